Context: an optimization exercise on an open-source flow, tuned for small area, a short achievable clock period and few clock cycles per item. The choices shown serve that exercise and are no tape-out recipe.
The RTL was checked by simulation tests, not by an equivalence proof against the original design.
The runs stand in the order in which they began. Some may have run side by side, so a run need not build on the results above it, and the first need not be the original design.
The series may have gaps, and a smaller design here may also do less where the tests do not look.
Power figures rest on the tool's default switching activity, not on a simulated workload. The clock port is modelled as an ideal driver; clocking choices that lean on that would not hold on a real chip.

==> flow/design.v <==
module instr_mem_fetch #(
  parameter int                DATA_W = 16,
  parameter int                ADDR_W = 16,
  parameter int                DEPTH  = 128,
  parameter logic [DATA_W-1:0] NOP    = '0
) (
  input  logic              clk,
  input  logic              rst_n,
  input  logic              ld_start,
  input  logic              ld_valid,
  input  logic [DATA_W-1:0] ld_data,
  input  logic              ld_last,
  output logic              ld_ovf,
  output logic              running,
  input  logic              req_valid,
  input  logic [ADDR_W-1:0] req_addr,
  output logic              req_ready,
  output logic              rsp_valid,
  output logic [DATA_W-1:0] rsp_instr,
  output logic [ADDR_W-1:0] rsp_addr,
  output logic              rsp_err,
  input  logic              rsp_ready
);
  localparam int PTR_W = $clog2(DEPTH + 1);
  localparam int IDX_W = (DEPTH > 1) ? $clog2(DEPTH) : 1;
  localparam logic [PTR_W-1:0]  DEPTH_PTR  = PTR_W'(DEPTH);
  localparam logic [ADDR_W:0]   DEPTH_ADDR = (ADDR_W + 1)'(DEPTH);
  typedef enum logic {
    LOAD = 1'b0,
    RUN  = 1'b1
  } state_t;
  state_t            state_q;
  state_t            state_d;
  logic [PTR_W-1:0]  wptr_q;
  logic [DATA_W-1:0] mem [0:DEPTH-1];
  logic ld_accept;
  logic ld_in_range;
  logic mem_we;
  logic req_in_range;
  logic req_fire;
  always_ff @(posedge clk) begin
    if (!rst_n) state_q <= LOAD;
    else        state_q <= state_d;
  end
  always_comb begin
    state_d = state_q;
    if (ld_start) begin
      state_d = LOAD;
    end else if ((state_q == LOAD) && ld_valid && ld_last) begin
      state_d = RUN;
    end
  end
  assign running = (state_q == RUN);
  assign ld_accept   = (state_q == LOAD) & ld_valid & ~ld_start;
  assign ld_in_range = (wptr_q < DEPTH_PTR);
  assign mem_we      = rst_n & ld_accept & ld_in_range;
  always_ff @(posedge clk) begin
    if (mem_we) mem[wptr_q[IDX_W-1:0]] <= ld_data;
  end
  always_ff @(posedge clk) begin
    if (!rst_n) begin
      wptr_q <= '0;
      ld_ovf <= 1'b0;
    end else if (ld_start) begin
      wptr_q <= '0;
      ld_ovf <= 1'b0;
    end else if (ld_accept) begin
      if (!ld_in_range) ld_ovf <= 1'b1;
      if (wptr_q != DEPTH_PTR) wptr_q <= wptr_q + 1'b1;
    end
  end
  assign req_ready    = running & (~rsp_valid | rsp_ready);
  assign req_fire     = req_valid & req_ready;
  assign req_in_range = ({1'b0, req_addr} < DEPTH_ADDR);
  always_ff @(posedge clk) begin
    if (!rst_n) begin
      rsp_valid <= 1'b0;
      rsp_instr <= NOP;
      rsp_addr  <= '0;
      rsp_err   <= 1'b0;
    end else if (ld_start) begin
      rsp_valid <= 1'b0;
    end else if (req_fire) begin
      rsp_valid <= 1'b1;
      rsp_addr  <= req_addr;
      rsp_err   <= ~req_in_range;
      rsp_instr <= req_in_range ? mem[req_addr[IDX_W-1:0]] : NOP;
    end else if (rsp_ready) begin
      rsp_valid <= 1'b0;
    end
  end
endmodule
==> flow/run.sh <==
#!/bin/bash
# synth_recipe.tcl (not shown) runs the flow's synth.tcl, then flattens the netlist and writes it again
# the make line also repeats each setting of config.mk as NAME=value (left out here)
make -C /OpenROAD-flow-scripts/flow DESIGN_CONFIG=/design/flow/config.mk WORK_HOME=/design/flow/orfs CLKGATE_MAP_FILE= SYNTH_SCRIPT=/design/flow/synth_recipe.tcl finish
==> flow/config.mk <==
export PLATFORM = sky130hd
export DESIGN_NAME = instr_mem_fetch
export DESIGN_NICKNAME = instr_mem_fetch
export VERILOG_FILES = /design/flow/design.v
export SDC_FILE = /design/flow/constraint.sdc
export NUM_CORES = 4
export LEC_CHECK = 0
export CAP_MARGIN = 20
export CORE_MARGIN = 2
export CORE_UTILIZATION = 40
export SLEW_MARGIN = 20
==> flow/constraint.sdc <==
create_clock -name core_clock -period 3.3 [get_ports {clk}]
set_input_delay 0.6600 -clock core_clock [delete_from_list [all_inputs] [get_ports {clk}]]
set_output_delay 0.6600 -clock core_clock [all_outputs]
set_load 0.01 [all_outputs]
==> results.json, run 1 <==
{
  "finalCriticalPeriod_ns": 3.06,
  "rr_endpoint": "rsp_instr[14]",
  "grt_pass1_wl_um": 299000,
  "worstPathMaxFanout": 29,
  "ctsLongestPathBuffers": 3,
  "clock-sinks": 2092,
  "rrSetupSlack_ns": 0.70,
  "cp_cell_sequence": "buf_8 > buf_12 > buf_12 > buf_12 > buf_4 > mux4_2 > a22oi_1 > a21oi_1 > nor4_1 > o21ai_1",
  "start_util_pct": 40.2,
  "setup_viol": 0,
  "num_io_pins": 76,
  "hold_depth": 1,
  "core_area_mm2": 0.199,
  "syn_area_mm2": 0.0801,
  "cp.required_ns": 4.01,
  "crit_slowest_cell": "nor4_1",
  "grt_pass1_vias": 40500,
  "worst_pin_slew_ns": 1.13,
  "fmax_mhz": 327,
  "hold_viol_final": 0,
  "final_cell_mix": "edfxtp_1 (2,048), mux4_2 (460), buf_4 (347), clkbuf_16 (208), nor2_1 (183)",
  "dieArea_mm2": 0.204,
  "cts_tree": "done",
  "instances_no_fill": 7153,
  "crit_family": "buffers and inverters",
  "final_common_cell": "edfxtp_1",
  "slew_headroom_pct": 25.0,
  "postCtsHoldBufs": 0,
  "drive_gt1_share_pct": 28.5,
  "crit_path_start_kind": "input pin",
  "grt_max_degree": 81,
  "crit_top_cell": "buf_12",
  "ys_warn_count": 1,
  "wl_per_cell_um": 29.2,
  "gp_congestion": 0.871,
  "first_pass_iters": 7,
  "hold_end": "mem[24][10]",
  "min_from": "ld_data[10]",
  "r2r_cells": 7,
  "outcome": "timing/DRC/antenna clean",
  "r2r_start": "mem[118][14]",
  "synth_seq_cells": 2092,
  "die_w_um": 452,
  "syn_nets": 3794,
  "synthCells": 3753,
  "final_core_util_pct": 47.8,
  "ctsResizeCount": 0,
  "peakVddDrop_mv": 0.539,
  "yosysUniqueCellTypes": 57,
  "root_buffer": "clkbuf_16",
  "clock_skew_ns": 0.0311,
  "worstSetupEndpointType": "flop",
  "path_buf_inv": 5,
  "synthArstFlopShare_pct": 0,
  "wl_um": 209000,
  "port_buffers": 75,
  "post-route-period-util_pct": 92.7,
  "die_h_um": 452,
  "antenna_found_initial": 8,
  "final-max-slew-violation-count": 0,
  "gr-total-overflow": 0,
  "dp_hpwl_um": 136000,
  "drc": 0,
  "num_rows": 164,
  "drtAntennaViolNets": 0,
  "viasPerCell": 5.65,
  "critPathMaxStageDelay_ns": 0.80,
  "power_density_mw_per_mm2": 570,
  "place_inst": 6766,
  "cellLeakagePower_nw": 30.3,
  "holdCritPathClass": "in -> reg",
  "htree_levels": 4,
  "numCtsBuffers": 207,
  "clock_latency_ns": 0.86,
  "post-cts-setup-buffer-count": 0,
  "worstSetupPathType": "in -> reg",
  "cp.arrival_ns": 3.77,
  "area_delta_synth_final_pct": 18.9,
  "cap_violations": 0,
  "final_nets": 4360,
  "drt-initial-drc-count": 4413,
  "ys_seq_area_share_pct": 77.8,
  "synth_edf_count": 2048,
  "syn_avg_cell_area_um2": 21.4,
  "dr_total_vias": 40400,
  "synth_flop_cell": "edfxtp_1",
  "rsz0062_at_grt": "false",
  "grt_usage_pct": 20.4,
  "clk_pin_slew_ns": 0.06
}
final cells by class:
| cell class | instances | area [µm²] |
|---|---|---|
| fillers | 16300 | 104000 |
| flip-flops and latches | 2092 | 62400 |
| multi-input cells | 1442 | 16700 |
| repair buffers | 568 | 6450 |
| clock buffers | 280 | 5570 |
| well taps | 2656 | 3320 |
| clock inverters | 104 | 841 |
| inverters | 8 | 31.3 |
| diodes | 3 | 7.51 |
flip-flops by register name, indices dropped and copies added, names as in the netlist:
register and cells:
rsp_addr 16, rsp_valid 1, mem 2048, wptr_q 8, ld_ovf 1, rsp_instr 16, state_q 1, rsp_err 1
metal layers:
metal / up-vias / routed length, µm / global-route usage, %
met5: - / 13 / 0
met4: 2 / 8350 / 7.79
met3: 282 / 13300 / 3.20
met2: 1436 / 97800 / 31.5
met1: 21800 / 89500 / 29.4
li1: 16900 / - / -
stage by stage:
stage | setup WS [ns] | setup TNS, ns | total power, mW | hold WS (ns) | instance area, µm²
3_5_place_dp | -0.716 | -4.07 | 32.5 | 0.458 | 88900
6_report | 0.240 | 0 | 54.3 | 0.247 | 95300
2_1_floorplan | 0.299 | 0 | 31.0 | 0.470 | 80100
4_1_cts | 0.207 | 0 | 54.7 | 0.192 | 95300
3_3_place_gp | -1.53 | -7.14 | 32.5 | 0.451 | 88800
5_1_grt | 0.178 | 0 | 55.8 | 0.228 | 95300
cells by family after synthesis:
| group | after synthesis | synth area share [%] |
|---|---|---|
| AO/OA/AOI/OAI | 426 | 3.61 |
| XOR/XNOR | 5 | 0.0547 |
| AND/OR/NAND/NOR | 393 | 2.14 |
| buffers and inverters | 219 | 1.42 |
| flip-flops | 2092 | 77.8 |
| multiplexers | 616 | 14.9 |
| adder cells (fa/ha/maj) | 2 | 0.0312 |
power breakdown:
group	leakage (nW)	total [mW]	switching, mW	internal, mW
combinational	8.38	2.75	1.67	1.08
sequential	18.8	29.2	0.00615	29.2
clock	3.12	22.3	9.95	12.4
total	30.3	54.3	11.6	42.6
Yosys cell counts, types with 3 or more instances:
library cell / number / share of area [%]
a22o_1: 8 / 0.087
clkbuf_1: 89 / 0.42
nand2_1: 115 / 0.54
or4_1: 9 / 0.084
a21boi_0: 16 / 0.15
inv_1: 7 / 0.033
mux2_2: 19 / 0.27
a211oi_1: 29 / 0.27
o31ai_1: 3 / 0.028
buf_4: 34 / 0.32
nand2b_1: 5 / 0.039
a2111oi_0: 6 / 0.066
nor4_1: 12 / 0.094
xor2_1: 3 / 0.033
buf_2: 52 / 0.32
a21oi_1: 100 / 0.62
buf_1: 22 / 0.10
a32oi_1: 5 / 0.055
or3_1: 10 / 0.078
o221ai_1: 3 / 0.033
nand3_1: 10 / 0.062
o211ai_1: 7 / 0.066
a221oi_1: 53 / 0.58
nor4_2: 3 / 0.047
and2_1: 6 / 0.047
mux4_2: 460 / 13
o21ai_0: 54 / 0.34
dfxtp_1: 44 / 1.1
nor2b_1: 19 / 0.15
o21ai_1: 14 / 0.087
a22oi_1: 110 / 1.0
edfxtp_1: 2048 / 77
mux2i_1: 137 / 1.7
buf_6: 12 / 0.17
nor2_1: 184 / 0.86
nor3_1: 13 / 0.081
o2111ai_1: 5 / 0.055
worst reg2reg max path: cells and delay by family, from the launching register on:
kind	cells	cell delay, ns
simple gates	1	0.69
buf+inv	2	0.36
compound gates	3	0.58
flops	1	0.36
mux	1	0.48
worst max path at each step:
stage,startpoint,end,slack (ns),cells after the start
6_report,req_addr[0],rsp_instr[14],0.24,10
5_1_grt,req_addr[0],rsp_instr[14],0.18,10
4_1_cts,req_addr[0],rsp_instr[14],0.21,10
3_5_place_dp,req_addr[0],rsp_instr[14],-0.72,10
3_3_place_gp,req_addr[0],rsp_instr[0],-1.53,10
2_1_floorplan,rst_n,mem[127][0],0.30,6
Testbench counts, summed over its fixed seeds: cycles 29,192, items 24,000.
==> inputs of run 2 (changes only) <==
==> flow/design.v (replaced) <==
module imf_aoi22 (
  input  logic s0, d0, s1, d1,
  output logic yn
);
  assign yn = ~((s0 & d0) | (s1 & d1));
endmodule
module imf_a21oi (
  input  logic a, b, c,
  output logic yn
);
  assign yn = ~((a & b) | c);
endmodule
module imf_nand #(
  parameter int N = 4
) (
  input  logic [N-1:0] a,
  output logic         y
);
  assign y = ~(&a);
endmodule
module imf_nor #(
  parameter int N = 2
) (
  input  logic [N-1:0] a,
  output logic         y
);
  assign y = ~(|a);
endmodule
module imf_ao32 (
  input  logic [31:0] sel,
  input  logic [31:0] d,
  output logic        y
);
  logic [15:0] l1;    
  logic [3:0]  l2;    
  logic [1:0]  l3;    
  for (genvar g = 0; g < 16; g++) begin : g_l1
    imf_aoi22 u (.s0(sel[2*g]), .d0(d[2*g]), .s1(sel[2*g+1]), .d1(d[2*g+1]), .yn(l1[g]));
  end
  for (genvar g = 0; g < 4; g++) begin : g_l2
    imf_nand #(.N(4)) u (.a(l1[4*g +: 4]), .y(l2[g]));
  end
  for (genvar g = 0; g < 2; g++) begin : g_l3
    imf_nor #(.N(2)) u (.a(l2[2*g +: 2]), .y(l3[g]));
  end
  imf_nand #(.N(2)) u_l4 (.a(l3), .y(y));
endmodule
module imf_ao4k (
  input  logic [3:0] sel,
  input  logic [3:0] d,
  input  logic       kill,
  output logic       y
);
  logic [1:0] l1;     
  imf_aoi22 u_l1_0 (.s0(sel[0]), .d0(d[0]), .s1(sel[1]), .d1(d[1]), .yn(l1[0]));
  imf_aoi22 u_l1_1 (.s0(sel[2]), .d0(d[2]), .s1(sel[3]), .d1(d[3]), .yn(l1[1]));
  imf_a21oi u_l2 (.a(l1[0]), .b(l1[1]), .c(kill), .yn(y));
endmodule
module imf_sel2 #(
  parameter int NA = 4,
  parameter int NB = 8
) (
  input  logic [NA-1:0]    pa,
  input  logic [NB-1:0]    pb,
  output logic [NA*NB-1:0] sel
);
  always_comb begin
    for (int i = 0; i < NA * NB; i++) sel[i] = pa[i % NA] & pb[i / NA];
  end
endmodule
module instr_mem_fetch #(
  parameter int                DATA_W = 16,
  parameter int                ADDR_W = 16,
  parameter int                DEPTH  = 128,
  parameter logic [DATA_W-1:0] NOP    = '0
) (
  input  logic              clk,
  input  logic              rst_n,
  input  logic              ld_start,
  input  logic              ld_valid,
  input  logic [DATA_W-1:0] ld_data,
  input  logic              ld_last,
  output logic              ld_ovf,
  output logic              running,
  input  logic              req_valid,
  input  logic [ADDR_W-1:0] req_addr,
  output logic              req_ready,
  output logic              rsp_valid,
  output logic [DATA_W-1:0] rsp_instr,
  output logic [ADDR_W-1:0] rsp_addr,
  output logic              rsp_err,
  input  logic              rsp_ready
);
  localparam int IDX_W = 7;
  localparam int NL = 4;             
  localparam int NG = DEPTH / NL;    
  logic [DATA_W-1:0] mem [0:DEPTH-1];
  always_ff @(posedge clk) begin
    if (!rst_n || ld_start)                   running <= 1'b0;
    else if (!running && ld_valid && ld_last) running <= 1'b1;
  end
  logic [3:0] wa;      
  logic [3:0] wb;      
  logic [7:0] wc;      
  logic       wfull;   
  logic       ld_accept;
  logic       mem_we;
  logic [7:0] wce;
  logic [NG-1:0]    wgrp;
  logic [DEPTH-1:0] wsel;
  assign ld_accept = ~running & ld_valid & ~ld_start;
  assign mem_we    = rst_n & ld_accept & ~wfull;
  assign wce       = wc & {8{mem_we}};
  imf_sel2 #(.NA(4), .NB(8))  u_wgrp (.pa(wb), .pb(wce), .sel(wgrp));
  imf_sel2 #(.NA(4), .NB(NG)) u_wsel (.pa(wa), .pb(wgrp), .sel(wsel));
  always_ff @(posedge clk) begin
    for (int i = 0; i < DEPTH; i++)
      if (wsel[i]) mem[i] <= ld_data;
  end
  always_ff @(posedge clk) begin
    if (!rst_n || ld_start) begin
      wa     <= 4'b0001;
      wb     <= 4'b0001;
      wc     <= 8'b0000_0001;
      wfull  <= 1'b0;
      ld_ovf <= 1'b0;
    end else if (ld_accept) begin
      if (wfull) begin
        ld_ovf <= 1'b1;
      end else begin
        wa <= {wa[2:0], wa[3]};
        if (wa[3]) wb <= {wb[2:0], wb[3]};
        if (wa[3] && wb[3]) wc <= {wc[6:0], wc[7]};
        if (wa[3] && wb[3] && wc[7]) wfull <= 1'b1;
      end
    end
  end
  logic                s1_v;
  logic [ADDR_W-1:0]   s1_addr;
  logic                s1_err;
  logic [NL-1:0]       s1_lo;                  
  logic [DATA_W-1:0]   s1_word [0:NL-1];       
  logic out_en;
  logic s1_en;
  logic req_fire;
  logic req_in_range;
  logic [3:0]        pb;
  logic [7:0]        pc;
  logic [NL-1:0]     plo;
  logic [NG-1:0]     grp;
  logic [DATA_W-1:0] grp_word [0:NL-1];
  logic [DATA_W-1:0] rd_data;
  assign out_en       = ~rsp_valid | rsp_ready;
  assign s1_en        = ~s1_v | out_en;
  assign req_ready    = running & s1_en;
  assign req_fire     = req_valid & req_ready;
  assign req_in_range = (req_addr[ADDR_W-1:IDX_W] == '0);
  always_comb begin
    for (int i = 0; i < NL; i++) plo[i] = (req_addr[1:0] == 2'(i));
    for (int i = 0; i < 4; i++)  pb[i]  = (req_addr[3:2] == 2'(i));
    for (int i = 0; i < 8; i++)  pc[i]  = (req_addr[6:4] == 3'(i));
  end
  imf_sel2 #(.NA(4), .NB(8)) u_grp (.pa(pb), .pb(pc), .sel(grp));
  for (genvar k = 0; k < NL; k++) begin : g_lane
    for (genvar b = 0; b < DATA_W; b++) begin : g_bit
      logic [NG-1:0] col;
      for (genvar j = 0; j < NG; j++) begin : g_w
        assign col[j] = mem[NL*j+k][b];
      end
      imf_ao32 u_ao (.sel(grp), .d(col), .y(grp_word[k][b]));
    end
  end
  always_ff @(posedge clk) begin
    if (!rst_n || ld_start) s1_v <= 1'b0;
    else if (s1_en)         s1_v <= req_fire;
  end
  always_ff @(posedge clk) begin
    if (req_fire) begin
      s1_addr <= req_addr;
      s1_err  <= ~req_in_range;
      s1_lo   <= plo;
      for (int k = 0; k < NL; k++) s1_word[k] <= grp_word[k];
    end
  end
  for (genvar b = 0; b < DATA_W; b++) begin : g_out
    logic [NL-1:0] d4;
    for (genvar k = 0; k < NL; k++) begin : g_k
      assign d4[k] = s1_word[k][b];
    end
    imf_ao4k u_ao (.sel(s1_lo), .d(d4), .kill(s1_err), .y(rd_data[b]));
  end
  always_ff @(posedge clk) begin
    if (!rst_n || ld_start) rsp_valid <= 1'b0;
    else if (out_en)        rsp_valid <= s1_v;
  end
  always_ff @(posedge clk) begin
    if (out_en && s1_v) begin
      rsp_addr  <= s1_addr;
      rsp_err   <= s1_err;
      rsp_instr <= rd_data;
    end
  end
endmodule
--- a/flow/config.mk
+++ b/flow/config.mk
@@ -7,5 +7,8 @@
 export LEC_CHECK = 0
 export CAP_MARGIN = 20
 export CORE_MARGIN = 2
-export CORE_UTILIZATION = 40
+export CORE_UTILIZATION = 65
+export SETUP_SLACK_MARGIN = 1.0
 export SLEW_MARGIN = 20
+export SYNTH_HIERARCHICAL = 1
+export SYNTH_MINIMUM_KEEP_SIZE = 0
==> run 2 against run 1 <==
Compared with the run above: still clean on timing, DRC and antenna; largest power group unchanged; setup slack improved by 0.74 ns; clock skew decreased by 0.0076 ns; synthesized area increased by 3.6%; clock power increased by 3%.
==> results.json, run 2 <==
{
  "yosysUniqueCellTypes": 29,
  "cp.arrival_ns": 2.76,
  "dieArea_mm2": 0.131,
  "min_from": "ld_data[12]",
  "rrSetupSlack_ns": 0.98,
  "ys_seq_area_share_pct": 78.8,
  "clock_latency_ns": 0.82,
  "num_io_pins": 76,
  "cts_tree": "done",
  "clk_pin_slew_ns": 0.06,
  "port_buffers": 75,
  "wl_per_cell_um": 33.6,
  "power_density_mw_per_mm2": 560,
  "worstSetupEndpoint": "mem[118][14]",
  "routed.top_layer": "met5",
  "synth_top_area_cell": "edfxtp_1",
  "synth.top_cells.by_area": "edfxtp_1 (78%), a22oi_2 (16%), nand4_1 (1.9%), and2_1 (0.95%), nor2_1 (0.64%)",
  "synthCells": 4000,
  "worstSetupStartpoint": "wfull",
  "hold_slack_ns": 0.149,
  "die_w_um": 361,
  "viasPerCell": 6.78,
  "clock_skew_ns": 0.0235,
  "postCtsHoldBufs": 0,
  "met1_length_um": 88800,
  "r2r_start": "wfull",
  "outcome": "timing/DRC/antenna clean",
  "r2r_cells": 5,
  "root_buffer": "clkbuf_16",
  "peakVddDrop_mv": 0.572,
  "ys_warn_count": 14,
  "final_cell_mix": "edfxtp_1 (2,166), a22oi_2 (1,056), buf_4 (290), nand4_1 (256), clkbuf_16 (211)",
  "dp_hpwl_um": 145000,
  "synthArstFlopShare_pct": 0,
  "synth_flop_cell": "edfxtp_1",
  "final_common_cell": "edfxtp_1",
  "antenna_found_initial": 10,
  "final_nets": 4795,
  "regArea_mm2": 0.0655,
  "area_delta_synth_final_pct": 19.1,
  "place_area_mm2": 0.0921,
  "num_rows": 131,
  "fmax_mhz": 431,
  "syn_nets": 4039,
  "worst_pin_slew_ns": 1.07,
  "yosys-top-cells-count": "edfxtp_1 (2,166), a22oi_2 (1,056), nand4_1 (256), nor2_1 (142), and2_1 (126)",
  "cp.required_ns": 3.74,
  "fillers": 6788,
  "numCtsBuffers": 208,
  "drc": 0,
  "gp_congestion": 0.868,
  "slew_headroom_pct": 28.6,
  "yosysMostFrequentCell": "edfxtp_1",
  "wl_met2_um": 101000,
  "core_area_mm2": 0.127,
  "start_util_pct": 65.3,
  "ctsLongestPathBuffers": 3,
  "holdCritPathClass": "in -> reg",
  "wl_um": 222000,
  "drive_gt1_share_pct": 42.1,
  "first_pass_iters": 6,
  "grt_pass1_vias": 43500,
  "post-route-period-util_pct": 70.3,
  "netlist.area_leader.share_pct": 78.3,
  "synth_edf_count": 2166,
  "worstSetupEndpointType": "flop",
  "final-max-slew-violation-count": 0,
  "wl_met3_um": 26000,
  "die_h_um": 361,
  "cap_violations": 0,
  "largest_reg_flops": 2048,
  "clock-sinks": 2187,
  "final_core_util_pct": 77.7,
  "multiInputGateArea_mm2": 0.0178,
  "rsz0062_at_grt": "true",
  "drtAntennaViolNets": 0,
  "syn_area_mm2": 0.0830,
  "worstPathMaxFanout": 16,
  "worstSetupPathType": "reg -> reg",
  "crit_path_start_kind": "flop",
  "htree_levels": 4,
  "grt_max_degree": 107,
  "grt_usage_pct": 34.3,
  "cellLeakagePower_nw": 30.4,
  "final_cell_area_mm2": 0.0989,
  "drt-initial-drc-count": 6118,
  "synth_seq_cells": 2187,
  "syn_avg_cell_area_um2": 20.8,
  "hold_viol_final": 0,
  "finalCriticalPeriod_ns": 2.32,
  "dr_total_vias": 44700,
  "rr_endpoint": "mem[118][14]",
  "grt_pass1_wl_um": 315000,
  "setup_viol": 0,
  "gr-total-overflow": 0
}
==> run 2: cell types whose count changed in the layout (fill, tap and decap cells not counted), sizes merged, moves of 118 or more <==
cell	delta
and2	+187
mux2i	-123
nand4	+255
mux4	-460
edfxtp	+118
a22oi	+946
==> run 2: how the worst min path moves through the flow <==
stage	to	cells after the start
floorplan	rsp_addr[0]	0
global placement	rsp_addr[14]	0
detailed placement	rsp_addr[14]	0
CTS	mem[11][12]	1
global route	mem[15][12]	1
finish	mem[51][12]	1
==> run 2: metrics by stage <==
stage	power [mW]	instances	setup TNS [ns]	setup slack (ns)
floorplan	31.8	4000	0	0.727
global placement	33.0	6189	-4.29	-0.323
detailed placement	33.0	6191	-5.97	-0.332
CTS	55.6	6578	0	1.01
global route	56.7	6594	0	0.937
finish	55.4	6595	0	0.981
==> run 2: final cells by class <==
cell class                      instances  share of cell area, %
Timing Repair Buffer                  562                   7.04
Clock inverter                        118                  0.969
Multi-Input combinational cell       1796                   18.0
Clock buffer                          268                   5.65
Antenna cell                            1                0.00253
Sequential cell                      2187                   66.2
Tap cell                             1662                   2.10
Inverter                                1                0.00380
==> run 2: cell families after synthesis <==
kind of cell / after synthesis / synth area share, %
muxes: 14 / 0.169
and+or+nand+nor: 703 / 4.76
DFF: 2187 / 78.8
buffers and inverters: 17 / 0.107
AOI/OAI and AO/OA: 1079 / 16.1
==> run 2: per-module statistics from Yosys, one instance, submodules excluded, excerpt <==
module	cell area (µm²)	times used
imf_aoi22	12.5	1056
instr_mem_fetch	66000	1
imf_a21oi	8.76	16
==> run 2: worst max-delay path, cell delays in order (launching register included) <==
cell	delay [ns]
dfxtp_1	0.39
nor4b_4	0.35
buf_12	0.19
and3_1	0.21
and2_1	0.26
and2_2	0.52
==> run 2: repair_timing <==
item,CTS,global route
gates cloned,0,0
gates resized for setup,99,31
pin swaps,2,6
endpoints found under the setup margin,331,490
setup buffers,1,16
==> run 2: power breakdown <==
part	total (mW)	internal, mW	leakage [nW]	switching (mW)
Clock	22.9	12.9	3.21	9.98
Combinational	1.91	0.548	7.55	1.37
Sequential	30.6	30.6	19.6	0.0304
Total	55.4	44.0	30.4	11.4
==> run 2: per-layer routing <==
layer  up-vias  track usage [%]
met5         -                0
met4        12             9.59
met3       327             9.54
met2      2509             50.8
met1     23200             50.8
li1      18700                -
Testbench counts for the RTL of run 2, summed over its fixed seeds: cycles 29,198, items 24,000.
==> inputs of run 3 (changes only) <==
--- a/flow/design.v
+++ b/flow/design.v
@@ -55,6 +55,16 @@
   imf_aoi22 u_l1_0 (.s0(sel[0]), .d0(d[0]), .s1(sel[1]), .d1(d[1]), .yn(l1[0]));
   imf_aoi22 u_l1_1 (.s0(sel[2]), .d0(d[2]), .s1(sel[3]), .d1(d[3]), .yn(l1[1]));
   imf_a21oi u_l2 (.a(l1[0]), .b(l1[1]), .c(kill), .yn(y));
+endmodule
+module imf_hold #(
+  parameter int W = 1
+) (
+  input  logic         en,
+  input  logic [W-1:0] d,
+  input  logic [W-1:0] q,
+  output logic [W-1:0] y
+);
+  assign y = en ? d : q;
 endmodule
 module imf_sel2 #(
   parameter int NA = 4,
@@ -95,44 +105,48 @@
   localparam int NL = 4;             
   localparam int NG = DEPTH / NL;    
   logic [DATA_W-1:0] mem [0:DEPTH-1];
-  always_ff @(posedge clk) begin
-    if (!rst_n || ld_start)                   running <= 1'b0;
-    else if (!running && ld_valid && ld_last) running <= 1'b1;
-  end
-  logic [3:0] wa;      
-  logic [3:0] wb;      
-  logic [7:0] wc;      
-  logic       wfull;   
-  logic       ld_accept;
-  logic       mem_we;
-  logic [7:0] wce;
-  logic [NG-1:0]    wgrp;
-  logic [DEPTH-1:0] wsel;
+  logic running_n;
+  assign running_n = rst_n & ~ld_start & (running | (ld_valid & ld_last));
+  always_ff @(posedge clk) running <= running_n;
+  logic [NL-1:0]     wa;
+  logic [NG-1:0]     wg;
+  logic              wfull;
+  logic              wr_q;
+  logic [DATA_W-1:0] wd_q;
+  logic              ld_accept;
+  logic              mem_we;
+  logic              last_slot;
+  logic [NL-1:0]     wae;
+  logic [DEPTH-1:0]  wsel;
   assign ld_accept = ~running & ld_valid & ~ld_start;
   assign mem_we    = rst_n & ld_accept & ~wfull;
-  assign wce       = wc & {8{mem_we}};
-  imf_sel2 #(.NA(4), .NB(8))  u_wgrp (.pa(wb), .pb(wce), .sel(wgrp));
-  imf_sel2 #(.NA(4), .NB(NG)) u_wsel (.pa(wa), .pb(wgrp), .sel(wsel));
+  assign last_slot = wg[NG-1] & (wr_q ? wa[NL-2] : wa[NL-1]);
+  always_ff @(posedge clk) begin
+    wr_q <= mem_we;
+    if (mem_we) wd_q <= ld_data;
+  end
+  assign wae = wa & {NL{wr_q}};
+  imf_sel2 #(.NA(NL), .NB(NG)) u_wsel (.pa(wae), .pb(wg), .sel(wsel));
   always_ff @(posedge clk) begin
     for (int i = 0; i < DEPTH; i++)
-      if (wsel[i]) mem[i] <= ld_data;
+      if (wsel[i]) mem[i] <= wd_q;
   end
   always_ff @(posedge clk) begin
     if (!rst_n || ld_start) begin
-      wa     <= 4'b0001;
-      wb     <= 4'b0001;
-      wc     <= 8'b0000_0001;
+      wa <= NL'(1);
+      wg <= NG'(1);
+    end else if (wr_q) begin
+      wa <= {wa[NL-2:0], wa[NL-1]};
+      if (wa[NL-1]) wg <= {wg[NG-2:0], wg[NG-1]};
+    end
+  end
+  always_ff @(posedge clk) begin
+    if (!rst_n || ld_start) begin
       wfull  <= 1'b0;
       ld_ovf <= 1'b0;
     end else if (ld_accept) begin
-      if (wfull) begin
-        ld_ovf <= 1'b1;
-      end else begin
-        wa <= {wa[2:0], wa[3]};
-        if (wa[3]) wb <= {wb[2:0], wb[3]};
-        if (wa[3] && wb[3]) wc <= {wc[6:0], wc[7]};
-        if (wa[3] && wb[3] && wc[7]) wfull <= 1'b1;
-      end
+      if (wfull)          ld_ovf <= 1'b1;
+      else if (last_slot) wfull  <= 1'b1;
     end
   end
   logic                s1_v;
@@ -150,9 +164,13 @@
   logic [NG-1:0]     grp;
   logic [DATA_W-1:0] grp_word [0:NL-1];
   logic [DATA_W-1:0] rd_data;
+  logic rdy_q;
+  logic run2_q;
+  logic s1_v_n;
+  logic rsp_valid_n;
   assign out_en       = ~rsp_valid | rsp_ready;
   assign s1_en        = ~s1_v | out_en;
-  assign req_ready    = running & s1_en;
+  assign req_ready    = rdy_q | (run2_q & rsp_ready);
   assign req_fire     = req_valid & req_ready;
   assign req_in_range = (req_addr[ADDR_W-1:IDX_W] == '0);
   always_comb begin
@@ -170,9 +188,13 @@
       imf_ao32 u_ao (.sel(grp), .d(col), .y(grp_word[k][b]));
     end
   end
-  always_ff @(posedge clk) begin
-    if (!rst_n || ld_start) s1_v <= 1'b0;
-    else if (s1_en)         s1_v <= req_fire;
+  assign s1_v_n      = rst_n & ~ld_start & (s1_en ? req_fire : s1_v);
+  assign rsp_valid_n = rst_n & ~ld_start & (out_en ? s1_v : rsp_valid);
+  always_ff @(posedge clk) begin
+    s1_v      <= s1_v_n;
+    rsp_valid <= rsp_valid_n;
+    run2_q    <= running_n & running;
+    rdy_q     <= running_n & running & ~(s1_v_n & rsp_valid_n);
   end
   always_ff @(posedge clk) begin
     if (req_fire) begin
@@ -189,15 +211,17 @@
     end
     imf_ao4k u_ao (.sel(s1_lo), .d(d4), .kill(s1_err), .y(rd_data[b]));
   end
-  always_ff @(posedge clk) begin
-    if (!rst_n || ld_start) rsp_valid <= 1'b0;
-    else if (out_en)        rsp_valid <= s1_v;
-  end
-  always_ff @(posedge clk) begin
-    if (out_en && s1_v) begin
-      rsp_addr  <= s1_addr;
-      rsp_err   <= s1_err;
-      rsp_instr <= rd_data;
-    end
-  end
-endmodule
+  logic              out_ld;
+  logic [ADDR_W-1:0] rsp_addr_d;
+  logic              rsp_err_d;
+  logic [DATA_W-1:0] rsp_instr_d;
+  assign out_ld = out_en & s1_v;
+  imf_hold #(.W(ADDR_W)) u_hold_addr  (.en(out_ld), .d(s1_addr), .q(rsp_addr),  .y(rsp_addr_d));
+  imf_hold #(.W(1))      u_hold_err   (.en(out_ld), .d(s1_err),  .q(rsp_err),   .y(rsp_err_d));
+  imf_hold #(.W(DATA_W)) u_hold_instr (.en(out_ld), .d(rd_data), .q(rsp_instr), .y(rsp_instr_d));
+  always_ff @(posedge clk) begin
+    rsp_addr  <= rsp_addr_d;
+    rsp_err   <= rsp_err_d;
+    rsp_instr <= rsp_instr_d;
+  end
+endmodule
==> flow/flow/run.sh (new file) <==
#!/bin/bash
# Layout: the standard ORFS flow (standard.sh) with three make settings:
#  - port buffers use buf_4 (the default pick is a delay cell),
#  - the resizer may swap cells across footprints (so it can size those),
#  - CTS without dummy loads.
# All output goes to flow_make.log in this folder; ORFS keeps its per-step
# logs under orfs/logs.
set -euo pipefail
bash standard.sh \
  "MATCH_CELL_FOOTPRINT=0" \
  "BUFFER_PORTS_ARGS=-buffer_cell sky130_fd_sc_hd__buf_4" \
  "CTS_ARGS=-sink_clustering_enable -repair_clock_nets -dont_use_dummy_load" \
  finish > flow_make.log 2>&1
==> flow/standard.sh (new file) <==
#!/bin/bash
# synth_recipe.tcl (not shown) runs the flow's synth.tcl, then flattens the netlist and writes it again
# the make line also repeats each setting of config.mk as NAME=value (left out here)
make -C /OpenROAD-flow-scripts/flow DESIGN_CONFIG=/design/flow/config.mk WORK_HOME=/design/flow/orfs CLKGATE_MAP_FILE= SYNTH_SCRIPT=/design/flow/synth_recipe.tcl "${@:-finish}"
--- a/flow/config.mk
+++ b/flow/config.mk
@@ -8,7 +8,7 @@
 export CAP_MARGIN = 20
 export CORE_MARGIN = 2
 export CORE_UTILIZATION = 65
-export SETUP_SLACK_MARGIN = 1.0
+export SETUP_SLACK_MARGIN = 1.2
 export SLEW_MARGIN = 20
 export SYNTH_HIERARCHICAL = 1
 export SYNTH_MINIMUM_KEEP_SIZE = 0
removed: flow/run.sh
==> run 3 against run 2 <==
Compared with the run above: still clean on timing, DRC and antenna; non-clock buffer count shrank 130; maximum frequency grew 6.4%; sequential share of layout area grew 2.6 points; cell count shrank 1.5%; critical endpoint is now s1_word[2][15]; largest power group unchanged.
==> results.json, run 3 <==
{
  "post-route-period-util_pct": 66.1,
  "synth-xor-area-share_pct": 0,
  "switching_share_pct": 19.7,
  "fillers": 7415,
  "worstSetupEndpointType": "flop",
  "power_density_mw_per_mm2": 553,
  "cts_tree": "done",
  "rsz0062_at_grt": "true",
  "ys_warn_count": 14,
  "clkPwrFrac_pct": 38.3,
  "drt-initial-drc-count": 6246,
  "num_rows": 132,
  "gp_congestion": 0.835,
  "num_io_pins": 76,
  "htree_levels": 4,
  "hold_viol_final": 0,
  "drive_gt1_share_pct": 40.1,
  "combPwrFrac_pct": 3.4,
  "cp_cell_sequence": "buf_4 > nor2b_4 > buf_12 > buf_4 > and2_4 > buf_16 > buf_6 > a22oi_2 > nand4_1 > nor2_1 > nand2_1",
  "synth_edf_count": 2149,
  "synth_comb_area_leader": "compound AO/OA/AOI/OAI gates",
  "synthCells": 4119,
  "grt_pass1_wl_um": 310000,
  "synth_compound_area_share_pct": 16.1,
  "clock_skew_ns": 0.0345,
  "drtAntennaViolNets": 0,
  "ctsLongestPathBuffers": 3,
  "syn_area_mm2": 0.0842,
  "finalSetupTns_ns": 0,
  "viasPerCell": 6.87,
  "synth_top_area_cell": "edfxtp_1",
  "syn_nets": 4158,
  "regArea_mm2": 0.0661,
  "final_common_cell": "edfxtp_1",
  "dr_total_vias": 44600,
  "worstSetupPathType": "in -> reg",
  "worst_pin_slew_ns": 1.13,
  "critPathMaxStageDelay_ns": 0.39,
  "port_buffers": 75,
  "clock-sinks": 2226,
  "clk_pin_slew_ns": 0.06,
  "synth.area.mux_share_pct": 0.548,
  "core_area_mm2": 0.129,
  "drc": 0,
  "synthArstFlopShare_pct": 0,
  "crit_slowest_cell": "nor2_1",
  "syn_avg_cell_area_um2": 20.4,
  "dp_hpwl_um": 130000,
  "fmax_mhz": 459,
  "area_delta_synth_final_pct": 14.1,
  "outcome": "timing/DRC/antenna clean",
  "cp.arrival_ns": 2.72,
  "finalCriticalPeriod_ns": 2.18,
  "hold_slack_ns": 0.0592,
  "synth.top_cells.by_area": "edfxtp_1 (77%), a22oi_2 (16%), nand4_1 (1.9%), dfxtp_1 (1.8%), and2_1 (0.74%)",
  "yosys-top-cells-count": "edfxtp_1 (2,149), a22oi_2 (1,056), nand4_1 (256), nor2_1 (138), nand2_1 (132)",
  "clock_latency_ns": 0.82,
  "die_w_um": 364,
  "grt_max_degree": 129,
  "wl_um": 222000,
  "synth_flop_cell": "edfxtp_1",
  "synthSimpleGateAreaFrac_pct": 4.63,
  "p_switching_mw": 10.5,
  "peakVddDrop_mv": 0.584,
  "final_cell_mix": "edfxtp_1 (2,149), a22oi_2 (1,056), buf_4 (348), nand4_1 (256), clkbuf_16 (213)",
  "cp.required_ns": 3.84,
  "setup_viol": 0,
  "cellLeakagePower_nw": 29.1,
  "yosysMostFrequentCell": "edfxtp_1",
  "p_int_mw": 42.6,
  "wl_per_cell_um": 34.2,
  "grt_pass1_vias": 42700,
  "ys_seq_area_share_pct": 78.5,
  "yosysUniqueCellTypes": 33,
  "netlist.area_leader.share_pct": 76.6,
  "first_pass_iters": 5,
  "crit_path_start_kind": "input pin",
  "numCtsBuffers": 211,
  "final-max-slew-violation-count": 0,
  "largest_reg_flops": 2048,
  "start_util_pct": 65.3,
  "antenna_found_initial": 9,
  "multiInputGateArea_mm2": 0.0184,
  "slew_headroom_pct": 24.8,
  "die_h_um": 364,
  "grt_usage_pct": 33.3,
  "holdCritPathClass": "in -> reg",
  "finalPower_mw": 53.1,
  "cap_violations": 0,
  "crit_top_cell": "buf_4",
  "root_buffer": "clkbuf_16",
  "dieArea_mm2": 0.132,
  "final_nets": 4791,
  "synth-adder-area-share_pct": 0,
  "worstPathMaxFanout": 8,
  "seq_power_share_pct": 58.3,
  "gr-total-overflow": 0,
  "synth_seq_cells": 2226
}
-- run 3: kinds of logic after synthesis --
family	count (synthesis)
DFF	2226
AOI/OAI and AO/OA	1113
and+or+nand+nor	716
muxes	34
buffers and inverters	30
-- run 3: power by group through the flow --
| stage | registers, mW | clock network (mW) | logic, mW |
|---|---|---|---|
| 2_1_floorplan | 31.6 | 0 | 0.670 |
| 3_3_place_gp | 31.5 | 0 | 1.63 |
| 3_5_place_dp | 31.5 | 0 | 1.65 |
| 4_1_cts | 30.9 | 20.6 | 1.71 |
| 5_1_grt | 30.9 | 21.5 | 1.89 |
| 6_report | 30.9 | 20.3 | 1.81 |
-- run 3: path summary, 6_finish.rpt --
path                     start             end  slack, ns  cells after the start
setup / recovery   req_addr[3]  s1_word[2][15]       1.12                     11
hold / removal    req_addr[13]     s1_addr[13]       0.06                      1
setup reg to reg      s1_lo[3]    rsp_instr[7]       1.23                      3
hold reg to reg     s1_addr[2]     rsp_addr[2]       0.46                      1
-- run 3: metal layers --
metal | GRT usage (%) | vias up | part of all wire (%)
met5 | 1.60 | - | 0.15
met4 | 9.45 | 8 | 2.9
met3 | 6.80 | 350 | 11
met2 | 49.4 | 2526 | 46
met1 | 50.8 | 23100 | 41
li1 | - | 18600 | -
-- run 3: what timing repair did --
| item | in CTS | in global routing |
|---|---|---|
| pin swaps | 8 | 23 |
| endpoints found under the setup margin | 227 | 192 |
| endpoints found under the hold margin | 19 | 0 |
| setup buffers | 3 | 67 |
| gates resized for setup | 45 | 38 |
| cloned | 7 | 9 |
| hold buffers | 19 | 0 |
-- run 3: stage by stage --
stage / instances / instance area [µm²] / utilization [%] / setup slack [ns]
after floorplan: 4119 / 84400 / - / 0.722
after global placement: 6176 / 89600 / 69.4 / -0.0427
after detailed placement: 6176 / 89600 / 69.4 / -0.0411
after CTS: 6416 / 95300 / 73.9 / 1.18
after global routing: 6493 / 96000 / 74.5 / 1.16
final: 6494 / 96000 / 74.5 / 1.12
-- run 3: layout make-up --
cell class,count,share of cell area (%)
sequential,2226,68.8
multi-input combinational,1877,19.2
clock buffer,211,5.50
tap,1742,2.27
inverter,4,0.0248
timing repair buffer,432,4.24
antenna,2,0.00521
-- run 3: modules after synthesis, one instance, submodules excluded, a selection --
module / flops+latches / cells / copies in the design
imf_a21oi: 0 / 1 / 16
imf_aoi22: 0 / 1 / 1056
instr_mem_fetch: 2226 / 2390 / 1
-- run 3: critical path: cells and delay by family --
family,cells,cell delay (ns)
simple gates,5,1.11
buf+inv,5,0.74
compound gates,1,0.18
Testbench counts for the RTL of run 3, summed over its fixed seeds: cycles 29,206, items 24,000.
==> inputs of run 4 (changes only) <==
==> flow/flow/run.sh (replaced) <==
#!/bin/bash
# Layout: the standard ORFS flow (standard.sh) with three make settings:
#  - port buffers use buf_4 (the default pick is a delay cell),
#  - the resizer may swap cells across footprints (so it can size those),
#  - CTS without dummy loads and with larger sink clusters (fewer buffers).
# All output goes to flow_make.log in this folder; ORFS keeps its per-step
# logs under orfs/logs.
set -euo pipefail
bash standard.sh \
  "MATCH_CELL_FOOTPRINT=0" \
  "BUFFER_PORTS_ARGS=-buffer_cell sky130_fd_sc_hd__buf_4" \
  "CTS_ARGS=-sink_clustering_enable -repair_clock_nets -dont_use_dummy_load -sink_clustering_size 30 -sink_clustering_max_diameter 100" \
  finish > flow_make.log 2>&1
==> run 4 against run 3 <==
Compared with the run above: still clean on timing, DRC and antenna; cell area fell by 3.3%; sequential power barely moved; clock skew rose by 0.026 ns; clock-buffer cell count fell by 127; critical endpoint is now s1_word[3][1].
==> results.json, run 4 <==
{
  "syn_area_mm2": 0.0842,
  "dp_hpwl_um": 130000,
  "fillers": 7819,
  "area_delta_synth_final_pct": 10.3,
  "crit_path_start_kind": "input pin",
  "synth_flop_cell": "edfxtp_1",
  "synthSimpleGateAreaFrac_pct": 4.63,
  "grt_pass1_wl_um": 310000,
  "final_nets": 4653,
  "yosys-top-cells-count": "edfxtp_1 (2,149), a22oi_2 (1,056), nand4_1 (256), nor2_1 (138), nand2_1 (132)",
  "htree_levels": 3,
  "instances_no_fill": 6358,
  "critPathMaxStageDelay_ns": 0.36,
  "postCtsHoldBufs": 0,
  "worstSetupEndpointType": "flop",
  "setup_viol": 0,
  "cts_tree": "done",
  "final_common_cell": "edfxtp_1",
  "die_h_um": 364,
  "wl_per_cell_um": 34.7,
  "synth-xor-area-share_pct": 0,
  "synth_comb_area_leader": "compound AO/OA/AOI/OAI gates",
  "syn_avg_cell_area_um2": 20.4,
  "port_buffers": 75,
  "num_rows": 132,
  "grt_pass1_vias": 41700,
  "synth.top_cells.by_area": "edfxtp_1 (77%), a22oi_2 (16%), nand4_1 (1.9%), dfxtp_1 (1.8%), and2_1 (0.74%)",
  "synthCells": 4119,
  "cellLeakagePower_nw": 27.5,
  "fmax_mhz": 461,
  "drt-initial-drc-count": 6527,
  "yosysUniqueCellTypes": 33,
  "worstSetupPathType": "in -> reg",
  "ctsLongestPathBuffers": 3,
  "setup_ws_ns": 1.13,
  "post-route-period-util_pct": 65.8,
  "netlist.area_leader.share_pct": 76.6,
  "worstPathMaxFanout": 33,
  "core_area_mm2": 0.129,
  "peakVddDrop_mv": 0.464,
  "cp_cell_sequence": "buf_4 > nor2_4 > buf_4 > buf_4 > and2_4 > buf_12 > a22oi_2 > nand4_1 > nor2_4 > nand2_1",
  "yosysMostFrequentCell": "edfxtp_1",
  "slew_headroom_pct": 22.0,
  "holdCritPathClass": "in -> reg",
  "hold_viol_final": 0,
  "die_w_um": 364,
  "synthArstFlopShare_pct": 0,
  "finalCriticalPeriod_ns": 2.17,
  "clock-sinks": 2226,
  "gr-total-overflow": 0,
  "clk_pin_slew_ns": 0.11,
  "drc": 0,
  "drive_gt1_share_pct": 38.9,
  "ys_warn_count": 14,
  "first_pass_iters": 5,
  "crit_family": "simple AND/OR/NAND/NOR gates",
  "rsz0062_at_grt": "true",
  "path_buf_inv": 4,
  "antenna_found_initial": 5,
  "gp_congestion": 0.835,
  "multiInputGateArea_mm2": 0.0185,
  "clock_skew_ns": 0.0604,
  "crit_slowest_cell": "nor2_4",
  "largest_reg_flops": 2048,
  "synth_seq_cells": 2226,
  "synth_compound_area_share_pct": 16.1,
  "dr_total_vias": 44000,
  "syn_nets": 4158,
  "synth-adder-area-share_pct": 0,
  "power_density_mw_per_mm2": 486,
  "crit_top_cell": "buf_4",
  "grt_usage_pct": 33.4,
  "synth_top_area_cell": "edfxtp_1",
  "ys_seq_area_share_pct": 78.5,
  "numCtsBuffers": 84,
  "viasPerCell": 6.92,
  "synth_edf_count": 2149,
  "place_inst": 6176,
  "wl_um": 221000,
  "clock_latency_ns": 0.74,
  "cp.arrival_ns": 2.65,
  "worst_pin_slew_ns": 1.17,
  "final_cell_mix": "edfxtp_1 (2,149), a22oi_2 (1,056), buf_4 (339), nand4_1 (256), nand2_1 (130)",
  "post-place-ws_ns": -0.0411,
  "grt_max_degree": 129,
  "finalPower_mw": 45.2,
  "drtAntennaViolNets": 0,
  "cp.required_ns": 3.78,
  "outcome": "timing/DRC/antenna clean",
  "root_buffer": "clkbuf_16",
  "dieArea_mm2": 0.132,
  "finalSetupTns_ns": 0,
  "num_io_pins": 76,
  "synth.area.mux_share_pct": 0.548,
  "start_util_pct": 65.3,
  "final-max-slew-violation-count": 0,
  "cap_violations": 0,
  "regArea_mm2": 0.0661
}
-- run 4: cell counts after synthesis --
Identical to the previous run, type by type.
-- run 4: cell families after synthesis --
| family | after synthesis |
|---|---|
| flops | 2226 |
| mux | 34 |
| simple gates | 716 |
| compound gates | 1113 |
| buf+inv | 30 |
-- run 4: report_power, final --
group	switching [mW]	leakage (nW)	internal [mW]	total, mW
sequential	0.0731	20.0	30.8	30.9
combinational	1.18	6.51	0.638	1.81
clock	7.85	1.04	4.61	12.5
-- run 4: layout make-up --
class                      instances  share of cell area (%)
timing repair buffer             417                    4.36
sequential                      2226                    71.1
antenna                            4                  0.0108
multi-input combinational       1881                    19.9
tap                             1742                    2.35
clock buffer                      84                    2.26
inverter                           4                  0.0256
-- run 4: worst reg2reg max path, stage by stage (launching register included) --
cell and delay (ns):
edfxtp_1 1.06, a22oi_2 0.29, a21oi_2 0.45, mux2_4 0.23
-- run 4: what timing repair did --
item / CTS / global route
gates cloned: 19 / 1
setup buffers: 37 / 37
pin swaps: 18 / 32
setup endpoints to repair: 220 / 156
resized for setup: 55 / 48
endpoints found under the hold margin: 0 / 0
-- run 4: worst paths after layout --
kind,startpoint,to,slack [ns],cells after the start
worst max-delay path,req_addr[2],s1_word[3][1],1.13,10
worst min-delay path,ld_data[5],wd_q[5],0.1,1
worst max register to register,s1_lo[3],rsp_instr[7],1.24,3
worst min register to register,s1_addr[15],rsp_addr[15],0.48,1
-- run 4: layer usage --
| layer | GRT usage [%] | up-vias | routed length (µm) | share of wire (%) |
|---|---|---|---|---|
| met5 | 0 | - | 0 | 0 |
| met4 | 9.17 | 0 | 6240 | 2.8 |
| met3 | 5.10 | 297 | 21800 | 9.9 |
| met2 | 50.6 | 2375 | 102000 | 46 |
| met1 | 51.3 | 23000 | 91200 | 41 |
| li1 | - | 18300 | - | - |
-- run 4: stage by stage --
stage	util, %	cell area, µm²	hold WS (ns)
after global routing	72.0	92900	0.0907
after floorplan	-	84400	0.433
final	72.0	92900	0.0958
after detailed placement	69.4	89600	0.460
after CTS	71.6	92400	0.0636
after global placement	69.4	89600	0.443
-- run 4: Yosys stat by module (local to each module, per instance), a selection --
module           cells  flops+latches  area (µm²)  times used
imf_a21oi            1              0        8.76          16
instr_mem_fetch   2390           2226       66900           1
imf_aoi22            1              0        12.5        1056
==> inputs of run 5 (changes only) <==
--- a/flow/design.v
+++ b/flow/design.v
@@ -117,6 +117,7 @@
   logic              mem_we;
   logic              last_slot;
   logic [NL-1:0]     wae;
+  logic [NL-1:0]     wae_q;
   logic [DEPTH-1:0]  wsel;
   assign ld_accept = ~running & ld_valid & ~ld_start;
   assign mem_we    = rst_n & ld_accept & ~wfull;
@@ -125,7 +126,9 @@
     wr_q <= mem_we;
     if (mem_we) wd_q <= ld_data;
   end
-  assign wae = wa & {NL{wr_q}};
+  always_ff @(posedge clk)
+    wae_q <= {NL{mem_we}} & (wr_q ? {wa[NL-2:0], wa[NL-1]} : wa);
+  assign wae = wae_q;
   imf_sel2 #(.NA(NL), .NB(NG)) u_wsel (.pa(wae), .pb(wg), .sel(wsel));
   always_ff @(posedge clk) begin
     for (int i = 0; i < DEPTH; i++)
@@ -149,13 +152,14 @@
       else if (last_slot) wfull  <= 1'b1;
     end
   end
+  localparam int RW = 1 + ADDR_W + DATA_W;    
   logic                s1_v;
   logic [ADDR_W-1:0]   s1_addr;
   logic                s1_err;
   logic [NL-1:0]       s1_lo;                  
   logic [DATA_W-1:0]   s1_word [0:NL-1];       
-  logic out_en;
-  logic s1_en;
+  logic                sk_v;
+  logic [RW-1:0]       sk_q;
   logic req_fire;
   logic req_in_range;
   logic [3:0]        pb;
@@ -164,14 +168,21 @@
   logic [NG-1:0]     grp;
   logic [DATA_W-1:0] grp_word [0:NL-1];
   logic [DATA_W-1:0] rd_data;
-  logic rdy_q;
-  logic run2_q;
-  logic s1_v_n;
-  logic rsp_valid_n;
-  assign out_en       = ~rsp_valid | rsp_ready;
-  assign s1_en        = ~s1_v | out_en;
-  assign req_ready    = rdy_q | (run2_q & rsp_ready);
-  assign req_fire     = req_valid & req_ready;
+  logic          rdy_q;
+  logic          take;
+  logic          s1_mv;
+  logic          out_ld;
+  logic          sk_ld;
+  logic          s1_v_n;
+  logic          sk_v_n;
+  logic          rsp_valid_n;
+  logic [RW-1:0] s1_res;
+  logic [RW-1:0] out_q;
+  logic [RW-1:0] out_new;
+  logic [RW-1:0] out_d;
+  logic [RW-1:0] sk_d;
+  assign req_ready    = rdy_q;
+  assign req_fire     = req_valid & rdy_q;
   assign req_in_range = (req_addr[ADDR_W-1:IDX_W] == '0);
   always_comb begin
     for (int i = 0; i < NL; i++) plo[i] = (req_addr[1:0] == 2'(i));
@@ -188,13 +199,18 @@
       imf_ao32 u_ao (.sel(grp), .d(col), .y(grp_word[k][b]));
     end
   end
-  assign s1_v_n      = rst_n & ~ld_start & (s1_en ? req_fire : s1_v);
-  assign rsp_valid_n = rst_n & ~ld_start & (out_en ? s1_v : rsp_valid);
+  assign take   = rsp_valid & rsp_ready;
+  assign s1_mv  = s1_v & (~sk_v | take);          
+  assign out_ld = ~rsp_valid | take;              
+  assign sk_ld  = rsp_valid & ~(take ^ sk_v);     
+  assign s1_v_n      = rst_n & ~ld_start & (req_fire | (s1_v & ~s1_mv));
+  assign rsp_valid_n = rst_n & ~ld_start & (out_ld ? (sk_v | s1_v) : 1'b1);
+  assign sk_v_n      = rst_n & ~ld_start & (sk_ld ? s1_v : (sk_v & ~take));
   always_ff @(posedge clk) begin
     s1_v      <= s1_v_n;
     rsp_valid <= rsp_valid_n;
-    run2_q    <= running_n & running;
-    rdy_q     <= running_n & running & ~(s1_v_n & rsp_valid_n);
+    sk_v      <= sk_v_n;
+    rdy_q     <= running_n & running & ~(s1_v_n & sk_v_n);
   end
   always_ff @(posedge clk) begin
     if (req_fire) begin
@@ -211,17 +227,13 @@
     end
     imf_ao4k u_ao (.sel(s1_lo), .d(d4), .kill(s1_err), .y(rd_data[b]));
   end
-  logic              out_ld;
-  logic [ADDR_W-1:0] rsp_addr_d;
-  logic              rsp_err_d;
-  logic [DATA_W-1:0] rsp_instr_d;
-  assign out_ld = out_en & s1_v;
-  imf_hold #(.W(ADDR_W)) u_hold_addr  (.en(out_ld), .d(s1_addr), .q(rsp_addr),  .y(rsp_addr_d));
-  imf_hold #(.W(1))      u_hold_err   (.en(out_ld), .d(s1_err),  .q(rsp_err),   .y(rsp_err_d));
-  imf_hold #(.W(DATA_W)) u_hold_instr (.en(out_ld), .d(rd_data), .q(rsp_instr), .y(rsp_instr_d));
-  always_ff @(posedge clk) begin
-    rsp_addr  <= rsp_addr_d;
-    rsp_err   <= rsp_err_d;
-    rsp_instr <= rsp_instr_d;
-  end
-endmodule
+  assign s1_res  = {s1_err, s1_addr, rd_data};
+  assign out_q   = {rsp_err, rsp_addr, rsp_instr};
+  assign out_new = sk_v ? sk_q : s1_res;
+  imf_hold #(.W(RW)) u_hold_out (.en(out_ld), .d(out_new), .q(out_q), .y(out_d));
+  imf_hold #(.W(RW)) u_hold_sk  (.en(sk_ld),  .d(s1_res),  .q(sk_q),  .y(sk_d));
+  always_ff @(posedge clk) begin
+    {rsp_err, rsp_addr, rsp_instr} <= out_d;
+    sk_q <= sk_d;
+  end
+endmodule
==> flow/flow/run.sh (replaced) <==
#!/bin/bash
# Layout: the standard ORFS flow (standard.sh) with these make settings:
#  - ABC maps for a light load (ABC_LOAD_IN_FF=1), so the many small read
#    and write gates come out at drive strength 1; the resizer sizes up the
#    ones on critical paths,
#  - port buffers use buf_4 (the default pick is a delay cell),
#  - the resizer may swap cells across footprints (so it can size those),
#  - CTS without dummy loads and with larger sink clusters (fewer buffers).
# All output goes to flow_make.log in this folder; ORFS keeps its per-step
# logs under orfs/logs.
set -euo pipefail
bash standard.sh \
  "ABC_LOAD_IN_FF=1" \
  "MATCH_CELL_FOOTPRINT=0" \
  "BUFFER_PORTS_ARGS=-buffer_cell sky130_fd_sc_hd__buf_4" \
  "CTS_ARGS=-sink_clustering_enable -repair_clock_nets -dont_use_dummy_load -sink_clustering_size 30 -sink_clustering_max_diameter 100" \
  finish > flow_make.log 2>&1
==> run 5 against run 4 <==
Compared with the run above: still clean; register-to-register slack worse by 0.03 ns; sequential power is 1% higher; synthesized area is 4.2% lower; wire length is 2.3% higher; critical path depth stayed put; cell area is 4.4% lower; sequential cell count is 37 higher; non-clock buffer count is 57 lower; power is 0.39% higher; hold slack better by 0.015 ns; clock-buffer cell count is 1 higher; critical path type unchanged.
==> results.json, run 5 <==
{
  "outcome": "timing/DRC/antenna clean",
  "power_density_mw_per_mm2": 510,
  "slew_headroom_pct": 26.3,
  "drc": 0,
  "rsz0062_at_grt": "true",
  "clock_skew_ns": 0.0537,
  "fillers": 7557,
  "drive_gt1_share_pct": 15.9,
  "holdCritPathClass": "in -> reg",
  "largest_reg_flops": 2048,
  "first_pass_iters": 6,
  "start_util_pct": 65.3,
  "critPathMaxStageDelay_ns": 0.37,
  "dr_total_vias": 45300,
  "cp.required_ns": 3.76,
  "postCtsHoldBufs": 0,
  "crit_path_start_kind": "input pin",
  "drtAntennaViolNets": 0,
  "cellLeakagePower_nw": 27.5,
  "dieArea_mm2": 0.127,
  "setup_viol": 0,
  "gp_congestion": 0.889,
  "combPwrFrac_pct": 3.3,
  "instances_no_fill": 6310,
  "final_nets": 4711,
  "cp_cell_sequence": "buf_6 > nor3b_1 > buf_4 > buf_12 > and2_4 > buf_6 > a22oi_2 > nand4_1 > nor2_4 > nand2_1",
  "post-route-period-util_pct": 66.1,
  "core_area_mm2": 0.123,
  "dp_hpwl_um": 131000,
  "worstSetupPathType": "in -> reg",
  "area_delta_synth_final_pct": 10.1,
  "p_int_mw": 36.3,
  "drt-initial-drc-count": 7736,
  "cts_tree": "done",
  "rrSetupSlack_ns": 1.21,
  "num_rows": 129,
  "final-max-slew-violation-count": 0,
  "ctsLongestPathBuffers": 3,
  "final_cell_mix": "edfxtp_1 (2,149), a22oi_1 (1,026), buf_4 (280), nand4_1 (256), nand2_1 (133)",
  "fmax_mhz": 458,
  "netlist.area_leader.share_pct": 80.0,
  "syn_nets": 4280,
  "wl_um": 226000,
  "r2r_start": "s1_lo[2]",
  "synthArstFlopShare_pct": 0,
  "synth_edf_count": 2149,
  "port_buffers": 75,
  "clk_pin_slew_ns": 0.11,
  "clock_latency_ns": 0.72,
  "wl_per_cell_um": 35.8,
  "seq_power_share_pct": 68.9,
  "grt_pass1_vias": 42100,
  "crit_slowest_cell": "nor2_4",
  "die_w_um": 356,
  "grt_max_degree": 129,
  "final_common_cell": "edfxtp_1",
  "peakVddDrop_mv": 0.487,
  "synth_top_area_cell": "edfxtp_1",
  "worst_pin_slew_ns": 1.10,
  "htree_levels": 3,
  "yosys-top-cells-count": "edfxtp_1 (2,149), a22oi_1 (1,056), nand4_1 (256), nor2_1 (144), nand2_1 (133)",
  "antenna_found_initial": 7,
  "worstSetupStartpoint": "req_addr[4]",
  "hold_slack_ns": 0.111,
  "synth_flop_cell": "edfxtp_1",
  "clkPwrFrac_pct": 27.8,
  "synth.top_cells.by_area": "edfxtp_1 (80%), a22oi_1 (9.8%), dfxtp_1 (2.8%), nand4_1 (2.0%), mux2_4 (1.1%)",
  "grt_usage_pct": 35.3,
  "finalCriticalPeriod_ns": 2.18,
  "worstPathMaxFanout": 9,
  "gr-total-overflow": 0,
  "yosysMostFrequentCell": "edfxtp_1",
  "grt_pass1_wl_um": 315000,
  "numCtsBuffers": 85,
  "crit_top_cell": "buf_6",
  "p_switching_mw": 9.01,
  "syn_avg_cell_area_um2": 19.0,
  "finalSetupTns_ns": 0,
  "finalPower_mw": 45.3,
  "clock-sinks": 2263,
  "synthCells": 4240,
  "switching_share_pct": 19.9,
  "ys_warn_count": 14,
  "num_io_pins": 76,
  "worstSetupEndpointType": "flop",
  "place_inst": 6164,
  "hold_viol_final": 0,
  "cp.arrival_ns": 2.64,
  "yosysUniqueCellTypes": 37,
  "syn_area_mm2": 0.0807,
  "cap_violations": 0,
  "die_h_um": 356,
  "synth_seq_cells": 2263,
  "min_from": "ld_data[10]",
  "root_buffer": "clkbuf_16",
  "viasPerCell": 7.18,
  "ys_seq_area_share_pct": 82.8
}
==> run 5: cell count changes after synthesis, moves of 4 or more <==
cell / delta
a22oi_2: -1056
and2_0: +34
a22oi_1: +1056
buf_12: +4
nor2_1: +6
a21oi_2: -16
mux2_4: +39
mux2_1: +33
mux2_2: -7
and2_1: -38
a21oi_1: +15
dfxtp_1: +37
==> run 5: timing repair <==
item / 4_1_cts / 5_1_grt
gates resized for setup: 71 / 75
pin swaps: 22 / 36
cloned: 17 / 7
setup endpoints to repair: 252 / 61
endpoints found under the hold margin: 0 / 0
setup buffers: 18 / 15
==> run 5: layout make-up <==
| type | instances | area (µm²) | area share (%) |
|---|---|---|---|
| diodes | 4 | 10.0 | 0.0113 |
| clock buffers | 85 | 2130 | 2.40 |
| inverters | 5 | 18.8 | 0.0211 |
| multi-input cells | 1956 | 14200 | 16.0 |
| flip-flops and latches | 2263 | 66800 | 75.2 |
| well taps | 1637 | 2050 | 2.31 |
| repair buffers | 360 | 3610 | 4.07 |
==> run 5: power by group through the flow <==
stage,clock [mW],sequential (mW),combinational (mW)
floorplan,0,32.0,0.494
global placement,0,31.9,1.29
detailed placement,0,31.9,1.31
CTS,12.6,31.2,1.39
global route,13.5,31.3,1.54
finish,12.6,31.3,1.48
==> run 5: modules after synthesis, one instance, submodules excluded, excerpt <==
module           flip-flops and latches  cells
imf_a21oi                             0      1
instr_mem_fetch                    2263   2474
imf_aoi22                             0      1
==> run 5: metrics by stage <==
stage | worst slack [ns] | utilization, % | cell area, µm²
floorplan | 1.03 | - | 80700
global placement | -0.0651 | 69.3 | 85600
detailed placement | -0.0669 | 69.3 | 85600
CTS | 1.14 | 71.5 | 88300
global route | 1.14 | 71.9 | 88800
finish | 1.12 | 71.9 | 88800
==> run 5: logic make-up (layout without fill, tap and decap cells) <==
group,count (synthesis),count (layout),share of synthesized area (%)
AOI/OAI and AO/OA,1114,1114,10.2
adders and majority gates,1,1,0.0155
buffers and inverters,42,450,0.408
DFF,2263,2263,82.8
muxes,102,102,1.70
other,0,4,0
and+or+nand+nor,718,739,4.84
==> run 5: final timing paths <==
path	end	depth (start not counted)
setup / recovery	s1_word[0][12]	10
hold reg to reg	sk_q[30]	1
setup reg to reg	rsp_instr[14]	5
hold / removal	wd_q[10]	1
==> run 5: metal layers <==
| metal | global-route usage [%] | vias to the layer above | wire, µm |
|---|---|---|---|
| met5 | 0 | - | 28 |
| met4 | 10.3 | 6 | 7410 |
| met3 | 5.36 | 333 | 25000 |
| met2 | 54.9 | 2919 | 107000 |
| met1 | 53.1 | 23400 | 86200 |
| li1 | - | 18600 | - |
==> run 5: critical path: cells and delay by family <==
| family | cells | cell delay [ns] |
|---|---|---|
| simple gates | 5 | 1.18 |
| buf+inv | 4 | 0.62 |
| compound gates | 1 | 0.14 |
Testbench counts for the RTL of run 5, summed over its fixed seeds: cycles 29,206, items 24,000.
==> inputs of run 6 (changes only) <==
--- a/flow/design.v
+++ b/flow/design.v
@@ -3,12 +3,6 @@
   output logic yn
 );
   assign yn = ~((s0 & d0) | (s1 & d1));
-endmodule
-module imf_a21oi (
-  input  logic a, b, c,
-  output logic yn
-);
-  assign yn = ~((a & b) | c);
 endmodule
 module imf_nand #(
   parameter int N = 4
@@ -45,17 +39,6 @@
   end
   imf_nand #(.N(2)) u_l4 (.a(l3), .y(y));
 endmodule
-module imf_ao4k (
-  input  logic [3:0] sel,
-  input  logic [3:0] d,
-  input  logic       kill,
-  output logic       y
-);
-  logic [1:0] l1;     
-  imf_aoi22 u_l1_0 (.s0(sel[0]), .d0(d[0]), .s1(sel[1]), .d1(d[1]), .yn(l1[0]));
-  imf_aoi22 u_l1_1 (.s0(sel[2]), .d0(d[2]), .s1(sel[3]), .d1(d[3]), .yn(l1[1]));
-  imf_a21oi u_l2 (.a(l1[0]), .b(l1[1]), .c(kill), .yn(y));
-endmodule
 module imf_hold #(
   parameter int W = 1
 ) (
@@ -65,6 +48,17 @@
   output logic [W-1:0] y
 );
   assign y = en ? d : q;
+endmodule
+module imf_wmux #(
+  parameter int W = 16
+) (
+  input  logic         we,
+  input  logic         hold,
+  input  logic [W-1:0] d,
+  input  logic [W-1:0] q,
+  output logic [W-1:0] y
+);
+  assign y = ({W{we}} & d) | ({W{hold}} & q);
 endmodule
 module imf_sel2 #(
   parameter int NA = 4,
@@ -130,9 +124,14 @@
     wae_q <= {NL{mem_we}} & (wr_q ? {wa[NL-2:0], wa[NL-1]} : wa);
   assign wae = wae_q;
   imf_sel2 #(.NA(NL), .NB(NG)) u_wsel (.pa(wae), .pb(wg), .sel(wsel));
-  always_ff @(posedge clk) begin
-    for (int i = 0; i < DEPTH; i++)
-      if (wsel[i]) mem[i] <= wd_q;
+  for (genvar i = 0; i < DEPTH; i++) begin : g_word
+    logic [DATA_W-1:0] word_d;
+    logic hold;
+    assign hold = ~wsel[i];
+    for (genvar b = 0; b < DATA_W; b++) begin : g_bit
+      imf_wmux #(.W(1)) u_wmux (.we(wsel[i]), .hold(hold), .d(wd_q[b]), .q(mem[i][b]), .y(word_d[b]));
+    end
+    always_ff @(posedge clk) mem[i] <= word_d;
   end
   always_ff @(posedge clk) begin
     if (!rst_n || ld_start) begin
@@ -152,14 +151,12 @@
       else if (last_slot) wfull  <= 1'b1;
     end
   end
-  localparam int RW = 1 + ADDR_W + DATA_W;    
   logic                s1_v;
   logic [ADDR_W-1:0]   s1_addr;
   logic                s1_err;
   logic [NL-1:0]       s1_lo;                  
   logic [DATA_W-1:0]   s1_word [0:NL-1];       
   logic                sk_v;
-  logic [RW-1:0]       sk_q;
   logic req_fire;
   logic req_in_range;
   logic [3:0]        pb;
@@ -167,7 +164,6 @@
   logic [NL-1:0]     plo;
   logic [NG-1:0]     grp;
   logic [DATA_W-1:0] grp_word [0:NL-1];
-  logic [DATA_W-1:0] rd_data;
   logic          rdy_q;
   logic          take;
   logic          s1_mv;
@@ -176,11 +172,6 @@
   logic          s1_v_n;
   logic          sk_v_n;
   logic          rsp_valid_n;
-  logic [RW-1:0] s1_res;
-  logic [RW-1:0] out_q;
-  logic [RW-1:0] out_new;
-  logic [RW-1:0] out_d;
-  logic [RW-1:0] sk_d;
   assign req_ready    = rdy_q;
   assign req_fire     = req_valid & rdy_q;
   assign req_in_range = (req_addr[ADDR_W-1:IDX_W] == '0);
@@ -220,20 +211,52 @@
       for (int k = 0; k < NL; k++) s1_word[k] <= grp_word[k];
     end
   end
+  localparam int AW = 1 + ADDR_W;              
+  logic          sel_sk;      
+  logic          sel_s1;      
+  logic          sel_q;       
+  logic [NL-1:0] sel_lane;    
+  logic [NL-1:0] sk_lane;     
+  logic          sk_hold;     
+  assign sel_sk   = out_ld & sk_v;
+  assign sel_s1   = out_ld & ~sk_v;
+  assign sel_q    = ~out_ld;
+  assign sel_lane = s1_lo & {NL{sel_s1 & ~s1_err}};
+  assign sk_lane  = s1_lo & {NL{sk_ld & ~s1_err}};
+  assign sk_hold  = ~sk_ld;
+  logic [DATA_W-1:0] sk_instr;
+  logic [AW-1:0]     sk_ae;
+  logic [DATA_W-1:0] out_instr_d;
+  logic [DATA_W-1:0] sk_instr_d;
+  logic [AW-1:0]     out_ae_d;
+  logic [AW-1:0]     sk_ae_d;
+  logic [AW-1:0]     s1_ae;
+  logic [AW-1:0]     out_ae;
   for (genvar b = 0; b < DATA_W; b++) begin : g_out
-    logic [NL-1:0] d4;
-    for (genvar k = 0; k < NL; k++) begin : g_k
-      assign d4[k] = s1_word[k][b];
-    end
-    imf_ao4k u_ao (.sel(s1_lo), .d(d4), .kill(s1_err), .y(rd_data[b]));
-  end
-  assign s1_res  = {s1_err, s1_addr, rd_data};
-  assign out_q   = {rsp_err, rsp_addr, rsp_instr};
-  assign out_new = sk_v ? sk_q : s1_res;
-  imf_hold #(.W(RW)) u_hold_out (.en(out_ld), .d(out_new), .q(out_q), .y(out_d));
-  imf_hold #(.W(RW)) u_hold_sk  (.en(sk_ld),  .d(s1_res),  .q(sk_q),  .y(sk_d));
-  always_ff @(posedge clk) begin
-    {rsp_err, rsp_addr, rsp_instr} <= out_d;
-    sk_q <= sk_d;
-  end
-endmodule
+    logic [2:0] t;
+    logic [2:0] u;
+    imf_aoi22 u_t0 (.s0(sel_lane[0]), .d0(s1_word[0][b]), .s1(sel_lane[1]), .d1(s1_word[1][b]), .yn(t[0]));
+    imf_aoi22 u_t1 (.s0(sel_lane[2]), .d0(s1_word[2][b]), .s1(sel_lane[3]), .d1(s1_word[3][b]), .yn(t[1]));
+    imf_aoi22 u_t2 (.s0(sel_sk), .d0(sk_instr[b]), .s1(sel_q), .d1(rsp_instr[b]), .yn(t[2]));
+    imf_nand #(.N(3)) u_t (.a(t), .y(out_instr_d[b]));
+    imf_aoi22 u_u0 (.s0(sk_lane[0]), .d0(s1_word[0][b]), .s1(sk_lane[1]), .d1(s1_word[1][b]), .yn(u[0]));
+    imf_aoi22 u_u1 (.s0(sk_lane[2]), .d0(s1_word[2][b]), .s1(sk_lane[3]), .d1(s1_word[3][b]), .yn(u[1]));
+    imf_nand #(.N(2)) u_u2 (.a({sk_hold, sk_instr[b]}), .y(u[2]));
+    imf_nand #(.N(3)) u_u (.a(u), .y(sk_instr_d[b]));
+  end
+  assign s1_ae  = {s1_err, s1_addr};
+  assign out_ae = {rsp_err, rsp_addr};
+  for (genvar b = 0; b < AW; b++) begin : g_out_ae
+    logic [1:0] t;
+    imf_aoi22 u_t0 (.s0(sel_sk), .d0(sk_ae[b]), .s1(sel_s1), .d1(s1_ae[b]), .yn(t[0]));
+    imf_nand #(.N(2)) u_t1 (.a({sel_q, out_ae[b]}), .y(t[1]));
+    imf_nand #(.N(2)) u_t (.a(t), .y(out_ae_d[b]));
+  end
+  imf_hold #(.W(AW)) u_hold_sk (.en(sk_ld), .d(s1_ae), .q(sk_ae), .y(sk_ae_d));
+  always_ff @(posedge clk) begin
+    rsp_instr           <= out_instr_d;
+    {rsp_err, rsp_addr} <= out_ae_d;
+    sk_instr            <= sk_instr_d;
+    sk_ae               <= sk_ae_d;
+  end
+endmodule
--- a/flow/config.mk
+++ b/flow/config.mk
@@ -8,7 +8,7 @@
 export CAP_MARGIN = 20
 export CORE_MARGIN = 2
 export CORE_UTILIZATION = 65
-export SETUP_SLACK_MARGIN = 1.2
+export SETUP_SLACK_MARGIN = 1.3
 export SLEW_MARGIN = 20
 export SYNTH_HIERARCHICAL = 1
 export SYNTH_MINIMUM_KEEP_SIZE = 0
==> run 6 against run 5 <==
Compared with the run above: synthesized cell count up 52%; combinational power is about 10% lower; still clean on timing, DRC and antenna; non-clock buffer count is 60 higher; sequential cell count unchanged; largest cell class unchanged; clock power about the same.
==> results.json, run 6 <==
{
  "synthCells": 6465,
  "grt_pass1_vias": 60300,
  "worstPathMaxFanout": 32,
  "setup_ws_ns": 1.18,
  "syn_nets": 6505,
  "rsz0062_at_grt": "true",
  "area_delta_synth_final_pct": 12.7,
  "drive_gt1_share_pct": 12.6,
  "clk_pin_slew_ns": 0.11,
  "antenna_found_initial": 11,
  "syn_avg_cell_area_um2": 12.1,
  "die_w_um": 351,
  "drtAntennaViolNets": 0,
  "p_switching_mw": 9.30,
  "slew_headroom_pct": 28.4,
  "seq_power_share_pct": 66.4,
  "num_rows": 127,
  "fillers": 8408,
  "numCtsBuffers": 85,
  "cellLeakagePower_nw": 33.2,
  "largest_reg_flops": 2048,
  "clock-sinks": 2263,
  "setup_viol": 0,
  "syn_area_mm2": 0.0781,
  "cp.arrival_ns": 2.60,
  "finalSetupTns_ns": 0,
  "yosys-top-cells-count": "dfxtp_1 (2,162), a22o_1 (2,048), a22oi_1 (1,121), nand4_1 (256), nand2_1 (185)",
  "gp_congestion": 0.928,
  "ys_warn_count": 14,
  "grt_usage_pct": 44.1,
  "rrSetupSlack_ns": 1.29,
  "gr-total-overflow": 0,
  "hold_viol_final": 0,
  "synth.top_cells.by_area": "dfxtp_1 (55%), a22o_1 (23%), a22oi_1 (11%), edfxtp_1 (3.9%), nand4_1 (2.0%)",
  "port_buffers": 75,
  "drt-initial-drc-count": 11000,
  "synth_edf_count": 101,
  "instances_no_fill": 8597,
  "clock_skew_ns": 0.0448,
  "clock_latency_ns": 0.73,
  "wl_um": 289000,
  "clkPwrFrac_pct": 30.4,
  "power_density_mw_per_mm2": 481,
  "start_util_pct": 65.3,
  "netlist.area_leader.share_pct": 55.4,
  "peakVddDrop_mv": 0.519,
  "combPwrFrac_pct": 3.1,
  "synth_seq_cells": 2263,
  "final_cell_mix": "dfxtp_1 (2,140), a22o_1 (2,048), a22oi_1 (1,033), buf_4 (298), nand4_1 (256)",
  "grt_max_degree": 129,
  "post-place-ws_ns": -0.0619,
  "final_nets": 7021,
  "holdCritPathClass": "in -> reg",
  "place_inst": 8357,
  "crit_path_start_kind": "input pin",
  "dp_hpwl_um": 162000,
  "dieArea_mm2": 0.123,
  "finalPower_mw": 42.3,
  "yosysMostFrequentCell": "dfxtp_1",
  "final_core_util_pct": 73.6,
  "post-route-period-util_pct": 64.2,
  "postCtsHoldBufs": 0,
  "htree_levels": 3,
  "worstSetupPathType": "in -> reg",
  "viasPerCell": 7.68,
  "p_int_mw": 33.0,
  "ys_seq_area_share_pct": 59.3,
  "cap_violations": 0,
  "finalCriticalPeriod_ns": 2.12,
  "final_common_cell": "dfxtp_1",
  "first_pass_iters": 7,
  "core_area_mm2": 0.120,
  "outcome": "timing/DRC/antenna clean",
  "synthArstFlopShare_pct": 0,
  "switching_share_pct": 22.0,
  "cts_tree": "done",
  "root_buffer": "clkbuf_16",
  "grt_pass1_wl_um": 408000,
  "final-max-slew-violation-count": 0,
  "num_io_pins": 76,
  "cp.required_ns": 3.78,
  "dr_total_vias": 66000,
  "ctsLongestPathBuffers": 3,
  "worst_pin_slew_ns": 1.07,
  "wl_per_cell_um": 33.7,
  "worstSetupEndpointType": "flop",
  "drc": 0,
  "fmax_mhz": 472,
  "yosysUniqueCellTypes": 36,
  "synth_flop_cell": "dfxtp_1",
  "die_h_um": 351,
  "synth_top_area_cell": "dfxtp_1"
}
[run 6: per-module statistics from Yosys (local to each module, per instance), excerpt]
module	flops+latches	area [µm²]	cells inside	times used
instr_mem_fetch	2263	47700	2575	1
imf_aoi22	0	7.51	1	1121
[run 6: what timing repair did]
item	4_1_cts	5_1_grt
setup buffers	41	61
endpoints found under the setup margin	489	832
pin swaps	38	114
cloned	27	20
gates resized for setup	187	206
[run 6: final cells by class]
cell class,instances,area (µm²),area share (%)
inverter,134,556,0.631
tap,1612,2020,2.29
clock buffer,85,2130,2.41
multi-input combinational,4077,32500,37.0
timing repair buffer,420,4440,5.04
sequential,2263,46400,52.7
antenna,6,15.0,0.0170
[run 6: metal layers]
| metal | part of all wire [%] | GRT usage, % | wire length [µm] | vias to the layer above |
|---|---|---|---|---|
| met5 | 0.026 | 0 | 76 | - |
| met2 | 42 | 64.1 | 121000 | 5026 |
| met4 | 7.5 | 25.4 | 21600 | 12 |
| met1 | 37 | 59.2 | 106000 | 32400 |
| li1 | - | - | - | 27500 |
| met3 | 14 | 12.1 | 40300 | 1003 |
[run 6: power groups by stage]
stage	sequential [mW]	clock, mW	combinational (mW)
3_5_place_dp	28.7	0	1.08
3_3_place_gp	28.7	0	1.05
4_1_cts	28.1	12.8	1.17
6_report	28.1	12.9	1.33
2_1_floorplan	28.8	0	0.479
5_1_grt	28.2	13.7	1.34
[run 6: cell families (layout without fill, tap and decap cells)]
family	after synthesis	after routing	synth area share (%)
AND/OR/NAND/NOR	812	848	5.51
multiplexers	21	21	0.344
flip-flops	2263	2263	59.3
other	0	6	0
buffers and inverters	161	639	0.858
AO/OA/AOI/OAI	3207	3207	34.0
adder cells (fa/ha/maj)	1	1	0.0160
[run 6: path summary, 6_finish.rpt]
path | from | to | cells past startpoint
worst min register to register | rsp_addr[10] | rsp_addr[10] | 2
worst max-delay path | req_addr[2] | s1_word[1][13] | 8
worst max register to register | sk_v | sk_instr[15] | 6
worst min-delay path | ld_data[6] | wd_q[6] | 1
[run 6: critical path: stages]
cell and delay, ns:
buf_6 0.12, and2_2 0.36, and2_4 0.26, buf_12 0.17, a22oi_1 0.20, nand4_1 0.34, nor2_4 0.36, nand2_1 0.08
[run 6: stage by stage]
stage / hold slack [ns] / cell area [µm²]
after floorplan: 0.440 / 78300
final: 0.0953 / 88100
after global routing: 0.0872 / 88100
after CTS: 0.0783 / 86300
after detailed placement: 0.438 / 83000
after global placement: 0.432 / 83000
Testbench counts for the RTL of run 6, summed over its fixed seeds: cycles 29,206, items 24,000.
==> inputs of run 7 (changes only) <==
--- a/flow/config.mk
+++ b/flow/config.mk
@@ -7,7 +7,7 @@
 export LEC_CHECK = 0
 export CAP_MARGIN = 20
 export CORE_MARGIN = 2
-export CORE_UTILIZATION = 65
+export CORE_UTILIZATION = 80
 export SETUP_SLACK_MARGIN = 1.3
 export SLEW_MARGIN = 20
 export SYNTH_HIERARCHICAL = 1
==> run 7 against run 6 <==
Compared with the run above: hold slack better by 0.0027 ns; power fell by 0.29%; sequential power is essentially flat; setup slack worse by 0.26 ns; global-route usage grew 9.7 points; cell count down 4.8%; synthesized area stayed put; critical path type unchanged.
==> results.json, run 7 <==
{
  "first_pass_iters": 15,
  "crit_slowest_cell": "a22oi_1",
  "cp.required_ns": 3.79,
  "outcome": "timing/DRC/antenna clean",
  "synthArstFlopShare_pct": 0,
  "clk_pin_slew_ns": 0.11,
  "postCtsHoldBufs": 0,
  "path_buf_inv": 2,
  "final_nets": 6934,
  "grt_pass1_wl_um": 409000,
  "antenna_found_initial": 24,
  "rrSetupSlack_ns": 1.20,
  "met1_length_um": 94100,
  "ys_seq_area_share_pct": 59.3,
  "num_io_pins": 76,
  "synth_edf_count": 101,
  "dp_hpwl_um": 166000,
  "viasPerCell": 8.47,
  "wl_um": 289000,
  "crit_path_start_kind": "input pin",
  "routed.top_layer": "met5",
  "core_area_mm2": 0.0967,
  "synth_top_area_cell": "dfxtp_1",
  "finalPower_mw": 42.2,
  "hold_slack_ns": 0.0980,
  "syn_area_mm2": 0.0781,
  "die_w_um": 317,
  "dr_total_vias": 69400,
  "finalSetupTns_ns": 0,
  "r2r_cells": 3,
  "ys_warn_count": 14,
  "root_buffer": "clkbuf_16",
  "clock-sinks": 2263,
  "cts_tree": "done",
  "grt_max_degree": 129,
  "syn_nets": 6505,
  "grt_pass1_vias": 65100,
  "cp.arrival_ns": 2.87,
  "drt-initial-drc-count": 14500,
  "min_from": "ld_data[6]",
  "worst_pin_slew_ns": 1.19,
  "cap_violations": 0,
  "grt_usage_pct": 53.8,
  "synthCells": 6465,
  "cellLeakagePower_nw": 32.6,
  "ctsLongestPathBuffers": 3,
  "drive_gt1_share_pct": 11.0,
  "finalCriticalPeriod_ns": 2.38,
  "power_density_mw_per_mm2": 488,
  "r2r_start": "wg[17]",
  "synth_seq_cells": 2263,
  "dieArea_mm2": 0.100,
  "wl_met2_um": 116000,
  "synth_flop_cell": "dfxtp_1",
  "drtAntennaViolNets": 0,
  "final-max-slew-violation-count": 0,
  "area_delta_synth_final_pct": 10.7,
  "wl_per_cell_um": 35.3,
  "setup_viol": 0,
  "worstSetupPathType": "in -> reg",
  "hold_end": "wd_q[6]",
  "start_util_pct": 80.8,
  "numCtsBuffers": 85,
  "final_cell_mix": "dfxtp_1 (2,144), a22o_1 (2,048), a22oi_1 (1,049), buf_4 (279), nand4_1 (256)",
  "port_buffers": 75,
  "post-route-period-util_pct": 72.3,
  "die_h_um": 317,
  "worstSetupEndpointType": "flop",
  "drc": 0,
  "syn_avg_cell_area_um2": 12.1,
  "final_cell_area_mm2": 0.0865,
  "critPathMaxStageDelay_ns": 0.62,
  "place_area_mm2": 0.0827,
  "fmax_mhz": 419,
  "yosysUniqueCellTypes": 36,
  "worst-path-stages": 8,
  "cp_cell_sequence": "buf_4 > nor3b_4 > and2_4 > buf_12 > a22oi_1 > nand4_1 > nor2_4 > nand2_1",
  "gr-total-overflow": 0,
  "final_common_cell": "dfxtp_1",
  "yosys-top-cells-count": "dfxtp_1 (2,162), a22o_1 (2,048), a22oi_1 (1,121), nand4_1 (256), nand2_1 (185)",
  "rr_endpoint": "mem[69][3]",
  "final_core_util_pct": 89.4,
  "clock_latency_ns": 0.74,
  "netlist.area_leader.share_pct": 55.4,
  "peakVddDrop_mv": 0.527,
  "slew_headroom_pct": 20.7,
  "htree_levels": 3,
  "num_rows": 114,
  "wl_met3_um": 50400,
  "clock_skew_ns": 0.0510,
  "crit_family": "simple AND/OR/NAND/NOR gates",
  "hold_depth": 1,
  "synth.top_cells.by_area": "dfxtp_1 (55%), a22o_1 (23%), a22oi_1 (11%), edfxtp_1 (3.9%), nand4_1 (2.0%)",
  "yosysMostFrequentCell": "dfxtp_1",
  "worstPathMaxFanout": 35,
  "holdCritPathClass": "in -> reg",
  "rsz0062_at_grt": "true",
  "gp_congestion": 0.985,
  "hold_viol_final": 0,
  "largest_reg_flops": 2048
}
run 7: how the worst max path moves through the flow:
stage           startpoint        endpoint
6_report       req_addr[5]   s1_word[1][3]
5_1_grt        req_addr[5]  s1_word[1][13]
4_1_cts        req_addr[2]   s1_word[0][2]
3_5_place_dp   req_addr[4]   s1_word[3][9]
3_3_place_gp   req_addr[4]   s1_word[3][9]
2_1_floorplan      wd_q[0]       mem[0][0]
run 7: report_power, final:
group	switching, mW	internal [mW]
sequential	0.283	27.9
clock	8.15	4.67
combinational	0.788	0.443
total	9.22	33.0
run 7: repair_timing:
item,CTS,global route
resized for setup,132,153
gates cloned,10,9
pin swaps,18,67
setup endpoints to repair,285,407
setup buffers,14,19
run 7: Yosys stat by module, one instance, submodules excluded, excerpt:
module,flip-flops and latches,cell area [µm²],copies in the design,cells
imf_aoi22,0,7.51,1121,1
instr_mem_fetch,2263,47700,1,2575
run 7: kinds of logic (layout without fill, tap and decap cells):
| logic type | after synthesis | in the layout | share of synthesized area (%) |
|---|---|---|---|
| AOI/OAI and AO/OA | 3207 | 3207 | 34.0 |
| DFF | 2263 | 2263 | 59.3 |
| and+or+nand+nor | 812 | 824 | 5.51 |
| buffers and inverters | 161 | 576 | 0.858 |
| muxes | 21 | 21 | 0.344 |
| adders and majority gates | 1 | 1 | 0.0160 |
| other | 0 | 16 | 0 |
run 7: worst reg2reg max path, stage by stage (launching register included):
cell and delay (ns):
dfxtp_1 0.80, and2_4 0.45, inv_1 0.40, a22o_1 0.35
run 7: layout make-up:
cell class              count  area (µm²)
multi-input cells        4053       32200
well taps                1276        1600
fillers                  4320       10200
clock buffers              85        2130
flip-flops and latches   2263       46400
diodes                     16        40.0
inverters                 134         526
repair buffers            357        3590
run 7: metrics by stage:
stage / instances / worst slack [ns]
finish: 8184 / 0.915
global placement: 8030 / 0.100
CTS: 8139 / 1.22
global route: 8170 / 1.05
detailed placement: 8030 / 0.114
floorplan: 6465 / 0.686
run 7: per-layer routing:
layer / up-vias / GRT usage [%]
met5: - / 0
met4: 22 / 40.6
met3: 1969 / 22.1
met2: 7218 / 74.7
met1: 32800 / 66.9
li1: 27400 / -
==> inputs of run 8 (changes only) <==
--- a/flow/design.v
+++ b/flow/design.v
@@ -3,6 +3,12 @@
   output logic yn
 );
   assign yn = ~((s0 & d0) | (s1 & d1));
+endmodule
+module imf_a21o (
+  input  logic a, b, c,
+  output logic y
+);
+  assign y = (a & b) | c;
 endmodule
 module imf_nand #(
   parameter int N = 4
@@ -151,12 +157,12 @@
       else if (last_slot) wfull  <= 1'b1;
     end
   end
+  localparam int AW = 1 + ADDR_W;              
   logic                s1_v;
   logic [ADDR_W-1:0]   s1_addr;
   logic                s1_err;
   logic [NL-1:0]       s1_lo;                  
   logic [DATA_W-1:0]   s1_word [0:NL-1];       
-  logic                sk_v;
   logic req_fire;
   logic req_in_range;
   logic [3:0]        pb;
@@ -164,17 +170,17 @@
   logic [NL-1:0]     plo;
   logic [NG-1:0]     grp;
   logic [DATA_W-1:0] grp_word [0:NL-1];
-  logic          rdy_q;
-  logic          take;
-  logic          s1_mv;
-  logic          out_ld;
-  logic          sk_ld;
-  logic          s1_v_n;
-  logic          sk_v_n;
-  logic          rsp_valid_n;
-  assign req_ready    = rdy_q;
-  assign req_fire     = req_valid & rdy_q;
+  logic rdy_q;
+  logic run2_q;
+  logic out_en;
+  logic s1_en;
+  logic s1_v_n;
+  logic rsp_valid_n;
+  assign out_en       = ~rsp_valid | rsp_ready;
+  assign s1_en        = ~s1_v | out_en;
+  assign req_fire     = req_valid & (rdy_q | (run2_q & rsp_ready));
   assign req_in_range = (req_addr[ADDR_W-1:IDX_W] == '0);
+  imf_a21o u_req_ready (.a(run2_q), .b(rsp_ready), .c(rdy_q), .y(req_ready));
   always_comb begin
     for (int i = 0; i < NL; i++) plo[i] = (req_addr[1:0] == 2'(i));
     for (int i = 0; i < 4; i++)  pb[i]  = (req_addr[3:2] == 2'(i));
@@ -190,18 +196,13 @@
       imf_ao32 u_ao (.sel(grp), .d(col), .y(grp_word[k][b]));
     end
   end
-  assign take   = rsp_valid & rsp_ready;
-  assign s1_mv  = s1_v & (~sk_v | take);          
-  assign out_ld = ~rsp_valid | take;              
-  assign sk_ld  = rsp_valid & ~(take ^ sk_v);     
-  assign s1_v_n      = rst_n & ~ld_start & (req_fire | (s1_v & ~s1_mv));
-  assign rsp_valid_n = rst_n & ~ld_start & (out_ld ? (sk_v | s1_v) : 1'b1);
-  assign sk_v_n      = rst_n & ~ld_start & (sk_ld ? s1_v : (sk_v & ~take));
+  assign s1_v_n      = rst_n & ~ld_start & (s1_en ? req_fire : s1_v);
+  assign rsp_valid_n = rst_n & ~ld_start & (out_en ? s1_v : rsp_valid);
   always_ff @(posedge clk) begin
     s1_v      <= s1_v_n;
     rsp_valid <= rsp_valid_n;
-    sk_v      <= sk_v_n;
-    rdy_q     <= running_n & running & ~(s1_v_n & sk_v_n);
+    run2_q    <= running_n & running;
+    rdy_q     <= running_n & running & ~(s1_v_n & rsp_valid_n);
   end
   always_ff @(posedge clk) begin
     if (req_fire) begin
@@ -211,52 +212,22 @@
       for (int k = 0; k < NL; k++) s1_word[k] <= grp_word[k];
     end
   end
-  localparam int AW = 1 + ADDR_W;              
-  logic          sel_sk;      
-  logic          sel_s1;      
   logic          sel_q;       
   logic [NL-1:0] sel_lane;    
-  logic [NL-1:0] sk_lane;     
-  logic          sk_hold;     
-  assign sel_sk   = out_ld & sk_v;
-  assign sel_s1   = out_ld & ~sk_v;
-  assign sel_q    = ~out_ld;
-  assign sel_lane = s1_lo & {NL{sel_s1 & ~s1_err}};
-  assign sk_lane  = s1_lo & {NL{sk_ld & ~s1_err}};
-  assign sk_hold  = ~sk_ld;
-  logic [DATA_W-1:0] sk_instr;
-  logic [AW-1:0]     sk_ae;
+  assign sel_q    = ~out_en;
+  assign sel_lane = s1_lo & {NL{out_en & ~s1_err}};
   logic [DATA_W-1:0] out_instr_d;
-  logic [DATA_W-1:0] sk_instr_d;
   logic [AW-1:0]     out_ae_d;
-  logic [AW-1:0]     sk_ae_d;
-  logic [AW-1:0]     s1_ae;
-  logic [AW-1:0]     out_ae;
   for (genvar b = 0; b < DATA_W; b++) begin : g_out
     logic [2:0] t;
-    logic [2:0] u;
     imf_aoi22 u_t0 (.s0(sel_lane[0]), .d0(s1_word[0][b]), .s1(sel_lane[1]), .d1(s1_word[1][b]), .yn(t[0]));
     imf_aoi22 u_t1 (.s0(sel_lane[2]), .d0(s1_word[2][b]), .s1(sel_lane[3]), .d1(s1_word[3][b]), .yn(t[1]));
-    imf_aoi22 u_t2 (.s0(sel_sk), .d0(sk_instr[b]), .s1(sel_q), .d1(rsp_instr[b]), .yn(t[2]));
+    imf_nand #(.N(2)) u_t2 (.a({sel_q, rsp_instr[b]}), .y(t[2]));
     imf_nand #(.N(3)) u_t (.a(t), .y(out_instr_d[b]));
-    imf_aoi22 u_u0 (.s0(sk_lane[0]), .d0(s1_word[0][b]), .s1(sk_lane[1]), .d1(s1_word[1][b]), .yn(u[0]));
-    imf_aoi22 u_u1 (.s0(sk_lane[2]), .d0(s1_word[2][b]), .s1(sk_lane[3]), .d1(s1_word[3][b]), .yn(u[1]));
-    imf_nand #(.N(2)) u_u2 (.a({sk_hold, sk_instr[b]}), .y(u[2]));
-    imf_nand #(.N(3)) u_u (.a(u), .y(sk_instr_d[b]));
-  end
-  assign s1_ae  = {s1_err, s1_addr};
-  assign out_ae = {rsp_err, rsp_addr};
-  for (genvar b = 0; b < AW; b++) begin : g_out_ae
-    logic [1:0] t;
-    imf_aoi22 u_t0 (.s0(sel_sk), .d0(sk_ae[b]), .s1(sel_s1), .d1(s1_ae[b]), .yn(t[0]));
-    imf_nand #(.N(2)) u_t1 (.a({sel_q, out_ae[b]}), .y(t[1]));
-    imf_nand #(.N(2)) u_t (.a(t), .y(out_ae_d[b]));
-  end
-  imf_hold #(.W(AW)) u_hold_sk (.en(sk_ld), .d(s1_ae), .q(sk_ae), .y(sk_ae_d));
+  end
+  imf_hold #(.W(AW)) u_hold_ae (.en(out_en), .d({s1_err, s1_addr}), .q({rsp_err, rsp_addr}), .y(out_ae_d));
   always_ff @(posedge clk) begin
     rsp_instr           <= out_instr_d;
     {rsp_err, rsp_addr} <= out_ae_d;
-    sk_instr            <= sk_instr_d;
-    sk_ae               <= sk_ae_d;
-  end
-endmodule
+  end
+endmodule
--- a/flow/config.mk
+++ b/flow/config.mk
@@ -7,7 +7,7 @@
 export LEC_CHECK = 0
 export CAP_MARGIN = 20
 export CORE_MARGIN = 2
-export CORE_UTILIZATION = 80
+export CORE_UTILIZATION = 75
 export SETUP_SLACK_MARGIN = 1.3
 export SLEW_MARGIN = 20
 export SYNTH_HIERARCHICAL = 1
==> run 8 against run 7 <==
Compared with the run above: hold slack got worse by 0.015 ns; synthesized cell count is 2.4% lower; utilization shrank 5.8 points; first-iteration DRC count is 12% lower; critical path depth grew 1; synthesized area is 1.8% lower; sequential power shrank 1%; cell count shrank 0.60%; maximum frequency is 7.0% higher.
==> results.json, run 8 <==
{
  "gr-total-overflow": 0,
  "slew_headroom_pct": 25.3,
  "wl_met3_um": 45500,
  "finalCriticalPeriod_ns": 2.23,
  "cap_violations": 0,
  "htree_levels": 3,
  "fmax_mhz": 448,
  "peakVddDrop_mv": 0.512,
  "r2r_start": "wae_q[1]",
  "clk_pin_slew_ns": 0.11,
  "hold_depth": 1,
  "wl_met2_um": 113000,
  "synth_edf_count": 101,
  "holdCritPathClass": "in -> reg",
  "wl_um": 277000,
  "switching_share_pct": 21.9,
  "place_area_mm2": 0.0814,
  "wl_per_cell_um": 34.0,
  "post-route-period-util_pct": 67.6,
  "hold_viol_final": 0,
  "port_buffers": 75,
  "yosysUniqueCellTypes": 36,
  "setup_ws_ns": 1.07,
  "area_delta_synth_final_pct": 10.7,
  "outcome": "timing/DRC/antenna clean",
  "hold_slack_ns": 0.0826,
  "die_w_um": 324,
  "core_area_mm2": 0.102,
  "worst_pin_slew_ns": 1.12,
  "crit_path_start_kind": "input pin",
  "clkPwrFrac_pct": 30.3,
  "rr_endpoint": "mem[25][1]",
  "seq_power_share_pct": 66.6,
  "root_buffer": "clkbuf_16",
  "synth_top_area_cell": "dfxtp_1",
  "synth.top_cells.by_area": "dfxtp_1 (56%), a22o_1 (23%), a22oi_1 (10%), edfxtp_1 (4.0%), nand4_1 (2.1%)",
  "p_switching_mw": 9.14,
  "worstSetupEndpointType": "flop",
  "die_h_um": 324,
  "ys_warn_count": 14,
  "syn_area_mm2": 0.0767,
  "grt_pass1_vias": 61200,
  "clock_skew_ns": 0.0515,
  "met1_length_um": 96600,
  "numCtsBuffers": 84,
  "synthArstFlopShare_pct": 0,
  "place_inst": 7977,
  "syn_nets": 6347,
  "grt_max_degree": 129,
  "ctsLongestPathBuffers": 3,
  "drive_gt1_share_pct": 11.3,
  "synth_flop_cell": "dfxtp_1",
  "dp_hpwl_um": 162000,
  "largest_reg_flops": 2048,
  "first_pass_iters": 10,
  "finalPower_mw": 41.7,
  "dr_total_vias": 66400,
  "power_density_mw_per_mm2": 491,
  "num_rows": 117,
  "clock-sinks": 2230,
  "yosysMostFrequentCell": "dfxtp_1",
  "antenna_found_initial": 10,
  "routed.top_layer": "met5",
  "worstSetupPathType": "in -> reg",
  "cp.arrival_ns": 2.83,
  "drtAntennaViolNets": 0,
  "synthCells": 6308,
  "r2r_cells": 5,
  "worstPathMaxFanout": 45,
  "gp_congestion": 0.944,
  "cellLeakagePower_nw": 32.0,
  "final-max-slew-violation-count": 0,
  "combPwrFrac_pct": 3.1,
  "viasPerCell": 8.16,
  "clock_latency_ns": 0.75,
  "finalSetupTns_ns": 0,
  "start_util_pct": 75.5,
  "grt_pass1_wl_um": 400000,
  "setup_viol": 0,
  "p_int_mw": 32.6,
  "syn_avg_cell_area_um2": 12.2,
  "ys_seq_area_share_pct": 59.5,
  "rrSetupSlack_ns": 1.26,
  "dieArea_mm2": 0.105,
  "final_core_util_pct": 83.6,
  "post-place-ws_ns": 0.218,
  "cts_tree": "done",
  "drc": 0,
  "netlist.area_leader.share_pct": 55.5,
  "num_io_pins": 76,
  "grt_usage_pct": 50.4,
  "synth_seq_cells": 2230,
  "final_nets": 6799,
  "hold_end": "wd_q[1]",
  "final_common_cell": "dfxtp_1",
  "yosys-top-cells-count": "dfxtp_1 (2,129), a22o_1 (2,048), a22oi_1 (1,056), nand4_1 (256), nand2_1 (149)",
  "final_cell_mix": "dfxtp_1 (2,112), a22o_1 (2,048), a22oi_1 (976), buf_4 (299), nand4_1 (256)",
  "rsz0062_at_grt": "true",
  "drt-initial-drc-count": 12800,
  "min_from": "ld_data[1]",
  "cp.required_ns": 3.90,
  "instances_no_fill": 8135,
  "final_cell_area_mm2": 0.0850
}
[run 8: cell type report]
class | count | area (µm²)
diodes | 9 | 22.5
clock buffers | 84 | 2100
fillers | 5872 | 16600
inverters | 133 | 518
multi-input cells | 3949 | 31500
flip-flops and latches | 2230 | 45700
well taps | 1368 | 1710
repair buffers | 362 | 3480
[run 8: timing repair]
action | CTS | global route
setup endpoints to repair | 760 | 560
setup buffers | 18 | 15
gates cloned | 28 | 3
resized for setup | 113 | 143
hold buffers | 0 | 0
pin swaps | 40 | 46
[run 8: logic make-up after synthesis]
family,share of synthesized area (%)
flops,59.5
compound gates,34.0
mux,0.338
simple gates,5.30
buf+inv,0.897
[run 8: modules after synthesis (local to each module, per instance), excerpt]
| module | times used | cell area, µm² |
|---|---|---|
| imf_aoi22 | 1056 | 7.51 |
| instr_mem_fetch | 1 | 47000 |
| imf_a21o | 1 | 7.51 |
[run 8: power groups by stage]
| stage | clock network (mW) | registers, mW | logic, mW |
|---|---|---|---|
| global placement | 0 | 28.4 | 1.03 |
| floorplan | 0 | 28.4 | 0.487 |
| detailed placement | 0 | 28.4 | 1.08 |
| finish | 12.7 | 27.8 | 1.28 |
| global route | 13.4 | 27.8 | 1.29 |
| CTS | 12.5 | 27.8 | 1.17 |
[run 8: worst max-delay path by stage]
stage	startpoint	to	depth (start not counted)
2_1_floorplan	wd_q[0]	mem[0][0]	1
3_3_place_gp	req_addr[3]	s1_word[1][6]	8
3_5_place_dp	req_addr[3]	s1_word[1][6]	8
4_1_cts	wae_q[1]	mem[25][1]	4
5_1_grt	req_addr[3]	s1_word[3][7]	9
6_report	req_addr[2]	s1_word[2][1]	9
[run 8: worst max-delay path: stages]
cell and delay (ns):
buf_4 0.13, nor2b_4 0.59, and2_4 0.36, buf_16 0.25, buf_4 0.23, a22oi_1 0.08, nand4_1 0.29, nor2_2 0.11
nand2_1 0.08
[run 8: layer usage]
metal / vias to the layer above / track usage (%)
li1: 26800 / -
met1: 32000 / 67.0
met5: - / 0
met4: 2 / 30.0
met2: 6294 / 71.1
met3: 1291 / 17.5
Testbench counts for the RTL of run 8, summed over its fixed seeds: cycles 29,206, items 24,000.
==> inputs of run 9 (changes only) <==
--- a/flow/config.mk
+++ b/flow/config.mk
@@ -7,7 +7,7 @@
 export LEC_CHECK = 0
 export CAP_MARGIN = 20
 export CORE_MARGIN = 2
-export CORE_UTILIZATION = 75
+export CORE_UTILIZATION = 65
 export SETUP_SLACK_MARGIN = 1.3
 export SLEW_MARGIN = 20
 export SYNTH_HIERARCHICAL = 1
==> run 9 against run 8 <==
Compared with the run above: non-clock buffer count up 86; clock skew up 0.0033 ns; clock-buffer cell count unchanged; die area up 15%; register-to-register slack better by 0.03 ns; critical path depth up 1; cell count up 3.0%; power up 0.34%; combinational power up 4%; largest power group unchanged.
==> results.json, run 9 <==
{
  "final_core_util_pct": 73.6,
  "setup_viol": 0,
  "clock_latency_ns": 0.74,
  "drt-initial-drc-count": 10600,
  "holdCritPathClass": "in -> reg",
  "grt_max_degree": 129,
  "postCtsHoldBufs": 0,
  "clk_pin_slew_ns": 0.12,
  "clock-sinks": 2230,
  "yosysUniqueCellTypes": 36,
  "power_density_mw_per_mm2": 484,
  "die_h_um": 348,
  "finalCriticalPeriod_ns": 2.11,
  "antenna_found_initial": 15,
  "combPwrFrac_pct": 3.2,
  "port_buffers": 75,
  "gr-total-overflow": 0,
  "num_io_pins": 76,
  "cp.arrival_ns": 2.61,
  "rsz0062_at_grt": "true",
  "htree_levels": 3,
  "core_area_mm2": 0.118,
  "cp.required_ns": 3.80,
  "cellLeakagePower_nw": 32.6,
  "yosys-top-cells-count": "dfxtp_1 (2,129), a22o_1 (2,048), a22oi_1 (1,056), nand4_1 (256), nand2_1 (149)",
  "largest_reg_flops": 2048,
  "final_common_cell": "dfxtp_1",
  "yosysMostFrequentCell": "dfxtp_1",
  "synth_seq_cells": 2230,
  "drtAntennaViolNets": 0,
  "grt_usage_pct": 43.5,
  "crit_slowest_cell": "nor2_4",
  "area_delta_synth_final_pct": 12.8,
  "synth_flop_cell": "dfxtp_1",
  "synth_top_area_cell": "dfxtp_1",
  "grt_pass1_wl_um": 400000,
  "num_rows": 126,
  "dieArea_mm2": 0.121,
  "seq_power_share_pct": 66.4,
  "start_util_pct": 65.2,
  "synthCells": 6308,
  "viasPerCell": 7.69,
  "hold_viol_final": 0,
  "syn_avg_cell_area_um2": 12.2,
  "p_int_mw": 32.6,
  "wl_um": 278000,
  "cts_tree": "done",
  "final_nets": 6879,
  "syn_nets": 6347,
  "critPathMaxStageDelay_ns": 0.36,
  "ys_seq_area_share_pct": 59.5,
  "dr_total_vias": 64500,
  "crit_top_cell": "buf_6",
  "final-max-slew-violation-count": 0,
  "die_w_um": 348,
  "netlist.area_leader.share_pct": 55.5,
  "first_pass_iters": 6,
  "crit_path_start_kind": "input pin",
  "finalPower_mw": 41.9,
  "worstPathMaxFanout": 32,
  "clkPwrFrac_pct": 30.5,
  "syn_area_mm2": 0.0767,
  "numCtsBuffers": 84,
  "slew_headroom_pct": 23.1,
  "ys_warn_count": 14,
  "worstSetupEndpointType": "flop",
  "p_switching_mw": 9.23,
  "drive_gt1_share_pct": 12.9,
  "synthArstFlopShare_pct": 0,
  "synth.top_cells.by_area": "dfxtp_1 (56%), a22o_1 (23%), a22oi_1 (10%), edfxtp_1 (4.0%), nand4_1 (2.1%)",
  "wl_per_cell_um": 33.2,
  "grt_pass1_vias": 59200,
  "fillers": 8168,
  "outcome": "timing/DRC/antenna clean",
  "root_buffer": "clkbuf_16",
  "fmax_mhz": 473,
  "post-route-period-util_pct": 64.0,
  "worstSetupPathType": "in -> reg",
  "cap_violations": 0,
  "gp_congestion": 0.919,
  "peakVddDrop_mv": 0.505,
  "drc": 0,
  "worst_pin_slew_ns": 1.15,
  "cp_cell_sequence": "buf_8 > buf_6 > nor2b_4 > buf_6 > and2_4 > buf_12 > a22oi_1 > nand4_1 > nor2_4 > nand2_1",
  "switching_share_pct": 22.0,
  "clock_skew_ns": 0.0548,
  "synth_edf_count": 101,
  "dp_hpwl_um": 164000,
  "ctsLongestPathBuffers": 3,
  "final_cell_mix": "dfxtp_1 (2,112), a22o_1 (2,048), a22oi_1 (975), buf_4 (334), nand4_1 (256)"
}
## run 9: cell types whose count changed in the layout (fill, tap and decap cells not counted), moves of 7 or more
cell / previous run / this run
buf_4: 299 / 334
buf_6: 4 / 19
nor2_4: 14 / 48
clkbuf_16: 85 / 95
dfxtp_2: 8 / 15
clkinvlp_4: 5 / 17
buf_12: 53 / 75
nor2_2: 40 / 29
inv_1: 128 / 116
nor2_1: 92 / 69
dfxtp_4: 9 / 2
## run 9: logic make-up after synthesis
family          count (synthesis)  share of synthesized area (%)
buf+inv                       159                          0.897
simple gates                  756                           5.30
flops                        2230                           59.5
mux                            20                          0.338
compound gates               3143                           34.0
## run 9: metal layers
metal | GRT usage (%) | wire, µm
met3 | 12.2 | 39400
met5 | 0 | 66
met2 | 61.5 | 115000
met1 | 60.8 | 106000
met4 | 22.2 | 17400
## run 9: power groups by stage
stage	combinational, mW	clock, mW	sequential [mW]
final	1.33	12.8	27.8
after global routing	1.35	13.5	27.8
after CTS	1.22	12.7	27.8
after detailed placement	1.10	0	28.4
after global placement	1.07	0	28.4
after floorplan	0.487	0	28.4
## run 9: cell type report
class | instances | area, µm² | area share (%)
antenna | 7 | 17.5 | 0.0202
clock buffer | 84 | 2100 | 2.43
inverter | 133 | 563 | 0.650
multi-input combinational | 3943 | 31600 | 36.5
sequential | 2230 | 45700 | 52.8
tap | 1536 | 1920 | 2.22
timing repair buffer | 448 | 4660 | 5.38
## run 9: what timing repair did
action,in CTS,in global routing
setup endpoints to repair,455,502
pin swaps,66,102
setup buffers,61,23
cloned,25,11
gates resized for setup,189,151
## run 9: Yosys stat by module (local to each module, per instance), excerpt
module / flops+latches / times used
instr_mem_fetch: 2230 / 1
imf_a21o: 0 / 1
imf_aoi22: 0 / 1056
## run 9: worst max-delay path, delay by kind of cell
kind | cells | cell delay [ns]
and+or+nand+nor | 5 | 1.12
buffers and inverters | 4 | 0.56
AOI/OAI and AO/OA | 1 | 0.21
## run 9: worst paths after layout
path               startpoint             to  slack, ns  depth (start not counted)
setup reg to reg     wae_q[1]     mem[53][7]       1.29                          5
hold reg to reg   mem[17][10]    mem[17][10]       0.48                          1
setup / recovery  req_addr[2]  s1_word[1][6]       1.19                         10
hold / removal     ld_data[4]        wd_q[4]       0.09                          1
## run 9: per-stage QoR
step	hold slack (ns)	area, µm²	setup TNS, ns	instances	setup slack [ns]
after CTS	0.0763	85500	0	8340	1.20
after global placement	0.451	81900	-0.815	8169	-0.180
after detailed placement	0.453	82000	-1.02	8170	-0.223
after floorplan	0.438	76800	0	6308	0.686
after global routing	0.0823	86600	0	8374	1.18
final	0.0936	86600	0	8381	1.19
==> inputs of run 10 (changes only) <==
--- a/flow/design.v
+++ b/flow/design.v
@@ -27,23 +27,23 @@
   assign y = ~(|a);
 endmodule
 module imf_ao32 (
-  input  logic [31:0] sel,
+  input  logic [3:0]  pb,
+  input  logic [7:0]  pc,
   input  logic [31:0] d,
   output logic        y
 );
   logic [15:0] l1;    
-  logic [3:0]  l2;    
-  logic [1:0]  l3;    
-  for (genvar g = 0; g < 16; g++) begin : g_l1
-    imf_aoi22 u (.s0(sel[2*g]), .d0(d[2*g]), .s1(sel[2*g+1]), .d1(d[2*g+1]), .yn(l1[g]));
-  end
-  for (genvar g = 0; g < 4; g++) begin : g_l2
-    imf_nand #(.N(4)) u (.a(l1[4*g +: 4]), .y(l2[g]));
-  end
-  for (genvar g = 0; g < 2; g++) begin : g_l3
-    imf_nor #(.N(2)) u (.a(l2[2*g +: 2]), .y(l3[g]));
-  end
-  imf_nand #(.N(2)) u_l4 (.a(l3), .y(y));
+  logic [7:0]  m;     
+  logic [3:0]  l3;    
+  for (genvar c = 0; c < 8; c++) begin : g_c
+    imf_aoi22 u_a (.s0(pb[0]), .d0(d[4*c+0]), .s1(pb[1]), .d1(d[4*c+1]), .yn(l1[2*c]));
+    imf_aoi22 u_b (.s0(pb[2]), .d0(d[4*c+2]), .s1(pb[3]), .d1(d[4*c+3]), .yn(l1[2*c+1]));
+    imf_nand #(.N(2)) u_m (.a(l1[2*c +: 2]), .y(m[c]));
+  end
+  for (genvar g = 0; g < 4; g++) begin : g_o
+    imf_aoi22 u (.s0(pc[2*g]), .d0(m[2*g]), .s1(pc[2*g+1]), .d1(m[2*g+1]), .yn(l3[g]));
+  end
+  imf_nand #(.N(4)) u_y (.a(l3), .y(y));
 endmodule
 module imf_hold #(
   parameter int W = 1
@@ -168,7 +168,6 @@
   logic [3:0]        pb;
   logic [7:0]        pc;
   logic [NL-1:0]     plo;
-  logic [NG-1:0]     grp;
   logic [DATA_W-1:0] grp_word [0:NL-1];
   logic rdy_q;
   logic run2_q;
@@ -186,14 +185,13 @@
     for (int i = 0; i < 4; i++)  pb[i]  = (req_addr[3:2] == 2'(i));
     for (int i = 0; i < 8; i++)  pc[i]  = (req_addr[6:4] == 3'(i));
   end
-  imf_sel2 #(.NA(4), .NB(8)) u_grp (.pa(pb), .pb(pc), .sel(grp));
   for (genvar k = 0; k < NL; k++) begin : g_lane
     for (genvar b = 0; b < DATA_W; b++) begin : g_bit
       logic [NG-1:0] col;
       for (genvar j = 0; j < NG; j++) begin : g_w
         assign col[j] = mem[NL*j+k][b];
       end
-      imf_ao32 u_ao (.sel(grp), .d(col), .y(grp_word[k][b]));
+      imf_ao32 u_ao (.pb(pb), .pc(pc), .d(col), .y(grp_word[k][b]));
     end
   end
   assign s1_v_n      = rst_n & ~ld_start & (s1_en ? req_fire : s1_v);
==> run 10 against run 9 <==
Compared with the run above: die area rose by 2.2%; sequential power barely moved; register-to-register slack got worse by 0.05 ns; utilization fell by 1.7 points; clock skew rose by 0.0054 ns; hold slack improved by 0.015 ns; clock-buffer cell count did not move; sequential share of layout area rose by 0.25 points; combinational power rose by 38%; critical endpoint is now s1_word[0][1]; largest cell class unchanged.
==> results.json, run 10 <==
{
  "rrSetupSlack_ns": 1.24,
  "syn_avg_cell_area_um2": 11.8,
  "ys_seq_area_share_pct": 58.2,
  "drtAntennaViolNets": 0,
  "clock_skew_ns": 0.0602,
  "numCtsBuffers": 84,
  "num_io_pins": 76,
  "drc": 0,
  "critPathMaxStageDelay_ns": 0.55,
  "crit_family": "compound AO/OA/AOI/OAI gates",
  "htree_levels": 3,
  "path_buf_inv": 3,
  "grt_max_degree": 129,
  "syn_nets": 6699,
  "finalCriticalPeriod_ns": 2.10,
  "grt_pass1_wl_um": 397000,
  "synth_top_area_cell": "dfxtp_1",
  "final-max-slew-violation-count": 0,
  "post-route-period-util_pct": 63.6,
  "synthCells": 6660,
  "yosys-top-cells-count": "dfxtp_1 (2,129), a22o_1 (2,048), a22oi_1 (1,312), nand2_1 (597), inv_1 (133)",
  "rr_endpoint": "mem[39][11]",
  "start_util_pct": 65.5,
  "worstSetupEndpoint": "s1_word[0][1]",
  "clock-sinks": 2230,
  "hold_slack_ns": 0.109,
  "synth_edf_count": 101,
  "worstSetupPathType": "in -> reg",
  "area_delta_synth_final_pct": 9.87,
  "setup_ws_ns": 1.20,
  "outcome": "timing/DRC/antenna clean",
  "largest_reg_flops": 2048,
  "power_density_mw_per_mm2": 491,
  "setup_viol": 0,
  "drt-initial-drc-count": 10400,
  "ctsLongestPathBuffers": 3,
  "wl_per_cell_um": 31.2,
  "cap_violations": 0,
  "port_buffers": 75,
  "dr_total_vias": 65800,
  "worstSetupStartpoint": "req_addr[2]",
  "netlist.area_leader.share_pct": 54.3,
  "final_nets": 7114,
  "slew_headroom_pct": 29.0,
  "rsz0062_at_grt": "true",
  "dieArea_mm2": 0.124,
  "holdCritPathClass": "in -> reg",
  "synth.top_cells.by_area": "dfxtp_1 (54%), a22o_1 (23%), a22oi_1 (13%), edfxtp_1 (3.9%), nand2_1 (2.9%)",
  "cts_tree": "done",
  "grt_pass1_vias": 60100,
  "first_pass_iters": 7,
  "cp_cell_sequence": "buf_4 > nor2b_4 > buf_12 > buf_12 > a22oi_1 > nand2_1 > a22oi_1 > nand4_1",
  "cellLeakagePower_nw": 33.9,
  "peakVddDrop_mv": 0.492,
  "synth_flop_cell": "dfxtp_1",
  "post-place-ws_ns": 0.554,
  "worst-path-stages": 8,
  "yosysMostFrequentCell": "dfxtp_1",
  "final_cell_mix": "dfxtp_1 (2,104), a22o_1 (2,048), a22oi_1 (1,291), nand2_1 (597), buf_4 (286)",
  "clock_latency_ns": 0.73,
  "drive_gt1_share_pct": 8.41,
  "die_h_um": 351,
  "final_common_cell": "dfxtp_1",
  "yosysUniqueCellTypes": 36,
  "worstSetupEndpointType": "flop",
  "worst_pin_slew_ns": 1.07,
  "finalSetupTns_ns": 0,
  "fmax_mhz": 477,
  "cp.required_ns": 3.74,
  "hold_viol_final": 0,
  "synth_seq_cells": 2230,
  "dp_hpwl_um": 164000,
  "gp_congestion": 0.945,
  "root_buffer": "clkbuf_16",
  "antenna_found_initial": 8,
  "synthArstFlopShare_pct": 0,
  "die_w_um": 351,
  "grt_usage_pct": 42.2,
  "ys_warn_count": 13,
  "clk_pin_slew_ns": 0.11,
  "wl_um": 272000,
  "syn_area_mm2": 0.0785,
  "num_rows": 127,
  "viasPerCell": 7.57,
  "r2r_start": "wae_q[3]",
  "gr-total-overflow": 0,
  "r2r_cells": 4,
  "crit_slowest_cell": "a22oi_1",
  "finalPower_mw": 42.3,
  "core_area_mm2": 0.120,
  "worstPathMaxFanout": 98,
  "cp.arrival_ns": 2.54,
  "crit_path_start_kind": "input pin"
}
run 10: modules after synthesis, one instance, submodules excluded, a selection:
module	area [µm²]	copies in the design	flip-flops and latches	cells
imf_a21o	7.51	1	0	1
instr_mem_fetch	47000	1	2230	2532
imf_aoi22	7.51	1312	0	1
run 10: cell type report:
type / instances / area, µm²
diodes: 9 / 22.5
repair buffers: 355 / 3540
fillers: 8752 / 33600
multi-input cells: 4271 / 32300
inverters: 133 / 518
flip-flops and latches: 2230 / 45700
clock buffers: 84 / 2100
well taps: 1612 / 2020
run 10: metal layers:
metal / routed length [µm] / track usage (%) / part of all wire, % / vias up
met2: 115000 / 60.4 / 42 / 4700
met4: 14400 / 20.2 / 5.3 / 6
met1: 106000 / 60.2 / 39 / 32500
li1: - / - / - / 27900
met5: 40 / 0 / 0.015 / -
met3: 35800 / 9.70 / 13 / 673
run 10: cell families (layout without fill, tap and decap cells):
group / after synthesis / in the layout / synth area share [%]
DFF: 2230 / 2230 / 58.2
AOI/OAI and AO/OA: 3399 / 3399 / 35.7
other: 0 / 9 / 0
muxes: 20 / 20 / 0.330
and+or+nand+nor: 852 / 852 / 4.93
buffers and inverters: 159 / 572 / 0.877
run 10: how the worst min path moves through the flow:
stage	from	to	slack, ns	cells past startpoint
after floorplan	s1_word[3][0]	rsp_instr[0]	0.44	2
after global placement	mem[113][9]	mem[113][9]	0.45	1
after detailed placement	mem[115][12]	mem[115][12]	0.45	1
after CTS	ld_data[9]	wd_q[9]	0.08	1
after global routing	ld_data[15]	wd_q[15]	0.09	1
final	ld_data[9]	wd_q[9]	0.11	1
run 10: power breakdown:
part | switching [mW] | total, mW | internal, mW
clock | 8.12 | 12.7 | 4.62
sequential | 0.263 | 27.8 | 27.5
combinational | 1.26 | 1.84 | 0.574
run 10: worst register-to-register path, stage by stage (launching register included):
cell	delay, ns
dfxtp_1	0.33
buf_4	0.38
and2_2	0.53
inv_1	0.40
a22o_1	0.32
run 10: what timing repair did:
item / 4_1_cts / 5_1_grt
gates resized for setup: 32 / 32
endpoints found under the setup margin: 621 / 230
pin swaps: 1 / 1
cloned: 0 / 1
setup buffers: 4 / 3
hold buffers: 0 / 0
run 10: through the flow:
stage | util (%) | instance area [µm²] | std cells
3_3_place_gp | 69.9 | 83700 | 8590
2_1_floorplan | - | 78500 | 6660
5_1_grt | 71.9 | 86200 | 8685
4_1_cts | 71.8 | 86000 | 8681
3_5_place_dp | 69.9 | 83800 | 8593
6_report | 72.0 | 86200 | 8694
Testbench counts for the RTL of run 10, summed over its fixed seeds: cycles 29,206, items 24,000.
==> inputs of run 11 (changes only) <==
--- a/flow/design.v
+++ b/flow/design.v
@@ -4,11 +4,11 @@
 );
   assign yn = ~((s0 & d0) | (s1 & d1));
 endmodule
-module imf_a21o (
+module imf_o21ai (
   input  logic a, b, c,
   output logic y
 );
-  assign y = (a & b) | c;
+  assign y = ~((a | b) & c);
 endmodule
 module imf_nand #(
   parameter int N = 4
@@ -169,17 +169,17 @@
   logic [7:0]        pc;
   logic [NL-1:0]     plo;
   logic [DATA_W-1:0] grp_word [0:NL-1];
-  logic rdy_q;
-  logic run2_q;
+  logic rdy_n;
+  logic run2_n;
   logic out_en;
   logic s1_en;
   logic s1_v_n;
   logic rsp_valid_n;
   assign out_en       = ~rsp_valid | rsp_ready;
   assign s1_en        = ~s1_v | out_en;
-  assign req_fire     = req_valid & (rdy_q | (run2_q & rsp_ready));
+  assign req_fire     = req_valid & ~((run2_n | ~rsp_ready) & rdy_n);
   assign req_in_range = (req_addr[ADDR_W-1:IDX_W] == '0);
-  imf_a21o u_req_ready (.a(run2_q), .b(rsp_ready), .c(rdy_q), .y(req_ready));
+  imf_o21ai u_req_ready (.a(run2_n), .b(~rsp_ready), .c(rdy_n), .y(req_ready));
   always_comb begin
     for (int i = 0; i < NL; i++) plo[i] = (req_addr[1:0] == 2'(i));
     for (int i = 0; i < 4; i++)  pb[i]  = (req_addr[3:2] == 2'(i));
@@ -199,8 +199,8 @@
   always_ff @(posedge clk) begin
     s1_v      <= s1_v_n;
     rsp_valid <= rsp_valid_n;
-    run2_q    <= running_n & running;
-    rdy_q     <= running_n & running & ~(s1_v_n & rsp_valid_n);
+    run2_n    <= ~(running_n & running);
+    rdy_n     <= ~(running_n & running & ~(s1_v_n & rsp_valid_n));
   end
   always_ff @(posedge clk) begin
     if (req_fire) begin
==> flow/flow/run.sh (replaced) <==
#!/bin/bash
# Layout: the standard ORFS flow (standard.sh) with these make settings:
#  - ABC maps for a light load (ABC_LOAD_IN_FF=1), so the many small read
#    and write gates come out at drive strength 1; the resizer sizes up the
#    ones on critical paths,
#  - port buffers use buf_4 (the default pick is a delay cell),
#  - the resizer may swap cells across footprints (so it can size those),
#  - CTS without dummy loads and with larger sink clusters than the default (fewer buffers).
# All output goes to flow_make.log in this folder; ORFS keeps its per-step
# logs under orfs/logs.
set -euo pipefail
bash standard.sh \
  "ABC_LOAD_IN_FF=1" \
  "MATCH_CELL_FOOTPRINT=0" \
  "BUFFER_PORTS_ARGS=-buffer_cell sky130_fd_sc_hd__buf_4" \
  "CTS_ARGS=-sink_clustering_enable -repair_clock_nets -dont_use_dummy_load -sink_clustering_size 24 -sink_clustering_max_diameter 80" \
  finish > flow_make.log 2>&1
==> run 11 against run 10 <==
Compared with the run above: clock skew fell by 0.0052 ns; cell count rose by 0.39%; still clean; clock power rose by about 10%; sequential share of layout area fell by 0.54 points; sequential power barely moved; largest power group unchanged; power rose by 3.0%; wire length rose by 1.5%; sequential cell count did not move; utilization rose by 0.67 points; global-route usage rose by 0.70 points; via count rose by 0.25%; maximum frequency barely moved.
==> results.json, run 11 <==
{
  "start_util_pct": 65.5,
  "synth_flop_cell": "dfxtp_1",
  "syn_area_mm2": 0.0785,
  "hold_slack_ns": 0.0845,
  "peakVddDrop_mv": 0.540,
  "final_common_cell": "dfxtp_1",
  "dr_total_vias": 65900,
  "worstSetupPathType": "in -> reg",
  "fmax_mhz": 477,
  "worstSetupEndpointType": "flop",
  "cts_tree": "done",
  "combPwrFrac_pct": 4.3,
  "gp_congestion": 0.969,
  "synth_top_area_cell": "dfxtp_1",
  "clock_latency_ns": 0.76,
  "synth_edf_count": 101,
  "yosysMostFrequentCell": "dfxtp_1",
  "clkPwrFrac_pct": 32.1,
  "post-place-ws_ns": 0.267,
  "area_delta_synth_final_pct": 10.9,
  "synth.area.mux_share_pct": 0.330,
  "clock-sinks": 2230,
  "seq_power_share_pct": 63.7,
  "viasPerCell": 7.55,
  "synthArstFlopShare_pct": 0,
  "numCtsBuffers": 104,
  "netlist.area_leader.share_pct": 54.3,
  "synth_compound_area_share_pct": 35.7,
  "port_buffers": 75,
  "ys_warn_count": 13,
  "cp.required_ns": 3.80,
  "dieArea_mm2": 0.124,
  "finalCriticalPeriod_ns": 2.10,
  "worstPathMaxFanout": 54,
  "power_density_mw_per_mm2": 501,
  "drtAntennaViolNets": 0,
  "clk_pin_slew_ns": 0.10,
  "cap_violations": 0,
  "synth_seq_cells": 2230,
  "slew_headroom_pct": 25.8,
  "wl_per_cell_um": 31.6,
  "grt_usage_pct": 42.9,
  "largest_reg_flops": 2048,
  "htree_levels": 3,
  "syn_nets": 6702,
  "synthCells": 6663,
  "post-route-period-util_pct": 63.5,
  "synth-xor-area-share_pct": 0,
  "fillers": 8678,
  "root_buffer": "clkbuf_16",
  "final_nets": 7141,
  "synth_comb_area_leader": "compound AO/OA/AOI/OAI gates",
  "cellLeakagePower_nw": 34.3,
  "final-max-slew-violation-count": 0,
  "final_core_util_pct": 72.6,
  "wl_um": 276000,
  "yosysUniqueCellTypes": 39,
  "p_switching_mw": 9.90,
  "grt_max_degree": 129,
  "core_area_mm2": 0.120,
  "syn_avg_cell_area_um2": 11.8,
  "setup_ws_ns": 1.20,
  "synth-adder-area-share_pct": 0,
  "first_pass_iters": 7,
  "antenna_found_initial": 14,
  "synth.top_cells.by_area": "dfxtp_1 (54%), a22o_1 (23%), a22oi_1 (13%), edfxtp_1 (3.9%), nand2_1 (2.8%)",
  "drt-initial-drc-count": 10300,
  "num_rows": 127,
  "worst_pin_slew_ns": 1.11,
  "yosys-top-cells-count": "dfxtp_1 (2,129), a22o_1 (2,048), a22oi_1 (1,312), nand2_1 (576), inv_1 (136)",
  "ctsLongestPathBuffers": 3,
  "drive_gt1_share_pct": 9.58,
  "final_cell_mix": "dfxtp_1 (2,099), a22o_1 (2,048), a22oi_1 (1,259), nand2_1 (576), buf_4 (278)",
  "grt_pass1_wl_um": 404000,
  "cp.arrival_ns": 2.59,
  "postCtsHoldBufs": 0,
  "dp_hpwl_um": 166000,
  "clock_skew_ns": 0.0550,
  "crit_path_start_kind": "input pin",
  "drc": 0,
  "finalPower_mw": 43.6,
  "holdCritPathClass": "in -> reg",
  "hold_viol_final": 0,
  "p_int_mw": 33.7,
  "ys_seq_area_share_pct": 58.1,
  "gr-total-overflow": 0,
  "die_w_um": 352,
  "outcome": "timing/DRC/antenna clean",
  "num_io_pins": 76,
  "die_h_um": 352,
  "grt_pass1_vias": 60900,
  "synthSimpleGateAreaFrac_pct": 4.98,
  "finalSetupTns_ns": 0,
  "switching_share_pct": 22.7,
  "setup_viol": 0,
  "rsz0062_at_grt": "true"
}
==> run 11: logic make-up after synthesis <==
family	count (synthesis)
multiplexers	20
AO/OA/AOI/OAI	3401
AND/OR/NAND/NOR	850
buffers and inverters	162
flip-flops	2230
==> run 11: repair_timing <==
| item | 4_1_cts | 5_1_grt |
|---|---|---|
| gates resized for setup | 73 | 55 |
| endpoints found under the hold margin | 0 | 0 |
| setup endpoints to repair | 747 | 413 |
| setup buffers | 13 | 3 |
| gates cloned | 1 | 0 |
| pin swaps | 1 | 1 |
==> run 11: worst paths after layout <==
path / start / depth (start not counted) / to / slack [ns]
setup reg to reg: rsp_valid / 6 / rsp_instr[15] / 1.30
setup / recovery: req_addr[3] / 9 / s1_word[0][6] / 1.20
hold reg to reg: mem[64][1] / 1 / mem[64][1] / 0.48
hold / removal: ld_data[8] / 1 / wd_q[8] / 0.08
==> run 11: cell type report <==
| cell class | instances | area [µm²] | area share (%) |
|---|---|---|---|
| inverters | 136 | 526 | 0.603 |
| clock buffers | 104 | 2600 | 2.99 |
| flip-flops and latches | 2230 | 45700 | 52.5 |
| repair buffers | 358 | 3660 | 4.20 |
| multi-input cells | 4272 | 32600 | 37.4 |
| well taps | 1612 | 2020 | 2.31 |
| diodes | 16 | 40.0 | 0.0460 |
==> run 11: power groups by stage <==
stage	Sequential, mW	Clock [mW]	Combinational [mW]
2_1_floorplan	28.4	0	0.799
3_3_place_gp	28.4	0	1.72
3_5_place_dp	28.4	0	1.75
4_1_cts	27.7	14.0	1.79
5_1_grt	27.8	14.9	1.92
6_report	27.8	14.0	1.87
==> run 11: routing by layer <==
layer | GRT usage (%) | vias up | part of all wire [%]
met5 | 0 | - | 0.026
met4 | 22.3 | 10 | 5.6
met3 | 9.95 | 738 | 13
met2 | 61.9 | 4728 | 43
met1 | 60.0 | 32500 | 39
li1 | - | 28000 | -
==> run 11: per-module statistics from Yosys (local to each module, per instance), excerpt <==
module | cells inside | flip-flops and latches
instr_mem_fetch | 2535 | 2230
imf_o21ai | 1 | 0
imf_aoi22 | 1 | 0
==> run 11: metrics by stage <==
stage	cells	cell area, µm²
floorplan	6663	78600
global placement	8591	83900
detailed placement	8591	83900
CTS	8709	86800
global route	8712	87100
finish	8728	87100
==> run 11: critical path, stage by stage <==
cell     delay [ns]
buf_4          0.18
nor2b_4        0.16
buf_4          0.18
buf_12         0.18
buf_12         0.21
a22oi_1        0.22
nand2_1        0.13
a22oi_1        0.47
nand4_1        0.15
Testbench counts for the RTL of run 11, summed over its fixed seeds: cycles 29,206, items 24,000.
==> inputs of run 12 (changes only) <==
--- a/flow/config.mk
+++ b/flow/config.mk
@@ -7,7 +7,7 @@
 export LEC_CHECK = 0
 export CAP_MARGIN = 20
 export CORE_MARGIN = 2
-export CORE_UTILIZATION = 65
+export CORE_UTILIZATION = 60
 export SETUP_SLACK_MARGIN = 1.3
 export SLEW_MARGIN = 20
 export SYNTH_HIERARCHICAL = 1
==> run 12 against run 11 <==
Compared with the run above: hold slack got worse by 0.011 ns; sequential cell count unchanged; clock-buffer cell count rose by 1; clock power hardly changed; sequential share of layout area decreased by 0.26 points; via count down 0.77%; largest power group unchanged; first-iteration DRC count down 10%; still clean; sequential power about the same; combinational power barely moved.
==> results.json, run 12 <==
{
  "yosys-top-cells-count": "dfxtp_1 (2,129), a22o_1 (2,048), a22oi_1 (1,312), nand2_1 (576), inv_1 (136)",
  "synth_compound_area_share_pct": 35.7,
  "fillers": 10000,
  "setup_viol": 0,
  "rrSetupSlack_ns": 1.23,
  "largest_reg_flops": 2048,
  "drive_gt1_share_pct": 10.2,
  "grtUsageMet3_pct": 7.00,
  "first_pass_iters": 9,
  "hold_viol_final": 0,
  "rsz0062_at_grt": "true",
  "area_delta_synth_final_pct": 11.5,
  "die_h_um": 366,
  "finalPower_mw": 43.7,
  "worstPathMaxFanout": 2,
  "r2r_start": "wg[23]",
  "drc": 0,
  "drt-initial-drc-count": 9245,
  "syn_avg_cell_area_um2": 11.8,
  "grt_pass1_vias": 60800,
  "synthCells": 6663,
  "post-place-ws_ns": 0.375,
  "gr-total-overflow": 0,
  "cellLeakagePower_nw": 34.5,
  "cp_cell_sequence": "o21ai_4 > buf_6",
  "die_w_um": 366,
  "dp_hpwl_um": 166000,
  "setup_ws_ns": 1.09,
  "critPathMaxStageDelay_ns": 0.36,
  "synth-adder-area-share_pct": 0,
  "wl_um": 272000,
  "dr_total_vias": 65400,
  "numCtsBuffers": 105,
  "dieArea_mm2": 0.134,
  "grt_max_degree": 129,
  "grt_use_met1_pct": 55.1,
  "hold_slack_ns": 0.0731,
  "ctsLongestPathBuffers": 3,
  "hold_end": "wd_q[11]",
  "instances_no_fill": 8884,
  "holdCritPathClass": "in -> reg",
  "viasPerCell": 7.36,
  "outcome": "timing/DRC/antenna clean",
  "synth_top_area_cell": "dfxtp_1",
  "cp.arrival_ns": 1.55,
  "crit_slowest_cell": "dfxtp_4",
  "final_cell_area_mm2": 0.0876,
  "hold_depth": 1,
  "cap_violations": 0,
  "crit_path_start_kind": "flop",
  "synthArstFlopShare_pct": 0,
  "synth_comb_area_leader": "compound AO/OA/AOI/OAI gates",
  "core_area_mm2": 0.130,
  "final_nets": 7180,
  "slew_headroom_pct": 17.8,
  "start_util_pct": 60.6,
  "grt_usage_pct": 38.6,
  "worstSetupEndpointType": "primary output",
  "synth_flop_cell": "dfxtp_1",
  "drtAntennaViolNets": 0,
  "clock_skew_ns": 0.0438,
  "port_buffers": 75,
  "htree_levels": 3,
  "cp.required_ns": 2.64,
  "final_common_cell": "dfxtp_1",
  "final_cell_mix": "dfxtp_1 (2,091), a22o_1 (2,048), a22oi_1 (1,266), nand2_1 (575), buf_4 (316)",
  "netlist.area_leader.share_pct": 54.3,
  "gp_congestion": 0.927,
  "synth.top_cells.by_area": "dfxtp_1 (54%), a22o_1 (23%), a22oi_1 (13%), edfxtp_1 (3.9%), nand2_1 (2.8%)",
  "grt_use_met2_pct": 57.2,
  "synth.area.mux_share_pct": 0.330,
  "place_inst": 8748,
  "synth-xor-area-share_pct": 0,
  "final-max-slew-violation-count": 0,
  "num_rows": 132,
  "rr_endpoint": "mem[92][15]",
  "clk_pin_slew_ns": 0.10,
  "syn_area_mm2": 0.0785,
  "grt.busiest_layer": "met2",
  "postCtsHoldBufs": 0,
  "synthSimpleGateAreaFrac_pct": 4.98,
  "antenna_found_initial": 9,
  "peakVddDrop_mv": 0.440,
  "synth_seq_cells": 2230,
  "synth_edf_count": 101,
  "min_from": "ld_data[11]",
  "worst_pin_slew_ns": 1.23,
  "ys_warn_count": 13,
  "final_core_util_pct": 67.5,
  "fmax_mhz": 452,
  "num_io_pins": 76,
  "worstSetupPathType": "reg -> out",
  "clock_latency_ns": 0.77,
  "root_buffer": "clkbuf_16",
  "power_density_mw_per_mm2": 499,
  "syn_nets": 6702,
  "yosysUniqueCellTypes": 39,
  "post-route-period-util_pct": 67.0,
  "yosysMostFrequentCell": "dfxtp_1",
  "place_area_mm2": 0.0842,
  "clock-sinks": 2230,
  "r2r_cells": 4,
  "ys_seq_area_share_pct": 58.1,
  "wl_per_cell_um": 30.7,
  "grt_pass1_wl_um": 402000,
  "cts_tree": "done",
  "finalCriticalPeriod_ns": 2.21,
  "finalSetupTns_ns": 0
}
## run 12: changes by cell type in the layout (fill, tap and decap cells not counted), moves of 8 or more
cell / previous run / this run
buf_4: 278 / 316
dfxtp_1: 2099 / 2091
dfxtp_2: 24 / 35
diode_2: 16 / 3
## run 12: critical path, delay by kind of cell (launching register included)
family	cells	cell delay, ns
flops	1	0.36
buf+inv	1	0.16
compound gates	1	0.29
## run 12: power by group
group,switching (mW),internal (mW),total [mW]
sequential,0.258,27.5,27.7
clock,8.39,5.68,14.1
combinational,1.26,0.612,1.88
## run 12: logic make-up after synthesis
family / count (synthesis)
flops: 2230
simple gates: 850
compound gates: 3401
mux: 20
buf+inv: 162
## run 12: worst max path at each step
| stage | from | endpoint | slack [ns] |
|---|---|---|---|
| 2_1_floorplan | req_addr[3] | s1_word[0][10] | -3.96 |
| 3_3_place_gp | req_addr[2] | s1_word[2][14] | 0.40 |
| 3_5_place_dp | req_addr[2] | s1_word[1][8] | 0.37 |
| 4_1_cts | run2_n | req_ready | 1.09 |
| 5_1_grt | run2_n | req_ready | 1.07 |
| 6_report | run2_n | req_ready | 1.09 |
## run 12: what timing repair did
item | in CTS | in global routing
gates resized for setup | 59 | 70
cloned | 0 | 2
setup buffers | 8 | 18
pin swaps | 2 | 5
setup endpoints to repair | 453 | 446
## run 12: layout make-up
type                       count  area [µm²]  share of cell area, %
sequential                  2230       45700                   52.2
multi-input combinational   4272       32500                   37.2
clock buffer                 105        2630                   3.00
antenna                        3        7.51                0.00857
inverter                     136         552                  0.630
tap                         1742        2180                   2.49
timing repair buffer         396        3940                   4.49
## run 12: per-module statistics from Yosys (local to each module, per instance), excerpt
module,copies in the design,area (µm²)
instr_mem_fetch,1,47100
imf_o21ai,1,5.00
imf_aoi22,1312,7.51
## run 12: per-layer routing
metal,up-vias,wire (µm)
li1,28000,-
met1,32800,111000
met2,3999,119000
met3,626,28800
met4,12,13700
met5,-,72
==> inputs of run 13 (changes only) <==
--- a/flow/config.mk
+++ b/flow/config.mk
@@ -6,8 +6,9 @@
 export NUM_CORES = 4
 export LEC_CHECK = 0
 export CAP_MARGIN = 20
+export CORE_ASPECT_RATIO = 0.6
 export CORE_MARGIN = 2
-export CORE_UTILIZATION = 60
+export CORE_UTILIZATION = 65
 export SETUP_SLACK_MARGIN = 1.3
 export SLEW_MARGIN = 20
 export SYNTH_HIERARCHICAL = 1
==> run 13 against run 12 <==
Compared with the run above: still clean; clock-buffer cell count fell by 3; sequential cell count did not move; first-iteration DRC count rose by 29%; cell count fell by 2.0%; maximum frequency rose by 3.7%; utilization rose by 5.1 points; via count rose by 2.4%; non-clock buffer count fell by 46; sequential share of layout area rose by 0.45 points; combinational power barely moved; largest cell class unchanged; highest routed layer unchanged.
==> results.json, run 13 <==
{
  "outcome": "timing/DRC/antenna clean",
  "path_buf_inv": 3,
  "yosys-top-cells-count": "dfxtp_1 (2,129), a22o_1 (2,048), a22oi_1 (1,312), nand2_1 (576), inv_1 (136)",
  "final_cell_mix": "dfxtp_1 (2,098), a22o_1 (2,048), a22oi_1 (1,279), nand2_1 (573), buf_4 (281)",
  "place_area_mm2": 0.0836,
  "viasPerCell": 7.70,
  "grt.busiest_layer": "met1",
  "final_cell_area_mm2": 0.0868,
  "setup_ws_ns": 1.17,
  "cp.arrival_ns": 2.62,
  "dp_hpwl_um": 167000,
  "cp.required_ns": 3.78,
  "worstSetupPathType": "in -> reg",
  "die_h_um": 273,
  "crit_path_start_kind": "input pin",
  "clk_pin_slew_ns": 0.09,
  "syn_avg_cell_area_um2": 11.8,
  "worst-path-stages": 8,
  "grt_use_met2_pct": 58.1,
  "grt_usage_pct": 43.5,
  "grt_use_met1_pct": 64.4,
  "rrSetupSlack_ns": 1.21,
  "synth_edf_count": 101,
  "num_io_pins": 76,
  "yosysMostFrequentCell": "dfxtp_1",
  "hold_viol_final": 0,
  "gr-total-overflow": 0,
  "grt_pass1_wl_um": 412000,
  "gp_congestion": 0.991,
  "final-max-slew-violation-count": 0,
  "worstSetupStartpoint": "req_addr[2]",
  "dieArea_mm2": 0.124,
  "finalCriticalPeriod_ns": 2.13,
  "crit_family": "compound AO/OA/AOI/OAI gates",
  "grt_max_degree": 129,
  "synthCells": 6663,
  "drc": 0,
  "antenna_found_initial": 18,
  "rr_endpoint": "mem[32][15]",
  "power_density_mw_per_mm2": 501,
  "clock_skew_ns": 0.0303,
  "slew_headroom_pct": 27.9,
  "core_area_mm2": 0.119,
  "largest_reg_flops": 2048,
  "worst_pin_slew_ns": 1.08,
  "holdCritPathClass": "in -> reg",
  "grt_pass1_vias": 61500,
  "setup_viol": 0,
  "synth_flop_cell": "dfxtp_1",
  "cp_cell_sequence": "buf_4 > nor2b_4 > buf_12 > buf_12 > a22oi_1 > nand2_1 > a22oi_1 > nand4_1",
  "ys_seq_area_share_pct": 58.1,
  "cts_tree": "done",
  "wl_per_cell_um": 32.2,
  "rsz0062_at_grt": "true",
  "synth_seq_cells": 2230,
  "syn_nets": 6702,
  "ys_warn_count": 13,
  "netlist.area_leader.share_pct": 54.3,
  "first_pass_iters": 9,
  "num_rows": 98,
  "drive_gt1_share_pct": 9.38,
  "min_from": "ld_data[6]",
  "crit_slowest_cell": "a22oi_1",
  "final_nets": 7131,
  "syn_area_mm2": 0.0785,
  "synthArstFlopShare_pct": 0,
  "synth.top_cells.by_area": "dfxtp_1 (54%), a22o_1 (23%), a22oi_1 (13%), edfxtp_1 (3.9%), nand2_1 (2.8%)",
  "cap_violations": 0,
  "htree_levels": 3,
  "fmax_mhz": 469,
  "synth_top_area_cell": "dfxtp_1",
  "r2r_cells": 4,
  "critPathMaxStageDelay_ns": 0.51,
  "final_common_cell": "dfxtp_1",
  "drt-initial-drc-count": 11900,
  "r2r_start": "wg[8]",
  "clock_latency_ns": 0.76,
  "start_util_pct": 65.8,
  "post-place-ws_ns": 0.475,
  "post-route-period-util_pct": 64.6,
  "ctsLongestPathBuffers": 3,
  "root_buffer": "clkbuf_16",
  "clock-sinks": 2230,
  "port_buffers": 75,
  "wl_um": 280000,
  "area_delta_synth_final_pct": 10.5,
  "yosysUniqueCellTypes": 39,
  "peakVddDrop_mv": 0.412,
  "die_w_um": 453,
  "cellLeakagePower_nw": 34.2,
  "worstSetupEndpoint": "s1_word[1][6]",
  "grtUsageMet3_pct": 14.7,
  "hold_slack_ns": 0.0813,
  "worstSetupEndpointType": "flop",
  "numCtsBuffers": 102,
  "drtAntennaViolNets": 0,
  "dr_total_vias": 67000,
  "worstPathMaxFanout": 89
}
run 13: how the worst min path moves through the flow:
stage,endpoint,slack [ns],cells after the start
finish,wd_q[6],0.08,1
CTS,wd_q[6],0.05,1
detailed placement,mem[81][8],0.45,1
floorplan,rsp_instr[0],0.44,2
global placement,mem[115][10],0.45,1
global route,wd_q[6],0.06,1
run 13: logic make-up (layout without fill, tap and decap cells):
logic type             after synthesis  in the layout  synth area share [%]
multiplexers                        20             20                 0.330
buffers and inverters              162            588                 0.906
AND/OR/NAND/NOR                    850            851                  4.98
AO/OA/AOI/OAI                     3401           3401                  35.7
other                                0             15                     0
flip-flops                        2230           2230                  58.1
run 13: worst reg2reg max path: stages, from the launching register on:
cell and delay (ns):
dfxtp_1 0.85, and2_1 0.23, buf_4 0.24, inv_1 0.34, a22o_1 0.32
run 13: repair_timing:
action	in CTS	in global routing
gates resized for setup	44	65
pin swaps	0	2
endpoints found under the setup margin	617	508
setup buffers	9	15
hold buffers	0	0
gates cloned	0	2
run 13: layer usage:
layer  share of wire, %  vias to the layer above
li1                   -                    27900
met1                 40                    33000
met2                 40                     5396
met3                 16                      674
met4                4.0                       24
met5              0.048                        -
run 13: area by class of cell:
class	count	area, µm²
repair buffers	350	3460
multi-input cells	4272	32500
flip-flops and latches	2230	45700
inverters	136	574
clock buffers	102	2550
well taps	1600	2000
diodes	15	37.5
fillers	8564	32600
run 13: power by group:
part	internal, mW	leakage [nW]	switching [mW]
logic	0.571	14.8	1.29
registers	27.5	18.1	0.265
clock network	5.53	1.26	8.34
total	33.6	34.2	9.89
run 13: per-stage QoR:
stage               TNS [ns]  util [%]  total power [mW]  instances
floorplan            -253.42         -              29.2       6663
global placement           0      70.0              30.1       8561
detailed placement         0      70.0              30.1       8562
CTS                        0      72.3              43.3       8673
global route               0      72.6              44.4       8691
finish                     0      72.7              43.5       8705
run 13: per-module statistics from Yosys, one instance, submodules excluded, a selection:
module / area (µm²) / copies in the design / cells inside / flip-flops and latches
instr_mem_fetch: 47100 / 1 / 2535 / 2230
imf_o21ai: 5.00 / 1 / 1 / 0
imf_aoi22: 7.51 / 1312 / 1 / 0
==> inputs of run 14 (changes only) <==
--- a/flow/config.mk
+++ b/flow/config.mk
@@ -6,9 +6,8 @@
 export NUM_CORES = 4
 export LEC_CHECK = 0
 export CAP_MARGIN = 20
-export CORE_ASPECT_RATIO = 0.6
 export CORE_MARGIN = 2
-export CORE_UTILIZATION = 65
+export CORE_UTILIZATION = 68
 export SETUP_SLACK_MARGIN = 1.3
 export SLEW_MARGIN = 20
 export SYNTH_HIERARCHICAL = 1
==> run 14 against run 13 <==
Compared with the run above: clock skew up 0.0081 ns; hold slack better by 0.018 ns; sequential power hardly changed; cell count is 1.0% lower; setup slack better by 0.011 ns; maximum frequency increased by 0.50%; die area fell by 4.4%; non-clock buffer count is 2 lower; sequential cell count is the same; power is essentially flat; largest power group unchanged.
==> results.json, run 14 <==
{
  "first_pass_iters": 10,
  "die_w_um": 344,
  "dr_total_vias": 66300,
  "port_buffers": 75,
  "regArea_mm2": 0.0457,
  "numCtsBuffers": 103,
  "met1_length_um": 105000,
  "synth_top_area_cell": "dfxtp_1",
  "synthCells": 6663,
  "grt_usage_pct": 43.7,
  "yosysUniqueCellTypes": 39,
  "cp.arrival_ns": 2.59,
  "routed.top_layer": "met5",
  "crit_path_start_kind": "input pin",
  "dp_hpwl_um": 164000,
  "synth-adder-area-share_pct": 0,
  "wl_met2_um": 115000,
  "largest_reg_flops": 2048,
  "drtAntennaViolNets": 0,
  "worstPathMaxFanout": 61,
  "slew_headroom_pct": 25.0,
  "gr-total-overflow": 0,
  "wl_um": 270000,
  "syn_avg_cell_area_um2": 11.8,
  "netlist.area_leader.share_pct": 54.3,
  "synthArstFlopShare_pct": 0,
  "setup_viol": 0,
  "peakVddDrop_mv": 0.529,
  "cts_tree": "done",
  "clock_skew_ns": 0.0384,
  "synth.top_cells.by_area": "dfxtp_1 (54%), a22o_1 (23%), a22oi_1 (13%), edfxtp_1 (3.9%), nand2_1 (2.8%)",
  "power_density_mw_per_mm2": 502,
  "postCtsHoldBufs": 0,
  "synth_compound_area_share_pct": 35.7,
  "ys_seq_area_share_pct": 58.1,
  "die_h_um": 344,
  "viasPerCell": 7.69,
  "synthSimpleGateAreaFrac_pct": 4.98,
  "clk_pin_slew_ns": 0.09,
  "syn_area_mm2": 0.0785,
  "final_core_util_pct": 75.7,
  "yosysMostFrequentCell": "dfxtp_1",
  "worst_pin_slew_ns": 1.12,
  "dieArea_mm2": 0.118,
  "root_buffer": "clkbuf_16",
  "synth.area.mux_share_pct": 0.330,
  "clock_latency_ns": 0.74,
  "gp_congestion": 0.943,
  "final_cell_mix": "dfxtp_1 (2,103), a22o_1 (2,048), a22oi_1 (1,285), nand2_1 (576), buf_4 (279)",
  "worstSetupEndpointType": "flop",
  "synth_edf_count": 101,
  "cellLeakagePower_nw": 34.2,
  "finalSetupTns_ns": 0,
  "wl_per_cell_um": 31.4,
  "holdCritPathClass": "in -> reg",
  "rsz0062_at_grt": "true",
  "grt_pass1_wl_um": 396000,
  "antenna_found_initial": 12,
  "num_io_pins": 76,
  "cp.required_ns": 3.77,
  "setup_ws_ns": 1.18,
  "core_area_mm2": 0.115,
  "grt_pass1_vias": 60800,
  "syn_nets": 6702,
  "fillers": 7874,
  "synth_flop_cell": "dfxtp_1",
  "final_common_cell": "dfxtp_1",
  "drive_gt1_share_pct": 9.03,
  "final-max-slew-violation-count": 0,
  "clock-sinks": 2230,
  "wl_met3_um": 36500,
  "hold_viol_final": 0,
  "outcome": "timing/DRC/antenna clean",
  "finalCriticalPeriod_ns": 2.12,
  "synth_seq_cells": 2230,
  "ctsLongestPathBuffers": 3,
  "worstSetupPathType": "in -> reg",
  "synth-xor-area-share_pct": 0,
  "area_delta_synth_final_pct": 10.3,
  "synth_comb_area_leader": "compound AO/OA/AOI/OAI gates",
  "num_rows": 124,
  "htree_levels": 3,
  "grt_max_degree": 129,
  "fmax_mhz": 471,
  "multiInputGateArea_mm2": 0.0324,
  "final_nets": 7130,
  "yosys-top-cells-count": "dfxtp_1 (2,129), a22o_1 (2,048), a22oi_1 (1,312), nand2_1 (576), inv_1 (136)",
  "ys_warn_count": 13,
  "drc": 0,
  "cap_violations": 0,
  "drt-initial-drc-count": 10700,
  "post-route-period-util_pct": 64.3,
  "post-place-ws_ns": 0.495,
  "start_util_pct": 68.6
}
==> run 14: critical path: stages <==
cell and delay (ns):
buf_4 0.18, nor2b_4 0.15, buf_12 0.16, buf_12 0.22, a22oi_1 0.40, nand2_1 0.11, a22oi_1 0.48, nand4_1 0.17
==> run 14: kinds of logic (layout without fill, tap and decap cells) <==
logic type	Yosys count	count (layout)
AO/OA/AOI/OAI	3401	3401
flip-flops	2230	2230
AND/OR/NAND/NOR	850	851
buffers and inverters	162	587
multiplexers	20	20
other	0	17
==> run 14: path summary, 6_finish.rpt <==
| kind | to | slack [ns] | cells after the start | from |
|---|---|---|---|---|
| max | s1_word[3][12] | 1.18 | 8 | req_addr[2] |
| min | wd_q[12] | 0.1 | 1 | ld_data[12] |
| max reg2reg | mem[86][14] | 1.24 | 3 | wg[21] |
| min reg2reg | mem[118][8] | 0.47 | 1 | mem[118][8] |
==> run 14: power breakdown <==
part	internal [mW]	switching, mW	total [mW]
clock	5.57	8.30	13.9
combinational	0.581	1.27	1.85
sequential	27.5	0.265	27.8
total	33.6	9.84	43.5
==> run 14: area by class of cell <==
cell class	count	share of cell area, %
Antenna cell	17	0.0491
Clock buffer	103	2.98
Inverter	136	0.611
Multi-Input combinational cell	4272	37.5
Sequential cell	2230	52.8
Tap cell	1512	2.18
Timing Repair Buffer	348	3.98
==> run 14: modules after synthesis (local to each module, per instance), excerpt <==
module           area (µm²)  flops+latches  times used  cells
imf_o21ai              5.00              0           1      1
instr_mem_fetch       47100           2230           1   2535
imf_aoi22              7.51              0        1312      1
==> run 14: metrics by stage <==
step	total power [mW]	std cells	hold WS, ns	area, µm²
2_1_floorplan	29.2	6663	0.438	78600
3_3_place_gp	30.1	8484	0.452	83600
3_5_place_dp	30.1	8484	0.453	83600
4_1_cts	43.3	8597	0.0723	86400
5_1_grt	44.4	8603	0.0724	86600
6_report	43.5	8618	0.0993	86600
==> run 14: layer usage <==
metal | track usage (%) | up-vias
li1 | - | 27900
met1 | 61.8 | 32700
met2 | 62.8 | 4927
met3 | 11.0 | 717
met4 | 20.4 | 12
met5 | 0 | -
==> run 14: what timing repair did <==
action	4_1_cts	5_1_grt
setup endpoints to repair	685	373
resized for setup	40	58
setup buffers	10	2
cloned	0	1
==> inputs of run 15 (changes only) <==
--- a/flow/config.mk
+++ b/flow/config.mk
@@ -7,8 +7,8 @@
 export LEC_CHECK = 0
 export CAP_MARGIN = 20
 export CORE_MARGIN = 2
-export CORE_UTILIZATION = 68
-export SETUP_SLACK_MARGIN = 1.3
+export CORE_UTILIZATION = 65
+export SETUP_SLACK_MARGIN = 1.2
 export SLEW_MARGIN = 20
 export SYNTH_HIERARCHICAL = 1
 export SYNTH_MINIMUM_KEEP_SIZE = 0
==> run 15 against run 14 <==
Compared with the run above: synthesized cell count did not move; cell area rose by 0.22%; register-to-register slack got worse by 0.08 ns; clock power barely moved; sequential power barely moved; non-clock buffer count rose by 6.
==> results.json, run 15 <==
{
  "outcome": "timing/DRC/antenna clean",
  "clock_skew_ns": 0.0508,
  "setup_viol": 0,
  "rrSetupSlack_ns": 1.16,
  "rsz0062_at_grt": "true",
  "grt_usage_pct": 42.8,
  "dp_hpwl_um": 166000,
  "final_core_util_pct": 72.4,
  "largest_reg_flops": 2048,
  "die_w_um": 352,
  "syn_avg_cell_area_um2": 11.8,
  "syn_nets": 6702,
  "synth_flop_cell": "dfxtp_1",
  "gp_congestion": 0.969,
  "p_switching_mw": 9.87,
  "dr_total_vias": 66100,
  "synthCells": 6663,
  "synth_edf_count": 101,
  "yosysUniqueCellTypes": 39,
  "met1_length_um": 108000,
  "postCtsHoldBufs": 0,
  "cellLeakagePower_nw": 34.2,
  "final-max-slew-violation-count": 0,
  "final_cell_area_mm2": 0.0868,
  "cap_violations": 0,
  "wl_met3_um": 33400,
  "synth_top_area_cell": "dfxtp_1",
  "syn_area_mm2": 0.0785,
  "slew_headroom_pct": 23.6,
  "synthArstFlopShare_pct": 0,
  "core_area_mm2": 0.120,
  "worstSetupEndpointType": "flop",
  "clk_pin_slew_ns": 0.10,
  "finalCriticalPeriod_ns": 2.14,
  "p_int_mw": 33.7,
  "wl_per_cell_um": 31.6,
  "wl_um": 275000,
  "final_cell_mix": "dfxtp_1 (2,112), a22o_1 (2,048), a22oi_1 (1,292), nand2_1 (576), buf_4 (280)",
  "first_pass_iters": 7,
  "drc": 0,
  "final_nets": 7137,
  "ys_warn_count": 13,
  "grt_max_degree": 129,
  "cp.required_ns": 3.94,
  "viasPerCell": 7.57,
  "place_inst": 8591,
  "drtAntennaViolNets": 0,
  "holdCritPathClass": "in -> reg",
  "clkPwrFrac_pct": 32.0,
  "final_common_cell": "dfxtp_1",
  "switching_share_pct": 22.7,
  "num_rows": 127,
  "ys_seq_area_share_pct": 58.1,
  "root_buffer": "clkbuf_16",
  "cts_tree": "done",
  "post-route-period-util_pct": 64.9,
  "wl_met2_um": 117000,
  "dieArea_mm2": 0.124,
  "drive_gt1_share_pct": 8.82,
  "instances_no_fill": 8725,
  "clock_latency_ns": 0.76,
  "place_area_mm2": 0.0839,
  "fmax_mhz": 467,
  "worstPathMaxFanout": 17,
  "routed.top_layer": "met5",
  "grt_pass1_wl_um": 403000,
  "synth.top_cells.by_area": "dfxtp_1 (54%), a22o_1 (23%), a22oi_1 (13%), edfxtp_1 (3.9%), nand2_1 (2.8%)",
  "regArea_mm2": 0.0457,
  "num_io_pins": 76,
  "peakVddDrop_mv": 0.545,
  "drt-initial-drc-count": 10700,
  "netlist.area_leader.share_pct": 54.3,
  "antenna_found_initial": 22,
  "cp.arrival_ns": 2.78,
  "seq_power_share_pct": 63.7,
  "worst_pin_slew_ns": 1.15,
  "combPwrFrac_pct": 4.3,
  "fillers": 8709,
  "worstSetupPathType": "reg -> reg",
  "grt_pass1_vias": 60800,
  "yosysMostFrequentCell": "dfxtp_1",
  "htree_levels": 3,
  "multiInputGateArea_mm2": 0.0324,
  "clock-sinks": 2230,
  "ctsLongestPathBuffers": 3,
  "yosys-top-cells-count": "dfxtp_1 (2,129), a22o_1 (2,048), a22oi_1 (1,312), nand2_1 (576), inv_1 (136)",
  "power_density_mw_per_mm2": 502,
  "finalSetupTns_ns": 0,
  "start_util_pct": 65.5,
  "synth_seq_cells": 2230,
  "die_h_um": 352,
  "port_buffers": 75,
  "finalPower_mw": 43.6,
  "crit_path_start_kind": "flop",
  "hold_viol_final": 0,
  "gr-total-overflow": 0,
  "area_delta_synth_final_pct": 10.5,
  "numCtsBuffers": 104
}
-- run 15: changes by cell type in the layout (fill, tap and decap cells not counted), moves of 2 or more --
| cell | change |
|---|---|
| and2_4 | -20 |
| and2_2 | +18 |
| dfxtp_1 | +9 |
| buf_12 | +8 |
| a22oi_1 | +7 |
| a22oi_2 | -7 |
| dfxtp_2 | -6 |
| dfxtp_4 | -3 |
| and2_0 | +2 |
| buf_6 | -2 |
| clkinvlp_4 | -2 |
| inv_1 | +2 |
-- run 15: through the flow --
step / hold WS (ns) / setup WS, ns
floorplan: 0.438 / -3.96
global placement: 0.449 / 0.302
detailed placement: 0.453 / 0.267
CTS: 0.0539 / 1.21
global route: 0.0578 / 1.20
finish: 0.0878 / 1.16
-- run 15: Yosys stat by module, one instance, submodules excluded, excerpt --
module           cells  copies in the design
instr_mem_fetch   2535                     1
imf_aoi22            1                  1312
imf_o21ai            1                     1
-- run 15: final cells by class --
cell class / instances / area share [%]
Multi-Input combinational cell: 4272 / 37.3
Antenna cell: 17 / 0.0490
Sequential cell: 2230 / 52.6
Timing Repair Buffer: 354 / 4.12
Clock buffer: 104 / 3.00
Tap cell: 1612 / 2.32
Inverter: 136 / 0.601
-- run 15: power groups by stage --
stage | Clock [mW] | Sequential, mW | Combinational [mW]
after CTS | 14.0 | 27.7 | 1.77
after global routing | 14.9 | 27.8 | 1.90
after floorplan | 0 | 28.4 | 0.799
after detailed placement | 0 | 28.4 | 1.75
final | 14.0 | 27.8 | 1.86
after global placement | 0 | 28.4 | 1.72
-- run 15: final timing paths --
check         startpoint     endpoint  depth (start not counted)
max reg2reg       wg[16]   mem[65][5]                          3
min           ld_data[8]      wd_q[8]                          1
min reg2reg  mem[19][11]  mem[19][11]                          1
max               wg[16]   mem[65][5]                          3
-- run 15: per-layer routing --
metal  global-route usage, %  vias up
met3                    10.1      775
met4                    22.4       18
li1                        -    28000
met2                    61.9     4567
met5                       0        -
met1                    59.8    32700
-- run 15: cell families (layout without fill, tap and decap cells) --
group / after synthesis / count (layout) / synth area share, %
buf+inv: 162 / 594 / 0.906
other cells: 0 / 17 / 0
simple gates: 850 / 851 / 4.98
compound gates: 3401 / 3401 / 35.7
mux: 20 / 20 / 0.330
flops: 2230 / 2230 / 58.1
-- run 15: timing repair --
action	in CTS	in global routing
pin swaps	1	3
setup buffers	4	8
endpoints found under the setup margin	431	200
gates resized for setup	25	26
cloned	1	0
-- run 15: critical path, cell delays in order (launching register included) --
cell and delay, ns:
dfxtp_1 0.81, and2_2 0.52, inv_1 0.38, a22o_1 0.32
==> inputs of run 16 (changes only) <==
--- a/flow/config.mk
+++ b/flow/config.mk
@@ -8,7 +8,7 @@
 export CAP_MARGIN = 20
 export CORE_MARGIN = 2
 export CORE_UTILIZATION = 65
-export SETUP_SLACK_MARGIN = 1.2
+export SETUP_SLACK_MARGIN = 1.4
 export SLEW_MARGIN = 20
 export SYNTH_HIERARCHICAL = 1
 export SYNTH_MINIMUM_KEEP_SIZE = 0
==> run 16 against run 15 <==
Compared with the run above: hold slack about the same; clock power hardly changed; synthesized area stayed put; critical path depth decreased by 2; cell count is 0.28% higher; sequential cell count is the same; power up 0.13%; sequential power barely moved; global-route usage rose by 0.087 points; largest cell class unchanged; highest routed layer unchanged.
==> results.json, run 16 <==
{
  "yosysMostFrequentCell": "dfxtp_1",
  "dp_hpwl_um": 166000,
  "ys_warn_count": 13,
  "synth_flop_cell": "dfxtp_1",
  "die_h_um": 352,
  "finalPower_mw": 43.6,
  "holdCritPathClass": "in -> reg",
  "syn_area_mm2": 0.0785,
  "crit_slowest_cell": "dfxtp_4",
  "final_common_cell": "dfxtp_1",
  "wl_per_cell_um": 31.6,
  "ys_seq_area_share_pct": 58.1,
  "synthCells": 6663,
  "gr-total-overflow": 0,
  "largest_reg_flops": 2048,
  "yosys-top-cells-count": "dfxtp_1 (2,129), a22o_1 (2,048), a22oi_1 (1,312), nand2_1 (576), inv_1 (136)",
  "viasPerCell": 7.58,
  "grt_pass1_wl_um": 404000,
  "final_cell_mix": "dfxtp_1 (2,072), a22o_1 (2,048), a22oi_1 (1,239), nand2_1 (575), buf_4 (253)",
  "path_buf_inv": 1,
  "slew_headroom_pct": 24.2,
  "cp.arrival_ns": 1.32,
  "setup_viol": 0,
  "crit_family": "flip-flops",
  "final_nets": 7166,
  "drtAntennaViolNets": 0,
  "synthArstFlopShare_pct": 0,
  "worst_pin_slew_ns": 1.14,
  "place_inst": 8591,
  "post-route-period-util_pct": 60.0,
  "worstPathMaxFanout": 2,
  "cp.required_ns": 2.64,
  "finalSetupTns_ns": 0,
  "clk_pin_slew_ns": 0.09,
  "grt_max_degree": 129,
  "area_delta_synth_final_pct": 11.8,
  "switching_share_pct": 22.7,
  "peakVddDrop_mv": 0.546,
  "rsz0062_at_grt": "true",
  "grt_pass1_vias": 60900,
  "cap_violations": 0,
  "final_cell_area_mm2": 0.0878,
  "combPwrFrac_pct": 4.4,
  "syn_avg_cell_area_um2": 11.8,
  "ctsLongestPathBuffers": 3,
  "root_buffer": "clkbuf_16",
  "clock_skew_ns": 0.0570,
  "dr_total_vias": 66300,
  "worstSetupPathType": "reg -> out",
  "synth_top_area_cell": "dfxtp_1",
  "drive_gt1_share_pct": 10.7,
  "critPathMaxStageDelay_ns": 0.44,
  "clkPwrFrac_pct": 32.0,
  "synth_edf_count": 101,
  "seq_power_share_pct": 63.6,
  "die_w_um": 352,
  "place_area_mm2": 0.0839,
  "final-max-slew-violation-count": 0,
  "antenna_found_initial": 11,
  "outcome": "timing/DRC/antenna clean",
  "start_util_pct": 65.5,
  "finalCriticalPeriod_ns": 1.98,
  "numCtsBuffers": 104,
  "gp_congestion": 0.969,
  "p_int_mw": 33.7,
  "drc": 0,
  "worstSetupEndpointType": "primary output",
  "synth.top_cells.by_area": "dfxtp_1 (54%), a22o_1 (23%), a22oi_1 (13%), edfxtp_1 (3.9%), nand2_1 (2.8%)",
  "power_density_mw_per_mm2": 497,
  "clock_latency_ns": 0.76,
  "port_buffers": 75,
  "grt_usage_pct": 42.9,
  "yosysUniqueCellTypes": 39,
  "cp_cell_sequence": "buf_6",
  "clock-sinks": 2230,
  "drt-initial-drc-count": 10500,
  "cts_tree": "done",
  "first_pass_iters": 9,
  "instances_no_fill": 8749,
  "wl_um": 277000,
  "fmax_mhz": 505,
  "num_io_pins": 76,
  "fillers": 8560,
  "syn_nets": 6702,
  "p_switching_mw": 9.91,
  "synth_seq_cells": 2230,
  "netlist.area_leader.share_pct": 54.3,
  "cellLeakagePower_nw": 34.5,
  "htree_levels": 3,
  "dieArea_mm2": 0.124,
  "crit_path_start_kind": "flop",
  "num_rows": 127,
  "core_area_mm2": 0.120,
  "hold_viol_final": 0
}
-- run 16: cell type report --
class | count | area [µm²] | share of cell area, %
sequential | 2230 | 45800 | 52.1
clock buffer | 104 | 2600 | 2.96
timing repair buffer | 383 | 4140 | 4.71
antenna | 12 | 30.0 | 0.0342
tap | 1612 | 2020 | 2.30
inverter | 136 | 567 | 0.646
multi-input combinational | 4272 | 32700 | 37.2
-- run 16: worst paths after layout --
| path | end | cells past startpoint | slack (ns) | start |
|---|---|---|---|---|
| setup / recovery | rsp_instr[15] | 1 | 1.32 | rsp_instr[15] |
| hold / removal | wd_q[8] | 1 | 0.09 | ld_data[8] |
| setup reg to reg | mem[92][15] | 5 | 1.37 | wae_q[0] |
| hold reg to reg | mem[48][2] | 1 | 0.47 | mem[48][2] |
-- run 16: per-stage QoR --
stage	worst slack, ns	hold WS, ns	utilization (%)
floorplan	-3.96	0.438	-
detailed placement	0.267	0.453	69.9
CTS	1.29	0.0539	72.6
global route	1.29	0.0578	73.2
finish	1.32	0.0881	73.2
global placement	0.302	0.449	69.9
-- run 16: power groups by stage --
stage | clock network, mW | registers, mW | logic, mW
5_1_grt | 14.9 | 27.8 | 1.95
3_5_place_dp | 0 | 28.4 | 1.75
3_3_place_gp | 0 | 28.4 | 1.72
2_1_floorplan | 0 | 28.4 | 0.799
4_1_cts | 14.0 | 27.7 | 1.80
6_report | 14.0 | 27.8 | 1.91
-- run 16: layer usage --
layer | wire length (µm) | global-route usage [%] | up-vias
met5 | 43 | 0 | -
met4 | 16100 | 22.5 | 6
met3 | 35600 | 10.2 | 790
met2 | 118000 | 62.0 | 4828
met1 | 107000 | 59.8 | 32700
li1 | - | - | 28000
-- run 16: kinds of logic after synthesis --
logic type | share of synthesized area [%]
compound gates | 35.7
flops | 58.1
simple gates | 4.98
buf+inv | 0.906
mux | 0.330
-- run 16: Yosys stat by module, one instance, submodules excluded, excerpt --
module,cell area [µm²],cells
imf_o21ai,5.00,1
imf_aoi22,7.51,1
instr_mem_fetch,47100,2535
-- run 16: timing repair --
item	in CTS	in global routing
cloned	1	2
setup endpoints to repair	1132	483
resized for setup	152	90
pin swaps	2	4
setup buffers	18	21
hold buffers	0	0
==> inputs of run 17 (changes only) <==
--- a/flow/config.mk
+++ b/flow/config.mk
@@ -8,7 +8,7 @@
 export CAP_MARGIN = 20
 export CORE_MARGIN = 2
 export CORE_UTILIZATION = 65
-export SETUP_SLACK_MARGIN = 1.4
+export SETUP_SLACK_MARGIN = 1.5
 export SLEW_MARGIN = 20
 export SYNTH_HIERARCHICAL = 1
 export SYNTH_MINIMUM_KEEP_SIZE = 0
==> run 17 against run 16 <==
Compared with the run above: clock power about the same; global-route usage grew 0.35 points; setup slack improved by 0.013 ns; wire length is 1.8% higher; critical path depth stayed put; synthesized area unchanged; maximum frequency increased by 0.67%; sequential power barely moved; synthesized cell count is the same; combinational power increased by 8%; hold slack got worse by 0.0022 ns; critical path type unchanged; largest power group unchanged; highest routed layer unchanged.
==> results.json, run 17 <==
{
  "worst_pin_slew_ns": 1.16,
  "finalCriticalPeriod_ns": 1.97,
  "regArea_mm2": 0.0458,
  "crit_slowest_cell": "dfxtp_4",
  "place_inst": 8591,
  "cp_cell_sequence": "buf_6",
  "viasPerCell": 7.61,
  "grt_pass1_wl_um": 407000,
  "p_int_mw": 33.8,
  "clkPwrFrac_pct": 32.0,
  "dp_hpwl_um": 166000,
  "path_buf_inv": 1,
  "yosysUniqueCellTypes": 39,
  "critPathMaxStageDelay_ns": 0.44,
  "num_io_pins": 76,
  "postCtsHoldBufs": 0,
  "multiInputGateArea_mm2": 0.0331,
  "place_area_mm2": 0.0839,
  "cellLeakagePower_nw": 35.0,
  "num_rows": 127,
  "final_cell_mix": "dfxtp_1 (2,069), a22o_1 (2,048), a22oi_1 (1,161), nand2_1 (571), buf_4 (275)",
  "worstSetupPathType": "reg -> out",
  "ys_seq_area_share_pct": 58.1,
  "die_h_um": 352,
  "start_util_pct": 65.5,
  "holdCritPathClass": "in -> reg",
  "numCtsBuffers": 104,
  "instances_no_fill": 8818,
  "fmax_mhz": 509,
  "synthArstFlopShare_pct": 0,
  "hold_viol_final": 0,
  "wl_per_cell_um": 31.9,
  "cp.required_ns": 2.64,
  "p_switching_mw": 10.0,
  "post-route-period-util_pct": 59.6,
  "switching_share_pct": 22.8,
  "gr-total-overflow": 0,
  "drc": 0,
  "crit_path_start_kind": "flop",
  "dr_total_vias": 67100,
  "htree_levels": 3,
  "dieArea_mm2": 0.124,
  "combPwrFrac_pct": 4.7,
  "worstSetupStartpoint": "rsp_instr[13]",
  "final-max-slew-violation-count": 0,
  "gp_congestion": 0.969,
  "synthCells": 6663,
  "crit_family": "flip-flops",
  "min_from": "ld_data[13]",
  "final_common_cell": "dfxtp_1",
  "drtAntennaViolNets": 0,
  "ys_warn_count": 13,
  "hold_slack_ns": 0.0859,
  "drt-initial-drc-count": 11000,
  "synth.top_cells.by_area": "dfxtp_1 (54%), a22o_1 (23%), a22oi_1 (13%), edfxtp_1 (3.9%), nand2_1 (2.8%)",
  "syn_area_mm2": 0.0785,
  "final_nets": 7227,
  "outcome": "timing/DRC/antenna clean",
  "synth_seq_cells": 2230,
  "cts_tree": "done",
  "final_cell_area_mm2": 0.0893,
  "rrSetupSlack_ns": 1.43,
  "syn_nets": 6702,
  "root_buffer": "clkbuf_16",
  "die_w_um": 352,
  "ctsLongestPathBuffers": 3,
  "port_buffers": 75,
  "clock_skew_ns": 0.0543,
  "rsz0062_at_grt": "true",
  "drive_gt1_share_pct": 12.8,
  "clk_pin_slew_ns": 0.09,
  "cp.arrival_ns": 1.31,
  "setup_viol": 0,
  "largest_reg_flops": 2048,
  "grt_usage_pct": 43.3,
  "synth_top_area_cell": "dfxtp_1",
  "grt_pass1_vias": 61400,
  "grt_max_degree": 129,
  "wl_um": 282000,
  "peakVddDrop_mv": 0.548,
  "setup_ws_ns": 1.33,
  "yosysMostFrequentCell": "dfxtp_1",
  "post-place-ws_ns": 0.267,
  "seq_power_share_pct": 63.3,
  "clock-sinks": 2230,
  "netlist.area_leader.share_pct": 54.3,
  "r2r_start": "wg[9]",
  "finalPower_mw": 43.8,
  "power_density_mw_per_mm2": 491,
  "syn_avg_cell_area_um2": 11.8,
  "fillers": 8317,
  "synth_flop_cell": "dfxtp_1",
  "slew_headroom_pct": 23.0,
  "area_delta_synth_final_pct": 13.7,
  "core_area_mm2": 0.120,
  "worstSetupEndpointType": "primary output",
  "clock_latency_ns": 0.76,
  "first_pass_iters": 9,
  "antenna_found_initial": 16,
  "cap_violations": 0,
  "yosys-top-cells-count": "dfxtp_1 (2,129), a22o_1 (2,048), a22oi_1 (1,312), nand2_1 (576), inv_1 (136)",
  "synth_edf_count": 101,
  "worstPathMaxFanout": 2
}
run 17: cell count changes in the layout (fill, tap and decap cells not counted), moves of 5 or more:
cell        delta
buf_6          +5
buf_12        +10
buf_16         +8
inv_1          -8
clkinvlp_4     +8
buf_4         +22
a22oi_2       +78
clkbuf_16     +17
diode_2        +8
a22oi_1       -78
run 17: final cells by class:
cell class | count | share of cell area, %
sequential | 2230 | 51.2
antenna | 20 | 0.0560
multi-input combinational | 4272 | 37.0
timing repair buffer | 444 | 5.81
inverter | 136 | 0.668
tap | 1612 | 2.26
clock buffer | 104 | 2.91
run 17: power by group through the flow:
stage	combinational (mW)	clock [mW]	sequential [mW]
after floorplan	0.799	0	28.4
after global placement	1.72	0	28.4
after detailed placement	1.75	0	28.4
after CTS	1.86	14.0	27.7
after global routing	2.11	14.9	27.8
final	2.07	14.0	27.8
run 17: worst reg2reg max path, cell delays in order (launching register included):
cell and delay (ns):
dfxtp_1 0.78, and2_2 0.31, inv_1 0.32, a22o_1 0.35
run 17: per-stage QoR:
stage          util (%)  TNS [ns]
2_1_floorplan         -   -253.42
3_3_place_gp       69.9         0
3_5_place_dp       69.9         0
4_1_cts            73.4         0
5_1_grt            74.4         0
6_report           74.4         0
run 17: logic make-up (layout without fill, tap and decap cells):
family | Yosys count | after routing | synth area share (%)
buffers and inverters | 162 | 684 | 0.906
AO/OA/AOI/OAI | 3401 | 3401 | 35.7
other | 0 | 20 | 0
multiplexers | 20 | 20 | 0.330
flip-flops | 2230 | 2230 | 58.1
AND/OR/NAND/NOR | 850 | 851 | 4.98
run 17: path summary, 6_finish.rpt:
check                       end  cells after the start
setup reg to reg    mem[38][10]                      3
hold reg to reg      mem[64][1]                      1
setup / recovery  rsp_instr[13]                      1
hold / removal         wd_q[13]                      1
run 17: per-layer routing:
| metal | up-vias | routed length [µm] | track usage, % |
|---|---|---|---|
| met5 | - | 71 | 0 |
| li1 | 28200 | - | - |
| met1 | 33100 | 108000 | 59.6 |
| met4 | 10 | 16300 | 23.2 |
| met2 | 4940 | 121000 | 62.5 |
| met3 | 833 | 36400 | 11.0 |
run 17: timing repair:
action / in CTS / in global routing
endpoints found under the setup margin: 1413 / 590
pin swaps: 7 / 32
resized for setup: 250 / 125
setup buffers: 58 / 24
gates cloned: 5 / 16
run 17: per-module statistics from Yosys, one instance, submodules excluded, excerpt:
module	times used	flip-flops and latches	area, µm²
imf_o21ai	1	0	5.00
imf_aoi22	1312	0	7.51
instr_mem_fetch	1	2230	47100
==> inputs of run 18 (changes only) <==
--- a/flow/config.mk
+++ b/flow/config.mk
@@ -8,7 +8,7 @@
 export CAP_MARGIN = 20
 export CORE_MARGIN = 2
 export CORE_UTILIZATION = 65
-export SETUP_SLACK_MARGIN = 1.5
+export SETUP_SLACK_MARGIN = 1.6
 export SLEW_MARGIN = 20
 export SYNTH_HIERARCHICAL = 1
 export SYNTH_MINIMUM_KEEP_SIZE = 0
==> run 18 against run 17 <==
Compared with the run above: clock power about the same; first-iteration DRC count increased by 1.2%; synthesized cell count unchanged; clock skew decreased by 0.0018 ns; hold slack about the same; cell count increased by 1.6%; utilization increased by 3.2 points.
==> results.json, run 18 <==
{
  "outcome": "timing/DRC/antenna clean",
  "wl_met3_um": 39600,
  "synth_flop_cell": "dfxtp_1",
  "netlist.area_leader.share_pct": 54.3,
  "drive_gt1_share_pct": 19.1,
  "grt_pass1_vias": 62800,
  "hold_slack_ns": 0.0863,
  "setup_viol": 0,
  "synth.area.mux_share_pct": 0.330,
  "final_cell_area_mm2": 0.0931,
  "r2r_cells": 8,
  "wl_um": 297000,
  "postCtsHoldBufs": 0,
  "wl_per_cell_um": 33.1,
  "syn_area_mm2": 0.0785,
  "crit_path_start_kind": "flop",
  "power_density_mw_per_mm2": 475,
  "cellLeakagePower_nw": 36.2,
  "largest_reg_flops": 2048,
  "synth_edf_count": 101,
  "grt_max_degree": 129,
  "worstPathMaxFanout": 2,
  "worstSetupEndpointType": "primary output",
  "dr_total_vias": 68800,
  "antenna_found_initial": 19,
  "fillers": 7728,
  "first_pass_iters": 8,
  "switching_share_pct": 23.2,
  "synth_comb_area_leader": "compound AO/OA/AOI/OAI gates",
  "area_delta_synth_final_pct": 18.6,
  "wl_met2_um": 126000,
  "final_cell_mix": "dfxtp_1 (2,065), a22o_1 (2,048), a22oi_1 (880), nand2_1 (542), a22oi_2 (432)",
  "routed.top_layer": "met5",
  "drc": 0,
  "worstSetupEndpoint": "rsp_instr[13]",
  "met1_length_um": 111000,
  "holdCritPathClass": "in -> reg",
  "r2r_start": "rsp_valid",
  "dieArea_mm2": 0.124,
  "place_inst": 8591,
  "worst_pin_slew_ns": 1.31,
  "seq_power_share_pct": 62.8,
  "cp.arrival_ns": 1.32,
  "worst-path-stages": 1,
  "p_int_mw": 34.0,
  "grt_usage_pct": 44.8,
  "port_buffers": 75,
  "synth_compound_area_share_pct": 35.7,
  "synth_top_area_cell": "dfxtp_1",
  "peakVddDrop_mv": 0.543,
  "root_buffer": "clkbuf_16",
  "cp.required_ns": 2.64,
  "drt-initial-drc-count": 11100,
  "p_switching_mw": 10.3,
  "grt_pass1_wl_um": 420000,
  "rsz0062_at_grt": "true",
  "synthArstFlopShare_pct": 0,
  "final_common_cell": "dfxtp_1",
  "final-max-slew-violation-count": 0,
  "crit_family": "flip-flops",
  "fmax_mhz": 505,
  "path_buf_inv": 1,
  "finalPower_mw": 44.2,
  "combPwrFrac_pct": 5.5,
  "syn_nets": 6702,
  "gp_congestion": 0.969,
  "start_util_pct": 65.5,
  "synth_seq_cells": 2230,
  "die_w_um": 352,
  "slew_headroom_pct": 12.7,
  "crit_slowest_cell": "dfxtp_4",
  "syn_avg_cell_area_um2": 11.8,
  "worstSetupPathType": "reg -> out",
  "clock_skew_ns": 0.0525,
  "synth-xor-area-share_pct": 0,
  "worstSetupStartpoint": "rsp_instr[13]",
  "synthSimpleGateAreaFrac_pct": 4.98,
  "ctsLongestPathBuffers": 3,
  "num_rows": 127,
  "num_io_pins": 76,
  "numCtsBuffers": 104,
  "post-route-period-util_pct": 60.0,
  "critPathMaxStageDelay_ns": 0.44,
  "finalCriticalPeriod_ns": 1.98,
  "yosys-top-cells-count": "dfxtp_1 (2,129), a22o_1 (2,048), a22oi_1 (1,312), nand2_1 (576), inv_1 (136)",
  "core_area_mm2": 0.120,
  "cts_tree": "done",
  "hold_viol_final": 0,
  "ys_seq_area_share_pct": 58.1,
  "die_h_um": 352,
  "synth.top_cells.by_area": "dfxtp_1 (54%), a22o_1 (23%), a22oi_1 (13%), edfxtp_1 (3.9%), nand2_1 (2.8%)",
  "final_core_util_pct": 77.6,
  "clock-sinks": 2230,
  "final_nets": 7371,
  "instances_no_fill": 8957,
  "yosysUniqueCellTypes": 39,
  "gr-total-overflow": 0,
  "yosysMostFrequentCell": "dfxtp_1",
  "place_area_mm2": 0.0839,
  "cp_cell_sequence": "buf_6",
  "htree_levels": 3,
  "clk_pin_slew_ns": 0.10,
  "clock_latency_ns": 0.76,
  "rrSetupSlack_ns": 1.40,
  "drtAntennaViolNets": 0,
  "synth-adder-area-share_pct": 0,
  "rr_endpoint": "rsp_addr[5]",
  "dp_hpwl_um": 166000,
  "synthCells": 6663,
  "cap_violations": 0,
  "clkPwrFrac_pct": 31.7,
  "ys_warn_count": 13,
  "viasPerCell": 7.68
}
==> run 18: cell counts after synthesis <==
No cell type changed its count.
==> run 18: power groups by stage <==
| stage | Clock [mW] | Sequential (mW) | Combinational, mW |
|---|---|---|---|
| floorplan | 0 | 28.4 | 0.799 |
| global placement | 0 | 28.4 | 1.72 |
| detailed placement | 0 | 28.4 | 1.75 |
| CTS | 14.0 | 27.7 | 2.07 |
| global route | 14.9 | 27.8 | 2.45 |
| finish | 14.0 | 27.8 | 2.43 |
==> run 18: logic make-up after synthesis <==
family	after synthesis
AO/OA/AOI/OAI	3401
flip-flops	2230
AND/OR/NAND/NOR	850
buffers and inverters	162
multiplexers	20
==> run 18: cell type report <==
cell class	count	area [µm²]	share of cell area, %
antenna	15	37.5	0.0403
inverter	136	676	0.726
tap	1612	2020	2.17
timing repair buffer	586	7410	7.96
multi-input combinational	4274	34600	37.2
clock buffer	104	2600	2.79
sequential	2230	45800	49.2
==> run 18: how the worst min path moves through the flow <==
| stage | start | end | slack, ns | cells after the start |
|---|---|---|---|---|
| floorplan | s1_word[3][0] | rsp_instr[0] | 0.44 | 2 |
| global placement | s1_addr[1] | rsp_addr[1] | 0.45 | 1 |
| detailed placement | mem[91][11] | mem[91][11] | 0.45 | 1 |
| CTS | ld_data[8] | wd_q[8] | 0.05 | 1 |
| global route | ld_data[8] | wd_q[8] | 0.06 | 1 |
| finish | req_addr[3] | s1_addr[3] | 0.09 | 1 |
==> run 18: per-module statistics from Yosys, one instance, submodules excluded, a selection <==
module,flops+latches,cell area [µm²]
imf_aoi22,0,7.51
imf_o21ai,0,5.00
instr_mem_fetch,2230,47100
==> run 18: metal layers <==
| layer | vias up | GRT usage (%) |
|---|---|---|
| li1 | 28500 | - |
| met1 | 33900 | 60.6 |
| met2 | 5360 | 64.9 |
| met3 | 1047 | 11.9 |
| met4 | 16 | 25.7 |
| met5 | - | 0 |
==> run 18: what timing repair did <==
action                                   CTS  global route
gates resized for setup                  437           378
gates cloned                              30            40
setup buffers                            127            50
endpoints found under the setup margin  1668           632
pin swaps                                 62           236
==> run 18: through the flow <==
stage                     setup WS (ns)  TNS (ns)
after floorplan                   -3.96   -253.42
after global placement            0.302         0
after detailed placement          0.267         0
after CTS                          1.29         0
after global routing               1.29         0
final                              1.32         0
==> inputs of run 19 (changes only) <==
--- a/flow/config.mk
+++ b/flow/config.mk
@@ -8,7 +8,8 @@
 export CAP_MARGIN = 20
 export CORE_MARGIN = 2
 export CORE_UTILIZATION = 65
-export SETUP_SLACK_MARGIN = 1.6
+export SETUP_SLACK_MARGIN = 1.5
 export SLEW_MARGIN = 20
 export SYNTH_HIERARCHICAL = 1
 export SYNTH_MINIMUM_KEEP_SIZE = 0
+export TNS_END_PERCENT = 20
==> run 19 against run 18 <==
Compared with the run above: synthesized area stayed put; largest power group unchanged; combinational power is 22% lower; still clean on timing, DRC and antenna; cell count is 2.1% lower; setup slack worse by 0.024 ns; power is 1.6% lower; clock-buffer cell count is 1 lower; register-to-register slack worse by 0.07 ns; global-route usage is 2.0 points lower; cell area is 6.0% lower; sequential share of layout area is 3.1 points higher.
==> results.json, run 19 <==
{
  "yosys-top-cells-count": "dfxtp_1 (2,129), a22o_1 (2,048), a22oi_1 (1,312), nand2_1 (576), inv_1 (136)",
  "final_common_cell": "dfxtp_1",
  "dieArea_mm2": 0.124,
  "met1_length_um": 107000,
  "wl_met2_um": 117000,
  "post-route-period-util_pct": 60.7,
  "slew_headroom_pct": 28.3,
  "p_switching_mw": 9.85,
  "rr_endpoint": "mem[117][15]",
  "wl_per_cell_um": 31.3,
  "cap_violations": 0,
  "finalCriticalPeriod_ns": 2.00,
  "synth_seq_cells": 2230,
  "ctsLongestPathBuffers": 3,
  "hold_depth": 1,
  "grt_pass1_wl_um": 404000,
  "first_pass_iters": 6,
  "dr_total_vias": 66200,
  "fmax_mhz": 499,
  "fillers": 8607,
  "synth_flop_cell": "dfxtp_1",
  "start_util_pct": 65.5,
  "setup_ws_ns": 1.30,
  "post-place-ws_ns": 0.303,
  "synth.top_cells.by_area": "dfxtp_1 (54%), a22o_1 (23%), a22oi_1 (13%), edfxtp_1 (3.9%), nand2_1 (2.8%)",
  "min_from": "ld_data[0]",
  "clkPwrFrac_pct": 31.9,
  "clock_skew_ns": 0.0387,
  "dp_hpwl_um": 168000,
  "ys_seq_area_share_pct": 58.1,
  "grt_pass1_vias": 60900,
  "yosysMostFrequentCell": "dfxtp_1",
  "drive_gt1_share_pct": 10.2,
  "finalPower_mw": 43.5,
  "root_buffer": "clkbuf_16",
  "antenna_found_initial": 16,
  "synthCells": 6663,
  "cts_tree": "done",
  "cp.required_ns": 3.74,
  "grt_usage_pct": 42.8,
  "syn_nets": 6702,
  "finalSetupTns_ns": 0,
  "wl_um": 275000,
  "synthArstFlopShare_pct": 0,
  "numCtsBuffers": 103,
  "num_rows": 127,
  "synth_top_area_cell": "dfxtp_1",
  "netlist.area_leader.share_pct": 54.3,
  "worstPathMaxFanout": 47,
  "num_io_pins": 76,
  "worst_pin_slew_ns": 1.08,
  "routed.top_layer": "met5",
  "r2r_cells": 3,
  "area_delta_synth_final_pct": 11.5,
  "final_cell_mix": "dfxtp_1 (2,091), a22o_1 (2,048), a22oi_1 (1,278), nand2_1 (575), buf_4 (301)",
  "drc": 0,
  "syn_area_mm2": 0.0785,
  "ys_warn_count": 13,
  "clock_latency_ns": 0.74,
  "rrSetupSlack_ns": 1.33,
  "worstSetupEndpointType": "flop",
  "peakVddDrop_mv": 0.527,
  "largest_reg_flops": 2048,
  "yosysUniqueCellTypes": 39,
  "viasPerCell": 7.56,
  "wl_met3_um": 34900,
  "die_h_um": 352,
  "synth_edf_count": 101,
  "seq_power_share_pct": 63.8,
  "drtAntennaViolNets": 0,
  "syn_avg_cell_area_um2": 11.8,
  "holdCritPathClass": "in -> reg",
  "drt-initial-drc-count": 10600,
  "grt_max_degree": 129,
  "gr-total-overflow": 0,
  "crit_path_start_kind": "input pin",
  "final_nets": 7182,
  "combPwrFrac_pct": 4.4,
  "core_area_mm2": 0.120,
  "worstSetupPathType": "in -> reg",
  "outcome": "timing/DRC/antenna clean",
  "switching_share_pct": 22.6,
  "clk_pin_slew_ns": 0.09,
  "rsz0062_at_grt": "true",
  "setup_viol": 0,
  "clock-sinks": 2230,
  "r2r_start": "wg[29]",
  "postCtsHoldBufs": 0,
  "crit_slowest_cell": "a22oi_1",
  "cp_cell_sequence": "buf_8 > nor2b_4 > buf_12 > buf_12 > a22oi_1 > nand2_1 > a22oi_1 > nand4_1",
  "power_density_mw_per_mm2": 497,
  "die_w_um": 352,
  "final-max-slew-violation-count": 0,
  "hold_end": "wd_q[0]",
  "htree_levels": 3,
  "cellLeakagePower_nw": 34.5,
  "port_buffers": 75,
  "gp_congestion": 0.935,
  "cp.arrival_ns": 2.44,
  "critPathMaxStageDelay_ns": 0.54,
  "hold_viol_final": 0,
  "p_int_mw": 33.7
}
## run 19: cell counts after synthesis
No cell type changed its count.
## run 19: routing by layer
layer  up-vias  global-route usage (%)
li1      28000                       -
met1     32700                    60.3
met2      4704                    62.3
met3       747                    9.57
met4        10                    20.7
met5         -                       0
## run 19: how the worst max path moves through the flow
stage	from	end	slack, ns	depth (start not counted)
6_report	req_addr[3]	s1_word[2][11]	1.30	8
2_1_floorplan	req_addr[3]	s1_word[0][10]	-3.96	5
3_5_place_dp	req_addr[2]	s1_word[0][11]	0.30	7
4_1_cts	run2_n	req_ready	1.29	2
5_1_grt	run2_n	req_ready	1.29	2
3_3_place_gp	req_addr[2]	s1_word[0][11]	0.29	7
## run 19: final cells by class
class                      count  area (µm²)  share of cell area, %
antenna                       12        30.0                 0.0343
sequential                  2230       45700                   52.2
timing repair buffer         400        4140                   4.73
inverter                     136         597                  0.682
clock buffer                 103        2580                   2.94
tap                         1612        2020                   2.30
multi-input combinational   4272       32500                   37.1
## run 19: cells by family after synthesis
family,count (synthesis),synth area share (%)
mux,20,0.330
buf+inv,162,0.906
simple gates,850,4.98
flops,2230,58.1
compound gates,3401,35.7
## run 19: timing repair
item / CTS / global route
setup endpoints to repair: 1299 / 1130
setup buffers: 42 / 11
pin swaps: 8 / 3
resized for setup: 109 / 51
gates cloned: 3 / 0
## run 19: per-stage QoR
| step | std cells | hold slack (ns) | utilization, % | instance area (µm²) |
|---|---|---|---|---|
| 2_1_floorplan | 6663 | 0.438 | - | 78600 |
| 3_3_place_gp | 8593 | 0.452 | 69.9 | 83800 |
| 3_5_place_dp | 8594 | 0.453 | 69.9 | 83900 |
| 4_1_cts | 8742 | 0.0773 | 72.7 | 87200 |
| 5_1_grt | 8753 | 0.0810 | 73.0 | 87500 |
| 6_report | 8765 | 0.0973 | 73.0 | 87600 |
## run 19: Yosys stat by module, one instance, submodules excluded, a selection
module / flops+latches / times used / cell area [µm²] / cells inside
imf_o21ai: 0 / 1 / 5.00 / 1
imf_aoi22: 0 / 1312 / 7.51 / 1
instr_mem_fetch: 2230 / 1 / 47100 / 2535
## run 19: power groups by stage
stage	logic (mW)	registers, mW	clock network (mW)
floorplan	0.800	28.4	0
global placement	1.72	28.4	0
detailed placement	1.76	28.4	0
CTS	1.82	27.7	13.9
global route	1.95	27.8	14.7
finish	1.90	27.8	13.9
## run 19: worst max-delay path: cells and delay by family
family / cells / cell delay, ns
AO/OA/AOI/OAI: 2 / 0.77
buffers and inverters: 3 / 0.53
AND/OR/NAND/NOR: 3 / 0.40
==> inputs of run 20 (changes only) <==
--- a/flow/config.mk
+++ b/flow/config.mk
@@ -8,7 +8,7 @@
 export CAP_MARGIN = 20
 export CORE_MARGIN = 2
 export CORE_UTILIZATION = 65
-export SETUP_SLACK_MARGIN = 1.5
+export SETUP_SLACK_MARGIN = 1.6
 export SLEW_MARGIN = 20
 export SYNTH_HIERARCHICAL = 1
 export SYNTH_MINIMUM_KEEP_SIZE = 0
==> run 20 against run 19 <==
Compared with the run above: still clean on timing, DRC and antenna; non-clock buffer count grew 99; die area is the same; clock-buffer cell count is the same; register-to-register slack lost 0.02 ns; via count grew 1.8%; largest power group unchanged.
==> results.json, run 20 <==
{
  "outcome": "timing/DRC/antenna clean",
  "worstSetupStartpoint": "req_addr[2]",
  "viasPerCell": 7.60,
  "cts_tree": "done",
  "synth.top_cells.by_area": "dfxtp_1 (54%), a22o_1 (23%), a22oi_1 (13%), edfxtp_1 (3.9%), nand2_1 (2.8%)",
  "critPathMaxStageDelay_ns": 0.50,
  "slew_headroom_pct": 26.4,
  "grt_max_degree": 129,
  "setup_viol": 0,
  "cp.required_ns": 3.74,
  "wl_per_cell_um": 32.1,
  "final_cell_area_mm2": 0.0898,
  "die_w_um": 352,
  "rrSetupSlack_ns": 1.31,
  "drtAntennaViolNets": 0,
  "gr-total-overflow": 0,
  "drt-initial-drc-count": 11000,
  "rsz0062_at_grt": "true",
  "place_inst": 8594,
  "hold_slack_ns": 0.0937,
  "cp.arrival_ns": 2.44,
  "synth-xor-area-share_pct": 0,
  "dieArea_mm2": 0.124,
  "clock_skew_ns": 0.0338,
  "place_area_mm2": 0.0839,
  "synthCells": 6663,
  "crit_path_start_kind": "input pin",
  "die_h_um": 352,
  "final-max-slew-violation-count": 0,
  "postCtsHoldBufs": 0,
  "ys_seq_area_share_pct": 58.1,
  "worstSetupPathType": "in -> reg",
  "instances_no_fill": 8871,
  "num_io_pins": 76,
  "switching_share_pct": 22.8,
  "peakVddDrop_mv": 0.523,
  "combPwrFrac_pct": 5.0,
  "synthSimpleGateAreaFrac_pct": 4.98,
  "synth_comb_area_leader": "compound AO/OA/AOI/OAI gates",
  "clkPwrFrac_pct": 31.7,
  "syn_area_mm2": 0.0785,
  "drive_gt1_share_pct": 13.0,
  "yosysMostFrequentCell": "dfxtp_1",
  "root_buffer": "clkbuf_16",
  "crit_top_cell": "buf_12",
  "final_common_cell": "dfxtp_1",
  "synth_flop_cell": "dfxtp_1",
  "hold_viol_final": 0,
  "worst_pin_slew_ns": 1.10,
  "grt_pass1_wl_um": 406000,
  "worstSetupEndpoint": "s1_word[0][9]",
  "first_pass_iters": 8,
  "clock-sinks": 2230,
  "synth_top_area_cell": "dfxtp_1",
  "antenna_found_initial": 17,
  "worstSetupEndpointType": "flop",
  "syn_avg_cell_area_um2": 11.8,
  "yosys-top-cells-count": "dfxtp_1 (2,129), a22o_1 (2,048), a22oi_1 (1,312), nand2_1 (576), inv_1 (136)",
  "crit_slowest_cell": "a22oi_1",
  "final_cell_mix": "dfxtp_1 (2,080), a22o_1 (2,048), a22oi_1 (1,195), nand2_1 (567), buf_4 (313)",
  "path_buf_inv": 4,
  "final_nets": 7282,
  "post-route-period-util_pct": 60.5,
  "r2r_start": "wg[29]",
  "htree_levels": 3,
  "drc": 0,
  "seq_power_share_pct": 63.3,
  "grt_usage_pct": 43.0,
  "port_buffers": 75,
  "r2r_cells": 3,
  "p_switching_mw": 10.0,
  "synth_seq_cells": 2230,
  "rr_endpoint": "mem[117][15]",
  "ys_warn_count": 13,
  "numCtsBuffers": 103,
  "cap_violations": 0,
  "final_core_util_pct": 74.8,
  "p_int_mw": 33.8,
  "yosysUniqueCellTypes": 39,
  "synth_edf_count": 101,
  "cp_cell_sequence": "buf_12 > nor2b_4 > buf_12 > buf_12 > buf_16 > a22oi_1 > nand2_1 > a22oi_1 > nand4_1",
  "ctsLongestPathBuffers": 3,
  "holdCritPathClass": "in -> reg",
  "fmax_mhz": 501,
  "synth-adder-area-share_pct": 0,
  "crit_family": "compound AO/OA/AOI/OAI gates",
  "start_util_pct": 65.5,
  "synth_compound_area_share_pct": 35.7,
  "num_rows": 127,
  "largest_reg_flops": 2048,
  "gp_congestion": 0.935,
  "cellLeakagePower_nw": 35.4,
  "dp_hpwl_um": 168000,
  "grt_pass1_vias": 61100,
  "area_delta_synth_final_pct": 14.3,
  "dr_total_vias": 67400,
  "power_density_mw_per_mm2": 488,
  "wl_um": 285000,
  "synth.area.mux_share_pct": 0.330,
  "finalCriticalPeriod_ns": 2.00,
  "worstPathMaxFanout": 15,
  "core_area_mm2": 0.120,
  "worst-path-stages": 9,
  "clk_pin_slew_ns": 0.10,
  "netlist.area_leader.share_pct": 54.3,
  "clock_latency_ns": 0.74,
  "syn_nets": 6702,
  "synthArstFlopShare_pct": 0
}
## run 20: stage by stage
| step | total power, mW | setup slack, ns | TNS (ns) |
|---|---|---|---|
| 2_1_floorplan | 29.2 | -3.96 | -253.42 |
| 3_3_place_gp | 30.1 | 0.290 | 0 |
| 3_5_place_dp | 30.1 | 0.303 | 0 |
| 4_1_cts | 43.5 | 1.29 | 0 |
| 5_1_grt | 44.7 | 1.29 | 0 |
| 6_report | 43.8 | 1.30 | 0 |
## run 20: power by group through the flow
| stage | sequential (mW) | combinational (mW) | clock [mW] |
|---|---|---|---|
| after global placement | 28.4 | 1.72 | 0 |
| after detailed placement | 28.4 | 1.76 | 0 |
| after floorplan | 28.4 | 0.800 | 0 |
| after CTS | 27.7 | 1.85 | 13.9 |
| after global routing | 27.8 | 2.22 | 14.7 |
| final | 27.7 | 2.18 | 13.9 |
## run 20: layout make-up
class / count / area (µm²)
diodes: 18 / 45.0
clock buffers: 103 / 2580
fillers: 8338 / 30200
inverters: 136 / 634
multi-input cells: 4273 / 32900
flip-flops and latches: 2230 / 45800
well taps: 1612 / 2020
repair buffers: 499 / 5800
## run 20: per-module statistics from Yosys, one instance, submodules excluded, a selection
module	cells	flip-flops and latches	area, µm²	times used
imf_o21ai	1	0	5.00	1
imf_aoi22	1	0	7.51	1312
instr_mem_fetch	2535	2230	47100	1
## run 20: logic make-up after synthesis
group / after synthesis
buffers and inverters: 162
AO/OA/AOI/OAI: 3401
AND/OR/NAND/NOR: 850
flip-flops: 2230
multiplexers: 20
## run 20: worst reg2reg max path: cells and delay by family, from the launching register on
| family | cells | cell delay (ns) |
|---|---|---|
| flops | 1 | 0.98 |
| compound gates | 1 | 0.32 |
| simple gates | 1 | 0.31 |
| buf+inv | 1 | 0.27 |
## run 20: what timing repair did
item	in CTS	in global routing
gates cloned	5	28
resized for setup	161	214
pin swaps	13	47
setup endpoints to repair	1889	1500
setup buffers	76	47
## run 20: how the worst min path moves through the flow
stage | end | cells past startpoint | startpoint
floorplan | rsp_instr[0] | 2 | s1_word[3][0]
global placement | mem[91][6] | 1 | mem[91][6]
finish | wd_q[0] | 1 | ld_data[0]
detailed placement | mem[25][10] | 1 | mem[25][10]
global route | wd_q[13] | 1 | ld_data[13]
CTS | wd_q[0] | 1 | ld_data[0]
## run 20: metal layers
layer / track usage (%) / wire length [µm] / vias up
met5: 0 / 62 / -
met4: 21.2 / 17100 / 10
met3: 9.43 / 36800 / 795
met2: 62.4 / 121000 / 4893
met1: 60.6 / 110000 / 33500
li1: - / - / 28300

[separate check: timing with driven ports]
The flow's constraints put no driver on any port. The routed layouts listed below were extracted and timed again, unchanged, in two steps.
Step 1, drivers: a clkbuf_16 drives clk and a buf_2 each remaining input, both assumed.
Step 2 also shifts input and output timing later by t, the mid clock arrival at the registers, as if the neighbouring blocks saw the same clock.
Slacks: ideal / step 1 / step 2; pairs: ideal / step 1.
run	shift t [ns]	setup WS [ns]	worst slew at a driven data input, ns
run 1	0.934	0.240 / 0.234 / -0.653	0.10
run 2	0.885	0.981 / 0.956 / 0.145	0.06
run 3	0.879	1.120 / 1.169 / 0.298	0.07
run 4	0.788	1.130 / 1.172 / 0.384	0.07
run 5	0.776	1.118 / 1.154 / 0.378	0.06
run 6	0.792	1.180 / 1.210 / 0.418	0.07
run 7	0.799	0.915 / 0.960 / 0.161	0.17
run 8	0.801	1.070 / 1.102 / 0.301	0.05
run 9	0.796	1.187 / 1.219 / 0.423	0.08
run 10	0.783	1.203 / 1.230 / 0.474	0.04
run 11	0.815	1.204 / 1.241 / 0.443	0.05
run 12	0.828	1.089 / 1.006 / 0.344	0.22
run 13	0.833	1.167 / 1.214 / 0.393	0.14
run 14	0.804	1.177 / 1.227 / 0.430	0.05
run 15	0.811	1.160 / 1.132 / 0.416	0.05
run 16	0.812	1.321 / 1.244 / 0.571	0.05
run 17	0.814	1.335 / 1.255 / 0.579	0.08
run 18	0.809	1.320 / 1.244 / 0.600	0.08
run 19	0.804	1.296 / 1.224 / 0.536	0.20
run 20	0.806	1.304 / 1.266 / 0.535	0.21
Met with ideal ports but missed after step 2: setup timing in run 1. The setup slack of run 1, which loses most, moves by -0.006 ns with the drivers and by -0.893 ns with both steps.
